Context: an optimization exercise on an open-source flow, tuned for small area and a short achievable clock period. The choices shown serve that exercise and are no tape-out recipe.
RTL that was checked went through simulation tests only; none was proved equivalent to the original.
Order is by start time. A run may have started before the one above it ended, and the first run may already hold edits.
The series may have gaps, and a smaller design here may also do less where the tests do not look.
Function not checked in runs 2 to 6, 9, 10, 12 and 20 to 22: the RTL went through the layout flow alone.

<file path="flow/run.sh">
#!/bin/bash
# synth_recipe.tcl (not shown) runs the flow's synth.tcl, then flattens the netlist and writes it again
# the make line also repeats each setting of config.mk as NAME=value (left out here)
make -C /OpenROAD-flow-scripts/flow DESIGN_CONFIG=/design/flow/config.mk WORK_HOME=/design/flow/orfs CLKGATE_MAP_FILE= SYNTH_SCRIPT=/design/flow/synth_recipe.tcl finish
</file>
<file path="flow/config.mk">
export PLATFORM = sky130hd
export DESIGN_NAME = jram
export DESIGN_NICKNAME = jram
export VERILOG_FILES = /design/flow/design.v
export SDC_FILE = /design/flow/constraint.sdc
export NUM_CORES = 4
export LEC_CHECK = 0
export CAP_MARGIN = 20
export CORE_MARGIN = 2
export CORE_UTILIZATION = 40
export SLEW_MARGIN = 20
</file>
<file path="flow/constraint.sdc">
create_clock -name core_clock -period 5.5 [get_ports {wclk}]
set_input_delay 1.1000 -clock core_clock [delete_from_list [all_inputs] [get_ports {wclk}]]
set_output_delay 1.1000 -clock core_clock [all_outputs]
set_load 0.01 [all_outputs]
</file>
<file path="flow/design.v">
package jram_pkg;
  typedef enum logic {
    SEQ_IDLE,
    SEQ_CLEAR
  } seq_e;
  localparam int JRAM_WIDTH = 8;
  localparam int JRAM_ABITS = 8;
  function automatic int jram_depth(input int abits);
    jram_depth = 1 << abits;
  endfunction
endpackage
module jmar
#(
  parameter int ABITS = jram_pkg::JRAM_ABITS
) (
  input  logic             clk_i,
  input  logic             rst_ni,
  input  logic             hold_i,
  input  logic             ld_i,
  input  logic             inc_i,
  input  logic [ABITS-1:0] d_i,
  output logic [ABITS-1:0] mar_o
);
  logic [ABITS-1:0] mar_q;
  logic [ABITS-1:0] mar_d;
  always_comb begin
    mar_d = mar_q;
    if (!hold_i) begin
      if (ld_i) begin
        mar_d = d_i;
      end else if (inc_i) begin
        mar_d = mar_q + 1'b1;
      end
    end
  end
  always_ff @(posedge clk_i) begin
    if (!rst_ni) begin
      mar_q <= '0;
    end else begin
      mar_q <= mar_d;
    end
  end
  assign mar_o = mar_q;
endmodule
module jram
#(
  parameter int WIDTH = jram_pkg::JRAM_WIDTH,
  parameter int ABITS = jram_pkg::JRAM_ABITS
) (
  input  logic             wclk,
  input  logic             wrst_n,
  input  logic [WIDTH-1:0] bis,
  input  logic             wsa,
  input  logic             winc,
  input  logic             ws,
  input  logic             we,
  output logic [WIDTH-1:0] bos,
  output logic [ABITS-1:0] bmar,
  output logic             wbusy
);
  localparam int DEPTH = jram_pkg::jram_depth(ABITS);
  logic [WIDTH-1:0] mem_q [DEPTH];
  logic [ABITS-1:0] mar;
  logic             busy;
  logic             mem_we;
  jmar #(
    .ABITS(ABITS)
  ) u_jmar (
    .clk_i (wclk),
    .rst_ni(wrst_n),
    .hold_i(busy),
    .ld_i  (wsa),
    .inc_i (winc),
    .d_i   (bis[ABITS-1:0]),
    .mar_o (mar)
  );
  assign mem_we = ws & ~busy & wrst_n;
  jram_pkg::seq_e             state_q;
  jram_pkg::seq_e             state_d;
  logic [ABITS-1:0] cnt_q;
  logic [ABITS-1:0] cnt_d;
  logic             clr;
  always_ff @(posedge wclk) begin
    if (!wrst_n) begin
      state_q <= jram_pkg::SEQ_CLEAR;
      cnt_q   <= '0;
    end else begin
      state_q <= state_d;
      cnt_q   <= cnt_d;
    end
  end
  always_comb begin
    state_d = state_q;
    cnt_d   = cnt_q;
    case (state_q)
      jram_pkg::SEQ_CLEAR: begin
        cnt_d = cnt_q + 1'b1;
        if (&cnt_q) begin
          state_d = jram_pkg::SEQ_IDLE;
        end
      end
      default: ;
    endcase
  end
  assign busy = (state_q == jram_pkg::SEQ_CLEAR);
  assign clr  = busy & wrst_n;
  always_ff @(posedge wclk) begin
    if (clr) begin
      mem_q[cnt_q] <= '0;
    end else if (mem_we) begin
      mem_q[mar] <= bis;
    end
  end
  assign bos   = (we & ~busy) ? mem_q[mar] : '0;
  assign bmar  = mar;
  assign wbusy = busy;
endmodule
</file>
==> flow_summary_export.csv, run 1 <==
group,metric,value,unit
run_status,status,"timing/DRC/antenna clean",
placement,port_buffers,30,
logic_synthesis,ys_seq_elements,2073,
setup_path,cp-start-kind,"register",
timing,skew,0.0356,ns
logic_synthesis,synthCells,4116,
logic_synthesis,synthTopCellsByCount,"2048 x edfxtp_1, 391 x mux4_2, 304 x nor2_1",
layout,postLayoutCoreUtil,46.7,%
layout,layoutNonFillerInstCount,7341,
placement,gp_congestion,0.886,
global_routing,grt_overflow,0,
layout,nFillCells,16800,
timing,max_slew_margin,25.3,%
floorplanning,pin_count,31,
logic_synthesis,synth-seq-area-share,76.2,%
logic_synthesis,yosys.area.top_type,"edfxtp_1",
clock_network,clkLatencyLatePin,0.84,ns
drt,totalWireLength,225000,um
global_routing,antenna_found_initial,10,
global_routing,grt.total_usage,21.6,%
clock_network,cts_sinks,2073,
global_routing,grt_max_degree,149,
placement,hpwl,142000,um
logic_synthesis,async_flop_share,0,%
min_path,min-delay-start,"cnt_q[6]",
clock_network,cts_hold_buffers,0,
drt,num_vias,43400,
clock_network,h-tree-depth,4,
logic_synthesis,synthesis.area,81400,um2
setup_path,arrival,4.34,ns
floorplanning,die-area,207000,um2
logic_synthesis,synth_edf_count,2048,
drt,first_pass_iters,6,
global_routing,grt_pass1_wl,318000,um
drt,drc,0,
clock_network,cts_buffers,208,
setup_path,critPathMaxFanout,24,
floorplanning,dieWidth,455,um
job,cap_viol_max_count,0,
layout,nNetsFinal,4503,
clock_network,cts_root_buf,"clkbuf_16",
timing,slew_viol_final,0,
logic_synthesis,synth.most_common_cell,"edfxtp_1",
clock_network,clk_pin_slew,0.06,ns
timing,clock.fmax,0.184,GHz
logic_synthesis,synth_fp_nets,4132,
floorplanning,core-area,202000,um2
timing,hold_viol_final,0,
logic_synthesis,ys.warnings.count,2,
floorplanning,rows,165,
timing,worstMarginPinSlew,1.12,ns
placement,dp_slack,-0.480,ns
timing,rsz0062_at_grt,"yes",
logic_synthesis,synth.area.top_cells,"edfxtp_1 76%, mux4_2 11%, mux2i_1 2.5%",
timing,setup_ws,0.0609,ns
clock_network,cts_buffer_depth,3,
logic_synthesis,synth_top_area_share,75.5,%
min_path,hp-class,"reg2reg",
timing,timing.final.crit_period,5.44,ns
logic_synthesis,synth_ff_type,"edfxtp_1",
floorplanning,initial_utilization,40.2,%
timing,timing.final.crit_share,98.9,%
drt,drt-initial-drc-count,5710,
logic_synthesis,synth_cell_type_count,72,
drt,ant_nets,0,
setup_path,criticalPathCategory,"reg2out",
drt,vias_per_cell,5.91,
clock_network,tritoncts,"done",
logic_synthesis,postSynthAreaPerCell,19.8,um2
setup_path,endpoint_kind,"output port",
placement,post-place-cells,6919,
timing,report.final.setup_viol,0,
layout,drive_gt1_share,25.4,%
drt,drt-wirelength-per-cell,30.7,um
global_routing,grt_pass1_vias,42500,
timing,fin_hold_ws,0.608,ns
layout,syn2layout_area_growth,16.1,%
setup_path,worst_ep_required_time,4.40,ns
setup_path,rr_startpoint,"state_q",
floorplanning,die_h,455,um
==> routing by layer <==
| layer | vias up | track usage (%) | routed length (um) |
|---|---|---|---|
| li1 | 17900 | - | - |
| met1 | 23000 | 30.9 | 92100 |
| met2 | 2129 | 33.4 | 105000 |
| met3 | 380 | 4.17 | 20600 |
| met4 | 4 | 7.09 | 7140 |
| met5 | - | 0 | 27 |
==> placed cells by master, fill, tap and decap left out, types with 9 or more instances in the layout <==
| cell type | n |
|---|---|
| buf_16 | 9 |
| nor3_1 | 61 |
| clkinv_2 | 39 |
| mux4_2 | 392 |
| mux4_1 | 10 |
| buf_12 | 43 |
| nand2_1 | 97 |
| a22oi_1 | 30 |
| clkbuf_16 | 211 |
| nand3_1 | 44 |
| clkbuf_1 | 42 |
| nor2b_1 | 13 |
| nor2_1 | 302 |
| o22ai_1 | 79 |
| a31oi_1 | 9 |
| clkdlybuf4s50_1 | 25 |
| nor4_1 | 22 |
| o32ai_1 | 10 |
| or3_1 | 16 |
| o21ai_1 | 11 |
| dfxtp_1 | 21 |
| o21ai_0 | 77 |
| o31ai_1 | 12 |
| a221oi_1 | 9 |
| edfxtp_1 | 2048 |
| bufinv_16 | 15 |
| buf_4 | 319 |
| o221ai_1 | 56 |
| a21oi_1 | 42 |
| clkinv_1 | 62 |
| mux2_2 | 25 |
| and2_1 | 16 |
| or4_1 | 9 |
| nand4_1 | 14 |
| and3_1 | 14 |
| nand2b_1 | 13 |
| nand3b_1 | 12 |
| mux2i_1 | 205 |
| a211oi_1 | 20 |
==> timing repair <==
item / CTS / global route
setup endpoints to repair: 8 / 5
pin swaps: 6 / 7
cloned: 7 / 2
gates resized for setup: 85 / 36
hold endpoints to repair: 0 / 0
setup buffers: 21 / 0
==> metrics by stage <==
step | cell area, um2 | setup TNS [ns]
floorplan | 81400 | 0
global placement | 86900 | -2.06
detailed placement | 86900 | -1.66
CTS | 94300 | -0.132
global route | 94500 | -0.0911
finish | 94500 | 0
==> cells by family after synthesis <==
kind of cell | share of synthesized area [%]
mux | 14.0
buf+inv | 1.91
simple gates | 4.14
fa+ha+maj | 0.0307
flops | 76.2
xor+xnor | 0.0646
compound gates | 3.66
==> sequential cells by signal, summed over array words and instances, names as in the netlist, named ones only <==
| register | cells |
|---|---|
| cnt_q | 8 |
| mem_q | 2048 |
| state_q | 1 |
| u_jmar.mar_q | 8 |
==> worst paths after layout <==
check / slack (ns) / endpoint / cells past startpoint
worst max register to register: 1.54 / mem_q[245][1] / 6
worst min-delay path: 0.61 / cnt_q[6] / 2
worst max-delay path: 0.06 / bos[6] / 10
worst min register to register: 0.61 / cnt_q[6] / 2
==> layout make-up <==
| type | count | area, um2 | share of cell area (%) |
|---|---|---|---|
| Sequential cell | 2073 | 62000 | 65.6 |
| Multi-Input combinational cell | 1778 | 18400 | 19.4 |
| Clock buffer | 251 | 5390 | 5.70 |
| Timing Repair Buffer | 423 | 4230 | 4.47 |
| Tap cell | 2672 | 3340 | 3.54 |
| Clock inverter | 134 | 1170 | 1.24 |
| Antenna cell | 7 | 17.5 | 0.0185 |
| Inverter | 3 | 15.0 | 0.0159 |
==> worst max-delay path, stage by stage, from the launching register on <==
cell and delay, ns:
dfxtp_4 0.38, buf_12 0.17, nand2b_4 0.31, buf_6 0.29
o221ai_1 0.25, o22ai_1 0.27, a2111oi_2 0.55, nand4_1 0.23
o22ai_4 0.31, buf_4 0.16, clkdlybuf4s50_1 0.52
Power of run 1 is not shown: the default activity estimate is doubtful for this run.
==> inputs of run 2 (changes only) <==
--- a/flow/design.v
+++ b/flow/design.v
@@ -42,6 +42,42 @@
   end
   assign mar_o = mar_q;
 endmodule
+module jword
+#(
+  parameter int WIDTH = jram_pkg::JRAM_WIDTH
+) (
+  input  logic             clk_i,
+  input  logic             ld_i,
+  input  logic             hd_i,
+  input  logic [WIDTH-1:0] d_i,
+  output logic [WIDTH-1:0] q_o
+);
+  logic [WIDTH-1:0] q;
+  always_ff @(posedge clk_i) begin
+    q <= (q & {WIDTH{hd_i}}) | (d_i & {WIDTH{ld_i}});
+  end
+  assign q_o = q;
+endmodule
+module jrsel8 (
+  input  logic [7:0] s_i,
+  input  logic [7:0] w_i,
+  output logic       y_o
+);
+  assign y_o = |(s_i & w_i);
+endmodule
+module jor32 (
+  input  logic [31:0] a_i,
+  output logic        y_o
+);
+  assign y_o = |a_i;
+endmodule
+module jnor2 (
+  input  logic a_i,
+  input  logic b_i,
+  output logic y_o
+);
+  assign y_o = ~(a_i | b_i);
+endmodule
 module jram
 #(
   parameter int WIDTH = jram_pkg::JRAM_WIDTH,
@@ -59,10 +95,8 @@
   output logic             wbusy
 );
   localparam int DEPTH = jram_pkg::jram_depth(ABITS);
-  logic [WIDTH-1:0] mem_q [DEPTH];
   logic [ABITS-1:0] mar;
   logic             busy;
-  logic             mem_we;
   jmar #(
     .ABITS(ABITS)
   ) u_jmar (
@@ -74,44 +108,106 @@
     .d_i   (bis[ABITS-1:0]),
     .mar_o (mar)
   );
-  assign mem_we = ws & ~busy & wrst_n;
-  jram_pkg::seq_e             state_q;
-  jram_pkg::seq_e             state_d;
-  logic [ABITS-1:0] cnt_q;
-  logic [ABITS-1:0] cnt_d;
-  logic             clr;
+  logic [ABITS:0] cnt_q;
   always_ff @(posedge wclk) begin
     if (!wrst_n) begin
-      state_q <= jram_pkg::SEQ_CLEAR;
-      cnt_q   <= '0;
+      cnt_q <= '0;
+    end else if (!cnt_q[ABITS]) begin
+      cnt_q <= cnt_q + 1'b1;
+    end
+  end
+  assign busy = ~cnt_q[ABITS];
+  logic wr_go;
+  logic ld_go;
+  logic inc_go;
+  assign wr_go  = ws & ~busy;
+  assign ld_go  = wsa & ~busy;
+  assign inc_go = winc & ~busy;
+  logic [15:0] wh_n;
+  logic [15:0] wl_n;
+  logic        rst_b;
+  logic [WIDTH-1:0] wdat;
+  assign rst_b = ~wrst_n;
+  always_comb begin
+    for (int j = 0; j < 16; j++) begin
+      wh_n[j] = ~(wr_go & ~rst_b & (mar[7:4] == 4'(j)));
+      wl_n[j] = ~(mar[3:0] == 4'(j));
+    end
+  end
+  assign wdat = bis;
+  logic [DEPTH*WIDTH-1:0] mem;
+  logic [DEPTH-1:0]       wld;
+  logic [DEPTH-1:0]       whd;
+  for (genvar i = 0; i < DEPTH; i++) begin : g_w
+    jnor2 u_ld (.a_i(wh_n[i/16]), .b_i(wl_n[i%16]), .y_o(wld[i]));
+    jnor2 u_hd (.a_i(wld[i]),     .b_i(rst_b),      .y_o(whd[i]));
+    jword #(
+      .WIDTH(WIDTH)
+    ) u_word (
+      .clk_i(wclk),
+      .ld_i (wld[i]),
+      .hd_i (whd[i]),
+      .d_i  (wdat),
+      .q_o  (mem[i*WIDTH +: WIDTH])
+    );
+  end
+  logic [ABITS-1:0] mar_inc;
+  logic [ABITS-1:0] radr;
+  logic [15:0]      rh_n;
+  logic [15:0]      rl_n;
+  assign mar_inc = mar + 1'b1;
+  assign radr    = wsa ? bis[ABITS-1:0] : mar_inc;
+  always_comb begin
+    for (int j = 0; j < 16; j++) begin
+      rh_n[j] = ~(radr[7:4] == 4'(j));
+      rl_n[j] = ~(radr[3:0] == 4'(j));
+    end
+  end
+  logic [DEPTH-1:0]          rsel;
+  logic [DEPTH/8*WIDTH-1:0]  t8;      
+  logic [WIDTH-1:0]          rd;
+  for (genvar i = 0; i < DEPTH; i++) begin : g_rs
+    jnor2 u_rs (.a_i(rh_n[i/16]), .b_i(rl_n[i%16]), .y_o(rsel[i]));
+  end
+  for (genvar g = 0; g < DEPTH/8; g++) begin : g_t8
+    for (genvar b = 0; b < WIDTH; b++) begin : g_b
+      logic [7:0] w;
+      for (genvar k = 0; k < 8; k++) begin : g_k
+        assign w[k] = mem[(8*g+k)*WIDTH + b];
+      end
+      jrsel8 u_t8 (
+        .s_i(rsel[8*g +: 8]),
+        .w_i(w),
+        .y_o(t8[g*WIDTH + b])
+      );
+    end
+  end
+  for (genvar b = 0; b < WIDTH; b++) begin : g_t32
+    logic [DEPTH/8-1:0] w;
+    for (genvar g = 0; g < DEPTH/8; g++) begin : g_g
+      assign w[g] = t8[g*WIDTH + b];
+    end
+    jor32 u_t32 (.a_i(w), .y_o(rd[b]));
+  end
+  logic [WIDTH-1:0] rdat_q;
+  logic [WIDTH-1:0] rdat_d;
+  always_comb begin
+    if (ld_go) begin
+      rdat_d = (wr_go && bis[ABITS-1:0] == mar) ? bis : rd;
+    end else if (inc_go) begin
+      rdat_d = rd;
     end else begin
-      state_q <= state_d;
-      cnt_q   <= cnt_d;
-    end
-  end
-  always_comb begin
-    state_d = state_q;
-    cnt_d   = cnt_q;
-    case (state_q)
-      jram_pkg::SEQ_CLEAR: begin
-        cnt_d = cnt_q + 1'b1;
-        if (&cnt_q) begin
-          state_d = jram_pkg::SEQ_IDLE;
-        end
-      end
-      default: ;
-    endcase
-  end
-  assign busy = (state_q == jram_pkg::SEQ_CLEAR);
-  assign clr  = busy & wrst_n;
+      rdat_d = wr_go ? bis : rdat_q;
+    end
+  end
   always_ff @(posedge wclk) begin
-    if (clr) begin
-      mem_q[cnt_q] <= '0;
-    end else if (mem_we) begin
-      mem_q[mar] <= bis;
-    end
-  end
-  assign bos   = (we & ~busy) ? mem_q[mar] : '0;
+    if (!wrst_n) begin
+      rdat_q <= '0;
+    end else begin
+      rdat_q <= rdat_d;
+    end
+  end
+  assign bos   = rdat_q & {WIDTH{we & ~busy}};
   assign bmar  = mar;
   assign wbusy = busy;
 endmodule
--- a/flow/config.mk
+++ b/flow/config.mk
@@ -9,3 +9,4 @@
 export CORE_MARGIN = 2
 export CORE_UTILIZATION = 40
 export SLEW_MARGIN = 20
+export SYNTH_HIERARCHICAL = 1
==> run 2 against run 1 <==
Against the previous run:
- still clean on timing, DRC and antenna
- sequential share of layout area is 18 points lower
- routed wire length up 26%
- count of clock-buffer cells in the layout up 39
- die area shrank 3.7%
- synthesized cell count is 72% higher
- global-route usage up 5.8 points
- worst hold slack lost 0.13 ns
- maximum frequency up 0.17%
- utilization down 1.9 points
- setup slack better by 0.0090 ns
- critical path depth increased by 6
- largest cell class unchanged
==> flow_summary_export.csv, run 2 <==
group,metric,value,unit
run_status,status,"timing/DRC/antenna clean",
logic_synthesis,synth_ff_type,"dfxtp_1",
placement,port_buffers,30,
timing,slew_viol_final,0,
layout,design_area,87200,um2
global_routing,grt_max_degree,139,
floorplanning,dieWidth,447,um
timing,worstMarginPinSlew,1.22,ns
layout,seqCellArea,41500,um2
clock_network,clkLatencyLatePin,0.85,ns
floorplanning,core-area,195000,um2
timing,max_slew_margin,18.4,%
setup_path,arrival,6.15,ns
drt,vias_per_cell,6.51,
layout,largest_reg_flops,2048,
drt,first_pass_iters,8,
setup_path,reg2reg_depth,16,
placement,gp_congestion,1.06,
drt,num_vias,64200,
global_routing,antenna_found_initial,13,
logic_synthesis,synth_top_area_share,53.0,%
placement,dp_slack,-0.0629,ns
floorplanning,die_h,447,um
global_routing,grt_pass1_wl,415000,um
logic_synthesis,synth.area.top_cells,"dfxtp_1 53%, a22o_1 23%, a22oi_1 9.8%",
clock_network,h-tree-depth,4,
timing,timing.final.crit_share,98.7,%
floorplanning,die-area,199000,um2
drt,totalWireLength,284000,um
clock_network,cts_root_buf,"clkbuf_16",
logic_synthesis,postSynthAreaPerCell,11.0,um2
layout,top_regs,"g_w.u_word.q (2048), cnt_q (9)",
timing,report.final.setup_viol,0,
setup_path,worst_ep_required_time,6.22,ns
drt,ant_nets,0,
placement,hpwl,186000,um
logic_synthesis,synth.most_common_cell,"dfxtp_1",
logic_synthesis,synth-seq-area-share,53.0,%
min_path,hold_path_depth,1,
min_path,hp-class,"reg2reg",
setup_path,cp-start-kind,"register",
timing,setup_ws,0.0699,ns
logic_synthesis,synthCells,7095,
clock_network,post-cts-setup-buffers,0,
clock_network,clk_pin_slew,0.06,ns
drt,drt-wirelength-per-cell,28.8,um
logic_synthesis,synth_fp_nets,7115,
timing,hold_viol_final,0,
layout,final_common_cell,"dfxtp_1",
layout,nNetsFinal,7081,
floorplanning,pin_count,31,
timing,clock.fmax,0.184,GHz
logic_synthesis,synth_cell_type_count,55,
layout,postLayoutCoreUtil,44.8,%
drt,drt-initial-drc-count,7737,
layout,nFillCells,18000,
timing,rsz0062_at_grt,"no",
logic_synthesis,async_flop_share,0,%
setup_path,endpoint_kind,"register",
global_routing,grt.total_usage,27.4,%
layout,multiInputGateArea,32600,um2
layout,syn2layout_area_growth,11.3,%
clock_network,cts_buffers,204,
clock_network,tritoncts,"done",
global_routing,grt_pass1_vias,61200,
clock_network,cts_sinks,2073,
logic_synthesis,synthesis.area,78400,um2
drt,drc,0,
setup_path,criticalPathCategory,"reg2reg",
timing,timing.final.crit_period,5.43,ns
logic_synthesis,ys.warnings.count,9,
logic_synthesis,synthTopCellsByCount,"2073 x dfxtp_1, 2048 x a22o_1, 1024 x a22oi_1",
job,cap_viol_max_count,0,
setup_path,critPathMaxFanout,9,
logic_synthesis,yosys.area.top_type,"dfxtp_1",
global_routing,grt_overflow,0,
floorplanning,rows,162,
timing,skew,0.0357,ns
timing,final.setup.tns,0,ns
placement,place_area,80000,um2
layout,top_register,"g_w.u_word.q",
clock_network,cts_buffer_depth,3,
floorplanning,initial_utilization,40.2,%
layout,final_cell_mix,"2073 x dfxtp_1, 2048 x a22o_1, 1024 x a22oi_1, 797 x nor2_1, 292 x nand4_1",
logic_synthesis,ys_seq_elements,2073,
logic_synthesis,synth_edf_count,0,
layout,drive_gt1_share,9.27,%
[run 2: cell types whose count changed after synthesis, sizes merged, moves of 69 or more]
| cell | change |
|---|---|
| a22o | +2044 |
| a22oi | +994 |
| buf | +384 |
| clkbuf | -113 |
| dfxtp | +2048 |
| edfxtp | -2048 |
| mux2i | -203 |
| mux4 | -402 |
| nand4 | +279 |
| nor2 | +493 |
| o21ai | -69 |
| o22ai | -84 |
[run 2: path summary, 6_finish.rpt]
path | start | endpoint | slack [ns]
worst max-delay path | u_jmar.mar_q[1] | rdat_q[0] | 0.07
worst min-delay path | g_w[174].u_word.q[5] | g_w[174].u_word.q[5] | 0.48
worst max register to register | u_jmar.mar_q[1] | rdat_q[0] | 0.07
worst min register to register | g_w[174].u_word.q[5] | g_w[174].u_word.q[5] | 0.48
[run 2: logic make-up (layout without fill, tap and decap cells)]
kind of cell,count (synthesis),after routing,synth area share [%]
xor gates and xnor gates,15,15,0.187
buffers and inverters,554,684,5.56
AOI/OAI and AO/OA,3164,3164,33.6
other,0,4,0
and+or+nand+nor,1281,1281,7.57
DFF,2073,2073,53.0
adders and majority gates,6,6,0.0958
muxes,2,2,0.0255
[run 2: modules after synthesis (local to each module, per instance), a selection]
module,copies in the design,flip-flops and latches,cells
jrsel8,256,0,5
jor32,8,0,11
jnor2,768,0,1
jram,1,17,290
[run 2: layer usage]
metal / vias to the layer above / global-route usage [%] / routed length [um]
li1: 28200 / - / -
met4: 8 / 14.2 / 16300
met2: 3345 / 41.7 / 124000
met3: 778 / 5.27 / 24700
met5: - / 0 / 54
met1: 31800 / 36.8 / 119000
[run 2: area by class of cell]
type                       instances  area share (%)
antenna                            4          0.0115
clock buffer                     290            6.90
clock inverter                    80            1.43
inverter                          20          0.0946
multi-input combinational       4468            37.4
sequential                      2073            47.6
tap                             2624            3.76
timing repair buffer             294            2.83
[run 2: per-stage QoR]
step	hold WS (ns)	cells
after global placement	0.462	9478
after CTS	0.482	9848
after global routing	0.492	9850
after floorplan	0.450	7095
final	0.481	9853
after detailed placement	0.464	9478
[run 2: timing repair]
action	in CTS	in global routing
endpoints found under the hold margin	0	0
resized for setup	0	1
hold buffers	0	0
endpoints found under the setup margin	0	1
[run 2: worst max-delay path, stage by stage (launching register included)]
cell	delay, ns
dfxtp_1	0.35
ha_1	0.36
nand3_2	0.33
o21ai_0	0.36
a31oi_2	0.23
nand4_1	0.69
buf_4	0.31
nor2_1	0.14
a22oi_1	0.28
nand4_1	0.21
nor4_1	0.92
nand4_1	0.31
or2_1	0.30
inv_1	0.07
a221o_1	0.14
a21oi_1	0.06
a211o_1	0.23
Power of run 2 is not shown: the default activity estimate is doubtful for this run.
==> inputs of run 3 (changes only) <==
--- a/flow/config.mk
+++ b/flow/config.mk
@@ -7,6 +7,7 @@
 export LEC_CHECK = 0
 export CAP_MARGIN = 20
 export CORE_MARGIN = 2
-export CORE_UTILIZATION = 40
+export CORE_UTILIZATION = 55
+export SETUP_SLACK_MARGIN = 2.0
 export SLEW_MARGIN = 20
 export SYNTH_HIERARCHICAL = 1
==> run 3 against run 2 <==
Against the previous run:
- still clean
- cell count decreased by 6.3%
- critical path depth increased by 2
- global-route usage increased by 10 points
- highest routed layer unchanged
- critical endpoint is now rdat_q[7]
==> flow_summary_export.csv, run 3 <==
group,metric,value,unit
layout,top_register,"g_w.u_word.q",
layout,final_cell_mix,"2068 x dfxtp_1, 2048 x a22o_1, 986 x a22oi_1, 704 x nor2_1, 302 x buf_4",
clock_network,h-tree-depth,4,
timing,rsz0062_at_grt,"yes",
setup_path,critPathMaxStageDelay,0.44,ns
logic_synthesis,synthMuxAreaShare,0.0255,%
clock_network,cts_hold_buffers,0,
logic_synthesis,postSynthAreaPerCell,11.0,um2
timing,report.final.setup_viol,0,
global_routing,use_met2,55.5,%
logic_synthesis,synth_fa_ha_area_share,0.0958,%
layout,drive_gt1_share,13.2,%
placement,port_buffers,30,
run_status,status,"timing/DRC/antenna clean",
placement,post-place-cells,8797,
drt,ant_nets,0,
setup_path,worst_ep_required_time,6.20,ns
floorplanning,core-area,141000,um2
logic_synthesis,synthesis.area,78400,um2
layout,nNetsFinal,7184,
timing,worstMarginPinSlew,1.19,ns
setup_path,critPathTopFamily,"simple AND/OR/NAND/NOR gates",
global_routing,grt_pass1_wl,417000,um
timing,hold_viol_final,0,
drt,drc,0,
placement,gp_congestion,0.956,
timing,skew,0.0216,ns
global_routing,grt_max_degree,145,
timing,timing.final.crit_share,80.5,%
logic_synthesis,ys_seq_elements,2073,
timing,fin_hold_ws,0.482,ns
timing,max_slew_margin,20.8,%
setup_path,crit_top_cell,"nand4_1",
global_routing,grt.total_usage,37.7,%
clock_network,clk_pin_slew,0.06,ns
layout,final_common_cell,"dfxtp_1",
setup_path,endpoint_kind,"register",
clock_network,cts_sinks,2073,
layout,largest_reg_flops,2048,
floorplanning,pin_count,31,
logic_synthesis,synth_ff_type,"dfxtp_1",
setup_path,arrival,5.13,ns
global_routing,grt_use_met3,7.39,%
global_routing,grt_pass1_vias,61200,
drt,drt-wirelength-per-cell,30.9,um
job,cap_viol_max_count,0,
floorplanning,die_h,381,um
timing,slew_viol_final,0,
logic_synthesis,ys.warnings.count,9,
drt,vias_per_cell,7.05,
logic_synthesis,synth-seq-area-share,53.0,%
clock_network,tritoncts,"done",
global_routing,grt.met1_usage,52.9,%
min_path,hp-class,"reg2reg",
timing,clock.fmax,0.226,GHz
layout,top_regs,"g_w.u_word.q (2048), cnt_q (9)",
logic_synthesis,synth.area.top_cells,"dfxtp_1 53%, a22o_1 23%, a22oi_1 9.8%",
logic_synthesis,synth.most_common_cell,"dfxtp_1",
floorplanning,die-area,146000,um2
logic_synthesis,synth_fp_nets,7115,
setup_path,critical-path-slowest-cell,"nor4_4",
setup_path,cp_cell_sequence,"buf_6, ha_4, nand3_4, or3_4, a31o_4, nand4_1, buf_6, buf_12, nor2_2, a22oi_1, nand4_1, nor4_4, nand4_1, or2_1, inv_1, a221o_1, a21oi_1, a211o_1",
floorplanning,initial_utilization,55.4,%
logic_synthesis,synth_cell_type_count,55,
clock_network,cts_buffers,204,
floorplanning,rows,138,
placement,hpwl,183000,um
timing,timing.final.crit_period,4.43,ns
logic_synthesis,synth_top_area_share,53.0,%
setup_path,critPathMaxFanout,8,
clock_network,clkLatencyLatePin,0.83,ns
global_routing,grt.busiest_layer,"met2",
logic_synthesis,synth_xor_area_share,0.187,%
drt,totalWireLength,285000,um
setup_path,worst-path-buf-inv,4,
clock_network,cts_root_buf,"clkbuf_16",
global_routing,antenna_found_initial,12,
setup_path,criticalPathCategory,"reg2reg",
logic_synthesis,async_flop_share,0,%
logic_synthesis,synth_compound_area_share,33.6,%
clock_network,cts_buffer_depth,3,
logic_synthesis,synthTopCellsByCount,"2073 x dfxtp_1, 2048 x a22o_1, 1024 x a22oi_1",
drt,first_pass_iters,7,
logic_synthesis,yosys.area_share.simple,7.57,%
setup_path,cp-start-kind,"register",
global_routing,grt_overflow,0,
floorplanning,dieWidth,381,um
layout,layoutNonFillerInstCount,9229,
layout,syn2layout_area_growth,13.0,%
logic_synthesis,synth_edf_count,0,
logic_synthesis,synth_comb_area_leader,"compound AO/OA/AOI/OAI gates",
drt,drt-initial-drc-count,8318,
logic_synthesis,yosys.area.top_type,"dfxtp_1",
drt,num_vias,65000,
logic_synthesis,synthCells,7095,
==> run 3: cell count changes in the layout (fill, tap and decap cells not counted), sizes merged <==
cell | before | now
clkbuf | 291 | 307
clkinv | 34 | 42
buf | 272 | 376
clkinvlp | 13 | 8
inv | 25 | 21
bufinv | 28 | 21
dlymetal6s2s | 0 | 1
clkdlybuf4s50 | 21 | 20
diode | 4 | 2
==> run 3: per-module statistics from Yosys, one instance, submodules excluded, excerpt <==
| module | cells inside | copies in the design | flip-flops and latches | area, um2 |
|---|---|---|---|---|
| jram | 290 | 1 | 17 | 1990 |
| jor32 | 11 | 8 | 0 | 75.1 |
| jrsel8 | 5 | 256 | 0 | 36.3 |
| jnor2 | 1 | 768 | 0 | 3.75 |
==> run 3: per-stage QoR <==
step                      setup slack (ns)  TNS (ns)  instance area (um2)  util [%]
after global placement               -1.16     -3.94                79500      56.2
after detailed placement            -0.535     -1.17                79600      56.3
after CTS                             1.22         0                88200      62.3
after floorplan                       1.61         0                78400         -
final                                 1.07         0                88500      62.6
after global routing                  1.04         0                88500      62.6
==> run 3: timing repair <==
item / CTS / global route
setup buffers: 41 / 8
resized for setup: 218 / 73
endpoints found under the setup margin: 150 / 247
gates cloned: 2 / 0
pin swaps: 71 / 48
==> run 3: final timing paths <==
check | slack [ns] | startpoint | endpoint | depth (start not counted)
worst min register to register | 0.48 | g_w[33].u_word.q[6] | g_w[33].u_word.q[6] | 1
worst min-delay path | 0.48 | g_w[33].u_word.q[6] | g_w[33].u_word.q[6] | 1
worst max-delay path | 1.07 | u_jmar.mar_q[1] | rdat_q[7] | 18
worst max register to register | 1.07 | u_jmar.mar_q[1] | rdat_q[7] | 18
==> run 3: layout make-up <==
cell class / instances / area (um2)
multi-input combinational: 4468 / 33700
clock buffer: 307 / 6200
clock inverter: 72 / 962
antenna: 2 / 5.00
fill: 11500 / 52900
tap: 1890 / 2360
sequential: 2073 / 41500
timing repair buffer: 397 / 3670
inverter: 20 / 91.3
==> run 3: layer usage <==
| layer | share of wire [%] | wire length (um) |
|---|---|---|
| met1 | 42 | 121000 |
| met2 | 42 | 120000 |
| met3 | 9.9 | 28200 |
| met4 | 5.4 | 15300 |
| met5 | 0.020 | 57 |
==> run 3: logic make-up (layout without fill, tap and decap cells) <==
group           count (synthesis)  after routing
mux                             2              2
xor+xnor                       15             15
buf+inv                       554            796
flops                        2073           2073
other cells                     0              2
compound gates               3164           3164
fa+ha+maj                       6              6
simple gates                 1281           1281
Power of run 3 is not shown: the default activity estimate is doubtful for this run.
==> inputs of run 4 (changes only) <==
--- a/flow/config.mk
+++ b/flow/config.mk
@@ -8,6 +8,6 @@
 export CAP_MARGIN = 20
 export CORE_MARGIN = 2
 export CORE_UTILIZATION = 55
-export SETUP_SLACK_MARGIN = 2.0
+export SETUP_SLACK_MARGIN = 2.6
 export SLEW_MARGIN = 20
 export SYNTH_HIERARCHICAL = 1
==> run 4 against run 3 <==
Against the previous run:
- synthesized cell count unchanged
- sequential cell count unchanged
- still clean on timing, DRC and antenna
- via count about the same
- cell count up 0.50%
- utilization up 0.54 points
- cell area up 0.87%
- global-route usage down 0.33 points
- worst hold slack worse by 0.0012 ns
- largest cell class unchanged
==> flow_summary_export.csv, run 4 <==
group,metric,value,unit
run_status,status,"timing/DRC/antenna clean",
logic_synthesis,ys_seq_elements,2073,
timing,max_slew_margin,31.9,%
drt,vias_per_cell,7.01,
floorplanning,initial_utilization,55.4,%
clock_network,cts_hold_buffers,0,
timing,slew_viol_final,0,
global_routing,grt_overflow,0,
drt,drt-wirelength-per-cell,30.4,um
timing,rsz0062_at_grt,"yes",
timing,fin_hold_ws,0.481,ns
drt,wl_met2,119000,um
timing,report.final.setup_viol,0,
placement,place_area,79800,um2
layout,nFillCells,11500,
placement,post-place-cells,8844,
layout,design_area,89300,um2
setup_path,critPathTopFamily,"simple AND/OR/NAND/NOR gates",
layout,top_regs,"g_w.u_word.q (2048), cnt_q (9)",
drt,wl_met3,29100,um
logic_synthesis,async_flop_share,0,%
clock_network,cts_root_buf,"clkbuf_16",
logic_synthesis,synthCells,7095,
logic_synthesis,synth.area.top_cells,"dfxtp_1 53%, a22o_1 23%, a22oi_1 9.8%",
logic_synthesis,synth_ff_type,"dfxtp_1",
placement,gp_congestion,0.993,
drt,drt-initial-drc-count,7490,
floorplanning,core-area,141000,um2
placement,port_buffers,30,
floorplanning,die-area,146000,um2
layout,nNetsFinal,7240,
global_routing,grt_pass1_wl,414000,um
setup_path,worst-path-buf-inv,5,
setup_path,criticalPathCategory,"reg2reg",
timing,hold_viol_final,0,
setup_path,arrival,5.08,ns
layout,final_common_cell,"dfxtp_1",
drt,highest_layer,"met5",
layout,final_cell_mix,"2065 x dfxtp_1, 2048 x a22o_1, 998 x a22oi_1, 518 x nor2_1, 359 x buf_4",
setup_path,crit_top_cell,"buf_4",
drt,drc,0,
placement,hpwl,182000,um
logic_synthesis,ys.warnings.count,9,
logic_synthesis,yosys.area.top_type,"dfxtp_1",
floorplanning,pin_count,31,
setup_path,cp_cell_sequence,"ha_4, buf_4, xnor2_2, o21ai_1, o211a_1, nand2_2, buf_6, nor2_1, a22oi_1, nand4_1, nor4_4, buf_4, nand4_1, buf_4, or2_4, inv_2, a221o_1, a21oi_1, a211o_1",
logic_synthesis,postSynthAreaPerCell,11.0,um2
global_routing,grt_pass1_vias,61300,
timing,worstMarginPinSlew,1.02,ns
drt,ant_nets,0,
drt,first_pass_iters,10,
timing,skew,0.0244,ns
setup_path,worst_ep_required_time,6.20,ns
timing,timing.final.crit_share,79.7,%
clock_network,tritoncts,"done",
drt,wl_met1,121000,um
setup_path,critPathMaxStageDelay,0.44,ns
clock_network,cts_buffer_depth,3,
logic_synthesis,synth-seq-area-share,53.0,%
floorplanning,die_h,381,um
min_path,hp-class,"reg2reg",
global_routing,antenna_found_initial,9,
floorplanning,dieWidth,381,um
layout,top_register,"g_w.u_word.q",
timing,timing.final.crit_period,4.38,ns
clock_network,h-tree-depth,4,
logic_synthesis,synth_fp_nets,7115,
global_routing,grt.total_usage,37.3,%
floorplanning,rows,138,
job,cap_viol_max_count,0,
global_routing,grt_max_degree,111,
layout,layoutNonFillerInstCount,9275,
logic_synthesis,synthTopCellsByCount,"2073 x dfxtp_1, 2048 x a22o_1, 1024 x a22oi_1",
clock_network,clk_pin_slew,0.06,ns
logic_synthesis,synthesis.area,78400,um2
drt,totalWireLength,282000,um
logic_synthesis,synth_cell_type_count,55,
clock_network,clkLatencyLatePin,0.83,ns
logic_synthesis,synth.most_common_cell,"dfxtp_1",
timing,clock.fmax,0.228,GHz
setup_path,critPathMaxFanout,8,
layout,syn2layout_area_growth,14.0,%
drt,num_vias,65100,
logic_synthesis,synth_edf_count,0,
setup_path,endpoint_kind,"register",
setup_path,cp-start-kind,"register",
layout,largest_reg_flops,2048,
clock_network,cts_buffers,205,
setup_path,critical-path-slowest-cell,"nor4_4",
layout,drive_gt1_share,16.2,%
logic_synthesis,synth_top_area_share,53.0,%
clock_network,cts_sinks,2073,
==> run 4: Yosys stat by module, one instance, submodules excluded, excerpt <==
module / cell area, um2 / times used
jnor2: 3.75 / 768
jram: 1990 / 1
jor32: 75.1 / 8
jrsel8: 36.3 / 256
==> run 4: metal layers <==
layer | track usage (%) | vias up
met5 | 0 | -
met4 | 14.8 | 6
met3 | 8.10 | 632
met2 | 54.5 | 3624
met1 | 53.6 | 32200
li1 | - | 28600
==> run 4: cells by family after synthesis <==
group | count (synthesis) | synth area share, %
AO/OA/AOI/OAI | 3164 | 33.6
XOR/XNOR | 15 | 0.187
adder cells (fa/ha/maj) | 6 | 0.0958
buffers and inverters | 554 | 5.56
flip-flops | 2073 | 53.0
multiplexers | 2 | 0.0255
AND/OR/NAND/NOR | 1281 | 7.57
==> run 4: layout make-up <==
| type | instances | area [um2] | area share, % |
|---|---|---|---|
| clock buffer | 311 | 6150 | 6.88 |
| inverter | 20 | 113 | 0.126 |
| multi-input combinational | 4468 | 34400 | 38.5 |
| timing repair buffer | 452 | 3950 | 4.42 |
| tap | 1890 | 2360 | 2.65 |
| clock inverter | 58 | 805 | 0.901 |
| sequential | 2073 | 41500 | 46.5 |
| antenna | 3 | 7.51 | 0.00841 |
==> run 4: final timing paths <==
kind,endpoint,cells after the start,slack (ns),startpoint
hold / removal,g_w[30].u_word.q[5],1,0.48,g_w[30].u_word.q[5]
setup reg to reg,rdat_q[0],19,1.12,u_jmar.mar_q[0]
setup / recovery,rdat_q[0],19,1.12,u_jmar.mar_q[0]
hold reg to reg,g_w[30].u_word.q[5],1,0.48,g_w[30].u_word.q[5]
==> run 4: repair_timing <==
item                                    in CTS  in global routing
pin swaps                                   60                 23
gates cloned                                 2                  0
setup buffers                               45                 12
gates resized for setup                    395                190
endpoints found under the setup margin    1835               1757
==> run 4: stage by stage <==
stage | TNS (ns) | utilization [%] | worst slack (ns)
after floorplan | 0 | - | 1.61
after global placement | -0.274 | 56.4 | -0.182
after detailed placement | -0.186 | 56.4 | -0.186
after CTS | 0 | 62.7 | 1.26
after global routing | 0 | 63.2 | 1.02
final | 0 | 63.2 | 1.12
==> run 4: worst register-to-register path: stages, from the launching register on <==
cell and delay (ns):
dfxtp_4 0.38, ha_4 0.19, buf_4 0.14, xnor2_2 0.23, o21ai_1 0.16, o211a_1 0.22
nand2_2 0.13, buf_6 0.26, nor2_1 0.22, a22oi_1 0.29, nand4_1 0.22, nor4_4 0.45
buf_4 0.18, nand4_1 0.24, buf_4 0.25, or2_4 0.24, inv_2 0.06, a221o_1 0.13
a21oi_1 0.06, a211o_1 0.23
Power of run 4 is not shown: the default activity estimate is doubtful for this run.
==> inputs of run 5 (changes only) <==
--- a/flow/design.v
+++ b/flow/design.v
@@ -151,16 +151,36 @@
       .q_o  (mem[i*WIDTH +: WIDTH])
     );
   end
-  logic [ABITS-1:0] mar_inc;
-  logic [ABITS-1:0] radr;
+  logic [ABITS-1:0] mar_nx;
+  logic [ABITS-1:0] mar_nx_inc;
+  logic [15:0]      ih_q;
+  logic [15:0]      il_q;
   logic [15:0]      rh_n;
   logic [15:0]      rl_n;
-  assign mar_inc = mar + 1'b1;
-  assign radr    = wsa ? bis[ABITS-1:0] : mar_inc;
-  always_comb begin
+  logic             use_rd;
+  always_comb begin
+    if (!wrst_n) begin
+      mar_nx = '0;
+    end else if (ld_go) begin
+      mar_nx = bis[ABITS-1:0];
+    end else if (inc_go) begin
+      mar_nx = mar + 1'b1;
+    end else begin
+      mar_nx = mar;
+    end
+  end
+  assign mar_nx_inc = mar_nx + 1'b1;
+  always_ff @(posedge wclk) begin
     for (int j = 0; j < 16; j++) begin
-      rh_n[j] = ~(radr[7:4] == 4'(j));
-      rl_n[j] = ~(radr[3:0] == 4'(j));
+      ih_q[j] <= (mar_nx_inc[7:4] == 4'(j));
+      il_q[j] <= (mar_nx_inc[3:0] == 4'(j));
+    end
+  end
+  assign use_rd = ld_go | inc_go;
+  always_comb begin
+    for (int j = 0; j < 16; j++) begin
+      rh_n[j] = ~(use_rd & (wsa ? (bis[7:4] == 4'(j)) : ih_q[j]));
+      rl_n[j] = ~(wsa ? (bis[3:0] == 4'(j)) : il_q[j]);
     end
   end
   logic [DEPTH-1:0]          rsel;
@@ -191,15 +211,11 @@
   end
   logic [WIDTH-1:0] rdat_q;
   logic [WIDTH-1:0] rdat_d;
-  always_comb begin
-    if (ld_go) begin
-      rdat_d = (wr_go && bis[ABITS-1:0] == mar) ? bis : rd;
-    end else if (inc_go) begin
-      rdat_d = rd;
-    end else begin
-      rdat_d = wr_go ? bis : rdat_q;
-    end
-  end
+  logic             fwd;
+  logic [WIDTH-1:0] alt;
+  assign fwd    = ld_go & wr_go & (bis[ABITS-1:0] == mar);
+  assign alt    = fwd ? bis : (use_rd ? '0 : (wr_go ? bis : rdat_q));
+  assign rdat_d = (rd & {WIDTH{~fwd}}) | alt;
   always_ff @(posedge wclk) begin
     if (!wrst_n) begin
       rdat_q <= '0;
==> run 5 against run 4 <==
Against the previous run:
- first-iteration DRC count increased by 11%
- cell area increased by 5.2%
- critical path depth decreased by 4
- synthesized cell count increased by 1.6%
- via count increased by 1.7%
- routed wire length increased by 4.3%
- clock skew decreased by 0.0039 ns
- count of clock-buffer cells in the layout decreased by 11
- maximum frequency increased by 24%
- cell count increased by 1.5%
- setup slack improved by 0.84 ns
==> flow_summary_export.csv, run 5 <==
group,metric,value,unit
logic_synthesis,synth_top_area_share,53.1,%
min_path,hold_path_depth,1,
run_status,status,"timing/DRC/antenna clean",
drt,vias_per_cell,7.03,
drt,drc,0,
logic_synthesis,async_flop_share,0,%
logic_synthesis,synth.area.top_cells,"dfxtp_1 53%, a22o_1 23%, a22oi_1 9.7%",
logic_synthesis,synth-seq-area-share,53.1,%
timing,hold_viol_final,0,
timing,skew,0.0205,ns
timing,clock.fmax,0.283,GHz
logic_synthesis,ys_seq_elements,2105,
setup_path,endpoint_kind,"register",
drt,totalWireLength,294000,um
drt,drt-wirelength-per-cell,31.2,um
clock_network,cts_buffer_depth,3,
clock_network,cts_sinks,2105,
drt,num_vias,66200,
floorplanning,core-area,143000,um2
timing,rsz0062_at_grt,"yes",
logic_synthesis,synth_ff_type,"dfxtp_1",
layout,layoutNonFillerInstCount,9412,
global_routing,grt_pass1_vias,61700,
job,cap_viol_max_count,0,
logic_synthesis,synth.most_common_cell,"dfxtp_1",
setup_path,reg2reg_depth,14,
drt,drt-initial-drc-count,8310,
clock_network,cts_hold_buffers,0,
layout,largest_reg_flops,2048,
setup_path,criticalPathCategory,"in2reg",
logic_synthesis,synthCells,7206,
placement,post-place-cells,8787,
setup_path,cp-start-kind,"input port",
clock_network,tritoncts,"done",
global_routing,antenna_found_initial,5,
global_routing,grt_pass1_wl,425000,um
timing,timing.final.crit_share,64.3,%
placement,hpwl,182000,um
logic_synthesis,synth_cell_type_count,64,
logic_synthesis,synth_fp_nets,7226,
setup_path,critPathMaxFanout,8,
layout,top_regs,"g_w.u_word.q (2048), ih_q (16), il_q (16)",
floorplanning,pin_count,31,
setup_path,worst_ep_required_time,6.20,ns
layout,design_area,93900,um2
floorplanning,dieWidth,384,um
floorplanning,die_h,384,um
timing,final.setup.tns,0,ns
global_routing,grt_overflow,0,
layout,final_common_cell,"dfxtp_1",
placement,gp_congestion,0.982,
drt,ant_nets,0,
min_path,hp-class,"reg2reg",
logic_synthesis,synth_edf_count,0,
floorplanning,rows,139,
placement,place_area,80000,um2
placement,port_buffers,30,
clock_network,clkLatencyLatePin,0.83,ns
clock_network,clk_pin_slew,0.06,ns
setup_path,arrival,4.24,ns
clock_network,cts_root_buf,"clkbuf_16",
timing,worstMarginPinSlew,1.17,ns
floorplanning,initial_utilization,55.3,%
clock_network,cts_buffers,207,
logic_synthesis,synthesis.area,79400,um2
layout,drive_gt1_share,19.2,%
floorplanning,die-area,147000,um2
logic_synthesis,synthTopCellsByCount,"2105 x dfxtp_1, 2048 x a22o_1, 1025 x a22oi_1",
logic_synthesis,ys.warnings.count,9,
timing,slew_viol_final,0,
global_routing,grt.total_usage,38.3,%
timing,max_slew_margin,22.2,%
clock_network,h-tree-depth,4,
logic_synthesis,yosys.area.top_type,"dfxtp_1",
timing,fin_hold_ws,0.479,ns
layout,syn2layout_area_growth,18.3,%
drt,first_pass_iters,9,
logic_synthesis,postSynthAreaPerCell,11.0,um2
layout,final_cell_mix,"2088 x dfxtp_1, 2048 x a22o_1, 873 x a22oi_1, 486 x nor2_1, 287 x buf_4",
global_routing,grt_max_degree,132,
layout,top_register,"g_w.u_word.q",
timing,timing.final.crit_period,3.54,ns
layout,nNetsFinal,7353,
timing,report.final.setup_viol,0,
## run 5: cell types whose count changed after synthesis, sizes merged, moves of 9 or more
cell,before,now
a31oi,7,23
inv,20,11
a21oi,13,25
nand4,293,278
dfxtp,2073,2105
and3,8,23
nand2,55,44
o21ai,20,30
nor2b,4,43
nor2,797,812
## run 5: what timing repair did
action                                  in CTS  in global routing
setup buffers                              181                 44
pin swaps                                  235                111
cloned                                      13                  2
endpoints found under the setup margin    2048               1057
gates resized for setup                    829                168
## run 5: cell type report
cell class | count | area, um2
tap | 1903 | 2380
clock buffer | 300 | 6090
fill | 11200 | 49600
timing repair buffer | 455 | 5180
antenna | 4 | 10.0
multi-input combinational | 4552 | 36900
inverter | 12 | 56.3
clock inverter | 81 | 1070
sequential | 2105 | 42200
## run 5: logic make-up after synthesis
| group | after synthesis | synth area share, % |
|---|---|---|
| xor+xnor | 13 | 0.143 |
| fa+ha+maj | 6 | 0.0945 |
| compound gates | 3196 | 33.3 |
| mux | 2 | 0.0252 |
| buf+inv | 549 | 5.45 |
| flops | 2105 | 53.1 |
| simple gates | 1335 | 7.91 |
## run 5: final timing paths
kind	start	end	slack, ns
setup / recovery	wsa	rdat_q[4]	1.96
hold / removal	g_w[117].u_word.q[5]	g_w[117].u_word.q[5]	0.48
setup reg to reg	cnt_q[8]	rdat_q[4]	2.12
hold reg to reg	g_w[117].u_word.q[5]	g_w[117].u_word.q[5]	0.48
## run 5: modules after synthesis (local to each module, per instance), excerpt
| module | flops+latches | cells inside | copies in the design | cell area (um2) |
|---|---|---|---|---|
| jram | 49 | 401 | 1 | 3040 |
| jrsel8 | 0 | 5 | 256 | 36.3 |
| jor32 | 0 | 11 | 8 | 75.1 |
| jnor2 | 0 | 1 | 768 | 3.75 |
## run 5: critical path: stages
cell       delay, ns
buf_16          0.13
o21a_4          0.31
buf_12          0.18
o21ai_4         0.09
buf_12          0.17
buf_16          0.16
nor2_4          0.07
a22oi_1         0.21
nand4_1         0.32
nor4_4          0.48
nand4_1         0.30
or2_1           0.34
a21oi_2         0.14
a2bb2oi_2       0.15
nor2_1          0.06
## run 5: metrics by stage
stage	utilization, %	worst slack (ns)
after global routing	65.5	1.98
after detailed placement	55.7	0.0952
after global placement	55.7	0.0579
after floorplan	-	1.72
final	65.5	1.96
after CTS	64.6	2.10
## run 5: layer usage
layer | global-route usage [%] | vias up | wire length [um]
li1 | - | 29000 | -
met4 | 15.4 | 10 | 13200
met1 | 55.0 | 33000 | 125000
met5 | 0 | - | 67
met2 | 55.2 | 3505 | 123000
met3 | 8.95 | 641 | 32100
Power of run 5 is not shown: the default activity estimate is doubtful for this run.
==> inputs of run 6 (changes only) <==
--- a/flow/config.mk
+++ b/flow/config.mk
@@ -7,7 +7,7 @@
 export LEC_CHECK = 0
 export CAP_MARGIN = 20
 export CORE_MARGIN = 2
-export CORE_UTILIZATION = 55
+export CORE_UTILIZATION = 70
 export SETUP_SLACK_MARGIN = 2.6
 export SLEW_MARGIN = 20
 export SYNTH_HIERARCHICAL = 1
==> run 6 against run 5 <==
Against the previous run:
- still clean on timing, DRC and antenna
- worst hold slack gained 0.0050 ns
- synthesized area did not move
- first-iteration DRC count is 23% higher
- via count grew 5.3%
- cell count down 3.8%
- setup slack worse by 0.020 ns
- global-route usage is 8.0 points higher
- register-to-register slack worse by 0.04 ns
- highest routed layer unchanged
==> flow_summary_export.csv, run 6 <==
group,metric,value,unit
run_status,status,"timing/DRC/antenna clean",
timing,hold_viol_final,0,
clock_network,h-tree-depth,4,
floorplanning,core-area,112000,um2
global_routing,grt_max_degree,136,
global_routing,grt_pass1_wl,413000,um
layout,nFillCells,6188,
floorplanning,initial_utilization,70.6,%
clock_network,cts_sinks,2105,
global_routing,antenna_found_initial,8,
logic_synthesis,synth_top_area_share,53.1,%
timing,timing.final.crit_period,3.56,ns
setup_path,reg2reg_depth,16,
placement,dp_slack,0.179,ns
setup_path,cp-start-kind,"input port",
placement,gp_congestion,1.01,
floorplanning,dieWidth,341,um
logic_synthesis,synth_edf_count,0,
logic_synthesis,synth.area.top_cells,"dfxtp_1 53%, a22o_1 23%, a22oi_1 9.7%",
drt,first_pass_iters,9,
drt,drc,0,
layout,design_area,93800,um2
min_path,min-delay-start,"g_w[119].u_word.q[5]",
logic_synthesis,synth_fp_nets,7226,
drt,vias_per_cell,7.69,
setup_path,cp_cell_sequence,"bufbuf_16, nor2b_1, o21ai_4, buf_12, buf_16, nor2_4, buf_4, buf_4, a22oi_1, nand4_1, nor4_4, nand4_1, or2_1, a21oi_2, a2bb2oi_2, nor2_1",
min_path,hp-class,"reg2reg",
drt,drt-initial-drc-count,10200,
job,cap_viol_max_count,0,
layout,final_common_cell,"dfxtp_1",
drt,totalWireLength,291000,um
setup_path,critPathMaxStageDelay,0.52,ns
setup_path,worst_ep_required_time,6.20,ns
global_routing,grt.busiest_layer,"met2",
global_routing,grt_overflow,0,
global_routing,grt_pass1_vias,64200,
floorplanning,die_h,341,um
global_routing,use_met2,66.6,%
setup_path,critPathMaxFanout,12,
logic_synthesis,synthesis.area,79400,um2
timing,clock.fmax,0.281,GHz
logic_synthesis,ys.warnings.count,9,
timing,worstMarginPinSlew,1.18,ns
layout,largest_reg_flops,2048,
drt,num_vias,69700,
placement,port_buffers,30,
layout,nNetsFinal,7420,
clock_network,clkLatencyLatePin,0.82,ns
clock_network,cts_buffer_depth,3,
logic_synthesis,synthCells,7206,
logic_synthesis,synth_ff_type,"dfxtp_1",
setup_path,endpoint_kind,"register",
timing,max_slew_margin,21.4,%
logic_synthesis,synth-seq-area-share,53.1,%
setup_path,critical-path-slowest-cell,"nor4_4",
timing,timing.final.crit_share,64.7,%
logic_synthesis,synthTopCellsByCount,"2105 x dfxtp_1, 2048 x a22o_1, 1025 x a22oi_1",
logic_synthesis,ys_seq_elements,2105,
floorplanning,die-area,116000,um2
layout,top_register,"g_w.u_word.q",
logic_synthesis,async_flop_share,0,%
clock_network,clk_pin_slew,0.06,ns
placement,hpwl,169000,um
timing,slew_viol_final,0,
layout,syn2layout_area_growth,18.2,%
clock_network,tritoncts,"done",
setup_path,startpoint,"wsa",
placement,place_area,79200,um2
global_routing,grt.total_usage,46.3,%
drt,drt-wirelength-per-cell,32.1,um
timing,setup_ws,1.94,ns
layout,top_regs,"g_w.u_word.q (2048), ih_q (16), il_q (16)",
timing,skew,0.0299,ns
logic_synthesis,synth_cell_type_count,64,
global_routing,grt_use_met3,13.6,%
setup_path,rr_startpoint,"cnt_q[8]",
global_routing,grt.met1_usage,60.8,%
setup_path,criticalPathCategory,"in2reg",
layout,drive_gt1_share,19.8,%
min_path,hold_path_depth,1,
logic_synthesis,postSynthAreaPerCell,11.0,um2
clock_network,cts_buffers,197,
clock_network,cts_root_buf,"clkbuf_16",
logic_synthesis,yosys.area.top_type,"dfxtp_1",
timing,rsz0062_at_grt,"yes",
floorplanning,rows,123,
drt,ant_nets,0,
layout,final_cell_mix,"2094 x dfxtp_1, 2048 x a22o_1, 905 x a22oi_1, 454 x nor2_1, 355 x buf_4",
setup_path,arrival,4.25,ns
logic_synthesis,synth.most_common_cell,"dfxtp_1",
timing,report.final.setup_viol,0,
floorplanning,pin_count,31,
-- run 6: cell counts after synthesis --
Identical to the previous run, type by type.
-- run 6: what timing repair did --
item | in CTS | in global routing
hold buffers | 0 | 0
gates resized for setup | 631 | 421
setup buffers | 120 | 207
cloned | 15 | 9
setup endpoints to repair | 2026 | 2060
pin swaps | 152 | 202
-- run 6: cells by family after synthesis --
group / share of synthesized area [%]
flops: 53.1
xor+xnor: 0.143
compound gates: 33.3
simple gates: 7.91
mux: 0.0252
fa+ha+maj: 0.0945
buf+inv: 5.45
-- run 6: per-module statistics from Yosys, one instance, submodules excluded, a selection --
module | times used | flops+latches | cells | cell area (um2)
jnor2 | 768 | 0 | 1 | 3.75
jor32 | 8 | 0 | 11 | 75.1
jram | 1 | 49 | 401 | 3040
jrsel8 | 256 | 0 | 5 | 36.3
-- run 6: final timing paths --
check	endpoint	slack, ns
max	rdat_q[4]	1.94
max reg2reg	rdat_q[4]	2.08
min reg2reg	g_w[119].u_word.q[5]	0.48
min	g_w[119].u_word.q[5]	0.48
-- run 6: layout make-up --
class | instances | area (um2) | area share, %
multi-input cells | 4554 | 37100 | 39.5
clock buffers | 287 | 5800 | 6.18
repair buffers | 530 | 5920 | 6.31
flip-flops and latches | 2105 | 42200 | 45.0
diodes | 1 | 2.50 | 0.00267
well taps | 1500 | 1880 | 2.00
clock inverters | 69 | 901 | 0.960
inverters | 12 | 56.3 | 0.0600
-- run 6: layer usage --
| metal | vias to the layer above | share of wire, % | wire length [um] |
|---|---|---|---|
| met4 | 14 | 8.2 | 23700 |
| met1 | 33900 | 36 | 105000 |
| met3 | 1359 | 14 | 41600 |
| met5 | - | 0.065 | 188 |
| met2 | 5319 | 41 | 120000 |
| li1 | 29100 | - | - |
-- run 6: critical path, delay by kind of cell --
family | cells | cell delay (ns)
AOI/OAI and AO/OA | 4 | 0.75
buffers and inverters | 5 | 0.84
and+or+nand+nor | 7 | 1.53
-- run 6: stage by stage --
stage	utilization (%)	hold slack [ns]	setup TNS, ns	instances
finish	83.4	0.484	0	9058
CTS	80.0	0.482	0	8841
global route	83.4	0.491	0	9057
detailed placement	70.4	0.464	0	8350
global placement	70.3	0.461	-0.230	8349
floorplan	-	0.450	0	7206
Power of run 6 is not shown: the default activity estimate is doubtful for this run.
==> inputs of run 7 (changes only) <==
--- a/flow/design.v
+++ b/flow/design.v
@@ -65,11 +65,13 @@
 );
   assign y_o = |(s_i & w_i);
 endmodule
-module jor32 (
+module jrfin (
   input  logic [31:0] a_i,
+  input  logic        kill_i,
+  input  logic        alt_i,
   output logic        y_o
 );
-  assign y_o = |a_i;
+  assign y_o = ((|a_i) & ~kill_i) | alt_i;
 endmodule
 module jnor2 (
   input  logic a_i,
@@ -202,26 +204,26 @@
       );
     end
   end
-  for (genvar b = 0; b < WIDTH; b++) begin : g_t32
+  logic [WIDTH-1:0] rdat_q;
+  logic [WIDTH-1:0] rdat_d;
+  logic             fwd;
+  logic             kill;
+  logic [WIDTH-1:0] alt;
+  assign fwd  = ld_go & wr_go & (bis[ABITS-1:0] == mar);
+  assign kill = fwd | rst_b;
+  assign alt  = rst_b  ? '0 :
+                fwd    ? bis :
+                use_rd ? '0 :
+                wr_go  ? bis : rdat_q;
+  for (genvar b = 0; b < WIDTH; b++) begin : g_fin
     logic [DEPTH/8-1:0] w;
     for (genvar g = 0; g < DEPTH/8; g++) begin : g_g
       assign w[g] = t8[g*WIDTH + b];
     end
-    jor32 u_t32 (.a_i(w), .y_o(rd[b]));
-  end
-  logic [WIDTH-1:0] rdat_q;
-  logic [WIDTH-1:0] rdat_d;
-  logic             fwd;
-  logic [WIDTH-1:0] alt;
-  assign fwd    = ld_go & wr_go & (bis[ABITS-1:0] == mar);
-  assign alt    = fwd ? bis : (use_rd ? '0 : (wr_go ? bis : rdat_q));
-  assign rdat_d = (rd & {WIDTH{~fwd}}) | alt;
+    jrfin u_fin (.a_i(w), .kill_i(kill), .alt_i(alt[b]), .y_o(rdat_d[b]));
+  end
   always_ff @(posedge wclk) begin
-    if (!wrst_n) begin
-      rdat_q <= '0;
-    end else begin
-      rdat_q <= rdat_d;
-    end
+    rdat_q <= rdat_d;
   end
   assign bos   = rdat_q & {WIDTH{we & ~busy}};
   assign bmar  = mar;
--- a/flow/config.mk
+++ b/flow/config.mk
@@ -7,7 +7,8 @@
 export LEC_CHECK = 0
 export CAP_MARGIN = 20
 export CORE_MARGIN = 2
-export CORE_UTILIZATION = 70
-export SETUP_SLACK_MARGIN = 2.6
+export CORE_UTILIZATION = 60
+export CTS_BUF_LIST = sky130_fd_sc_hd__clkbuf_4 sky130_fd_sc_hd__clkbuf_8
+export SETUP_SLACK_MARGIN = 2.8
 export SLEW_MARGIN = 20
 export SYNTH_HIERARCHICAL = 1
==> run 7 against run 6 <==
Against the previous run:
- synthesized cell count is 0.22% higher
- count of clock-buffer cells in the layout is 241 higher
- cell area fell by 0.49%
- routed wire length about the same
- critical path type unchanged
- highest routed layer unchanged
==> flow_summary_export.csv, run 7 <==
group,metric,value,unit
layout,design_area,93400,um2
setup_path,worst-path-buf-inv,2,
floorplanning,die_h,368,um
global_routing,grt_overflow,0,
logic_synthesis,ys_seq_elements,2105,
setup_path,worst_ep_required_time,6.37,ns
layout,postLayoutCoreUtil,71.0,%
logic_synthesis,synth_fa_ha_area_share,0.0945,%
setup_path,cp.depth,11,
logic_synthesis,synth-seq-area-share,53.0,%
layout,top_register,"g_w.u_word.q",
setup_path,critical-path-slowest-cell,"nor4_4",
layout,top_regs,"g_w.u_word.q (2048), ih_q (16), il_q (16)",
setup_path,criticalPathCategory,"in2reg",
setup_path,cp-start-kind,"input port",
logic_synthesis,synth_xor_area_share,0.143,%
timing,skew,0.0503,ns
logic_synthesis,synth_comb_area_leader,"compound AO/OA/AOI/OAI gates",
drt,ant_nets,0,
logic_synthesis,synth.area.top_cells,"dfxtp_1 53%, a22o_1 23%, a22oi_1 9.7%",
layout,final_cell_mix,"2088 x dfxtp_1, 2048 x a22o_1, 884 x a22oi_1, 426 x clkbuf_8, 419 x nor2_1",
floorplanning,pin_count,31,
layout,final_common_cell,"dfxtp_1",
setup_path,arrival,4.06,ns
min_path,hold_path_depth,2,
timing,final.setup.tns,0,ns
timing,timing.final.crit_period,3.20,ns
drt,vias_per_cell,7.17,
floorplanning,core-area,131000,um2
timing,fin_hold_ws,0.468,ns
drt,num_vias,67900,
logic_synthesis,synthMuxAreaShare,0.0252,%
clock_network,cts_buffer_depth,4,
timing,clock.fmax,0.313,GHz
setup_path,cp_cell_sequence,"buf_8, nor2b_2, a31oi_4, buf_4, nor2_2, a22oi_1, nand4_1, nor4_4, nand4_1, nor2_1, o21bai_1",
logic_synthesis,synth_cell_type_count,64,
drt,drt-initial-drc-count,8645,
logic_synthesis,synth_edf_count,0,
global_routing,grt_max_degree,141,
logic_synthesis,async_flop_share,0,%
logic_synthesis,synth_ff_type,"dfxtp_1",
setup_path,critPathTopFamily,"simple AND/OR/NAND/NOR gates",
logic_synthesis,synth_compound_area_share,33.4,%
floorplanning,rows,133,
logic_synthesis,synth.most_common_cell,"dfxtp_1",
setup_path,startpoint,"bis[0]",
setup_path,rr_startpoint,"cnt_q[8]",
logic_synthesis,yosys.area.top_type,"dfxtp_1",
logic_synthesis,synthesis.area,79400,um2
placement,gp_congestion,1.00,
global_routing,grt.total_usage,41.3,%
timing,hold_viol_final,0,
logic_synthesis,yosys.area_share.simple,7.87,%
clock_network,clkLatencyLatePin,1.04,ns
clock_network,cts_root_buf,"clkbuf_8",
setup_path,critPathMaxFanout,30,
clock_network,h-tree-depth,5,
global_routing,grt_pass1_vias,64300,
job,cap_viol_max_count,0,
timing,rsz0062_at_grt,"yes",
clock_network,cts_hold_buffers,0,
drt,drc,0,
run_status,status,"timing/DRC/antenna clean",
placement,place_area,79900,um2
floorplanning,initial_utilization,60.4,%
drt,totalWireLength,291000,um
clock_network,tritoncts,"done",
global_routing,grt_pass1_wl,425000,um
timing,max_slew_margin,22.1,%
timing,worstMarginPinSlew,1.17,ns
min_path,hp-class,"in2reg",
min_path,min-delay-start,"bis[7]",
placement,hpwl,181000,um
clock_network,clk_pin_slew,0.07,ns
layout,largest_reg_flops,2048,
setup_path,endpoint_kind,"register",
clock_network,cts_sinks,2105,
setup_path,critPathMaxStageDelay,0.72,ns
placement,port_buffers,30,
logic_synthesis,synth_fp_nets,7242,
global_routing,antenna_found_initial,12,
layout,drive_gt1_share,22.5,%
timing,report.final.setup_viol,0,
logic_synthesis,synthCells,7222,
setup_path,crit_top_cell,"nand4_1",
logic_synthesis,synth_top_area_share,53.0,%
floorplanning,dieWidth,368,um
timing,slew_viol_final,0,
layout,syn2layout_area_growth,17.5,%
clock_network,cts_buffers,345,
logic_synthesis,ys.warnings.count,9,
drt,first_pass_iters,9,
logic_synthesis,postSynthAreaPerCell,11.0,um2
setup_path,reg2reg_depth,13,
timing,timing.final.crit_share,58.1,%
drt,drt-wirelength-per-cell,30.7,um
layout,nNetsFinal,7492,
logic_synthesis,synthTopCellsByCount,"2105 x dfxtp_1, 2048 x a22o_1, 1024 x a22oi_1",
floorplanning,die-area,135000,um2
run 7: changes by cell type after synthesis, moves of 4 or more:
cell,change
nand2_1,+16
or2_1,-8
nor4_1,+10
o22ai_1,-4
o21bai_1,+8
buf_2,+4
nor4_2,-8
a211oi_1,+4
a2bb2oi_1,-8
run 7: cell families after synthesis:
group / count (synthesis)
flops: 2105
fa+ha+maj: 6
mux: 2
compound gates: 3199
simple gates: 1346
buf+inv: 551
xor+xnor: 13
run 7: path summary, 6_finish.rpt:
path / end / slack, ns
max: rdat_q[6] / 2.30
min: g_w[97].u_word.q[7] / 0.47
max reg2reg: rdat_q[4] / 2.36
min reg2reg: g_w[76].u_word.q[5] / 0.48
run 7: through the flow:
step,instances,worst slack (ns)
floorplan,7222,2.11
global placement,8643,0.00703
detailed placement,8647,0.439
CTS,9348,2.43
global route,9466,2.36
finish,9475,2.30
run 7: Yosys stat by module, one instance, submodules excluded, excerpt:
| module | flops+latches | times used |
|---|---|---|
| jram | 49 | 1 |
| jnor2 | 0 | 768 |
| jrfin | 0 | 8 |
| jrsel8 | 0 | 256 |
run 7: layer usage:
layer | global-route usage (%) | wire length [um]
met3 | 11.7 | 35000
met4 | 24.4 | 17700
met2 | 59.1 | 122000
met5 | 0 | 95
met1 | 55.5 | 116000
run 7: cell type report:
class	count	area, um2
multi-input cells	4568	37200
inverters	11	61.3
well taps	1755	2200
clock buffers	528	6630
diodes	11	27.5
clock inverters	56	578
repair buffers	441	4520
fillers	9762	38100
flip-flops and latches	2105	42200
run 7: timing repair:
item,4_1_cts,5_1_grt
resized for setup,832,236
cloned,9,1
endpoints found under the setup margin,2095,1629
pin swaps,208,93
setup buffers,108,115
Power of run 7 is not shown: the default activity estimate is doubtful for this run.
==> inputs of run 8 (changes only) <==
==> flow/config.mk (replaced) <==
export PLATFORM = sky130hd
export DESIGN_NAME = jram
export DESIGN_NICKNAME = jram
export VERILOG_FILES = /design/flow/design.v
export SDC_FILE = /design/flow/constraint.sdc
export NUM_CORES = 4
export LEC_CHECK = 0
export CAP_MARGIN = 20
export CORE_MARGIN = 2
export CORE_UTILIZATION = 70
export SETUP_SLACK_MARGIN = 2.6
export SLEW_MARGIN = 20
export SYNTH_HIERARCHICAL = 1
==> run 8 against run 7 <==
Against the previous run:
- sequential share of layout area is 0.92 points higher
- utilization is 10 points higher
- via count rose by 0.97%
- cell count fell by 5.1%
- critical endpoint is now rdat_q[2]
==> flow_summary_export.csv, run 8 <==
group,metric,value,unit
run_status,status,"timing/DRC/antenna clean",
layout,final_common_cell,"dfxtp_1",
clock_network,clkLatencyLatePin,0.81,ns
logic_synthesis,synth_ff_type,"dfxtp_1",
global_routing,grt_overflow,0,
clock_network,cts_root_buf,"clkbuf_16",
setup_path,critPathTopFamily,"simple AND/OR/NAND/NOR gates",
clock_network,clk_pin_slew,0.07,ns
timing,skew,0.0245,ns
layout,syn2layout_area_growth,15.2,%
logic_synthesis,ys.warnings.count,9,
global_routing,grt_max_degree,129,
global_routing,grt.total_usage,46.8,%
logic_synthesis,synth_fp_nets,7242,
logic_synthesis,synth_edf_count,0,
layout,top_register,"g_w.u_word.q",
clock_network,tritoncts,"done",
logic_synthesis,synthesis.area,79400,um2
global_routing,antenna_found_initial,18,
floorplanning,die_h,341,um
timing,final.setup.tns,0,ns
setup_path,cp.depth,12,
timing,clock.fmax,0.292,GHz
clock_network,cts_buffer_depth,3,
layout,final_cell_mix,"2096 x dfxtp_1, 2048 x a22o_1, 964 x a22oi_1, 560 x nor2_1, 320 x buf_4",
layout,drive_gt1_share,16.5,%
drt,drc,0,
logic_synthesis,synthTopCellsByCount,"2105 x dfxtp_1, 2048 x a22o_1, 1024 x a22oi_1",
setup_path,cp_cell_sequence,"buf_12, and2_4, a31oi_4, buf_4, buf_4, nor2_1, a22oi_1, nand4_1, nor4_4, nand4_1, nor2_1, o21bai_1",
logic_synthesis,postSynthAreaPerCell,11.0,um2
setup_path,reg2reg_depth,13,
global_routing,grt_pass1_wl,417000,um
logic_synthesis,synth_fa_ha_area_share,0.0945,%
logic_synthesis,yosys.area.top_type,"dfxtp_1",
floorplanning,pin_count,31,
timing,rsz0062_at_grt,"yes",
floorplanning,core-area,112000,um2
setup_path,worst-path-buf-inv,3,
logic_synthesis,ys_seq_elements,2105,
logic_synthesis,synthCells,7222,
drt,ant_nets,0,
layout,largest_reg_flops,2048,
drt,drt-initial-drc-count,10500,
layout,top_regs,"g_w.u_word.q (2048), ih_q (16), il_q (16)",
global_routing,grt_pass1_vias,64200,
drt,first_pass_iters,12,
logic_synthesis,synth_comb_area_leader,"compound AO/OA/AOI/OAI gates",
timing,timing.final.crit_share,62.3,%
setup_path,r2r_slack,2.30,ns
setup_path,cp-start-kind,"input port",
setup_path,critical-path-slowest-cell,"nor4_4",
placement,gp_congestion,1.03,
placement,port_buffers,30,
logic_synthesis,synth.most_common_cell,"dfxtp_1",
logic_synthesis,yosys.area_share.simple,7.87,%
setup_path,rr_startpoint,"cnt_q[8]",
setup_path,startpoint,"bis[0]",
logic_synthesis,synth.area.top_cells,"dfxtp_1 53%, a22o_1 23%, a22oi_1 9.7%",
placement,hpwl,173000,um
min_path,hp-class,"reg2reg",
timing,hold_viol_final,0,
timing,worstMarginPinSlew,1.09,ns
setup_path,endpoint_kind,"register",
timing,slew_viol_final,0,
setup_path,critPathMaxFanout,29,
logic_synthesis,synth_compound_area_share,33.4,%
logic_synthesis,async_flop_share,0,%
timing,timing.final.crit_period,3.43,ns
drt,vias_per_cell,7.63,
setup_path,worst_ep_required_time,6.19,ns
setup_path,r2r_end,"rdat_q[4]",
logic_synthesis,synth_top_area_share,53.0,%
timing,report.final.setup_viol,0,
clock_network,cts_buffers,197,
clock_network,cts_hold_buffers,0,
logic_synthesis,synth_cell_type_count,64,
floorplanning,rows,123,
setup_path,cp-endpoint,"rdat_q[2]",
logic_synthesis,synth_xor_area_share,0.143,%
floorplanning,initial_utilization,70.6,%
layout,nFillCells,6707,
timing,max_slew_margin,27.1,%
layout,nNetsFinal,7347,
clock_network,h-tree-depth,4,
drt,totalWireLength,283000,um
clock_network,cts_sinks,2105,
job,cap_viol_max_count,0,
setup_path,arrival,4.11,ns
floorplanning,die-area,116000,um2
drt,drt-wirelength-per-cell,31.5,um
setup_path,critPathMaxStageDelay,0.59,ns
floorplanning,dieWidth,341,um
drt,num_vias,68600,
logic_synthesis,synth-seq-area-share,53.0,%
logic_synthesis,synthMuxAreaShare,0.0252,%
setup_path,criticalPathCategory,"in2reg",
[run 8: changes by cell type in the layout (fill, tap and decap cells not counted), moves of 12 or more]
cell / before / now
a22oi_1: 884 / 964
a22oi_2: 140 / 60
buf_4: 298 / 320
buf_6: 42 / 19
bufinv_16: 11 / 23
clkbuf_1: 0 / 30
clkbuf_16: 1 / 203
clkbuf_4: 102 / 0
clkbuf_8: 426 / 41
nand2_8: 16 / 3
nor2_1: 419 / 560
nor2_2: 183 / 89
nor2_4: 209 / 162
nor4_1: 16 / 28
[run 8: Yosys stat by module (local to each module, per instance), excerpt]
module | copies in the design | cells
jram | 1 | 409
jrfin | 8 | 12
jrsel8 | 256 | 5
jnor2 | 768 | 1
[run 8: through the flow]
stage / hold slack, ns / setup slack, ns / instances / utilization [%] / instance area [um2]
floorplan: 0.450 / 2.11 / 7222 / - / 79900
global placement: 0.461 / -0.453 / 8433 / 70.8 / 79700
detailed placement: 0.464 / 0.163 / 8435 / 70.9 / 79800
CTS: 0.483 / 2.40 / 8932 / 80.5 / 90600
global route: 0.491 / 2.13 / 8990 / 81.3 / 91500
finish: 0.484 / 2.07 / 8996 / 81.3 / 91500
[run 8: logic make-up (layout without fill, tap and decap cells)]
family                   count (synthesis)  in the layout
AO/OA/AOI/OAI                         3199           3199
flip-flops                            2105           2105
AND/OR/NAND/NOR                       1346           1346
buffers and inverters                  551            819
XOR/XNOR                                13             13
adder cells (fa/ha/maj)                  6              6
multiplexers                             2              2
other                                    0              6
[run 8: area by class of cell]
class                   instances  area [um2]  area share, %
diodes                          6        15.0         0.0164
clock buffers                 274        5760           6.29
clock inverters                88        1140           1.25
inverters                      11        52.6         0.0574
multi-input cells            4566       35900           39.2
flip-flops and latches       2105       42200           46.1
well taps                    1500        1880           2.05
repair buffers                446        4610           5.04
[run 8: worst min path at each step]
stage          cells past startpoint  slack (ns)                 start                   end
6_report                           1        0.48   g_w[62].u_word.q[0]   g_w[62].u_word.q[0]
5_1_grt                            1        0.49  g_w[174].u_word.q[5]  g_w[174].u_word.q[5]
4_1_cts                            1        0.48  g_w[165].u_word.q[5]  g_w[165].u_word.q[5]
3_5_place_dp                       1        0.46   g_w[21].u_word.q[5]   g_w[21].u_word.q[5]
3_3_place_gp                       1        0.46  g_w[187].u_word.q[5]  g_w[187].u_word.q[5]
2_1_floorplan                      1        0.45    g_w[0].u_word.q[5]    g_w[0].u_word.q[5]
[run 8: routing by layer]
| layer | global-route usage (%) | wire, um | share of wire (%) |
|---|---|---|---|
| met5 | 0 | 232 | 0.082 |
| met4 | 30.7 | 21400 | 7.6 |
| met3 | 15.8 | 41300 | 15 |
| met2 | 66.6 | 117000 | 41 |
| met1 | 60.7 | 104000 | 37 |
[run 8: what timing repair did]
| item | in CTS | in global routing |
|---|---|---|
| endpoints found under the setup margin | 2033 | 1678 |
| setup buffers | 125 | 58 |
| cloned | 10 | 0 |
| resized for setup | 593 | 123 |
| pin swaps | 111 | 73 |
[run 8: worst reg2reg max path, stage by stage (launching register included)]
cell and delay, ns:
dfxtp_4 0.35, buf_12 0.14, o21a_4 0.15, buf_8 0.15
buf_4 0.14, o21ai_4 0.06, buf_12 0.18, nor2_1 0.15
a22oi_1 0.27, nand4_1 0.30, nor4_4 0.69, nand4_1 0.26
nor2_1 0.17, o21bai_1 0.07
Power of run 8 is not shown: the default activity estimate is doubtful for this run.
==> inputs of run 9 (changes only) <==
--- a/flow/design.v
+++ b/flow/design.v
@@ -65,13 +65,12 @@
 );
   assign y_o = |(s_i & w_i);
 endmodule
-module jrfin (
-  input  logic [31:0] a_i,
+module jrhalf (
+  input  logic [15:0] a_i,
   input  logic        kill_i,
-  input  logic        alt_i,
   output logic        y_o
 );
-  assign y_o = ((|a_i) & ~kill_i) | alt_i;
+  assign y_o = (|a_i) & ~kill_i;
 endmodule
 module jnor2 (
   input  logic a_i,
@@ -204,28 +203,38 @@
       );
     end
   end
-  logic [WIDTH-1:0] rdat_q;
-  logic [WIDTH-1:0] rdat_d;
+  logic [WIDTH-1:0] rlo_q;
+  logic [WIDTH-1:0] rhi_q;
+  logic [WIDTH-1:0] alt_q;
+  logic [WIDTH-1:0] rlo_d;
+  logic [WIDTH-1:0] rhi_d;
+  logic [WIDTH-1:0] alt_d;
+  logic [WIDTH-1:0] cur;
   logic             fwd;
   logic             kill;
-  logic [WIDTH-1:0] alt;
-  assign fwd  = ld_go & wr_go & (bis[ABITS-1:0] == mar);
-  assign kill = fwd | rst_b;
-  assign alt  = rst_b  ? '0 :
-                fwd    ? bis :
-                use_rd ? '0 :
-                wr_go  ? bis : rdat_q;
+  assign cur   = rlo_q | rhi_q | alt_q;
+  assign fwd   = ld_go & wr_go & (bis[ABITS-1:0] == mar);
+  assign kill  = fwd | rst_b;
+  assign alt_d = rst_b  ? '0 :
+                 fwd    ? bis :
+                 use_rd ? '0 :
+                 wr_go  ? bis : cur;
   for (genvar b = 0; b < WIDTH; b++) begin : g_fin
-    logic [DEPTH/8-1:0] w;
-    for (genvar g = 0; g < DEPTH/8; g++) begin : g_g
-      assign w[g] = t8[g*WIDTH + b];
-    end
-    jrfin u_fin (.a_i(w), .kill_i(kill), .alt_i(alt[b]), .y_o(rdat_d[b]));
+    logic [DEPTH/16-1:0] wl;
+    logic [DEPTH/16-1:0] wh;
+    for (genvar g = 0; g < DEPTH/16; g++) begin : g_g
+      assign wl[g] = t8[g*WIDTH + b];
+      assign wh[g] = t8[(g+DEPTH/16)*WIDTH + b];
+    end
+    jrhalf u_lo (.a_i(wl), .kill_i(kill), .y_o(rlo_d[b]));
+    jrhalf u_hi (.a_i(wh), .kill_i(kill), .y_o(rhi_d[b]));
   end
   always_ff @(posedge wclk) begin
-    rdat_q <= rdat_d;
-  end
-  assign bos   = rdat_q & {WIDTH{we & ~busy}};
+    rlo_q <= rlo_d;
+    rhi_q <= rhi_d;
+    alt_q <= alt_d;
+  end
+  assign bos   = cur & {WIDTH{we & ~busy}};
   assign bmar  = mar;
   assign wbusy = busy;
 endmodule
--- a/flow/config.mk
+++ b/flow/config.mk
@@ -7,7 +7,7 @@
 export LEC_CHECK = 0
 export CAP_MARGIN = 20
 export CORE_MARGIN = 2
-export CORE_UTILIZATION = 70
-export SETUP_SLACK_MARGIN = 2.6
+export CORE_UTILIZATION = 60
+export SETUP_SLACK_MARGIN = 2.7
 export SLEW_MARGIN = 20
 export SYNTH_HIERARCHICAL = 1
==> run 9 against run 8 <==
Against the previous run:
- largest cell class unchanged
- still clean on timing, DRC and antenna
- critical path type unchanged
- maximum frequency rose by 16%
- worst hold slack worse by 0.0034 ns
- synthesized cell count hardly changed
- routed wire length is 1.8% higher
- critical path depth shrank 2
- cell count up 4.7%
- synthesized area is 0.33% higher
==> flow_summary_export.csv, run 9 <==
group,metric,value,unit
run_status,status,"timing/DRC/antenna clean",
setup_path,cp-start-kind,"input port",
logic_synthesis,synthTopCellsByCount,"2121 x dfxtp_1, 2048 x a22o_1, 1024 x a22oi_1",
setup_path,rr_startpoint,"cnt_q[8]",
logic_synthesis,synth_edf_count,0,
setup_path,criticalPathCategory,"in2reg",
setup_path,arrival,3.62,ns
min_path,min_to,"g_w[116].u_word.q[5]",
setup_path,worst-path-buf-inv,3,
min_path,hp-class,"reg2reg",
setup_path,r2r_slack,2.66,ns
logic_synthesis,synth.area.top_cells,"dfxtp_1 53%, a22o_1 23%, a22oi_1 9.6%",
drt,ant_nets,0,
setup_path,critPathTopFamily,"simple AND/OR/NAND/NOR gates",
timing,slew_viol_final,0,
placement,hpwl,174000,um
clock_network,tritoncts,"done",
min_path,min-delay-start,"g_w[116].u_word.q[5]",
drt,vias_per_cell,7.21,
timing,final.setup.tns,0,ns
logic_synthesis,postSynthAreaPerCell,11.0,um2
layout,final_common_cell,"dfxtp_1",
floorplanning,dieWidth,368,um
timing,rsz0062_at_grt,"yes",
layout,drive_gt1_share,22.0,%
clock_network,clkLatencyLatePin,0.83,ns
clock_network,cts_root_buf,"clkbuf_16",
layout,top_regs,"g_w.u_word.q (2048), ih_q (16), il_q (16)",
drt,num_vias,67900,
logic_synthesis,synth_cell_type_count,64,
layout,largest_reg_flops,2048,
global_routing,grt_max_degree,135,
timing,timing.final.crit_period,2.96,ns
logic_synthesis,synth_fp_nets,7247,
placement,gp_congestion,1.03,
global_routing,grt.total_usage,39.8,%
timing,hold_viol_final,0,
setup_path,endpoint_kind,"register",
logic_synthesis,synth.most_common_cell,"dfxtp_1",
clock_network,h-tree-depth,4,
timing,timing.final.crit_share,53.8,%
layout,syn2layout_area_growth,20.3,%
placement,port_buffers,30,
drt,totalWireLength,289000,um
logic_synthesis,ys.warnings.count,9,
layout,final_cell_mix,"2099 x dfxtp_1, 2048 x a22o_1, 895 x a22oi_1, 426 x buf_4, 375 x nor2_1",
floorplanning,rows,133,
job,cap_viol_max_count,0,
setup_path,critical-path-slowest-cell,"nor4_4",
clock_network,cts_sinks,2121,
drt,drc,0,
floorplanning,core-area,132000,um2
floorplanning,initial_utilization,60.5,%
timing,report.final.setup_viol,0,
floorplanning,die-area,136000,um2
layout,nNetsFinal,7507,
min_path,hold_path_depth,1,
setup_path,startpoint,"bis[0]",
logic_synthesis,synth-seq-area-share,53.3,%
global_routing,grt_pass1_vias,62200,
clock_network,cts_buffer_depth,3,
logic_synthesis,async_flop_share,0,%
clock_network,cts_hold_buffers,0,
logic_synthesis,synthesis.area,79700,um2
timing,worstMarginPinSlew,1.20,ns
floorplanning,die_h,368,um
clock_network,cts_buffers,206,
setup_path,r2r_end,"rlo_q[1]",
drt,first_pass_iters,7,
logic_synthesis,synth_ff_type,"dfxtp_1",
timing,clock.fmax,0.338,GHz
timing,max_slew_margin,20.2,%
global_routing,grt_overflow,0,
timing,skew,0.0250,ns
drt,drt-initial-drc-count,9270,
logic_synthesis,synth_top_area_share,53.3,%
logic_synthesis,yosys.area.top_type,"dfxtp_1",
setup_path,worst_ep_required_time,6.16,ns
clock_network,clk_pin_slew,0.06,ns
setup_path,critPathMaxStageDelay,0.66,ns
logic_synthesis,ys_seq_elements,2121,
setup_path,critPathMaxFanout,17,
global_routing,antenna_found_initial,7,
floorplanning,pin_count,31,
logic_synthesis,synthCells,7227,
global_routing,grt_pass1_wl,412000,um
drt,drt-wirelength-per-cell,30.6,um
layout,top_register,"g_w.u_word.q",
setup_path,reg2reg_depth,12,
setup_path,cp_cell_sequence,"buf_16, nor2b_4, a31oi_4, buf_12, buf_6, nor2_2, a22oi_1, nand4_1, nor4_4, a41oi_2",
## run 9: cell type report
class                      count  area, um2
sequential                  2121      42500
fill                        9235      35700
clock buffer                 282       5960
inverter                      10       50.0
multi-input combinational   4562      37700
clock inverter                97       1420
tap                         1755       2200
timing repair buffer         586       6030
antenna                        2       5.00
## run 9: timing repair
action                     in CTS  in global routing
pin swaps                     118                269
gates resized for setup       729                523
setup endpoints to repair    2037               1802
hold endpoints to repair        0                  0
setup buffers                  92                286
cloned                          9                 11
## run 9: modules after synthesis (local to each module, per instance), a selection
module / cells / copies in the design / area [um2]
jnor2: 1 / 768 / 3.75
jram: 430 / 1 / 3400
jrhalf: 5 / 16 / 33.8
jrsel8: 5 / 256 / 36.3
## run 9: per-stage QoR
| step | setup slack (ns) | hold WS, ns | area (um2) | instances | utilization, % |
|---|---|---|---|---|---|
| after floorplan | 2.22 | 0.450 | 80100 | 7227 | - |
| after global placement | 0.182 | 0.462 | 79700 | 8635 | 60.6 |
| after detailed placement | 0.303 | 0.464 | 79800 | 8636 | 60.6 |
| after CTS | 2.56 | 0.482 | 91100 | 9116 | 69.2 |
| after global routing | 2.58 | 0.491 | 95900 | 9413 | 72.8 |
| final | 2.54 | 0.481 | 95900 | 9415 | 72.8 |
## run 9: kinds of logic (layout without fill, tap and decap cells)
kind of cell	Yosys count	after routing	synth area share, %
AOI/OAI and AO/OA	3209	3211	33.3
xor gates and xnor gates	12	12	0.132
adders and majority gates	6	6	0.0942
buffers and inverters	548	975	5.42
DFF	2121	2121	53.3
muxes	4	4	0.0518
other	0	2	0
and+or+nand+nor	1327	1329	7.73
## run 9: worst max-delay path by stage
| stage | slack [ns] | end | cells after the start |
|---|---|---|---|
| 2_1_floorplan | 2.22 | rhi_q[0] | 10 |
| 3_3_place_gp | 0.18 | rhi_q[0] | 11 |
| 3_5_place_dp | 0.30 | rhi_q[1] | 11 |
| 4_1_cts | 2.56 | g_w[185].u_word.q[5] | 10 |
| 5_1_grt | 2.58 | rlo_q[1] | 12 |
| 6_report | 2.54 | rhi_q[0] | 10 |
## run 9: metal layers
| metal | part of all wire [%] | wire length, um | global-route usage, % |
|---|---|---|---|
| met1 | 40 | 116000 | 55.2 |
| met2 | 43 | 123000 | 58.4 |
| met3 | 12 | 33900 | 9.85 |
| met4 | 5.4 | 15600 | 18.4 |
| met5 | 0.0097 | 28 | 0 |
Power of run 9 is not shown: the default activity estimate is doubtful for this run.
==> inputs of run 10 (changes only) <==
--- a/flow/config.mk
+++ b/flow/config.mk
@@ -11,3 +11,4 @@
 export SETUP_SLACK_MARGIN = 2.7
 export SLEW_MARGIN = 20
 export SYNTH_HIERARCHICAL = 1
+export TNS_END_PERCENT = 5
==> run 10 against run 9 <==
Against the previous run:
- routed wire length is 4.2% lower
- critical path depth is 1 lower
- worst hold slack better by 0.0012 ns
- cell area is 5.0% lower
- first-iteration DRC count is 9.1% lower
- critical endpoint is now rlo_q[7]
==> flow_summary_export.csv, run 10 <==
group,metric,value,unit
layout,design_area,91100,um2
drt,drt-wirelength-per-cell,30.1,um
layout,layoutNonFillerInstCount,9202,
floorplanning,initial_utilization,60.5,%
logic_synthesis,synth_cell_type_count,64,
logic_synthesis,synth_fp_nets,7247,
timing,skew,0.0262,ns
logic_synthesis,synth_edf_count,0,
layout,top_register,"g_w.u_word.q",
timing,hold_viol_final,0,
layout,nNetsFinal,7296,
clock_network,clk_pin_slew,0.07,ns
timing,rsz0062_at_grt,"yes",
layout,largest_reg_flops,2048,
logic_synthesis,synth.most_common_cell,"dfxtp_1",
timing,max_slew_margin,19.4,%
logic_synthesis,synth-seq-area-share,53.3,%
drt,ant_nets,0,
clock_network,h-tree-depth,4,
logic_synthesis,synthCells,7227,
logic_synthesis,postSynthAreaPerCell,11.0,um2
global_routing,grt_max_degree,136,
layout,final_cell_mix,"2112 x dfxtp_1, 2048 x a22o_1, 1009 x a22oi_1, 561 x nor2_1, 271 x buf_4",
placement,gp_congestion,0.953,
min_path,hp-class,"reg2reg",
logic_synthesis,synth_top_area_share,53.3,%
setup_path,critical-path-slowest-cell,"nor4_2",
placement,port_buffers,30,
clock_network,cts_buffers,204,
global_routing,grt_pass1_vias,62000,
timing,report.final.setup_viol,0,
timing,final.setup.tns,0,ns
logic_synthesis,ys.warnings.count,9,
global_routing,grt_overflow,0,
layout,drive_gt1_share,14.8,%
placement,post-place-cells,8666,
drt,totalWireLength,277000,um
timing,timing.final.crit_period,3.08,ns
setup_path,critPathTopFamily,"simple AND/OR/NAND/NOR gates",
clock_network,cts_hold_buffers,0,
floorplanning,die-area,136000,um2
placement,dp_slack,0.476,ns
logic_synthesis,synth_ff_type,"dfxtp_1",
setup_path,critPathMaxFanout,26,
drt,drt-initial-drc-count,8425,
clock_network,cts_root_buf,"clkbuf_16",
setup_path,worst_ep_required_time,6.14,ns
setup_path,arrival,3.72,ns
placement,place_area,80000,um2
drt,num_vias,66200,
floorplanning,core-area,132000,um2
drt,first_pass_iters,7,
logic_synthesis,synthesis.area,79700,um2
logic_synthesis,ys_seq_elements,2121,
logic_synthesis,yosys.area.top_type,"dfxtp_1",
global_routing,antenna_found_initial,7,
floorplanning,rows,133,
setup_path,worst-path-buf-inv,2,
timing,worstMarginPinSlew,1.21,ns
drt,vias_per_cell,7.20,
layout,top_regs,"g_w.u_word.q (2048), ih_q (16), il_q (16)",
timing,clock.fmax,0.325,GHz
global_routing,grt.total_usage,38.9,%
logic_synthesis,synth.area.top_cells,"dfxtp_1 53%, a22o_1 23%, a22oi_1 9.6%",
placement,hpwl,171000,um
timing,setup_ws,2.42,ns
logic_synthesis,synthTopCellsByCount,"2121 x dfxtp_1, 2048 x a22o_1, 1024 x a22oi_1",
setup_path,endpoint_kind,"register",
clock_network,clkLatencyLatePin,0.84,ns
drt,drc,0,
floorplanning,pin_count,31,
floorplanning,dieWidth,368,um
setup_path,cp-start-kind,"input port",
run_status,status,"timing/DRC/antenna clean",
timing,slew_viol_final,0,
logic_synthesis,async_flop_share,0,%
clock_network,cts_buffer_depth,3,
setup_path,criticalPathCategory,"in2reg",
job,cap_viol_max_count,0,
clock_network,cts_sinks,2121,
setup_path,critPathMaxStageDelay,0.55,ns
floorplanning,die_h,368,um
clock_network,tritoncts,"done",
layout,syn2layout_area_growth,14.3,%
global_routing,grt_pass1_wl,404000,um
layout,final_common_cell,"dfxtp_1",
timing,timing.final.crit_share,56.0,%
setup_path,cp_cell_sequence,"buf_16, nor2b_4, a31oi_4, buf_4, nor2_1, a22oi_1, nand4_1, nor4_2, a41oi_1",
## run 10: stage by stage
step | utilization [%] | hold slack (ns)
finish | 69.2 | 0.482
global placement | 60.7 | 0.462
detailed placement | 60.7 | 0.464
CTS | 67.8 | 0.482
global route | 69.2 | 0.487
floorplan | - | 0.450
## run 10: cell families after synthesis
kind of cell             Yosys count  share of synthesized area (%)
adder cells (fa/ha/maj)            6                         0.0942
AO/OA/AOI/OAI                   3209                           33.3
flip-flops                      2121                           53.3
AND/OR/NAND/NOR                 1327                           7.73
XOR/XNOR                          12                          0.132
buffers and inverters            548                           5.42
multiplexers                       4                         0.0518
## run 10: worst register-to-register path, stage by stage (launching register included)
cell	delay [ns]
dfxtp_4	0.40
ha_1	0.39
nand2_2	0.52
buf_4	0.59
nor2_1	0.13
buf_4	0.19
nor2_1	0.45
a22o_1	0.24
## run 10: per-module statistics from Yosys (local to each module, per instance), excerpt
module	cells	cell area [um2]	times used
jram	430	3400	1
jrhalf	5	33.8	16
jrsel8	5	36.3	256
jnor2	1	3.75	768
## run 10: worst paths after layout
| kind | startpoint | end | slack (ns) | depth (start not counted) |
|---|---|---|---|---|
| worst min register to register | g_w[39].u_word.q[5] | g_w[39].u_word.q[5] | 0.48 | 1 |
| worst max register to register | u_jmar.mar_q[0] | g_w[3].u_word.q[0] | 2.53 | 7 |
| worst max-delay path | bis[2] | rlo_q[7] | 2.42 | 9 |
| worst min-delay path | g_w[39].u_word.q[5] | g_w[39].u_word.q[5] | 0.48 | 1 |
## run 10: what timing repair did
item | CTS | global route
resized for setup | 321 | 299
setup buffers | 85 | 64
pin swaps | 51 | 53
setup endpoints to repair | 2023 | 1990
gates cloned | 6 | 4
## run 10: cell type report
| cell class | count | area [um2] |
|---|---|---|
| flip-flops and latches | 2121 | 42500 |
| clock inverters | 76 | 1130 |
| well taps | 1755 | 2200 |
| diodes | 4 | 10.0 |
| fillers | 9951 | 40500 |
| multi-input cells | 4560 | 35400 |
| inverters | 10 | 45.0 |
| repair buffers | 379 | 3880 |
| clock buffers | 297 | 6030 |
## run 10: layer usage
layer / up-vias / global-route usage, % / part of all wire, % / wire (um)
met5: - / 0 / 0.058 / 161
met1: 32700 / 53.8 / 41 / 114000
met3: 734 / 9.20 / 11 / 30800
met4: 6 / 19.2 / 5.0 / 13900
li1: 28900 / - / - / -
met2: 3906 / 56.8 / 42 / 117000
Power of run 10 is not shown: the default activity estimate is doubtful for this run.
==> inputs of run 11 (changes only) <==
--- a/flow/design.v
+++ b/flow/design.v
@@ -65,12 +65,20 @@
 );
   assign y_o = |(s_i & w_i);
 endmodule
+module jrgrp (
+  input  logic a_i,
+  input  logic b_i,
+  input  logic s_i,
+  output logic y_no
+);
+  assign y_no = ~((a_i | b_i) & s_i);
+endmodule
 module jrhalf (
-  input  logic [15:0] a_i,
-  input  logic        kill_i,
-  output logic        y_o
-);
-  assign y_o = (|a_i) & ~kill_i;
+  input  logic [7:0] a_ni,
+  input  logic       kill_i,
+  output logic       y_o
+);
+  assign y_o = ~(&a_ni) & ~kill_i;
 endmodule
 module jnor2 (
   input  logic a_i,
@@ -156,8 +164,6 @@
   logic [ABITS-1:0] mar_nx_inc;
   logic [15:0]      ih_q;
   logic [15:0]      il_q;
-  logic [15:0]      rh_n;
-  logic [15:0]      rl_n;
   logic             use_rd;
   always_comb begin
     if (!wrst_n) begin
@@ -178,18 +184,16 @@
     end
   end
   assign use_rd = ld_go | inc_go;
+  logic [15:0] rl;
+  logic [15:0] rh;
   always_comb begin
     for (int j = 0; j < 16; j++) begin
-      rh_n[j] = ~(use_rd & (wsa ? (bis[7:4] == 4'(j)) : ih_q[j]));
-      rl_n[j] = ~(wsa ? (bis[3:0] == 4'(j)) : il_q[j]);
-    end
-  end
-  logic [DEPTH-1:0]          rsel;
-  logic [DEPTH/8*WIDTH-1:0]  t8;      
-  logic [WIDTH-1:0]          rd;
-  for (genvar i = 0; i < DEPTH; i++) begin : g_rs
-    jnor2 u_rs (.a_i(rh_n[i/16]), .b_i(rl_n[i%16]), .y_o(rsel[i]));
-  end
+      rh[j] = use_rd & (wsa ? (bis[7:4] == 4'(j)) : ih_q[j]);
+      rl[j] = wsa ? (bis[3:0] == 4'(j)) : il_q[j];
+    end
+  end
+  logic [DEPTH/8*WIDTH-1:0]  t8;
+  logic [DEPTH/16*WIDTH-1:0] tg_n;
   for (genvar g = 0; g < DEPTH/8; g++) begin : g_t8
     for (genvar b = 0; b < WIDTH; b++) begin : g_b
       logic [7:0] w;
@@ -197,9 +201,19 @@
         assign w[k] = mem[(8*g+k)*WIDTH + b];
       end
       jrsel8 u_t8 (
-        .s_i(rsel[8*g +: 8]),
+        .s_i(rl[8*(g%2) +: 8]),
         .w_i(w),
         .y_o(t8[g*WIDTH + b])
+      );
+    end
+  end
+  for (genvar j = 0; j < DEPTH/16; j++) begin : g_tg
+    for (genvar b = 0; b < WIDTH; b++) begin : g_b
+      jrgrp u_tg (
+        .a_i  (t8[(2*j)*WIDTH + b]),
+        .b_i  (t8[(2*j+1)*WIDTH + b]),
+        .s_i  (rh[j]),
+        .y_no (tg_n[j*WIDTH + b])
       );
     end
   end
@@ -220,14 +234,14 @@
                  use_rd ? '0 :
                  wr_go  ? bis : cur;
   for (genvar b = 0; b < WIDTH; b++) begin : g_fin
-    logic [DEPTH/16-1:0] wl;
-    logic [DEPTH/16-1:0] wh;
-    for (genvar g = 0; g < DEPTH/16; g++) begin : g_g
-      assign wl[g] = t8[g*WIDTH + b];
-      assign wh[g] = t8[(g+DEPTH/16)*WIDTH + b];
-    end
-    jrhalf u_lo (.a_i(wl), .kill_i(kill), .y_o(rlo_d[b]));
-    jrhalf u_hi (.a_i(wh), .kill_i(kill), .y_o(rhi_d[b]));
+    logic [DEPTH/32-1:0] wl;
+    logic [DEPTH/32-1:0] wh;
+    for (genvar j = 0; j < DEPTH/32; j++) begin : g_j
+      assign wl[j] = tg_n[j*WIDTH + b];
+      assign wh[j] = tg_n[(j+DEPTH/32)*WIDTH + b];
+    end
+    jrhalf u_lo (.a_ni(wl), .kill_i(kill), .y_o(rlo_d[b]));
+    jrhalf u_hi (.a_ni(wh), .kill_i(kill), .y_o(rhi_d[b]));
   end
   always_ff @(posedge wclk) begin
     rlo_q <= rlo_d;
--- a/flow/config.mk
+++ b/flow/config.mk
@@ -8,6 +8,8 @@
 export CAP_MARGIN = 20
 export CORE_MARGIN = 2
 export CORE_UTILIZATION = 60
+export CTS_CLUSTER_DIAMETER = 80
+export CTS_CLUSTER_SIZE = 28
 export SETUP_SLACK_MARGIN = 2.7
 export SLEW_MARGIN = 20
 export SYNTH_HIERARCHICAL = 1
==> run 11 against run 10 <==
Against the previous run:
- synthesized cell count down 2.1%
- die area is 0.64% lower
- first-iteration DRC count increased by 3.1%
- clock skew grew 0.0038 ns
- utilization down 4.3 points
- still clean on timing, DRC and antenna
- cell count fell by 5.7%
- count of clock-buffer cells in the layout decreased by 192
- sequential cell count is the same
- global-route usage is 1.5 points lower
==> flow_summary_export.csv, run 11 <==
group,metric,value,unit
setup_path,r2r_end,"g_w[192].u_word.q[0]",
timing,final.setup.tns,0,ns
timing,rsz0062_at_grt,"yes",
clock_network,cts_sinks,2121,
logic_synthesis,yosys.area.top_type,"dfxtp_1",
global_routing,grt.total_usage,37.3,%
layout,largest_reg_flops,2048,
setup_path,r2r_slack,2.55,ns
floorplanning,die-area,135000,um2
layout,final_cell_mix,"2111 x dfxtp_1, 2048 x a22o_1, 985 x a22oi_1, 326 x nor2_1, 277 x nand4_1",
logic_synthesis,synth_ff_type,"dfxtp_1",
layout,drive_gt1_share,11.9,%
logic_synthesis,synth_fp_nets,7097,
logic_synthesis,synth_edf_count,0,
floorplanning,die_h,367,um
timing,max_slew_margin,28.5,%
drt,drt-wirelength-per-cell,31.4,um
clock_network,h-tree-depth,3,
clock_network,tritoncts,"done",
clock_network,cts_root_buf,"clkbuf_16",
setup_path,critPathMaxStageDelay,0.49,ns
global_routing,antenna_found_initial,11,
layout,top_register,"g_w.u_word.q",
floorplanning,core-area,131000,um2
clock_network,clkLatencyLatePin,0.75,ns
timing,report.final.setup_viol,0,
floorplanning,initial_utilization,60.3,%
logic_synthesis,synthesis.area,79200,um2
clock_network,cts_buffers,94,
timing,worstMarginPinSlew,1.07,ns
logic_synthesis,postSynthAreaPerCell,11.2,um2
global_routing,grt_pass1_vias,58600,
setup_path,worst_ep_required_time,6.18,ns
logic_synthesis,ys_seq_elements,2121,
min_path,hp-class,"reg2reg",
placement,port_buffers,30,
floorplanning,pin_count,31,
setup_path,critical-path-slowest-cell,"nor2_1",
logic_synthesis,synthTopCellsByCount,"2121 x dfxtp_1, 2048 x a22o_1, 1024 x a22oi_1",
logic_synthesis,synth-seq-area-share,53.6,%
drt,num_vias,64500,
timing,slew_viol_final,0,
drt,drt-initial-drc-count,8684,
global_routing,grt_pass1_wl,389000,um
setup_path,critPathMaxFanout,10,
layout,final_common_cell,"dfxtp_1",
logic_synthesis,synth.most_common_cell,"dfxtp_1",
drt,drc,0,
setup_path,reg2reg_depth,8,
placement,place_area,79000,um2
placement,gp_congestion,0.941,
logic_synthesis,synth.area.top_cells,"dfxtp_1 54%, a22o_1 23%, a22oi_1 9.7%",
setup_path,rr_startpoint,"u_jmar.mar_q[1]",
logic_synthesis,synthCells,7077,
floorplanning,rows,133,
layout,nFillCells,10500,
clock_network,clk_pin_slew,0.11,ns
global_routing,grt_max_degree,167,
placement,hpwl,163000,um
setup_path,cp-start-kind,"input port",
logic_synthesis,synth_cell_type_count,64,
timing,timing.final.crit_share,54.1,%
timing,hold_viol_final,0,
job,cap_viol_max_count,0,
layout,nNetsFinal,6898,
drt,first_pass_iters,6,
setup_path,cp_cell_sequence,"clkdlybuf4s15_1, nand4_1, nor2_1, buf_4, nand2_2, buf_4, nor2_1, buf_4, nor2_1, a22o_1",
timing,clock.fmax,0.336,GHz
logic_synthesis,async_flop_share,0,%
logic_synthesis,ys.warnings.count,9,
floorplanning,dieWidth,367,um
setup_path,cp-endpoint,"g_w[234].u_word.q[4]",
logic_synthesis,synth_top_area_share,53.6,%
setup_path,endpoint_kind,"register",
setup_path,startpoint,"ws",
layout,syn2layout_area_growth,7.65,%
run_status,status,"timing/DRC/antenna clean",
global_routing,grt_overflow,0,
timing,skew,0.0300,ns
clock_network,cts_buffer_depth,3,
drt,vias_per_cell,7.43,
setup_path,criticalPathCategory,"in2reg",
drt,totalWireLength,273000,um
timing,timing.final.crit_period,2.98,ns
drt,ant_nets,0,
setup_path,arrival,3.66,ns
layout,design_area,85200,um2
layout,top_regs,"g_w.u_word.q (2048), ih_q (16), il_q (16)",
-- run 11: cell count changes after synthesis, moves of 17 or more --
cell and change:
and4_1 +33, a21oi_1 +20, nor4_1 -63, a31oi_1 -17, nor2_1 -255, and3_1 -18, o21ai_1 +127, nand2_1 +19
nand4_1 +17, nor2b_1 -32
-- run 11: per-layer routing --
metal	track usage [%]	vias to the layer above	wire length, um
li1	-	27800	-
met4	12.4	14	10500
met3	7.74	578	31100
met1	55.0	32300	115000
met2	54.3	3697	116000
met5	0	-	88
-- run 11: area by class of cell --
type | instances | area (um2) | share of cell area, %
antenna | 1 | 2.50 | 0.00294
clock buffer | 105 | 2520 | 2.95
clock inverter | 36 | 402 | 0.471
inverter | 25 | 109 | 0.128
multi-input combinational | 4391 | 34600 | 40.6
sequential | 2121 | 42500 | 49.8
tap | 1755 | 2200 | 2.58
timing repair buffer | 244 | 2940 | 3.44
timing repair inverter | 1 | 5.00 | 0.00587
-- run 11: cells by family (layout without fill, tap and decap cells) --
| family | after synthesis | count (layout) | synth area share [%] |
|---|---|---|---|
| buffers and inverters | 571 | 411 | 5.57 |
| AO/OA/AOI/OAI | 3332 | 3338 | 34.3 |
| multiplexers | 2 | 2 | 0.0253 |
| AND/OR/NAND/NOR | 1033 | 1033 | 6.28 |
| XOR/XNOR | 12 | 12 | 0.133 |
| flip-flops | 2121 | 2121 | 53.6 |
| adder cells (fa/ha/maj) | 6 | 6 | 0.0948 |
| other | 0 | 1 | 0 |
-- run 11: stage by stage --
stage          utilization [%]  hold slack (ns)  worst slack (ns)  std cells
2_1_floorplan                -            0.450              1.51       7077
6_report                  64.9            0.489              2.52       8679
5_1_grt                   64.9            0.502              2.48       8678
3_3_place_gp              60.1            0.461             0.831       8453
3_5_place_dp              60.2            0.465             0.904       8454
4_1_cts                   63.7            0.492              2.48       8619
-- run 11: critical path: cells and delay by family --
| family | cells | cell delay, ns |
|---|---|---|
| and+or+nand+nor | 5 | 1.28 |
| buffers and inverters | 4 | 1.01 |
| AOI/OAI and AO/OA | 1 | 0.24 |
-- run 11: how the worst min path moves through the flow --
stage	from	end	slack [ns]	depth (start not counted)
after floorplan	g_w[0].u_word.q[5]	g_w[0].u_word.q[5]	0.45	1
after global placement	g_w[253].u_word.q[5]	g_w[253].u_word.q[5]	0.46	1
after detailed placement	g_w[81].u_word.q[5]	g_w[81].u_word.q[5]	0.46	1
after CTS	g_w[101].u_word.q[5]	g_w[101].u_word.q[5]	0.49	1
after global routing	g_w[54].u_word.q[5]	g_w[54].u_word.q[5]	0.50	1
final	g_w[119].u_word.q[5]	g_w[119].u_word.q[5]	0.49	1
-- run 11: timing repair --
| item | in CTS | in global routing |
|---|---|---|
| setup buffers | 19 | 40 |
| pin swaps | 11 | 45 |
| hold endpoints to repair | 0 | 0 |
| hold buffers | 0 | 0 |
| resized for setup | 477 | 201 |
| endpoints found under the setup margin | 2105 | 1716 |
| gates cloned | 5 | 19 |
-- run 11: modules after synthesis, one instance, submodules excluded, a selection --
module / flops+latches / times used
jrsel8: 0 / 256
jnor2: 0 / 512
jrgrp: 0 / 128
jrhalf: 0 / 16
jram: 65 / 1
Power of run 11 is not shown: the default activity estimate is doubtful for this run.
==> inputs of run 12 (changes only) <==
--- a/flow/design.v
+++ b/flow/design.v
@@ -132,24 +132,34 @@
   assign wr_go  = ws & ~busy;
   assign ld_go  = wsa & ~busy;
   assign inc_go = winc & ~busy;
-  logic [15:0] wh_n;
-  logic [15:0] wl_n;
-  logic        rst_b;
+  logic             rst_b;
+  logic             clr_q;
+  logic             pw_q;
+  logic [ABITS-1:0] pa_q;
+  logic [WIDTH-1:0] pd_q;
+  logic [15:0]      wh_n;
+  logic [15:0]      wl_n;
   logic [WIDTH-1:0] wdat;
   assign rst_b = ~wrst_n;
+  always_ff @(posedge wclk) begin
+    clr_q <= rst_b;
+    pw_q  <= wr_go & ~rst_b;
+    pa_q  <= mar;
+    pd_q  <= bis;
+  end
   always_comb begin
     for (int j = 0; j < 16; j++) begin
-      wh_n[j] = ~(wr_go & ~rst_b & (mar[7:4] == 4'(j)));
-      wl_n[j] = ~(mar[3:0] == 4'(j));
-    end
-  end
-  assign wdat = bis;
+      wh_n[j] = ~((pw_q & (pa_q[7:4] == 4'(j))) | clr_q);
+      wl_n[j] = ~((pa_q[3:0] == 4'(j)) | clr_q);
+    end
+  end
+  assign wdat = pd_q & {WIDTH{~clr_q}};
   logic [DEPTH*WIDTH-1:0] mem;
   logic [DEPTH-1:0]       wld;
   logic [DEPTH-1:0]       whd;
+  assign whd = ~wld;
   for (genvar i = 0; i < DEPTH; i++) begin : g_w
     jnor2 u_ld (.a_i(wh_n[i/16]), .b_i(wl_n[i%16]), .y_o(wld[i]));
-    jnor2 u_hd (.a_i(wld[i]),     .b_i(rst_b),      .y_o(whd[i]));
     jword #(
       .WIDTH(WIDTH)
     ) u_word (
@@ -226,11 +236,16 @@
   logic [WIDTH-1:0] cur;
   logic             fwd;
   logic             kill;
+  logic [ABITS-1:0] mar_inc;
+  logic             pfwd;
+  assign mar_inc = mar + 1'b1;
   assign cur   = rlo_q | rhi_q | alt_q;
   assign fwd   = ld_go & wr_go & (bis[ABITS-1:0] == mar);
-  assign kill  = fwd | rst_b;
+  assign pfwd  = pw_q & (ld_go ? (bis[ABITS-1:0] == pa_q) : (inc_go & (mar_inc == pa_q)));
+  assign kill  = fwd | pfwd | rst_b;
   assign alt_d = rst_b  ? '0 :
                  fwd    ? bis :
+                 pfwd   ? pd_q :
                  use_rd ? '0 :
                  wr_go  ? bis : cur;
   for (genvar b = 0; b < WIDTH; b++) begin : g_fin
==> run 12 against run 11 <==
Against the previous run:
- via count down 0.76%
- global-route usage up 1.2 points
- still clean
- maximum frequency down 4.2%
- setup slack worse by 0.13 ns
- sequential share of layout area up 0.54 points
- critical path type is now reg2reg
- critical path depth down 4
- sequential cell count up 18
- synthesized area up 1.3%
- cell count up 1.3%
- die area up 1.3%
- cell area down 0.16%
==> flow_summary_export.csv, run 12 <==
group,metric,value,unit
run_status,status,"timing/DRC/antenna clean",
logic_synthesis,ys_seq_elements,2139,
clock_network,clk_pin_slew,0.11,ns
drt,first_pass_iters,8,
clock_network,h-tree-depth,3,
timing,clock.fmax,0.322,GHz
timing,rsz0062_at_grt,"yes",
global_routing,grt_use_met3,8.15,%
setup_path,endpoint_kind,"register",
floorplanning,dieWidth,370,um
setup_path,worst_ep_required_time,6.15,ns
layout,final_cell_mix,"2117 x dfxtp_1, 2048 x a22o_1, 1011 x a22oi_1, 284 x inv_1, 278 x nand4_1",
logic_synthesis,synth_fp_nets,7214,
global_routing,grt_overflow,0,
clock_network,clkLatencyLatePin,0.76,ns
placement,gp_congestion,0.956,
floorplanning,initial_utilization,60.3,%
timing,final.setup.tns,0,ns
layout,seqCellArea,42900,um2
global_routing,grt_pass1_vias,58500,
clock_network,tritoncts,"done",
layout,syn2layout_area_growth,6.06,%
logic_synthesis,ys.warnings.count,9,
logic_synthesis,synth-seq-area-share,53.4,%
global_routing,use_met2,55.0,%
setup_path,criticalPathCategory,"reg2reg",
clock_network,cts_buffers,97,
drt,drt-wirelength-per-cell,31.2,um
logic_synthesis,postSynthAreaPerCell,11.1,um2
drt,ant_nets,0,
logic_synthesis,synth_ff_type,"dfxtp_1",
logic_synthesis,synthTopCellsByCount,"2139 x dfxtp_1, 2048 x a22o_1, 1024 x a22oi_1",
global_routing,grt.busiest_layer,"met1",
layout,nFillCells,10700,
setup_path,arrival,3.76,ns
logic_synthesis,synth_edf_count,0,
logic_synthesis,synthCells,7197,
timing,slew_viol_final,0,
layout,top_register,"g_w.u_word.q",
clock_network,cts_sinks,2139,
global_routing,grt.total_usage,38.6,%
floorplanning,die_h,370,um
clock_network,cts_hold_buffers,0,
global_routing,antenna_found_initial,11,
drt,drc,0,
timing,skew,0.0352,ns
timing,timing.final.crit_period,3.11,ns
floorplanning,rows,134,
layout,final_common_cell,"dfxtp_1",
clock_network,cts_root_buf,"clkbuf_16",
layout,top_regs,"g_w.u_word.q (2048), ih_q (16), il_q (16)",
logic_synthesis,synth_cell_type_count,70,
floorplanning,core-area,133000,um2
global_routing,grt_max_degree,159,
logic_synthesis,async_flop_share,0,%
drt,totalWireLength,274000,um
drt,num_vias,64000,
floorplanning,pin_count,31,
global_routing,grt_pass1_wl,402000,um
logic_synthesis,synth.most_common_cell,"dfxtp_1",
layout,nNetsFinal,6990,
timing,timing.final.crit_share,56.5,%
timing,fin_hold_ws,0.470,ns
timing,report.final.setup_viol,0,
job,cap_viol_max_count,0,
layout,multiInputGateArea,33200,um2
timing,max_slew_margin,17.3,%
drt,drt-initial-drc-count,8733,
logic_synthesis,yosys.area.top_type,"dfxtp_1",
placement,port_buffers,30,
global_routing,grt.met1_usage,56.9,%
drt,vias_per_cell,7.28,
setup_path,critPathMaxFanout,16,
layout,drive_gt1_share,8.76,%
setup_path,cp-start-kind,"register",
placement,hpwl,167000,um
layout,largest_reg_flops,2048,
floorplanning,die-area,137000,um2
timing,worstMarginPinSlew,1.24,ns
clock_network,cts_buffer_depth,3,
timing,hold_viol_final,0,
logic_synthesis,synth.area.top_cells,"dfxtp_1 53%, a22o_1 22%, a22oi_1 9.6%",
logic_synthesis,synth_top_area_share,53.4,%
min_path,hp-class,"reg2reg",
logic_synthesis,synthesis.area,80200,um2
[run 12: metal layers]
| metal | share of wire, % | up-vias |
|---|---|---|
| met3 | 11 | 570 |
| li1 | - | 27900 |
| met1 | 43 | 31900 |
| met2 | 42 | 3559 |
| met5 | 0.022 | - |
| met4 | 4.6 | 10 |
[run 12: area by class of cell]
type | count | area share [%]
Timing Repair Buffer | 225 | 3.13
Tap cell | 1768 | 2.60
Inverter | 285 | 1.26
Clock buffer | 111 | 3.08
Antenna cell | 1 | 0.00294
Sequential cell | 2139 | 50.4
Clock inverter | 35 | 0.531
Multi-Input combinational cell | 4225 | 39.0
[run 12: cells by family after synthesis]
logic type,count (synthesis),synth area share (%)
buf+inv,842,6.80
flops,2139,53.4
compound gates,3397,34.3
xor+xnor,30,0.327
mux,3,0.0374
simple gates,783,5.09
fa+ha+maj,3,0.0468
[run 12: per-module statistics from Yosys, one instance, submodules excluded, a selection]
module  flip-flops and latches  cells  cell area (um2)
jram                        83    816             5340
jrsel8                       0      5             36.3
jrhalf                       0      3             26.3
jnor2                        0      1             3.75
jrgrp                        0      1             5.00
[run 12: final timing paths]
kind	cells after the start	end	start	slack, ns
worst max register to register	6	g_w[168].u_word.q[5]	pa_q[5]	2.39
worst min-delay path	0	pa_q[1]	u_jmar.mar_q[1]	0.47
worst max-delay path	6	g_w[168].u_word.q[5]	pa_q[5]	2.39
worst min register to register	0	pa_q[1]	u_jmar.mar_q[1]	0.47
[run 12: critical path: stages, from the launching register on]
cell	delay [ns]
dfxtp_1	0.77
nor2b_1	0.54
a21oi_1	0.16
buf_4	0.25
nor2_1	0.61
inv_1	0.35
a22o_1	0.31
[run 12: repair_timing]
item                                     CTS  global route
pin swaps                                 32             1
setup buffers                             44             0
cloned                                    16             1
endpoints found under the setup margin  2070          1877
gates resized for setup                  259            32
[run 12: per-stage QoR]
step	worst slack, ns	util [%]	std cells	instance area (um2)
floorplan	1.54	-	7197	80500
global placement	1.07	60.4	8579	80400
detailed placement	0.999	60.4	8581	80400
CTS	2.48	63.8	8787	85000
finish	2.39	63.9	8789	85100
global route	2.36	63.9	8788	85100
Power of run 12 is not shown: the default activity estimate is doubtful for this run.
==> inputs of run 13 (changes only) <==
--- a/flow/design.v
+++ b/flow/design.v
@@ -132,34 +132,24 @@
   assign wr_go  = ws & ~busy;
   assign ld_go  = wsa & ~busy;
   assign inc_go = winc & ~busy;
-  logic             rst_b;
-  logic             clr_q;
-  logic             pw_q;
-  logic [ABITS-1:0] pa_q;
-  logic [WIDTH-1:0] pd_q;
-  logic [15:0]      wh_n;
-  logic [15:0]      wl_n;
+  logic [15:0] wh_n;
+  logic [15:0] wl_n;
+  logic        rst_b;
   logic [WIDTH-1:0] wdat;
   assign rst_b = ~wrst_n;
-  always_ff @(posedge wclk) begin
-    clr_q <= rst_b;
-    pw_q  <= wr_go & ~rst_b;
-    pa_q  <= mar;
-    pd_q  <= bis;
-  end
   always_comb begin
     for (int j = 0; j < 16; j++) begin
-      wh_n[j] = ~((pw_q & (pa_q[7:4] == 4'(j))) | clr_q);
-      wl_n[j] = ~((pa_q[3:0] == 4'(j)) | clr_q);
-    end
-  end
-  assign wdat = pd_q & {WIDTH{~clr_q}};
+      wh_n[j] = ~(wr_go & ~rst_b & (mar[7:4] == 4'(j)));
+      wl_n[j] = ~(mar[3:0] == 4'(j));
+    end
+  end
+  assign wdat = bis;
   logic [DEPTH*WIDTH-1:0] mem;
   logic [DEPTH-1:0]       wld;
   logic [DEPTH-1:0]       whd;
-  assign whd = ~wld;
   for (genvar i = 0; i < DEPTH; i++) begin : g_w
     jnor2 u_ld (.a_i(wh_n[i/16]), .b_i(wl_n[i%16]), .y_o(wld[i]));
+    jnor2 u_hd (.a_i(wld[i]),     .b_i(rst_b),      .y_o(whd[i]));
     jword #(
       .WIDTH(WIDTH)
     ) u_word (
@@ -236,16 +226,11 @@
   logic [WIDTH-1:0] cur;
   logic             fwd;
   logic             kill;
-  logic [ABITS-1:0] mar_inc;
-  logic             pfwd;
-  assign mar_inc = mar + 1'b1;
   assign cur   = rlo_q | rhi_q | alt_q;
   assign fwd   = ld_go & wr_go & (bis[ABITS-1:0] == mar);
-  assign pfwd  = pw_q & (ld_go ? (bis[ABITS-1:0] == pa_q) : (inc_go & (mar_inc == pa_q)));
-  assign kill  = fwd | pfwd | rst_b;
+  assign kill  = fwd | rst_b;
   assign alt_d = rst_b  ? '0 :
                  fwd    ? bis :
-                 pfwd   ? pd_q :
                  use_rd ? '0 :
                  wr_go  ? bis : cur;
   for (genvar b = 0; b < WIDTH; b++) begin : g_fin
--- a/flow/config.mk
+++ b/flow/config.mk
@@ -10,6 +10,7 @@
 export CORE_UTILIZATION = 60
 export CTS_CLUSTER_DIAMETER = 80
 export CTS_CLUSTER_SIZE = 28
+export PLACE_DENSITY = 0.85
 export SETUP_SLACK_MARGIN = 2.7
 export SLEW_MARGIN = 20
 export SYNTH_HIERARCHICAL = 1
==> run 13 against run 12 <==
Against the previous run:
- cell count fell by 0.92%
- largest cell class unchanged
- utilization rose by 0.87 points
- global-route usage decreased by 2.4 points
- maximum frequency decreased by 1.4%
- sequential cell count shrank 18
- clock skew decreased by 0.0037 ns
- critical path type is now in2reg
- highest routed layer unchanged
- still clean
==> flow_summary_export.csv, run 13 <==
group,metric,value,unit
logic_synthesis,yosys.area.top_type,"dfxtp_1",
global_routing,grt_pass1_wl,382000,um
timing,hold_viol_final,0,
floorplanning,rows,133,
setup_path,criticalPathCategory,"in2reg",
timing,report.final.setup_viol,0,
clock_network,clk_pin_slew,0.10,ns
placement,hpwl,154000,um
logic_synthesis,synthCells,7077,
layout,drive_gt1_share,11.6,%
layout,final_common_cell,"dfxtp_1",
layout,top_regs,"g_w.u_word.q (2048), ih_q (16), il_q (16)",
logic_synthesis,synthTopCellsByCount,"2121 x dfxtp_1, 2048 x a22o_1, 1024 x a22oi_1",
logic_synthesis,synth.most_common_cell,"dfxtp_1",
setup_path,cp_cell_sequence,"buf_16, nor2b_4, nand3_1, o21ai_4, clkbuf_16, a22oi_1, nand4_1, o21ai_1, and4_1, a21oi_2",
timing,final.setup.tns,0,ns
timing,clock.fmax,0.317,GHz
global_routing,antenna_found_initial,10,
floorplanning,initial_utilization,60.3,%
setup_path,endpoint_kind,"register",
layout,syn2layout_area_growth,7.45,%
clock_network,clkLatencyLatePin,0.78,ns
job,cap_viol_max_count,0,
placement,port_buffers,30,
clock_network,cts_root_buf,"clkbuf_16",
global_routing,grt_max_degree,138,
drt,drt-wirelength-per-cell,30.4,um
setup_path,critPathMaxFanout,48,
logic_synthesis,synth_edf_count,0,
min_path,hp-class,"reg2reg",
floorplanning,pin_count,31,
layout,largest_reg_flops,2048,
logic_synthesis,synth_top_area_share,53.6,%
layout,nNetsFinal,6949,
timing,slew_viol_final,0,
logic_synthesis,postSynthAreaPerCell,11.2,um2
clock_network,cts_buffer_depth,3,
drt,vias_per_cell,7.62,
drt,num_vias,66400,
timing,max_slew_margin,16.1,%
logic_synthesis,synth_comb_area_leader,"compound AO/OA/AOI/OAI gates",
setup_path,worst-path-buf-inv,2,
logic_synthesis,synth_fp_nets,7097,
clock_network,h-tree-depth,3,
logic_synthesis,synth_ff_type,"dfxtp_1",
setup_path,critPathTopFamily,"compound AO/OA/AOI/OAI gates",
layout,top_register,"g_w.u_word.q",
logic_synthesis,synth_fa_ha_area_share,0.0948,%
logic_synthesis,synth_xor_area_share,0.133,%
layout,final_cell_mix,"2112 x dfxtp_1, 2048 x a22o_1, 1017 x a22oi_1, 325 x nor2_1, 277 x nand4_1",
timing,skew,0.0315,ns
run_status,status,"timing/DRC/antenna clean",
drt,drc,0,
floorplanning,die_h,367,um
timing,timing.final.crit_period,3.15,ns
drt,first_pass_iters,10,
logic_synthesis,synth.area.top_cells,"dfxtp_1 54%, a22o_1 23%, a22oi_1 9.7%",
floorplanning,dieWidth,367,um
setup_path,worst_ep_required_time,6.15,ns
drt,drt-initial-drc-count,11300,
setup_path,critical-path-slowest-cell,"a22oi_1",
drt,ant_nets,0,
logic_synthesis,async_flop_share,0,%
clock_network,tritoncts,"done",
logic_synthesis,ys.warnings.count,9,
logic_synthesis,synth-seq-area-share,53.6,%
drt,totalWireLength,264000,um
setup_path,arrival,3.80,ns
logic_synthesis,synthesis.area,79200,um2
timing,rsz0062_at_grt,"yes",
timing,worstMarginPinSlew,1.26,ns
clock_network,cts_sinks,2121,
global_routing,grt_pass1_vias,60600,
logic_synthesis,yosys.area_share.simple,6.28,%
global_routing,grt.total_usage,36.1,%
logic_synthesis,ys_seq_elements,2121,
floorplanning,core-area,131000,um2
logic_synthesis,synth_compound_area_share,34.3,%
clock_network,cts_buffers,88,
logic_synthesis,synthMuxAreaShare,0.0253,%
setup_path,critPathMaxStageDelay,0.39,ns
floorplanning,die-area,135000,um2
layout,nFillCells,9459,
setup_path,cp-start-kind,"input port",
timing,timing.final.crit_share,57.3,%
global_routing,grt_overflow,0,
placement,gp_congestion,0.982,
logic_synthesis,synth_cell_type_count,64,
## run 13: changes by cell type after synthesis, moves of 10 or more
cell	before	now
a21oi_1	73	34
a31oi_1	17	6
dfxtp_1	2139	2121
inv_1	285	25
nor2_1	311	563
o21a_1	10	0
xor2_1	16	6
## run 13: final cells by class
class / instances / area, um2 / area share [%]
sequential: 2121 / 42500 / 49.9
multi-input combinational: 4391 / 34500 / 40.5
timing repair buffer: 301 / 3340 / 3.93
clock buffer: 91 / 2210 / 2.60
tap: 1755 / 2200 / 2.58
clock inverter: 19 / 240 / 0.282
inverter: 25 / 114 / 0.134
antenna: 4 / 10.0 / 0.0118
timing repair inverter: 1 / 5.00 / 0.00588
## run 13: repair_timing
| item | in CTS | in global routing |
|---|---|---|
| setup endpoints to repair | 2117 | 2116 |
| hold buffers | 0 | 0 |
| pin swaps | 25 | 45 |
| gates resized for setup | 497 | 158 |
| cloned | 11 | 9 |
| setup buffers | 46 | 90 |
## run 13: cell families (layout without fill, tap and decap cells)
kind of cell | Yosys count | count (layout)
flip-flops | 2121 | 2121
buffers and inverters | 571 | 437
multiplexers | 2 | 2
AND/OR/NAND/NOR | 1033 | 1033
XOR/XNOR | 12 | 12
AO/OA/AOI/OAI | 3332 | 3338
adder cells (fa/ha/maj) | 6 | 6
other | 0 | 4
## run 13: layer usage
metal	up-vias	global-route usage (%)	part of all wire [%]
li1	27900	-	-
met1	32200	49.5	37
met2	5250	51.9	41
met3	1015	8.95	15
met4	2	20.5	6.7
met5	-	0	0.0053
## run 13: Yosys stat by module (local to each module, per instance), excerpt
module  times used  cells
jram             1    440
jrhalf          16      3
jrgrp          128      1
jnor2          512      1
jrsel8         256      5
## run 13: metrics by stage
step,hold WS (ns),utilization (%),worst slack [ns],std cells,area [um2]
after global placement,0.461,60.0,0.721,8435,78700
after floorplan,0.450,-,1.51,7077,79400
final,0.487,64.8,2.35,8708,85100
after detailed placement,0.464,60.0,0.579,8438,78800
after global routing,0.500,64.8,2.38,8704,85100
after CTS,0.491,63.6,2.48,8605,83500
## run 13: worst paths after layout
| kind | end | startpoint | cells after the start | slack [ns] |
|---|---|---|---|---|
| worst max-delay path | rhi_q[7] | bis[0] | 10 | 2.35 |
| worst min register to register | g_w[176].u_word.q[5] | g_w[176].u_word.q[5] | 1 | 0.49 |
| worst min-delay path | g_w[176].u_word.q[5] | g_w[176].u_word.q[5] | 1 | 0.49 |
| worst max register to register | g_w[76].u_word.q[4] | u_jmar.mar_q[0] | 8 | 2.38 |
## run 13: worst reg2reg max path: stages (launching register included)
cell and delay (ns):
dfxtp_2 0.56, inv_1 0.14, ha_1 0.33, nand3_2 0.39
buf_4 0.60, nor2_1 0.15, buf_4 0.20, nor2_1 0.44
a22o_1 0.24
Power of run 13 is not shown: the default activity estimate is doubtful for this run.
==> inputs of run 14 (changes only) <==
--- a/flow/config.mk
+++ b/flow/config.mk
@@ -10,8 +10,7 @@
 export CORE_UTILIZATION = 60
 export CTS_CLUSTER_DIAMETER = 80
 export CTS_CLUSTER_SIZE = 28
-export PLACE_DENSITY = 0.85
-export SETUP_SLACK_MARGIN = 2.7
+export SETUP_SLACK_MARGIN = 2.5
 export SLEW_MARGIN = 20
 export SYNTH_HIERARCHICAL = 1
 export TNS_END_PERCENT = 5
==> run 14 against run 13 <==
Against the previous run:
- cell count fell by 0.63%
- utilization fell by 0.65 points
- die area did not move
- clock skew barely moved
- cell area fell by 1.0%
- first-iteration DRC count fell by 21%
- synthesized area did not move
- sequential share of layout area rose by 0.50 points
- count of clock-buffer cells in the layout rose by 11
- via count fell by 3.2%
- highest routed layer unchanged
- maximum frequency fell by 3.1%
- routed wire length rose by 3.4%
==> flow_summary_export.csv, run 14 <==
group,metric,value,unit
run_status,status,"timing/DRC/antenna clean",
setup_path,crit_top_cell,"nor2_1",
setup_path,reg2reg_depth,6,
setup_path,worst-path-buf-inv,2,
setup_path,cp_cell_sequence,"clkdlybuf4s50_1, nand4_1, nor2_4, nand2_1, buf_4, nor2_1, nor2_1, a22o_1",
clock_network,cts_hold_buffers,0,
setup_path,arrival,3.89,ns
clock_network,tritoncts,"done",
logic_synthesis,synthTopCellsByCount,"2121 x dfxtp_1, 2048 x a22o_1, 1024 x a22oi_1",
drt,vias_per_cell,7.43,
clock_network,clkLatencyLatePin,0.76,ns
timing,rsz0062_at_grt,"yes",
drt,wl_met1,115000,um
logic_synthesis,synth_top_area_share,53.6,%
logic_synthesis,synthCells,7077,
floorplanning,die_h,367,um
logic_synthesis,async_flop_share,0,%
logic_synthesis,synth_ff_type,"dfxtp_1",
logic_synthesis,synthesis.area,79200,um2
min_path,min_to,"g_w[9].u_word.q[5]",
drt,num_vias,64300,
drt,first_pass_iters,6,
logic_synthesis,yosys.area.top_type,"dfxtp_1",
drt,drc,0,
global_routing,antenna_found_initial,11,
timing,final.setup.tns,0,ns
min_path,hold_path_depth,1,
setup_path,criticalPathCategory,"in2reg",
timing,skew,0.0312,ns
timing,hold_viol_final,0,
logic_synthesis,synth_fp_nets,7097,
logic_synthesis,ys_seq_elements,2121,
layout,postLayoutCoreUtil,64.2,%
placement,post-place-cells,8452,
setup_path,r2r_end,"g_w[93].u_word.q[5]",
floorplanning,pin_count,31,
logic_synthesis,synth.area.top_cells,"dfxtp_1 54%, a22o_1 23%, a22oi_1 9.7%",
setup_path,critPathMaxFanout,16,
placement,dp_slack,0.862,ns
layout,top_register,"g_w.u_word.q",
layout,drive_gt1_share,9.57,%
drt,ant_nets,0,
min_path,hp-class,"reg2reg",
clock_network,cts_buffers,93,
layout,nNetsFinal,6882,
global_routing,grt_max_degree,151,
timing,worstMarginPinSlew,1.15,ns
floorplanning,dieWidth,367,um
floorplanning,initial_utilization,60.3,%
drt,highest_layer,"met5",
timing,slew_viol_final,0,
timing,clock.fmax,0.308,GHz
timing,timing.final.crit_share,59.1,%
logic_synthesis,synth_cell_type_count,64,
global_routing,grt_pass1_vias,59600,
clock_network,cts_buffer_depth,3,
layout,top_regs,"g_w.u_word.q (2048), ih_q (16), il_q (16)",
clock_network,cts_root_buf,"clkbuf_16",
layout,layoutNonFillerInstCount,8653,
logic_synthesis,postSynthAreaPerCell,11.2,um2
placement,gp_congestion,0.874,
layout,syn2layout_area_growth,6.38,%
setup_path,endpoint_kind,"register",
logic_synthesis,synth.most_common_cell,"dfxtp_1",
global_routing,grt_pass1_wl,397000,um
job,cap_viol_max_count,0,
timing,report.final.setup_viol,0,
drt,drt-initial-drc-count,8990,
logic_synthesis,synth-seq-area-share,53.6,%
placement,port_buffers,30,
setup_path,critical-path-slowest-cell,"clkdlybuf4s50_1",
layout,largest_reg_flops,2048,
min_path,min-delay-start,"g_w[9].u_word.q[5]",
floorplanning,rows,133,
timing,setup_ws,2.25,ns
global_routing,grt.total_usage,38.2,%
timing,max_slew_margin,23.6,%
clock_network,clk_pin_slew,0.09,ns
drt,totalWireLength,273000,um
floorplanning,die-area,135000,um2
global_routing,grt_overflow,0,
setup_path,cp.depth,8,
layout,nFillCells,10500,
setup_path,critPathMaxStageDelay,0.61,ns
floorplanning,core-area,131000,um2
clock_network,h-tree-depth,3,
drt,wl_met3,29700,um
setup_path,r2r_slack,2.30,ns
timing,timing.final.crit_period,3.25,ns
drt,drt-wirelength-per-cell,31.6,um
drt,wl_met2,116000,um
setup_path,critPathTopFamily,"simple AND/OR/NAND/NOR gates",
placement,hpwl,159000,um
logic_synthesis,synth_edf_count,0,
layout,final_common_cell,"dfxtp_1",
clock_network,cts_sinks,2121,
logic_synthesis,ys.warnings.count,9,
setup_path,worst_ep_required_time,6.14,ns
setup_path,rr_startpoint,"u_jmar.mar_q[0]",
setup_path,cp-start-kind,"input port",
layout,final_cell_mix,"2112 x dfxtp_1, 2048 x a22o_1, 1023 x a22oi_1, 360 x nor2_1, 277 x nand4_1",
==> run 14: kinds of logic after synthesis <==
kind of cell	Yosys count	synth area share [%]
compound gates	3332	34.3
xor+xnor	12	0.133
fa+ha+maj	6	0.0948
buf+inv	571	5.57
flops	2121	53.6
mux	2	0.0253
simple gates	1033	6.28
==> run 14: layout make-up <==
| class | count | area (um2) | share of cell area (%) |
|---|---|---|---|
| Sequential cell | 2121 | 42500 | 50.4 |
| Multi-Input combinational cell | 4387 | 34100 | 40.4 |
| Inverter | 25 | 114 | 0.135 |
| Timing Repair inverter | 1 | 5.00 | 0.00594 |
| Tap cell | 1755 | 2200 | 2.61 |
| Clock buffer | 102 | 2410 | 2.87 |
| Timing Repair Buffer | 233 | 2650 | 3.15 |
| Clock inverter | 28 | 320 | 0.380 |
| Antenna cell | 1 | 2.50 | 0.00297 |
==> run 14: per-layer routing <==
| layer | track usage [%] | vias up |
|---|---|---|
| met3 | 6.99 | 533 |
| met4 | 14.5 | 8 |
| met1 | 55.9 | 32200 |
| met2 | 55.9 | 3717 |
| li1 | - | 27800 |
| met5 | 0 | - |
==> run 14: how the worst max path moves through the flow <==
stage,to,slack (ns),from
after floorplan,rlo_q[0],1.51,wsa
after global placement,rhi_q[7],0.88,wsa
after detailed placement,rhi_q[7],0.86,wsa
after CTS,g_w[248].u_word.q[5],2.25,ws
after global routing,bos[3],2.24,rlo_q[3]
final,g_w[105].u_word.q[5],2.25,ws
==> run 14: timing repair <==
item	CTS	global route
pin swaps	13	1
resized for setup	396	99
endpoints found under the setup margin	2097	1955
cloned	11	8
setup buffers	35	16
==> run 14: per-module statistics from Yosys (local to each module, per instance), a selection <==
module  area [um2]  copies in the design
jnor2         3.75                   512
jrgrp         5.00                   128
jrsel8        36.3                   256
jrhalf        26.3                    16
jram          3320                     1
==> run 14: per-stage QoR <==
| step | hold slack [ns] | area [um2] |
|---|---|---|
| 2_1_floorplan | 0.450 | 79400 |
| 3_3_place_gp | 0.462 | 78900 |
| 3_5_place_dp | 0.464 | 78900 |
| 4_1_cts | 0.492 | 83600 |
| 5_1_grt | 0.502 | 84200 |
| 6_report | 0.491 | 84200 |
Power of run 14 is not shown: the default activity estimate is doubtful for this run.
==> inputs of run 15 (changes only) <==
--- a/flow/config.mk
+++ b/flow/config.mk
@@ -10,7 +10,7 @@
 export CORE_UTILIZATION = 60
 export CTS_CLUSTER_DIAMETER = 80
 export CTS_CLUSTER_SIZE = 28
-export SETUP_SLACK_MARGIN = 2.5
+export SETUP_SLACK_MARGIN = 3.2
 export SLEW_MARGIN = 20
 export SYNTH_HIERARCHICAL = 1
 export TNS_END_PERCENT = 5
==> run 15 against run 14 <==
Against the previous run:
- still clean
- synthesized cell count unchanged
- sequential share of layout area down 3.1 points
- clock skew is 0.0029 ns lower
- sequential cell count stayed put
- cell count increased by 2.8%
- setup slack improved by 0.48 ns
- cell area is 6.6% higher
- utilization increased by 4.2 points
==> flow_summary_export.csv, run 15 <==
group,metric,value,unit
timing,max_slew_margin,30.8,%
setup_path,criticalPathCategory,"in2reg",
setup_path,arrival,3.40,ns
timing,hold_viol_final,0,
logic_synthesis,synth_edf_count,0,
setup_path,reg2reg_depth,7,
setup_path,cp.depth,12,
layout,nFillCells,9842,
clock_network,clk_pin_slew,0.11,ns
min_path,hold_path_depth,1,
drt,drc,0,
layout,top_regs,"g_w.u_word.q (2048), ih_q (16), il_q (16)",
logic_synthesis,synth.most_common_cell,"dfxtp_1",
global_routing,grt_pass1_vias,60300,
clock_network,cts_root_buf,"clkbuf_16",
logic_synthesis,synth_top_area_share,53.6,%
logic_synthesis,synth_fp_nets,7097,
setup_path,crit_top_cell,"nand4_1",
job,cap_viol_max_count,0,
clock_network,h-tree-depth,3,
timing,worstMarginPinSlew,1.04,ns
setup_path,critical-path-slowest-cell,"a22oi_1",
clock_network,cts_sinks,2121,
timing,timing.final.crit_share,50.4,%
setup_path,critPathMaxFanout,32,
timing,rsz0062_at_grt,"yes",
floorplanning,core-area,131000,um2
drt,totalWireLength,298000,um
floorplanning,die-area,135000,um2
layout,syn2layout_area_growth,13.4,%
layout,largest_reg_flops,2048,
setup_path,worst-path-buf-inv,4,
drt,ant_nets,0,
logic_synthesis,synth.area.top_cells,"dfxtp_1 54%, a22o_1 23%, a22oi_1 9.7%",
min_path,hp-class,"reg2reg",
timing,skew,0.0284,ns
placement,port_buffers,30,
layout,top_register,"g_w.u_word.q",
drt,num_vias,66800,
global_routing,grt_max_degree,115,
layout,drive_gt1_share,17.5,%
floorplanning,die_h,367,um
timing,report.final.setup_viol,0,
setup_path,cp_cell_sequence,"buf_16, nor2b_4, nand4_1, o21ai_4, buf_4, buf_6, buf_12, a22oi_1, nand4_1, o21ai_1, and4_2, a21oi_2",
clock_network,tritoncts,"done",
timing,final.setup.tns,0,ns
timing,timing.final.crit_period,2.77,ns
global_routing,grt_overflow,0,
floorplanning,initial_utilization,60.3,%
logic_synthesis,ys_seq_elements,2121,
layout,nNetsFinal,7113,
floorplanning,pin_count,31,
setup_path,worst_ep_required_time,6.13,ns
clock_network,clkLatencyLatePin,0.76,ns
global_routing,grt.total_usage,39.0,%
floorplanning,dieWidth,367,um
placement,hpwl,161000,um
timing,slew_viol_final,0,
layout,final_common_cell,"dfxtp_1",
logic_synthesis,synthTopCellsByCount,"2121 x dfxtp_1, 2048 x a22o_1, 1024 x a22oi_1",
drt,drt-initial-drc-count,10100,
setup_path,critPathTopFamily,"simple AND/OR/NAND/NOR gates",
drt,drt-wirelength-per-cell,33.5,um
layout,final_cell_mix,"2098 x dfxtp_1, 2048 x a22o_1, 893 x a22oi_1, 292 x nor2_1, 277 x nand4_1",
logic_synthesis,synth_cell_type_count,64,
logic_synthesis,synth_ff_type,"dfxtp_1",
global_routing,grt_pass1_wl,404000,um
placement,gp_congestion,0.902,
setup_path,critPathMaxStageDelay,0.34,ns
global_routing,antenna_found_initial,8,
logic_synthesis,yosys.area.top_type,"dfxtp_1",
logic_synthesis,async_flop_share,0,%
clock_network,cts_buffers,94,
clock_network,cts_buffer_depth,3,
floorplanning,rows,133,
logic_synthesis,synth-seq-area-share,53.6,%
logic_synthesis,postSynthAreaPerCell,11.2,um2
setup_path,cp-start-kind,"input port",
logic_synthesis,ys.warnings.count,9,
run_status,status,"timing/DRC/antenna clean",
drt,vias_per_cell,7.51,
timing,clock.fmax,0.361,GHz
drt,first_pass_iters,8,
setup_path,endpoint_kind,"register",
logic_synthesis,synthCells,7077,
logic_synthesis,synthesis.area,79200,um2
==> run 15: cell families (layout without fill, tap and decap cells) <==
kind of cell,count (synthesis),after routing,synth area share (%)
xor gates and xnor gates,12,12,0.133
muxes,2,2,0.0253
AOI/OAI and AO/OA,3332,3340,34.3
buffers and inverters,571,620,5.57
adders and majority gates,6,6,0.0948
DFF,2121,2121,53.6
and+or+nand+nor,1033,1034,6.28
other,0,6,0
==> run 15: layer usage <==
layer	vias to the layer above	share of wire, %	GRT usage (%)
li1	28300	-	-
met1	33100	39	55.3
met2	4518	42	57.5
met3	848	13	8.37
met4	10	5.5	16.8
met5	-	0.086	0
==> run 15: timing repair <==
| item | 4_1_cts | 5_1_grt |
|---|---|---|
| cloned | 30 | 54 |
| hold buffers | 0 | 0 |
| pin swaps | 41 | 187 |
| resized for setup | 664 | 364 |
| setup buffers | 74 | 146 |
| setup endpoints to repair | 2133 | 2114 |
==> run 15: final cells by class <==
class,instances,area [um2],area share [%]
inverters,25,130,0.145
clock buffers,104,2480,2.77
diodes,6,15.0,0.0167
well taps,1755,2200,2.45
clock inverters,34,445,0.496
repair inverters,4,38.8,0.0432
flip-flops and latches,2121,42500,47.4
multi-input cells,4394,36100,40.2
repair buffers,453,5860,6.52
==> run 15: Yosys stat by module, one instance, submodules excluded, a selection <==
module | flip-flops and latches | cells inside | times used
jrgrp | 0 | 1 | 128
jrhalf | 0 | 3 | 16
jnor2 | 0 | 1 | 512
jrsel8 | 0 | 5 | 256
jram | 65 | 440 | 1
==> run 15: final timing paths <==
kind | startpoint | end | slack (ns)
setup / recovery | bis[2] | rlo_q[0] | 2.73
hold / removal | g_w[36].u_word.q[5] | g_w[36].u_word.q[5] | 0.49
setup reg to reg | u_jmar.mar_q[1] | g_w[239].u_word.q[7] | 2.80
hold reg to reg | g_w[36].u_word.q[5] | g_w[36].u_word.q[5] | 0.49
==> run 15: through the flow <==
stage          area (um2)  hold slack [ns]  util, %  instances  setup WS (ns)
5_1_grt             89800            0.503     68.4       8890           2.70
3_5_place_dp        79300            0.464     60.4       8448          0.989
2_1_floorplan       79900            0.450        -       7077           1.51
4_1_cts             85900            0.490     65.5       8690           2.77
6_report            89800            0.487     68.4       8896           2.73
3_3_place_gp        79300            0.461     60.4       8447           1.01
Power of run 15 is not shown: the default activity estimate is doubtful for this run.
==> inputs of run 16 (changes only) <==
--- a/flow/config.mk
+++ b/flow/config.mk
@@ -10,7 +10,7 @@
 export CORE_UTILIZATION = 60
 export CTS_CLUSTER_DIAMETER = 80
 export CTS_CLUSTER_SIZE = 28
-export SETUP_SLACK_MARGIN = 3.2
+export SETUP_SLACK_MARGIN = 3.6
 export SLEW_MARGIN = 20
 export SYNTH_HIERARCHICAL = 1
 export TNS_END_PERCENT = 5
==> run 16 against run 15 <==
Against the previous run:
- setup slack lost 0.12 ns
- count of clock-buffer cells in the layout is the same
- critical path depth shrank 7
- synthesized cell count is the same
- critical path type is now in2out
==> flow_summary_export.csv, run 16 <==
group,metric,value,unit
run_status,status,"timing/DRC/antenna clean",
logic_synthesis,synth_cell_type_count,64,
logic_synthesis,yosys.area.top_type,"dfxtp_1",
logic_synthesis,synth.area.top_cells,"dfxtp_1 54%, a22o_1 23%, a22oi_1 9.7%",
clock_network,clk_pin_slew,0.10,ns
timing,max_slew_margin,28.4,%
timing,timing.final.crit_period,2.89,ns
timing,fin_hold_ws,0.490,ns
timing,setup_ws,2.61,ns
layout,top_regs,"g_w.u_word.q (2048), ih_q (16), il_q (16)",
layout,largest_reg_flops,2048,
timing,final.setup.tns,0,ns
logic_synthesis,synth_edf_count,0,
min_path,min-delay-start,"g_w[192].u_word.q[5]",
job,cap_viol_max_count,0,
setup_path,r2r_end,"g_w[68].u_word.q[6]",
setup_path,critPathMaxFanout,4,
placement,port_buffers,30,
global_routing,grt_overflow,0,
setup_path,rr_startpoint,"u_jmar.mar_q[3]",
setup_path,worst_ep_required_time,4.40,ns
clock_network,h-tree-depth,3,
floorplanning,pin_count,31,
setup_path,r2r_slack,2.72,ns
layout,layoutNonFillerInstCount,8980,
timing,clock.fmax,0.346,GHz
min_path,hold_path_depth,1,
drt,num_vias,67600,
clock_network,cts_buffers,98,
setup_path,endpoint_kind,"output port",
timing,worstMarginPinSlew,1.07,ns
timing,skew,0.0318,ns
drt,totalWireLength,314000,um
logic_synthesis,synthesis.area,79200,um2
setup_path,criticalPathCategory,"in2out",
logic_synthesis,synth_fp_nets,7097,
floorplanning,die_h,367,um
clock_network,cts_sinks,2121,
min_path,min_to,"g_w[192].u_word.q[5]",
layout,final_cell_mix,"2106 x dfxtp_1, 2048 x a22o_1, 870 x a22oi_1, 326 x nor2_1, 286 x buf_4",
timing,rsz0062_at_grt,"yes",
min_path,hp-class,"reg2reg",
floorplanning,rows,133,
drt,vias_per_cell,7.53,
layout,syn2layout_area_growth,14.5,%
clock_network,cts_root_buf,"clkbuf_16",
logic_synthesis,synth_ff_type,"dfxtp_1",
setup_path,arrival,1.79,ns
placement,gp_congestion,0.963,
logic_synthesis,synth_top_area_share,53.6,%
layout,drive_gt1_share,18.2,%
floorplanning,core-area,131000,um2
logic_synthesis,ys.warnings.count,9,
layout,final_common_cell,"dfxtp_1",
global_routing,grt.total_usage,39.5,%
layout,nNetsFinal,7192,
logic_synthesis,async_flop_share,0,%
floorplanning,initial_utilization,60.3,%
setup_path,reg2reg_depth,8,
layout,top_register,"g_w.u_word.q",
timing,hold_viol_final,0,
clock_network,cts_buffer_depth,3,
setup_path,cp-start-kind,"input port",
placement,dp_slack,1.12,ns
global_routing,grt_pass1_vias,60600,
logic_synthesis,synth.most_common_cell,"dfxtp_1",
drt,drt-wirelength-per-cell,34.9,um
drt,ant_nets,0,
timing,slew_viol_final,0,
drt,drt-initial-drc-count,9903,
logic_synthesis,synthTopCellsByCount,"2121 x dfxtp_1, 2048 x a22o_1, 1024 x a22oi_1",
timing,timing.final.crit_share,52.6,%
global_routing,antenna_found_initial,11,
placement,post-place-cells,8492,
logic_synthesis,postSynthAreaPerCell,11.2,um2
drt,drc,0,
logic_synthesis,ys_seq_elements,2121,
logic_synthesis,synth-seq-area-share,53.6,%
floorplanning,dieWidth,367,um
clock_network,tritoncts,"done",
drt,first_pass_iters,8,
global_routing,grt_pass1_wl,407000,um
placement,hpwl,163000,um
timing,report.final.setup_viol,0,
logic_synthesis,synthCells,7077,
global_routing,grt_max_degree,120,
clock_network,clkLatencyLatePin,0.77,ns
floorplanning,die-area,135000,um2
[run 16: how the worst max path moves through the flow]
stage / from / to / slack [ns] / depth (start not counted)
2_1_floorplan: wsa / rlo_q[0] / 1.51 / 9
3_3_place_gp: we / bos[6] / 1.13 / 4
3_5_place_dp: we / bos[7] / 1.12 / 4
4_1_cts: cnt_q[8] / bos[4] / 2.64 / 4
5_1_grt: cnt_q[8] / bos[6] / 2.62 / 4
6_report: we / bos[6] / 2.61 / 5
[run 16: layer usage]
layer / vias to the layer above / wire [um] / track usage, %
met2: 4484 / 132000 / 58.6
met1: 33700 / 119000 / 54.6
met5: - / 78 / 0
met3: 974 / 40300 / 8.93
li1: 28500 / - / -
met4: 12 / 22000 / 18.7
[run 16: critical path, stage by stage]
cell	delay, ns
buf_4	0.12
nand2_8	0.07
buf_12	0.16
nor2_4	0.19
buf_6	0.14
[run 16: cells by family (layout without fill, tap and decap cells)]
| family | count (synthesis) | count (layout) | share of synthesized area [%] |
|---|---|---|---|
| simple gates | 1033 | 1037 | 6.28 |
| flops | 2121 | 2121 | 53.6 |
| xor+xnor | 12 | 12 | 0.133 |
| mux | 2 | 2 | 0.0253 |
| other cells | 0 | 2 | 0 |
| buf+inv | 571 | 707 | 5.57 |
| fa+ha+maj | 6 | 6 | 0.0948 |
| compound gates | 3332 | 3338 | 34.3 |
[run 16: per-stage QoR]
stage,utilization (%),area (um2)
final,69.0,90700
after global routing,69.0,90600
after CTS,65.3,85700
after detailed placement,60.7,79600
after global placement,60.7,79600
after floorplan,-,79900
[run 16: area by class of cell]
class,count,area [um2]
Sequential cell,2121,42500
Inverter,25,126
Clock inverter,47,536
Fill cell,9754,40600
Antenna cell,2,5.00
Timing Repair inverter,2,22.5
Tap cell,1755,2200
Clock buffer,104,2550
Timing Repair Buffer,529,6810
Multi-Input combinational cell,4395,35900
[run 16: repair_timing]
action / in CTS / in global routing
cloned: 21 / 70
hold buffers: 0 / 0
setup endpoints to repair: 2125 / 2123
setup buffers: 68 / 176
gates resized for setup: 502 / 495
pin swaps: 42 / 220
hold endpoints to repair: 0 / 0
[run 16: Yosys stat by module, one instance, submodules excluded, a selection]
module | area [um2] | cells | times used | flops+latches
jrhalf | 26.3 | 3 | 16 | 0
jram | 3320 | 440 | 1 | 65
jrgrp | 5.00 | 1 | 128 | 0
jrsel8 | 36.3 | 5 | 256 | 0
jnor2 | 3.75 | 1 | 512 | 0
Power of run 16 is not shown: the default activity estimate is doubtful for this run.
==> inputs of run 17 (changes only) <==
--- a/flow/config.mk
+++ b/flow/config.mk
@@ -10,7 +10,7 @@
 export CORE_UTILIZATION = 60
 export CTS_CLUSTER_DIAMETER = 80
 export CTS_CLUSTER_SIZE = 28
-export SETUP_SLACK_MARGIN = 3.6
+export SETUP_SLACK_MARGIN = 3.2
 export SLEW_MARGIN = 20
 export SYNTH_HIERARCHICAL = 1
-export TNS_END_PERCENT = 5
+export TNS_END_PERCENT = 0
==> run 17 against run 16 <==
Against the previous run:
- still clean
- cell area decreased by 5.5%
- via count decreased by 4.1%
- global-route usage decreased by 0.10 points
==> flow_summary_export.csv, run 17 <==
group,metric,value,unit
placement,gp_congestion,0.889,
logic_synthesis,synth_top_area_share,53.6,%
logic_synthesis,synth.area.top_cells,"dfxtp_1 54%, a22o_1 23%, a22oi_1 9.7%",
setup_path,arrival,3.88,ns
clock_network,tritoncts,"done",
clock_network,cts_buffers,94,
global_routing,grt_overflow,0,
logic_synthesis,yosys.area.top_type,"dfxtp_1",
floorplanning,pin_count,31,
drt,drt-wirelength-per-cell,31.8,um
global_routing,grt_max_degree,145,
timing,final.setup.tns,0,ns
layout,drive_gt1_share,11.0,%
timing,worstMarginPinSlew,1.41,ns
drt,ant_nets,0,
clock_network,cts_sinks,2121,
logic_synthesis,synth-seq-area-share,53.6,%
global_routing,grt.total_usage,39.4,%
setup_path,cp_cell_sequence,"buf_16, nor2_1, nand4_1, o21ai_4, buf_16, a22oi_1, nand4_1, o21ai_1, and4_1, a21oi_2",
setup_path,criticalPathCategory,"in2reg",
logic_synthesis,synthesis.area,79200,um2
layout,nFillCells,10400,
placement,hpwl,154000,um
logic_synthesis,synth_ff_type,"dfxtp_1",
global_routing,use_met2,57.6,%
timing,timing.final.crit_share,58.9,%
setup_path,endpoint_kind,"register",
layout,final_cell_mix,"2114 x dfxtp_1, 2048 x a22o_1, 1020 x a22oi_1, 328 x nor2_1, 277 x nand4_1",
drt,totalWireLength,276000,um
job,cap_viol_max_count,0,
clock_network,h-tree-depth,3,
logic_synthesis,synth_cell_type_count,64,
setup_path,critPathTopFamily,"simple AND/OR/NAND/NOR gates",
global_routing,grt_pass1_vias,60400,
floorplanning,rows,133,
timing,hold_viol_final,0,
min_path,min-delay-start,"g_w[25].u_word.q[5]",
floorplanning,dieWidth,367,um
placement,port_buffers,30,
setup_path,worst-path-buf-inv,2,
timing,skew,0.0270,ns
timing,setup_ws,2.26,ns
layout,top_regs,"g_w.u_word.q (2048), ih_q (16), il_q (16)",
timing,rsz0062_at_grt,"yes",
setup_path,rr_startpoint,"u_jmar.mar_q[4]",
clock_network,clkLatencyLatePin,0.77,ns
placement,dp_slack,0.865,ns
clock_network,cts_root_buf,"clkbuf_16",
global_routing,grt_use_met3,8.84,%
layout,top_register,"g_w.u_word.q",
floorplanning,core-area,131000,um2
setup_path,critPathMaxStageDelay,0.46,ns
min_path,hp-class,"reg2reg",
floorplanning,die_h,367,um
logic_synthesis,ys.warnings.count,9,
logic_synthesis,async_flop_share,0,%
timing,max_slew_margin,5.84,%
logic_synthesis,synthCells,7077,
layout,final_common_cell,"dfxtp_1",
drt,drc,0,
logic_synthesis,synthTopCellsByCount,"2121 x dfxtp_1, 2048 x a22o_1, 1024 x a22oi_1",
clock_network,clk_pin_slew,0.10,ns
logic_synthesis,synth.most_common_cell,"dfxtp_1",
logic_synthesis,synth_edf_count,0,
run_status,status,"timing/DRC/antenna clean",
floorplanning,initial_utilization,60.3,%
setup_path,critPathMaxFanout,64,
timing,slew_viol_final,0,
setup_path,worst_ep_required_time,6.14,ns
drt,num_vias,64800,
global_routing,grt.met1_usage,56.4,%
timing,clock.fmax,0.309,GHz
global_routing,antenna_found_initial,12,
clock_network,cts_buffer_depth,3,
layout,syn2layout_area_growth,8.16,%
logic_synthesis,ys_seq_elements,2121,
logic_synthesis,synth_fp_nets,7097,
floorplanning,die-area,135000,um2
drt,first_pass_iters,6,
logic_synthesis,postSynthAreaPerCell,11.2,um2
timing,report.final.setup_viol,0,
drt,vias_per_cell,7.47,
setup_path,critical-path-slowest-cell,"a22oi_1",
layout,nNetsFinal,6900,
timing,timing.final.crit_period,3.24,ns
setup_path,startpoint,"bis[0]",
global_routing,grt.busiest_layer,"met2",
setup_path,cp-start-kind,"input port",
layout,largest_reg_flops,2048,
drt,drt-initial-drc-count,8628,
global_routing,grt_pass1_wl,407000,um
run 17: cell counts after synthesis:
No cell type changed its count.
run 17: stage by stage:
step / hold slack [ns] / area [um2] / util [%] / cells
global placement: 0.461 / 78900 / 60.1 / 8440
global route: 0.498 / 85600 / 65.2 / 8678
floorplan: 0.450 / 79400 / - / 7077
finish: 0.489 / 85600 / 65.2 / 8681
CTS: 0.491 / 85200 / 64.9 / 8678
detailed placement: 0.464 / 78900 / 60.1 / 8440
run 17: kinds of logic after synthesis:
logic type,Yosys count,share of synthesized area (%)
mux,2,0.0253
buf+inv,571,5.57
flops,2121,53.6
fa+ha+maj,6,0.0948
simple gates,1033,6.28
compound gates,3332,34.3
xor+xnor,12,0.133
run 17: area by class of cell:
cell class / instances / area [um2] / share of cell area, %
repair buffers: 249 / 3120 / 3.64
repair inverters: 1 / 5.00 / 0.00584
clock inverters: 36 / 462 / 0.539
clock buffers: 103 / 2450 / 2.86
diodes: 3 / 7.51 / 0.00877
inverters: 25 / 118 / 0.137
multi-input cells: 4388 / 34800 / 40.6
flip-flops and latches: 2121 / 42500 / 49.6
well taps: 1755 / 2200 / 2.56
run 17: path summary, 6_finish.rpt:
check / cells after the start / slack [ns] / end
worst max-delay path: 10 / 2.26 / rlo_q[5]
worst min-delay path: 1 / 0.49 / g_w[25].u_word.q[5]
worst max register to register: 7 / 2.55 / g_w[66].u_word.q[5]
worst min register to register: 1 / 0.49 / g_w[25].u_word.q[5]
run 17: per-layer routing:
layer  share of wire, %  routed length, um  vias to the layer above
met5              0.022                 62                        -
met4                4.3              12000                       10
met3                 11              31600                      609
met2                 43             117000                     3761
met1                 42             115000                    32600
li1                   -                  -                    27900
run 17: worst reg2reg max path: cells and delay by family (launching register included):
kind,cells,cell delay [ns]
AOI/OAI and AO/OA,1,0.31
DFF,1,0.32
and+or+nand+nor,4,1.65
buffers and inverters,2,0.55
run 17: what timing repair did:
item	CTS	global route
cloned	22	0
gates resized for setup	609	87
hold buffers	0	0
setup buffers	77	0
setup endpoints to repair	2121	2121
hold endpoints to repair	0	0
pin swaps	44	1
run 17: per-module statistics from Yosys (local to each module, per instance), excerpt:
module	cells	cell area [um2]	flip-flops and latches	copies in the design
jnor2	1	3.75	0	512
jram	440	3320	65	1
jrgrp	1	5.00	0	128
jrhalf	3	26.3	0	16
jrsel8	5	36.3	0	256
Power of run 17 is not shown: the default activity estimate is doubtful for this run.
==> inputs of run 18 (changes only) <==
--- a/flow/design.v
+++ b/flow/design.v
@@ -132,24 +132,30 @@
   assign wr_go  = ws & ~busy;
   assign ld_go  = wsa & ~busy;
   assign inc_go = winc & ~busy;
-  logic [15:0] wh_n;
-  logic [15:0] wl_n;
-  logic        rst_b;
+  logic             rst_b;
+  logic             pw_q;
+  logic [ABITS-1:0] pa_q;
+  logic [WIDTH-1:0] pd_q;
+  logic [15:0]      wh_n;
+  logic [15:0]      wl_n;
   logic [WIDTH-1:0] wdat;
   assign rst_b = ~wrst_n;
-  always_comb begin
+  always_ff @(posedge wclk) begin
+    pw_q  <= wr_go & ~rst_b;
+    pa_q  <= mar;
+    pd_q  <= bis & {WIDTH{~rst_b}};
     for (int j = 0; j < 16; j++) begin
-      wh_n[j] = ~(wr_go & ~rst_b & (mar[7:4] == 4'(j)));
-      wl_n[j] = ~(mar[3:0] == 4'(j));
-    end
-  end
-  assign wdat = bis;
+      wh_n[j] <= ~((wr_go & ~rst_b & (mar[7:4] == 4'(j))) | rst_b);
+      wl_n[j] <= ~((mar[3:0] == 4'(j)) | rst_b);
+    end
+  end
+  assign wdat = pd_q;
   logic [DEPTH*WIDTH-1:0] mem;
   logic [DEPTH-1:0]       wld;
   logic [DEPTH-1:0]       whd;
+  assign whd = ~wld;
   for (genvar i = 0; i < DEPTH; i++) begin : g_w
     jnor2 u_ld (.a_i(wh_n[i/16]), .b_i(wl_n[i%16]), .y_o(wld[i]));
-    jnor2 u_hd (.a_i(wld[i]),     .b_i(rst_b),      .y_o(whd[i]));
     jword #(
       .WIDTH(WIDTH)
     ) u_word (
@@ -162,7 +168,7 @@
   end
   logic [ABITS-1:0] mar_nx;
   logic [ABITS-1:0] mar_nx_inc;
-  logic [15:0]      ih_q;
+  logic [ABITS-1:0] mar_inc;
   logic [15:0]      il_q;
   logic             use_rd;
   always_comb begin
@@ -177,9 +183,9 @@
     end
   end
   assign mar_nx_inc = mar_nx + 1'b1;
+  assign mar_inc    = mar + 1'b1;
   always_ff @(posedge wclk) begin
     for (int j = 0; j < 16; j++) begin
-      ih_q[j] <= (mar_nx_inc[7:4] == 4'(j));
       il_q[j] <= (mar_nx_inc[3:0] == 4'(j));
     end
   end
@@ -188,7 +194,7 @@
   logic [15:0] rh;
   always_comb begin
     for (int j = 0; j < 16; j++) begin
-      rh[j] = use_rd & (wsa ? (bis[7:4] == 4'(j)) : ih_q[j]);
+      rh[j] = use_rd & (wsa ? (bis[7:4] == 4'(j)) : (mar_inc[7:4] == 4'(j)));
       rl[j] = wsa ? (bis[3:0] == 4'(j)) : il_q[j];
     end
   end
@@ -226,11 +232,14 @@
   logic [WIDTH-1:0] cur;
   logic             fwd;
   logic             kill;
+  logic             pfwd;
   assign cur   = rlo_q | rhi_q | alt_q;
   assign fwd   = ld_go & wr_go & (bis[ABITS-1:0] == mar);
-  assign kill  = fwd | rst_b;
+  assign pfwd  = pw_q & (ld_go ? (bis[ABITS-1:0] == pa_q) : (inc_go & (mar_inc == pa_q)));
+  assign kill  = fwd | pfwd | rst_b;
   assign alt_d = rst_b  ? '0 :
                  fwd    ? bis :
+                 pfwd   ? pd_q :
                  use_rd ? '0 :
                  wr_go  ? bis : cur;
   for (genvar b = 0; b < WIDTH; b++) begin : g_fin
--- a/flow/config.mk
+++ b/flow/config.mk
@@ -11,6 +11,6 @@
 export CTS_CLUSTER_DIAMETER = 80
 export CTS_CLUSTER_SIZE = 28
 export SETUP_SLACK_MARGIN = 3.2
-export SLEW_MARGIN = 20
+export SLEW_MARGIN = 35
 export SYNTH_HIERARCHICAL = 1
-export TNS_END_PERCENT = 0
+export TNS_END_PERCENT = 5
==> run 18 against run 17 <==
Against the previous run:
- routed wire length fell by 2.9%
- first-iteration DRC count fell by 0.32%
- maximum frequency rose by 14%
- sequential cell count rose by 33
- count of clock-buffer cells in the layout rose by 7
- clock skew rose by 0.0080 ns
- synthesized cell count rose by 1.1%
- highest routed layer unchanged
- critical path depth fell by 6
- non-clock buffer count rose by 27
- utilization fell by 0.52 points
- critical endpoint is now bos[2]
- cell count rose by 1.5%
- sequential share of layout area rose by 0.65 points
- largest cell class unchanged
==> flow_summary_export.csv, run 18 <==
group,metric,value,unit
run_status,status,"timing/DRC/antenna clean",
global_routing,grt_overflow,0,
floorplanning,die-area,136000,um2
placement,hpwl,164000,um
drt,drt-initial-drc-count,8600,
timing,clock.fmax,0.353,GHz
layout,nNetsFinal,6999,
drt,wl_met1,113000,um
min_path,hp-class,"reg2reg",
timing,hold_viol_final,0,
logic_synthesis,synthTopCellsByCount,"2154 x dfxtp_1, 2050 x a22o_1, 1024 x a22oi_1",
logic_synthesis,ys.warnings.count,9,
drt,num_vias,63600,
placement,dp_slack,0.981,ns
global_routing,grt_pass1_vias,58900,
setup_path,startpoint,"rhi_q[2]",
logic_synthesis,synth.area.top_cells,"dfxtp_1 54%, a22o_1 22%, a22oi_1 9.6%",
setup_path,critPathMaxStageDelay,0.43,ns
logic_synthesis,synth_edf_count,0,
clock_network,cts_root_buf,"clkbuf_16",
drt,vias_per_cell,7.22,
timing,report.final.setup_viol,0,
drt,first_pass_iters,6,
timing,timing.final.crit_period,2.83,ns
setup_path,critPathMaxFanout,2,
global_routing,grt_pass1_wl,387000,um
timing,final.setup.tns,0,ns
logic_synthesis,synth_cell_type_count,59,
drt,drt-wirelength-per-cell,30.4,um
timing,worstMarginPinSlew,1.01,ns
layout,postLayoutCoreUtil,64.7,%
layout,top_register,"g_w.u_word.q",
floorplanning,die_h,369,um
timing,slew_viol_final,0,
setup_path,cp-endpoint,"bos[2]",
drt,wl_met3,26200,um
placement,port_buffers,30,
timing,setup_ws,2.67,ns
setup_path,critPathTopFamily,"flip-flops",
global_routing,antenna_found_initial,11,
setup_path,critical-path-slowest-cell,"dfxtp_4",
drt,drc,0,
timing,timing.final.crit_share,51.5,%
setup_path,cp.depth,4,
floorplanning,core-area,133000,um2
logic_synthesis,synth.most_common_cell,"dfxtp_1",
drt,totalWireLength,268000,um
setup_path,reg2reg_depth,11,
setup_path,cp-start-kind,"register",
layout,largest_reg_flops,2048,
setup_path,r2r_slack,2.78,ns
setup_path,endpoint_kind,"output port",
drt,wl_met2,116000,um
logic_synthesis,yosys.area.top_type,"dfxtp_1",
logic_synthesis,postSynthAreaPerCell,11.2,um2
global_routing,grt_max_degree,159,
global_routing,grt.total_usage,36.9,%
logic_synthesis,synth_ff_type,"dfxtp_1",
timing,skew,0.0350,ns
clock_network,tritoncts,"done",
drt,ant_nets,0,
drt,highest_layer,"met5",
logic_synthesis,synthCells,7152,
setup_path,worst-path-buf-inv,2,
logic_synthesis,synth-seq-area-share,53.9,%
setup_path,arrival,1.73,ns
layout,syn2layout_area_growth,7.48,%
layout,drive_gt1_share,9.98,%
timing,max_slew_margin,32.6,%
layout,final_common_cell,"dfxtp_1",
placement,gp_congestion,0.905,
clock_network,h-tree-depth,3,
logic_synthesis,ys_seq_elements,2154,
setup_path,criticalPathCategory,"reg2out",
clock_network,clk_pin_slew,0.11,ns
logic_synthesis,synthesis.area,80000,um2
timing,rsz0062_at_grt,"yes",
logic_synthesis,synth_fp_nets,7172,
floorplanning,initial_utilization,60.2,%
floorplanning,pin_count,31,
layout,final_cell_mix,"2108 x dfxtp_1, 2050 x a22o_1, 950 x a22oi_1, 314 x nor2_1, 284 x inv_1",
logic_synthesis,synth_top_area_share,53.9,%
setup_path,worst_ep_required_time,4.40,ns
setup_path,r2r_end,"rlo_q[5]",
setup_path,cp_cell_sequence,"nor3_4, buf_6, nor2_1, buf_2",
clock_network,cts_buffer_depth,3,
logic_synthesis,async_flop_share,0,%
clock_network,cts_sinks,2154,
clock_network,cts_buffers,98,
job,cap_viol_max_count,0,
clock_network,clkLatencyLatePin,0.77,ns
floorplanning,rows,134,
setup_path,rr_startpoint,"u_jmar.mar_q[2]",
floorplanning,dieWidth,369,um
[run 18: cell types whose count changed after synthesis, moves of 5 or more]
cell and delta:
a211oi_1 -8, and2_1 +10, clkbuf_1 +6, dfxtp_1 +33, inv_1 +262, nand2_1 -5
nand3_1 -16, nand4_1 -7, nor2_1 -230, nor2b_1 -9, o21ai_0 +27, xnor2_1 +7
xor2_1 +11
[run 18: modules after synthesis (local to each module, per instance), excerpt]
| module | cells inside | flip-flops and latches |
|---|---|---|
| jram | 771 | 98 |
| jrsel8 | 5 | 0 |
| jrgrp | 1 | 0 |
| jnor2 | 1 | 0 |
| jrhalf | 3 | 0 |
[run 18: final cells by class]
class / instances / area [um2]
Fill cell: 10500 / 46900
Timing Repair Buffer: 276 / 3610
Inverter: 287 / 1080
Tap cell: 1768 / 2210
Sequential cell: 2154 / 43200
Clock buffer: 110 / 2560
Clock inverter: 44 / 534
Antenna cell: 6 / 15.0
Multi-Input combinational cell: 4162 / 32800
[run 18: what timing repair did]
action                     4_1_cts  5_1_grt
pin swaps                       48       81
cloned                           5       15
hold buffers                     0        0
resized for setup              304      153
setup buffers                   49       40
setup endpoints to repair       47       69
[run 18: cell families after synthesis]
logic type,share of synthesized area [%]
and+or+nand+nor,4.85
AOI/OAI and AO/OA,34.1
muxes,0.0250
buffers and inverters,6.75
DFF,53.9
xor gates and xnor gates,0.328
adders and majority gates,0.0938
[run 18: per-layer routing]
metal | global-route usage, % | vias up
li1 | - | 27800
met3 | 6.46 | 589
met4 | 15.0 | 4
met2 | 55.0 | 3361
met1 | 52.9 | 31900
met5 | 0 | -
[run 18: worst min-delay path by stage]
| stage | startpoint | to | slack (ns) | cells past startpoint |
|---|---|---|---|---|
| after floorplan | u_jmar.mar_q[7] | pa_q[7] | 0.42 | 0 |
| after global placement | g_w[169].u_word.q[5] | g_w[169].u_word.q[5] | 0.46 | 1 |
| after detailed placement | g_w[138].u_word.q[5] | g_w[138].u_word.q[5] | 0.46 | 1 |
| after CTS | g_w[97].u_word.q[5] | g_w[97].u_word.q[5] | 0.49 | 1 |
| after global routing | g_w[201].u_word.q[5] | g_w[201].u_word.q[5] | 0.50 | 1 |
| final | g_w[97].u_word.q[5] | g_w[97].u_word.q[5] | 0.49 | 1 |
[run 18: through the flow]
step | hold WS, ns | instances | area, um2
6_report | 0.488 | 8807 | 86000
4_1_cts | 0.491 | 8743 | 84600
2_1_floorplan | 0.419 | 7152 | 80300
3_5_place_dp | 0.464 | 8535 | 80000
3_3_place_gp | 0.461 | 8525 | 79700
5_1_grt | 0.501 | 8801 | 86000
[run 18: worst reg2reg max path: cells and delay by family (launching register included)]
family,cells,cell delay (ns)
compound gates,3,0.42
flops,1,0.37
simple gates,5,1.29
xor+xnor,1,0.21
buf+inv,2,0.37
Power of run 18 is not shown: the default activity estimate is doubtful for this run.
==> inputs of run 19 (changes only) <==
--- a/flow/config.mk
+++ b/flow/config.mk
@@ -10,7 +10,7 @@
 export CORE_UTILIZATION = 60
 export CTS_CLUSTER_DIAMETER = 80
 export CTS_CLUSTER_SIZE = 28
-export SETUP_SLACK_MARGIN = 3.2
+export SETUP_SLACK_MARGIN = 3.6
 export SLEW_MARGIN = 35
 export SYNTH_HIERARCHICAL = 1
 export TNS_END_PERCENT = 5
==> run 19 against run 18 <==
Against the previous run:
- non-clock buffer count rose by 52
- highest routed layer unchanged
- register-to-register slack better by 0.11 ns
- still clean
- cell count rose by 0.64%
- critical endpoint unchanged
- count of clock-buffer cells in the layout unchanged
==> flow_summary_export.csv, run 19 <==
group,metric,value,unit
drt,vias_per_cell,7.23,
setup_path,critPathMaxFanout,2,
logic_synthesis,async_flop_share,0,%
drt,drt-initial-drc-count,8372,
logic_synthesis,ys_seq_elements,2154,
clock_network,clk_pin_slew,0.11,ns
timing,skew,0.0279,ns
logic_synthesis,synth_ff_type,"dfxtp_1",
logic_synthesis,synth_top_area_share,53.9,%
floorplanning,dieWidth,369,um
global_routing,grt.total_usage,37.8,%
drt,drt-wirelength-per-cell,30.6,um
clock_network,tritoncts,"done",
floorplanning,rows,134,
timing,timing.final.crit_period,2.84,ns
layout,layoutNonFillerInstCount,8863,
floorplanning,pin_count,31,
clock_network,cts_sinks,2154,
drt,num_vias,64100,
timing,final.setup.tns,0,ns
setup_path,cp-start-kind,"register",
floorplanning,die-area,136000,um2
logic_synthesis,synth_cell_type_count,59,
layout,nNetsFinal,7051,
floorplanning,initial_utilization,60.2,%
placement,gp_congestion,0.905,
clock_network,cts_buffer_depth,3,
layout,largest_reg_flops,2048,
setup_path,critPathMaxStageDelay,0.43,ns
clock_network,clkLatencyLatePin,0.76,ns
layout,drive_gt1_share,12.4,%
setup_path,criticalPathCategory,"reg2out",
global_routing,grt_overflow,0,
drt,first_pass_iters,7,
logic_synthesis,synth_fp_nets,7172,
drt,wl_met3,27600,um
clock_network,cts_buffers,98,
timing,rsz0062_at_grt,"yes",
logic_synthesis,synthTopCellsByCount,"2154 x dfxtp_1, 2050 x a22o_1, 1024 x a22oi_1",
placement,hpwl,164000,um
logic_synthesis,synth.most_common_cell,"dfxtp_1",
timing,timing.final.crit_share,51.6,%
layout,top_register,"g_w.u_word.q",
drt,totalWireLength,271000,um
clock_network,h-tree-depth,3,
global_routing,grt_max_degree,159,
clock_network,cts_root_buf,"clkbuf_16",
timing,clock.fmax,0.352,GHz
global_routing,grt_pass1_vias,59500,
placement,port_buffers,30,
logic_synthesis,synthesis.area,80000,um2
drt,wl_met2,118000,um
placement,post-place-cells,8535,
timing,worstMarginPinSlew,1.02,ns
timing,max_slew_margin,31.8,%
logic_synthesis,synth.area.top_cells,"dfxtp_1 54%, a22o_1 22%, a22oi_1 9.6%",
layout,syn2layout_area_growth,9.40,%
setup_path,worst-path-buf-inv,2,
setup_path,critical-path-slowest-cell,"dfxtp_4",
logic_synthesis,ys.warnings.count,9,
setup_path,critPathTopFamily,"flip-flops",
drt,drc,0,
floorplanning,die_h,369,um
job,cap_viol_max_count,0,
floorplanning,core-area,133000,um2
setup_path,endpoint_kind,"output port",
drt,highest_layer,"met5",
timing,report.final.setup_viol,0,
drt,wl_met1,113000,um
logic_synthesis,synth_edf_count,0,
logic_synthesis,synth-seq-area-share,53.9,%
global_routing,antenna_found_initial,8,
logic_synthesis,postSynthAreaPerCell,11.2,um2
layout,final_common_cell,"dfxtp_1",
layout,final_cell_mix,"2101 x dfxtp_1, 2050 x a22o_1, 897 x a22oi_1, 288 x nor2_1, 282 x inv_1",
logic_synthesis,yosys.area.top_type,"dfxtp_1",
setup_path,arrival,1.74,ns
min_path,hp-class,"reg2reg",
global_routing,grt_pass1_wl,395000,um
timing,hold_viol_final,0,
run_status,status,"timing/DRC/antenna clean",
logic_synthesis,synthCells,7152,
drt,ant_nets,0,
timing,slew_viol_final,0,
setup_path,cp_cell_sequence,"nor3_4, buf_6, nor2_1, buf_2",
setup_path,worst_ep_required_time,4.40,ns
## run 19: cell count changes in the layout (fill, tap and decap cells not counted), moves of 12 or more
cell,before,now
nor2_1,314,288
a22oi_1,950,897
buf_6,31,57
buf_4,114,126
nor2_4,14,33
buf_16,12,26
a22oi_2,74,127
## run 19: cell type report
cell class | count | area [um2]
Tap cell | 1768 | 2210
Inverter | 287 | 1090
Fill cell | 10300 | 45400
Multi-Input combinational cell | 4162 | 33400
Sequential cell | 2154 | 43300
Clock inverter | 44 | 534
Antenna cell | 10 | 25.0
Clock buffer | 110 | 2560
Timing Repair Buffer | 328 | 4490
## run 19: stage by stage
step | util [%] | hold slack (ns) | instance area, um2 | setup slack (ns)
2_1_floorplan | - | 0.419 | 80300 | 1.43
3_3_place_gp | 60.0 | 0.461 | 79700 | 0.850
3_5_place_dp | 60.2 | 0.464 | 80000 | 0.981
4_1_cts | 65.1 | 0.491 | 86600 | 2.66
5_1_grt | 65.8 | 0.501 | 87500 | 2.64
6_report | 65.9 | 0.490 | 87600 | 2.66
## run 19: path summary, 6_finish.rpt
check	end	slack, ns	startpoint	cells after the start
hold / removal	g_w[30].u_word.q[5]	0.49	g_w[30].u_word.q[5]	1
setup reg to reg	rlo_q[3]	2.89	u_jmar.mar_q[0]	13
hold reg to reg	g_w[30].u_word.q[5]	0.49	g_w[30].u_word.q[5]	1
setup / recovery	bos[2]	2.66	rhi_q[2]	4
## run 19: Yosys stat by module, one instance, submodules excluded, a selection
module  times used  cell area, um2
jram             1            5140
jrsel8         256            36.3
jrhalf          16            26.3
jrgrp          128            5.00
jnor2          256            3.75
## run 19: what timing repair did
action	CTS	global route
setup endpoints to repair	1449	1862
hold buffers	0	0
resized for setup	594	113
pin swaps	162	62
gates cloned	16	7
setup buffers	114	25
hold endpoints to repair	0	0
## run 19: cells by family (layout without fill, tap and decap cells)
kind of cell,after synthesis,after routing,synth area share (%)
AOI/OAI and AO/OA,3357,3357,34.1
DFF,2154,2154,53.9
buffers and inverters,836,769,6.75
and+or+nand+nor,767,767,4.85
xor gates and xnor gates,30,30,0.328
adders and majority gates,6,6,0.0938
muxes,2,2,0.0250
other,0,10,0
## run 19: per-layer routing
metal | vias to the layer above | GRT usage, %
met4 | 2 | 15.6
met5 | - | 0
met3 | 617 | 6.83
li1 | 27900 | -
met2 | 3585 | 56.1
met1 | 32000 | 54.1
Power of run 19 is not shown: the default activity estimate is doubtful for this run.
==> inputs of run 20 (changes only) <==
--- a/flow/design.v
+++ b/flow/design.v
@@ -80,6 +80,25 @@
 );
   assign y_o = ~(&a_ni) & ~kill_i;
 endmodule
+module jrdec (
+  input  logic [3:0]  a_i,
+  input  logic        ld_i,
+  input  logic [15:0] alt_i,
+  output logic [15:0] y_o
+);
+  always_comb begin
+    for (int j = 0; j < 16; j++) begin
+      y_o[j] = ld_i ? (a_i == 4'(j)) : alt_i[j];
+    end
+  end
+endmodule
+module jand2 (
+  input  logic a_i,
+  input  logic b_i,
+  output logic y_o
+);
+  assign y_o = a_i & b_i;
+endmodule
 module jnor2 (
   input  logic a_i,
   input  logic b_i,
@@ -190,13 +209,15 @@
     end
   end
   assign use_rd = ld_go | inc_go;
-  logic [15:0] rl;
+  logic [15:0] rl [4];
   logic [15:0] rh;
   always_comb begin
     for (int j = 0; j < 16; j++) begin
       rh[j] = use_rd & (wsa ? (bis[7:4] == 4'(j)) : (mar_inc[7:4] == 4'(j)));
-      rl[j] = wsa ? (bis[3:0] == 4'(j)) : il_q[j];
-    end
+    end
+  end
+  for (genvar q = 0; q < 4; q++) begin : g_rl
+    jrdec u_rl (.a_i(bis[3:0]), .ld_i(wsa), .alt_i(il_q), .y_o(rl[q]));
   end
   logic [DEPTH/8*WIDTH-1:0]  t8;
   logic [DEPTH/16*WIDTH-1:0] tg_n;
@@ -207,7 +228,7 @@
         assign w[k] = mem[(8*g+k)*WIDTH + b];
       end
       jrsel8 u_t8 (
-        .s_i(rl[8*(g%2) +: 8]),
+        .s_i(rl[g/8][8*(g%2) +: 8]),
         .w_i(w),
         .y_o(t8[g*WIDTH + b])
       );
@@ -257,7 +278,17 @@
     rhi_q <= rhi_d;
     alt_q <= alt_d;
   end
-  assign bos   = cur & {WIDTH{we & ~busy}};
-  assign bmar  = mar;
-  assign wbusy = busy;
-endmodule
+  logic [ABITS-1:0] omar_q;
+  logic             obusy_q;
+  logic [WIDTH-1:0] ocur;
+  always_ff @(posedge wclk) begin
+    omar_q  <= mar_nx;
+    obusy_q <= rst_b | (busy & ~(&cnt_q[ABITS-1:0]));
+  end
+  assign ocur = cur & {WIDTH{~obusy_q}};
+  for (genvar b = 0; b < WIDTH; b++) begin : g_bos
+    jand2 u_bos (.a_i(we), .b_i(ocur[b]), .y_o(bos[b]));
+  end
+  assign bmar  = omar_q;
+  assign wbusy = obusy_q;
+endmodule
--- a/flow/config.mk
+++ b/flow/config.mk
@@ -10,7 +10,7 @@
 export CORE_UTILIZATION = 60
 export CTS_CLUSTER_DIAMETER = 80
 export CTS_CLUSTER_SIZE = 28
-export SETUP_SLACK_MARGIN = 3.6
+export SETUP_SLACK_MARGIN = 3.2
 export SLEW_MARGIN = 35
 export SYNTH_HIERARCHICAL = 1
 export TNS_END_PERCENT = 5
==> run 20 against run 19 <==
Against the previous run:
- synthesized area grew 1.8%
- worst hold slack lost 0.0025 ns
- first-iteration DRC count grew 13%
- cell count grew 0.42%
- maximum frequency shrank 2.7%
- critical path type unchanged
- count of clock-buffer cells in the layout is the same
- largest cell class unchanged
==> flow_summary_export.csv, run 20 <==
group,metric,value,unit
run_status,status,"timing/DRC/antenna clean",
timing,report.final.setup_viol,0,
global_routing,grt_overflow,0,
placement,post-place-cells,8620,
setup_path,startpoint,"rlo_q[0]",
setup_path,cp_cell_sequence,"nor3_4, buf_12, nor2_2, and2_1, buf_2",
setup_path,endpoint_kind,"output port",
job,cap_viol_max_count,0,
logic_synthesis,synth_ff_type,"dfxtp_1",
floorplanning,pin_count,31,
timing,worstMarginPinSlew,1.12,ns
setup_path,critPathMaxStageDelay,0.39,ns
layout,largest_reg_flops,2048,
global_routing,grt_pass1_vias,58800,
drt,totalWireLength,286000,um
setup_path,rr_startpoint,"il_q[2]",
floorplanning,core-area,135000,um2
logic_synthesis,synth_xor_area_share,0.376,%
logic_synthesis,synth-seq-area-share,53.1,%
logic_synthesis,synth_top_area_share,53.1,%
global_routing,grt_pass1_wl,397000,um
logic_synthesis,synth_cell_type_count,69,
timing,max_slew_margin,25.5,%
floorplanning,initial_utilization,60.3,%
timing,clock.fmax,0.343,GHz
layout,top_register,"g_w.u_word.q",
global_routing,grt_max_degree,146,
logic_synthesis,async_flop_share,0,%
logic_synthesis,synth.area.top_cells,"dfxtp_1 53%, a22o_1 22%, a22oi_1 9.4%",
drt,drt-initial-drc-count,9476,
timing,fin_hold_ws,0.488,ns
drt,drt-wirelength-per-cell,32.1,um
clock_network,cts_sinks,2163,
drt,drc,0,
logic_synthesis,synth_edf_count,0,
logic_synthesis,synthMuxAreaShare,0.127,%
floorplanning,die-area,139000,um2
logic_synthesis,synth_fa_ha_area_share,0.0921,%
placement,gp_congestion,0.962,
logic_synthesis,yosys.area.top_type,"dfxtp_1",
setup_path,critPathTopFamily,"flip-flops",
logic_synthesis,synthesis.area,81500,um2
clock_network,cts_root_buf,"clkbuf_16",
setup_path,criticalPathCategory,"reg2out",
clock_network,cts_buffer_depth,3,
global_routing,grt.total_usage,37.5,%
clock_network,cts_hold_buffers,0,
placement,hpwl,169000,um
timing,timing.final.crit_period,2.92,ns
min_path,hp-class,"reg2reg",
global_routing,antenna_found_initial,20,
clock_network,clk_pin_slew,0.09,ns
drt,vias_per_cell,7.43,
drt,ant_nets,0,
timing,hold_viol_final,0,
layout,layoutNonFillerInstCount,8900,
floorplanning,die_h,373,um
timing,final.setup.tns,0,ns
clock_network,tritoncts,"done",
setup_path,worst_ep_required_time,4.40,ns
layout,final_cell_mix,"2107 x dfxtp_1, 2049 x a22o_1, 1007 x a22oi_1, 311 x nor2_1, 275 x inv_1",
min_path,min-delay-start,"g_w[86].u_word.q[5]",
placement,port_buffers,30,
clock_network,h-tree-depth,3,
setup_path,worst-path-buf-inv,2,
logic_synthesis,ys_seq_elements,2163,
timing,slew_viol_final,0,
logic_synthesis,synth_compound_area_share,34.0,%
logic_synthesis,synth_fp_nets,7318,
setup_path,cp-start-kind,"register",
logic_synthesis,synth.most_common_cell,"dfxtp_1",
logic_synthesis,synthCells,7298,
floorplanning,rows,135,
drt,num_vias,66100,
layout,nNetsFinal,7075,
logic_synthesis,synth_comb_area_leader,"compound AO/OA/AOI/OAI gates",
logic_synthesis,yosys.area_share.simple,5.63,%
clock_network,cts_buffers,100,
setup_path,arrival,1.82,ns
setup_path,critPathMaxFanout,2,
logic_synthesis,postSynthAreaPerCell,11.2,um2
timing,rsz0062_at_grt,"yes",
placement,dp_slack,0.974,ns
logic_synthesis,ys.warnings.count,11,
timing,setup_ws,2.58,ns
clock_network,clkLatencyLatePin,0.78,ns
logic_synthesis,synthTopCellsByCount,"2163 x dfxtp_1, 2049 x a22o_1, 1025 x a22oi_1",
drt,first_pass_iters,7,
setup_path,critical-path-slowest-cell,"dfxtp_4",
timing,skew,0.0322,ns
layout,drive_gt1_share,9.10,%
layout,final_common_cell,"dfxtp_1",
timing,timing.final.crit_share,53.0,%
floorplanning,dieWidth,373,um
layout,syn2layout_area_growth,6.39,%
[run 20: final timing paths]
check / end / slack, ns / depth (start not counted)
worst max-delay path: bos[0] / 2.58 / 5
worst min register to register: g_w[86].u_word.q[5] / 0.49 / 1
worst max register to register: rhi_q[6] / 2.68 / 7
worst min-delay path: g_w[86].u_word.q[5] / 0.49 / 1
[run 20: logic make-up (layout without fill, tap and decap cells)]
group	count (synthesis)	after routing
flip-flops	2163	2163
adder cells (fa/ha/maj)	6	6
other	0	7
AO/OA/AOI/OAI	3383	3417
XOR/XNOR	35	35
buffers and inverters	830	610
multiplexers	10	10
AND/OR/NAND/NOR	871	871
[run 20: layout make-up]
cell class                 instances  area [um2]
clock buffer                     110        2610
fill                           10800       48400
clock inverter                    49         587
tap                             1781        2230
antenna                            7        17.5
sequential                      2163       43500
inverter                         277        1050
multi-input combinational       4339       34700
timing repair buffer             174        2070
[run 20: through the flow]
stage	util [%]	area, um2
after floorplan	-	81800
after global placement	59.6	80500
after detailed placement	59.7	80700
after CTS	63.2	85400
after global routing	64.1	86700
final	64.2	86700
[run 20: what timing repair did]
action / CTS / global route
setup buffers: 37 / 32
cloned: 7 / 36
setup endpoints to repair: 77 / 86
resized for setup: 278 / 83
pin swaps: 34 / 58
[run 20: worst register-to-register path, stage by stage (launching register included)]
cell	delay, ns
dfxtp_1	0.62
nor2b_2	0.61
a31o_2	0.56
a22oi_1	0.18
nand4_1	0.23
o21ai_1	0.19
and4_1	0.24
a21oi_2	0.12
[run 20: modules after synthesis, one instance, submodules excluded, excerpt]
module	cells inside	copies in the design	area (um2)
jrhalf	3	16	26.3
jand2	1	8	6.26
jrgrp	1	128	5.00
jnor2	1	256	3.75
jrsel8	5	256	36.3
jram	741	1	5240
jrdec	42	4	322
[run 20: per-layer routing]
metal	GRT usage, %	vias to the layer above	share of wire (%)
met2	54.1	4121	42
li1	-	28300	-
met3	8.09	667	12
met1	55.6	33000	42
met5	0	-	0.048
met4	12.1	18	4.2
Power of run 20 is not shown: the default activity estimate is doubtful for this run.
==> inputs of run 21 (changes only) <==
--- a/flow/config.mk
+++ b/flow/config.mk
@@ -10,7 +10,7 @@
 export CORE_UTILIZATION = 60
 export CTS_CLUSTER_DIAMETER = 80
 export CTS_CLUSTER_SIZE = 28
-export SETUP_SLACK_MARGIN = 3.2
+export SETUP_SLACK_MARGIN = 3.4
 export SLEW_MARGIN = 35
 export SYNTH_HIERARCHICAL = 1
 export TNS_END_PERCENT = 5
==> run 21 against run 20 <==
Against the previous run:
- still clean
- synthesized cell count is the same
- first-iteration DRC count down 0.88%
- global-route usage is the same
- sequential share of layout area shrank 0.56 points
- register-to-register slack better by 0.13 ns
- clock skew is 0.0026 ns higher
- cell count up 0.49%
- critical endpoint unchanged
- largest cell class unchanged
==> flow_summary_export.csv, run 21 <==
group,metric,value,unit
placement,hpwl,169000,um
logic_synthesis,yosys.area.top_type,"dfxtp_1",
placement,port_buffers,30,
timing,hold_viol_final,0,
clock_network,cts_buffers,100,
clock_network,clkLatencyLatePin,0.78,ns
layout,nFillCells,10700,
floorplanning,rows,135,
floorplanning,dieWidth,373,um
logic_synthesis,synth_fp_nets,7318,
setup_path,worst_ep_required_time,4.40,ns
run_status,status,"timing/DRC/antenna clean",
floorplanning,die_h,373,um
logic_synthesis,synth.most_common_cell,"dfxtp_1",
timing,max_slew_margin,22.8,%
timing,worstMarginPinSlew,1.16,ns
clock_network,cts_sinks,2163,
timing,timing.final.crit_period,2.91,ns
floorplanning,die-area,139000,um2
layout,largest_reg_flops,2048,
layout,final_common_cell,"dfxtp_1",
drt,num_vias,66600,
placement,gp_congestion,0.962,
logic_synthesis,async_flop_share,0,%
logic_synthesis,ys_seq_elements,2163,
logic_synthesis,synth_top_area_share,53.1,%
min_path,hp-class,"reg2reg",
drt,ant_nets,0,
timing,rsz0062_at_grt,"yes",
timing,skew,0.0348,ns
timing,report.final.setup_viol,0,
timing,timing.final.crit_share,53.0,%
clock_network,clk_pin_slew,0.10,ns
global_routing,grt.total_usage,37.5,%
layout,top_register,"g_w.u_word.q",
drt,drt-initial-drc-count,9393,
clock_network,tritoncts,"done",
layout,drive_gt1_share,10.5,%
job,cap_viol_max_count,0,
layout,multiInputGateArea,35300,um2
drt,first_pass_iters,8,
global_routing,antenna_found_initial,24,
global_routing,grt_max_degree,146,
logic_synthesis,postSynthAreaPerCell,11.2,um2
layout,syn2layout_area_growth,7.61,%
placement,post-place-cells,8620,
drt,drc,0,
setup_path,critPathMaxFanout,2,
clock_network,h-tree-depth,3,
layout,final_cell_mix,"2103 x dfxtp_1, 2049 x a22o_1, 991 x a22oi_1, 309 x nor2_1, 272 x inv_1",
layout,layoutNonFillerInstCount,8944,
timing,final.setup.tns,0,ns
logic_synthesis,synth-seq-area-share,53.1,%
logic_synthesis,ys.warnings.count,11,
floorplanning,initial_utilization,60.3,%
floorplanning,core-area,135000,um2
drt,drt-wirelength-per-cell,32.8,um
logic_synthesis,synth_cell_type_count,69,
setup_path,arrival,1.81,ns
layout,seqCellArea,43500,um2
logic_synthesis,synthCells,7298,
global_routing,grt_overflow,0,
setup_path,cp-start-kind,"register",
global_routing,grt_pass1_vias,58800,
layout,nNetsFinal,7114,
logic_synthesis,synth_ff_type,"dfxtp_1",
setup_path,criticalPathCategory,"reg2out",
logic_synthesis,synthesis.area,81500,um2
clock_network,cts_root_buf,"clkbuf_16",
setup_path,endpoint_kind,"output port",
clock_network,cts_buffer_depth,3,
timing,clock.fmax,0.343,GHz
logic_synthesis,synthTopCellsByCount,"2163 x dfxtp_1, 2049 x a22o_1, 1025 x a22oi_1",
logic_synthesis,synth.area.top_cells,"dfxtp_1 53%, a22o_1 22%, a22oi_1 9.4%",
global_routing,grt_pass1_wl,397000,um
floorplanning,pin_count,31,
timing,slew_viol_final,0,
drt,vias_per_cell,7.45,
logic_synthesis,synth_edf_count,0,
drt,totalWireLength,293000,um
layout,postLayoutCoreUtil,64.9,%
==> run 21: cell counts after synthesis <==
Identical to the previous run, type by type.
==> run 21: worst paths after layout <==
check	to	cells past startpoint	from	slack [ns]
hold reg to reg	g_w[170].u_word.q[5]	1	g_w[170].u_word.q[5]	0.49
setup reg to reg	rhi_q[1]	13	u_jmar.mar_q[0]	2.81
setup / recovery	bos[0]	5	rlo_q[0]	2.59
hold / removal	g_w[170].u_word.q[5]	1	g_w[170].u_word.q[5]	0.49
==> run 21: repair_timing <==
item,in CTS,in global routing
cloned,7,50
pin swaps,34,115
setup buffers,37,57
hold buffers,0,0
gates resized for setup,278,206
setup endpoints to repair,180,411
==> run 21: metal layers <==
layer / vias up / track usage (%) / wire (um)
li1: 28500 / - / -
met1: 33200 / 55.6 / 121000
met2: 4276 / 54.1 / 122000
met3: 710 / 8.09 / 36900
met4: 16 / 12.1 / 12700
met5: - / 0 / 123
==> run 21: cell type report <==
class | instances | area share, %
antenna | 12 | 0.0342
tap | 1781 | 2.54
sequential | 2163 | 49.6
timing repair buffer | 200 | 2.77
clock inverter | 49 | 0.669
inverter | 277 | 1.19
clock buffer | 110 | 2.98
multi-input combinational | 4352 | 40.2
==> run 21: worst max-delay path, stage by stage (launching register included) <==
cell	delay [ns]
dfxtp_4	0.39
nor3_4	0.22
buf_12	0.16
nor2_2	0.03
and2_1	0.12
buf_2	0.13
==> run 21: kinds of logic after synthesis <==
logic type                 count (synthesis)  synth area share, %
AOI/OAI and AO/OA                       3383                 34.0
xor gates and xnor gates                  35                0.376
adders and majority gates                  6               0.0921
buffers and inverters                    830                 6.66
DFF                                     2163                 53.1
muxes                                     10                0.127
and+or+nand+nor                          871                 5.63
==> run 21: Yosys stat by module, one instance, submodules excluded, excerpt <==
module	cell area, um2	copies in the design
jrgrp	5.00	128
jrhalf	26.3	16
jrsel8	36.3	256
jram	5240	1
jand2	6.26	8
jnor2	3.75	256
jrdec	322	4
==> run 21: stage by stage <==
step / cell area, um2 / setup slack, ns / hold WS (ns)
after global routing: 87700 / 2.54 / 0.502
after global placement: 80500 / 1.03 / 0.461
after floorplan: 81800 / 2.93 / 0.385
after CTS: 85400 / 2.60 / 0.490
final: 87700 / 2.59 / 0.489
after detailed placement: 80700 / 0.974 / 0.465
Power of run 21 is not shown: the default activity estimate is doubtful for this run.
==> inputs of run 22 (changes only) <==
--- a/flow/design.v
+++ b/flow/design.v
@@ -80,25 +80,6 @@
 );
   assign y_o = ~(&a_ni) & ~kill_i;
 endmodule
-module jrdec (
-  input  logic [3:0]  a_i,
-  input  logic        ld_i,
-  input  logic [15:0] alt_i,
-  output logic [15:0] y_o
-);
-  always_comb begin
-    for (int j = 0; j < 16; j++) begin
-      y_o[j] = ld_i ? (a_i == 4'(j)) : alt_i[j];
-    end
-  end
-endmodule
-module jand2 (
-  input  logic a_i,
-  input  logic b_i,
-  output logic y_o
-);
-  assign y_o = a_i & b_i;
-endmodule
 module jnor2 (
   input  logic a_i,
   input  logic b_i,
@@ -185,39 +166,16 @@
       .q_o  (mem[i*WIDTH +: WIDTH])
     );
   end
-  logic [ABITS-1:0] mar_nx;
-  logic [ABITS-1:0] mar_nx_inc;
   logic [ABITS-1:0] mar_inc;
-  logic [15:0]      il_q;
-  logic             use_rd;
-  always_comb begin
-    if (!wrst_n) begin
-      mar_nx = '0;
-    end else if (ld_go) begin
-      mar_nx = bis[ABITS-1:0];
-    end else if (inc_go) begin
-      mar_nx = mar + 1'b1;
-    end else begin
-      mar_nx = mar;
-    end
-  end
-  assign mar_nx_inc = mar_nx + 1'b1;
-  assign mar_inc    = mar + 1'b1;
-  always_ff @(posedge wclk) begin
-    for (int j = 0; j < 16; j++) begin
-      il_q[j] <= (mar_nx_inc[3:0] == 4'(j));
-    end
-  end
+  assign mar_inc = mar + 1'b1;
   assign use_rd = ld_go | inc_go;
-  logic [15:0] rl [4];
+  logic [15:0] rl;
   logic [15:0] rh;
   always_comb begin
     for (int j = 0; j < 16; j++) begin
       rh[j] = use_rd & (wsa ? (bis[7:4] == 4'(j)) : (mar_inc[7:4] == 4'(j)));
-    end
-  end
-  for (genvar q = 0; q < 4; q++) begin : g_rl
-    jrdec u_rl (.a_i(bis[3:0]), .ld_i(wsa), .alt_i(il_q), .y_o(rl[q]));
+      rl[j] = wsa ? (bis[3:0] == 4'(j)) : (mar_inc[3:0] == 4'(j));
+    end
   end
   logic [DEPTH/8*WIDTH-1:0]  t8;
   logic [DEPTH/16*WIDTH-1:0] tg_n;
@@ -228,7 +186,7 @@
         assign w[k] = mem[(8*g+k)*WIDTH + b];
       end
       jrsel8 u_t8 (
-        .s_i(rl[g/8][8*(g%2) +: 8]),
+        .s_i(rl[8*(g%2) +: 8]),
         .w_i(w),
         .y_o(t8[g*WIDTH + b])
       );
@@ -278,17 +236,7 @@
     rhi_q <= rhi_d;
     alt_q <= alt_d;
   end
-  logic [ABITS-1:0] omar_q;
-  logic             obusy_q;
-  logic [WIDTH-1:0] ocur;
-  always_ff @(posedge wclk) begin
-    omar_q  <= mar_nx;
-    obusy_q <= rst_b | (busy & ~(&cnt_q[ABITS-1:0]));
-  end
-  assign ocur = cur & {WIDTH{~obusy_q}};
-  for (genvar b = 0; b < WIDTH; b++) begin : g_bos
-    jand2 u_bos (.a_i(we), .b_i(ocur[b]), .y_o(bos[b]));
-  end
-  assign bmar  = omar_q;
-  assign wbusy = obusy_q;
-endmodule
+  assign bos   = cur & {WIDTH{we & ~busy}};
+  assign bmar  = mar;
+  assign wbusy = busy;
+endmodule
--- a/flow/config.mk
+++ b/flow/config.mk
@@ -10,7 +10,7 @@
 export CORE_UTILIZATION = 60
 export CTS_CLUSTER_DIAMETER = 80
 export CTS_CLUSTER_SIZE = 28
-export SETUP_SLACK_MARGIN = 3.4
+export SETUP_SLACK_MARGIN = 3.2
 export SLEW_MARGIN = 35
 export SYNTH_HIERARCHICAL = 1
 export TNS_END_PERCENT = 5
==> run 22 against run 21 <==
Against the previous run:
- largest cell class unchanged
- sequential cell count fell by 25
- maximum frequency fell by 4.2%
- cell area fell by 3.7%
- still clean
==> flow_summary_export.csv, run 22 <==
group,metric,value,unit
run_status,status,"timing/DRC/antenna clean",
drt,drt-initial-drc-count,7881,
placement,hpwl,159000,um
clock_network,cts_root_buf,"clkbuf_16",
job,cap_viol_max_count,0,
drt,drc,0,
placement,gp_congestion,0.930,
global_routing,grt_pass1_vias,57400,
placement,port_buffers,30,
floorplanning,pin_count,31,
global_routing,antenna_found_initial,17,
setup_path,worst_ep_required_time,6.16,ns
timing,slew_viol_final,0,
layout,final_cell_mix,"2104 x dfxtp_1, 2048 x a22o_1, 927 x a22oi_1, 286 x nor2_1, 267 x inv_1",
drt,drt-wirelength-per-cell,30.9,um
setup_path,endpoint_kind,"register",
logic_synthesis,synth_top_area_share,53.9,%
layout,drive_gt1_share,8.72,%
layout,top_regs,"g_w.u_word.q (2048), wh_n (16), wl_n (16)",
floorplanning,core-area,131000,um2
logic_synthesis,synth_edf_count,0,
logic_synthesis,synthTopCellsByCount,"2138 x dfxtp_1, 2048 x a22o_1, 1024 x a22oi_1",
clock_network,cts_sinks,2138,
setup_path,critPathMaxStageDelay,0.39,ns
clock_network,cts_buffer_depth,3,
timing,timing.final.crit_period,3.04,ns
timing,fin_hold_ws,0.443,ns
drt,ant_nets,0,
clock_network,cts_buffers,97,
layout,nFillCells,10500,
layout,largest_reg_flops,2048,
layout,syn2layout_area_growth,6.30,%
layout,nNetsFinal,6810,
global_routing,grt.total_usage,37.5,%
logic_synthesis,synth_ff_type,"dfxtp_1",
logic_synthesis,synthesis.area,79400,um2
timing,worstMarginPinSlew,1.05,ns
setup_path,crit_top_cell,"and4_4",
layout,top_register,"g_w.u_word.q",
clock_network,tritoncts,"done",
drt,vias_per_cell,7.26,
global_routing,grt_overflow,0,
setup_path,cp-start-kind,"register",
global_routing,grt_max_degree,146,
logic_synthesis,synth_fp_nets,7060,
logic_synthesis,ys.warnings.count,10,
timing,report.final.setup_viol,0,
setup_path,critical-path-slowest-cell,"dfxtp_4",
layout,final_common_cell,"dfxtp_1",
drt,totalWireLength,265000,um
floorplanning,rows,133,
min_path,hp-class,"reg2reg",
floorplanning,initial_utilization,60.4,%
setup_path,critPathMaxFanout,72,
logic_synthesis,synth-seq-area-share,53.9,%
timing,clock.fmax,0.329,GHz
floorplanning,die-area,135000,um2
layout,layoutNonFillerInstCount,8598,
logic_synthesis,synth_cell_type_count,57,
logic_synthesis,synth.most_common_cell,"dfxtp_1",
logic_synthesis,ys_seq_elements,2138,
floorplanning,die_h,368,um
clock_network,h-tree-depth,3,
floorplanning,dieWidth,368,um
global_routing,grt_pass1_wl,389000,um
timing,timing.final.crit_share,55.3,%
logic_synthesis,synthCells,7040,
timing,rsz0062_at_grt,"yes",
drt,num_vias,62500,
setup_path,cp_cell_sequence,"buf_6, and4_4, or2_4, a21o_4, nand2_8, nor2_4, buf_12, a22oi_1, nand4_1, o21ai_2, and4_4, a21oi_2",
timing,max_slew_margin,30.1,%
logic_synthesis,async_flop_share,0,%
logic_synthesis,synth.area.top_cells,"dfxtp_1 54%, a22o_1 23%, a22oi_1 9.7%",
drt,first_pass_iters,8,
clock_network,clk_pin_slew,0.11,ns
setup_path,criticalPathCategory,"reg2reg",
setup_path,arrival,3.70,ns
logic_synthesis,postSynthAreaPerCell,11.3,um2
logic_synthesis,yosys.area.top_type,"dfxtp_1",
placement,post-place-cells,8390,
clock_network,clkLatencyLatePin,0.76,ns
timing,skew,0.0358,ns
timing,hold_viol_final,0,
timing,final.setup.tns,0,ns
-- run 22: changes by cell type after synthesis, sizes merged, moves of 7 or more --
cell	change
o21ai	+11
a41o	-25
nor2b	-79
a31o	-36
dfxtp	-25
a21oi	-25
a21boi	+31
nand3	-21
buf	-16
a21o	-7
nor3	-8
nor2	-22
inv	-10
-- run 22: modules after synthesis (local to each module, per instance), excerpt --
module,flip-flops and latches,times used,area (um2)
jnor2,0,256,3.75
jrgrp,0,128,5.00
jram,82,1,4510
jrhalf,0,16,26.3
jrsel8,0,256,36.3
-- run 22: kinds of logic after synthesis --
logic type | count (synthesis) | share of synthesized area, %
fa+ha+maj | 6 | 0.0945
compound gates | 3327 | 34.3
simple gates | 732 | 4.70
buf+inv | 801 | 6.64
flops | 2138 | 53.9
xor+xnor | 33 | 0.364
mux | 3 | 0.0378
-- run 22: cell type report --
class | count | area, um2 | area share [%]
flip-flops and latches | 2138 | 42900 | 50.8
multi-input cells | 4101 | 32500 | 38.5
repair buffers | 184 | 2740 | 3.24
clock buffers | 107 | 2560 | 3.03
well taps | 1755 | 2200 | 2.60
inverters | 268 | 1010 | 1.20
clock inverters | 40 | 475 | 0.563
diodes | 5 | 12.5 | 0.0148
-- run 22: what timing repair did --
item | CTS | global route
endpoints found under the setup margin | 43 | 88
pin swaps | 126 | 16
gates resized for setup | 365 | 46
setup buffers | 27 | 1
cloned | 21 | 2
hold buffers | 0 | 0
-- run 22: worst max-delay path: cells and delay by family (launching register included) --
kind	cells	cell delay, ns
flops	1	0.39
simple gates	6	1.18
compound gates	4	0.89
buf+inv	2	0.32
-- run 22: path summary, 6_finish.rpt --
kind	start	end	slack [ns]	cells past startpoint
setup / recovery	u_jmar.mar_q[0]	rlo_q[2]	2.46	12
hold / removal	u_jmar.mar_q[2]	pa_q[2]	0.44	0
setup reg to reg	u_jmar.mar_q[0]	rlo_q[2]	2.46	12
hold reg to reg	u_jmar.mar_q[2]	pa_q[2]	0.44	0
-- run 22: metal layers --
| metal | vias up | wire length [um] | share of wire, % | global-route usage [%] |
|---|---|---|---|---|
| li1 | 27200 | - | - | - |
| met1 | 31300 | 112000 | 42 | 54.2 |
| met2 | 3316 | 112000 | 42 | 54.1 |
| met3 | 610 | 27100 | 10 | 7.17 |
| met4 | 18 | 13700 | 5.2 | 16.8 |
| met5 | - | 102 | 0.038 | 0 |
-- run 22: through the flow --
step	util (%)	instance area (um2)	worst slack [ns]
6_report	64.2	84400	2.46
5_1_grt	64.2	84400	2.49
4_1_cts	63.9	84100	2.59
3_5_place_dp	60.2	79100	0.588
3_3_place_gp	60.0	78900	0.520
2_1_floorplan	-	79600	1.04
Power of run 22 is not shown: the default activity estimate is doubtful for this run.
==> inputs of run 23 (changes only) <==
--- a/flow/design.v
+++ b/flow/design.v
@@ -166,15 +166,36 @@
       .q_o  (mem[i*WIDTH +: WIDTH])
     );
   end
+  logic [ABITS-1:0] mar_nx;
+  logic [ABITS-1:0] mar_nx_inc;
   logic [ABITS-1:0] mar_inc;
-  assign mar_inc = mar + 1'b1;
+  logic [15:0]      il_q;
+  logic             use_rd;
+  always_comb begin
+    if (!wrst_n) begin
+      mar_nx = '0;
+    end else if (ld_go) begin
+      mar_nx = bis[ABITS-1:0];
+    end else if (inc_go) begin
+      mar_nx = mar + 1'b1;
+    end else begin
+      mar_nx = mar;
+    end
+  end
+  assign mar_nx_inc = mar_nx + 1'b1;
+  assign mar_inc    = mar + 1'b1;
+  always_ff @(posedge wclk) begin
+    for (int j = 0; j < 16; j++) begin
+      il_q[j] <= (mar_nx_inc[3:0] == 4'(j));
+    end
+  end
   assign use_rd = ld_go | inc_go;
   logic [15:0] rl;
   logic [15:0] rh;
   always_comb begin
     for (int j = 0; j < 16; j++) begin
       rh[j] = use_rd & (wsa ? (bis[7:4] == 4'(j)) : (mar_inc[7:4] == 4'(j)));
-      rl[j] = wsa ? (bis[3:0] == 4'(j)) : (mar_inc[3:0] == 4'(j));
+      rl[j] = wsa ? (bis[3:0] == 4'(j)) : il_q[j];
     end
   end
   logic [DEPTH/8*WIDTH-1:0]  t8;
--- a/flow/config.mk
+++ b/flow/config.mk
@@ -7,7 +7,7 @@
 export LEC_CHECK = 0
 export CAP_MARGIN = 20
 export CORE_MARGIN = 2
-export CORE_UTILIZATION = 60
+export CORE_UTILIZATION = 50
 export CTS_CLUSTER_DIAMETER = 80
 export CTS_CLUSTER_SIZE = 28
 export SETUP_SLACK_MARGIN = 3.2
==> run 23 against run 22 <==
Against the previous run:
- synthesized area is 0.79% higher
- critical endpoint is now bos[0]
- count of clock-buffer cells in the layout is 12 higher
- non-clock buffer count is 52 higher
- clock skew is 0.0036 ns lower
- largest cell class unchanged
- sequential cell count is 16 higher
- die area is 21% higher
- maximum frequency is 7.0% higher
- cell count is 5.9% higher
==> flow_summary_export.csv, run 23 <==
group,metric,value,unit
logic_synthesis,async_flop_share,0,%
placement,gp_congestion,0.896,
layout,final_common_cell,"dfxtp_1",
floorplanning,dieWidth,404,um
placement,port_buffers,30,
drt,ant_nets,0,
clock_network,cts_sinks,2154,
layout,top_register,"g_w.u_word.q",
logic_synthesis,postSynthAreaPerCell,11.2,um2
layout,drive_gt1_share,8.85,%
logic_synthesis,synth_top_area_share,53.9,%
clock_network,h-tree-depth,3,
global_routing,grt.total_usage,32.4,%
drt,drt-initial-drc-count,7724,
timing,worstMarginPinSlew,1.06,ns
floorplanning,pin_count,31,
global_routing,grt_max_degree,149,
logic_synthesis,synth_cell_type_count,59,
setup_path,cp_cell_sequence,"nor3_4, buf_6, nor2_1, buf_2",
clock_network,clkLatencyLatePin,0.78,ns
floorplanning,die-area,163000,um2
logic_synthesis,synth_fp_nets,7172,
logic_synthesis,yosys.area.top_type,"dfxtp_1",
logic_synthesis,synth-seq-area-share,53.9,%
clock_network,cts_buffers,109,
global_routing,antenna_found_initial,8,
logic_synthesis,ys.warnings.count,9,
setup_path,cp-start-kind,"register",
timing,max_slew_margin,29.5,%
layout,syn2layout_area_growth,7.81,%
setup_path,critPathTopFamily,"flip-flops",
setup_path,endpoint_kind,"output port",
min_path,hp-class,"reg2reg",
layout,final_cell_mix,"2106 x dfxtp_1, 2050 x a22o_1, 1000 x a22oi_1, 312 x nor2_1, 283 x inv_1",
logic_synthesis,synthTopCellsByCount,"2154 x dfxtp_1, 2050 x a22o_1, 1024 x a22oi_1",
global_routing,grt_overflow,0,
logic_synthesis,synth.area.top_cells,"dfxtp_1 54%, a22o_1 22%, a22oi_1 9.6%",
global_routing,grt_pass1_vias,58500,
logic_synthesis,ys_seq_elements,2154,
logic_synthesis,synth.most_common_cell,"dfxtp_1",
layout,nNetsFinal,6974,
timing,skew,0.0322,ns
setup_path,worst_ep_required_time,4.40,ns
setup_path,r2r_slack,2.72,ns
timing,final.setup.tns,0,ns
setup_path,critPathMaxStageDelay,0.36,ns
timing,hold_viol_final,0,
drt,drc,0,
setup_path,criticalPathCategory,"reg2out",
setup_path,critical-path-slowest-cell,"dfxtp_2",
placement,hpwl,165000,um
timing,fin_hold_ws,0.489,ns
global_routing,grt_pass1_wl,404000,um
drt,first_pass_iters,6,
drt,num_vias,62900,
setup_path,arrival,1.74,ns
logic_synthesis,synth_edf_count,0,
timing,timing.final.crit_period,2.84,ns
run_status,status,"timing/DRC/antenna clean",
clock_network,cts_hold_buffers,0,
logic_synthesis,synthesis.area,80000,um2
clock_network,cts_buffer_depth,3,
floorplanning,initial_utilization,50.4,%
timing,slew_viol_final,0,
timing,report.final.setup_viol,0,
logic_synthesis,synth_ff_type,"dfxtp_1",
job,cap_viol_max_count,0,
floorplanning,rows,146,
logic_synthesis,synthCells,7152,
drt,vias_per_cell,6.91,
clock_network,clk_pin_slew,0.10,ns
clock_network,cts_root_buf,"clkbuf_16",
timing,clock.fmax,0.352,GHz
clock_network,tritoncts,"done",
setup_path,critPathMaxFanout,2,
layout,nFillCells,13800,
drt,totalWireLength,275000,um
timing,rsz0062_at_grt,"yes",
drt,drt-wirelength-per-cell,30.2,um
floorplanning,core-area,159000,um2
floorplanning,die_h,404,um
setup_path,worst-path-buf-inv,2,
layout,largest_reg_flops,2048,
timing,timing.final.crit_share,51.7,%
==> run 23: changes by cell type in the layout (fill, tap and decap cells not counted), sizes merged, moves of 9 or more <==
cell,change
dfxtp,+16
a21oi,+21
buf,+54
inv,+40
clkinv,+9
nor2,+14
xnor2,-11
nand3,+11
o21ai,+36
a21boi,-31
==> run 23: cell families (layout without fill, tap and decap cells) <==
logic type | after synthesis | after routing | synth area share (%)
xor gates and xnor gates | 30 | 30 | 0.328
muxes | 2 | 2 | 0.0250
DFF | 2154 | 2154 | 53.9
buffers and inverters | 836 | 712 | 6.75
and+or+nand+nor | 767 | 767 | 4.85
AOI/OAI and AO/OA | 3357 | 3360 | 34.1
other | 0 | 2 | 0
adders and majority gates | 6 | 6 | 0.0938
==> run 23: layer usage <==
metal,up-vias,routed length [um],global-route usage [%]
met2,3000,117000,47.8
met3,424,25100,5.64
met5,-,47,0
li1,27800,-,-
met4,6,9320,9.68
met1,31700,123000,48.2
==> run 23: repair_timing <==
item,4_1_cts,5_1_grt
setup buffers,75,2
resized for setup,319,10
pin swaps,67,2
gates cloned,19,1
setup endpoints to repair,67,110
==> run 23: worst paths after layout <==
check / from / end / cells past startpoint
setup / recovery: rlo_q[0] / bos[0] / 4
hold / removal: cnt_q[6] / cnt_q[6] / 2
setup reg to reg: u_jmar.mar_q[0] / rlo_q[1] / 11
hold reg to reg: cnt_q[6] / cnt_q[6] / 2
==> run 23: final cells by class <==
cell class	instances	area, um2	area share (%)
antenna	2	5.00	0.00580
clock buffer	119	2880	3.34
clock inverter	69	906	1.05
inverter	287	1090	1.26
multi-input combinational	4165	32500	37.6
sequential	2154	43200	50.1
tap	2072	2590	3.00
timing repair buffer	236	3110	3.60
timing repair inverter	1	5.00	0.00580
==> run 23: worst register-to-register path, cell delays in order, from the launching register on <==
cell,delay (ns)
dfxtp_1,0.35
buf_8,0.15
and3_4,0.24
nand3_1,0.23
xnor2_2,0.37
o21a_1,0.28
nand2_4,0.18
nor2_4,0.18
buf_12,0.15
o21ai_1,0.16
and4_1,0.31
a21oi_2,0.15
==> run 23: through the flow <==
step	instances	utilization, %	setup slack, ns	cell area (um2)
final	9105	54.4	2.66	86300
after detailed placement	8813	50.5	1.05	80200
after CTS	9095	54.2	2.67	86100
after global routing	9103	54.4	2.61	86300
after global placement	8806	50.4	0.965	80000
after floorplan	7152	-	1.43	80300
==> run 23: Yosys stat by module, one instance, submodules excluded, a selection <==
module / flip-flops and latches / cells inside
jrsel8: 0 / 5
jnor2: 0 / 1
jrhalf: 0 / 3
jrgrp: 0 / 1
jram: 98 / 771
Power of run 23 is not shown: the default activity estimate is doubtful for this run.
==> inputs of run 24 (changes only) <==
--- a/flow/config.mk
+++ b/flow/config.mk
@@ -7,7 +7,7 @@
 export LEC_CHECK = 0
 export CAP_MARGIN = 20
 export CORE_MARGIN = 2
-export CORE_UTILIZATION = 50
+export CORE_UTILIZATION = 70
 export CTS_CLUSTER_DIAMETER = 80
 export CTS_CLUSTER_SIZE = 28
 export SETUP_SLACK_MARGIN = 3.2
==> run 24 against run 23 <==
Against the previous run:
- critical path depth stayed put
- via count rose by 2.4%
- still clean
- sequential share of layout area rose by 1.3 points
- setup slack better by 0.052 ns
- utilization increased by 19 points
- sequential cell count unchanged
- worst hold slack about the same
- critical path type is now in2out
- cell count down 7.1%
- cell area is 2.6% lower
==> flow_summary_export.csv, run 24 <==
group,metric,value,unit
drt,vias_per_cell,7.61,
floorplanning,initial_utilization,70.3,%
clock_network,clkLatencyLatePin,0.72,ns
floorplanning,rows,124,
logic_synthesis,synth.most_common_cell,"dfxtp_1",
logic_synthesis,ys_seq_elements,2154,
layout,final_common_cell,"dfxtp_1",
placement,hpwl,151000,um
logic_synthesis,synthMuxAreaShare,0.0250,%
drt,totalWireLength,254000,um
clock_network,tritoncts,"done",
logic_synthesis,synth-seq-area-share,53.9,%
setup_path,criticalPathCategory,"in2out",
logic_synthesis,synth_xor_area_share,0.328,%
timing,timing.final.crit_share,50.8,%
setup_path,endpoint_kind,"output port",
timing,worstMarginPinSlew,1.10,ns
timing,slew_viol_final,0,
clock_network,cts_sinks,2154,
layout,top_register,"g_w.u_word.q",
setup_path,cp_cell_sequence,"buf_2, nand2_8, nor2_4, buf_6",
drt,first_pass_iters,7,
drt,drc,0,
min_path,hp-class,"reg2reg",
layout,drive_gt1_share,7.97,%
logic_synthesis,synth_ff_type,"dfxtp_1",
setup_path,worst_ep_required_time,4.40,ns
floorplanning,die-area,117000,um2
logic_synthesis,synth_fp_nets,7172,
logic_synthesis,synth_top_area_share,53.9,%
placement,port_buffers,30,
clock_network,h-tree-depth,3,
timing,hold_viol_final,0,
logic_synthesis,synth_comb_area_leader,"compound AO/OA/AOI/OAI gates",
logic_synthesis,synth_fa_ha_area_share,0.0938,%
timing,skew,0.0228,ns
layout,nFillCells,7960,
timing,timing.final.crit_period,2.79,ns
logic_synthesis,synth.area.top_cells,"dfxtp_1 54%, a22o_1 22%, a22oi_1 9.6%",
global_routing,grt_pass1_wl,377000,um
drt,ant_nets,0,
global_routing,grt_overflow,0,
logic_synthesis,synthTopCellsByCount,"2154 x dfxtp_1, 2050 x a22o_1, 1024 x a22oi_1",
setup_path,cp-start-kind,"input port",
clock_network,cts_buffer_depth,3,
timing,max_slew_margin,26.5,%
global_routing,antenna_found_initial,6,
floorplanning,pin_count,31,
logic_synthesis,synth_compound_area_share,34.1,%
setup_path,arrival,1.69,ns
floorplanning,die_h,342,um
layout,syn2layout_area_growth,5.04,%
logic_synthesis,synth_cell_type_count,59,
floorplanning,dieWidth,342,um
drt,drt-wirelength-per-cell,30.1,um
logic_synthesis,ys.warnings.count,9,
layout,nNetsFinal,6943,
timing,rsz0062_at_grt,"yes",
logic_synthesis,synth_edf_count,0,
timing,report.final.setup_viol,0,
logic_synthesis,postSynthAreaPerCell,11.2,um2
global_routing,grt_max_degree,166,
logic_synthesis,yosys.area.top_type,"dfxtp_1",
logic_synthesis,async_flop_share,0,%
setup_path,critPathTopFamily,"buffers and inverters",
logic_synthesis,synthesis.area,80000,um2
floorplanning,core-area,114000,um2
job,cap_viol_max_count,0,
clock_network,cts_buffers,88,
global_routing,grt.total_usage,41.5,%
setup_path,critPathMaxFanout,8,
setup_path,critical-path-slowest-cell,"nor2_4",
setup_path,worst-path-buf-inv,2,
run_status,status,"timing/DRC/antenna clean",
logic_synthesis,synthCells,7152,
clock_network,cts_root_buf,"clkbuf_16",
setup_path,critPathMaxStageDelay,0.17,ns
timing,final.setup.tns,0,ns
global_routing,grt_pass1_vias,59700,
clock_network,clk_pin_slew,0.10,ns
drt,num_vias,64400,
layout,final_cell_mix,"2107 x dfxtp_1, 2050 x a22o_1, 991 x a22oi_1, 307 x nor2_1, 282 x inv_1",
timing,clock.fmax,0.358,GHz
layout,largest_reg_flops,2048,
drt,drt-initial-drc-count,8739,
logic_synthesis,yosys.area_share.simple,4.85,%
placement,gp_congestion,0.957,
-- run 24: area by class of cell --
type / instances / area (um2) / area share [%]
diodes: 7 / 17.5 / 0.0208
repair buffers: 227 / 2910 / 3.46
well taps: 1512 / 1890 / 2.25
flip-flops and latches: 2154 / 43300 / 51.4
clock inverters: 8 / 90.1 / 0.107
clock buffers: 95 / 2260 / 2.69
inverters: 287 / 1090 / 1.29
multi-input cells: 4165 / 32600 / 38.7
-- run 24: cells by family (layout without fill, tap and decap cells) --
logic type / after synthesis / count (layout)
AO/OA/AOI/OAI: 3357 / 3360
XOR/XNOR: 30 / 30
adder cells (fa/ha/maj): 6 / 6
multiplexers: 2 / 2
AND/OR/NAND/NOR: 767 / 767
buffers and inverters: 836 / 617
flip-flops: 2154 / 2154
other: 0 / 7
-- run 24: timing repair --
item                                    in CTS  in global routing
endpoints found under the setup margin      59                 66
pin swaps                                   58                 29
hold buffers                                 0                  0
gates cloned                                14                  5
gates resized for setup                    332                 57
setup buffers                               67                 18
-- run 24: final timing paths --
kind	from	end	slack, ns	depth (start not counted)
worst max-delay path	we	bos[1]	2.71	4
worst min-delay path	g_w[164].u_word.q[5]	g_w[164].u_word.q[5]	0.49	1
worst max register to register	u_jmar.mar_q[3]	rlo_q[1]	2.84	12
worst min register to register	g_w[164].u_word.q[5]	g_w[164].u_word.q[5]	0.49	1
-- run 24: stage by stage --
| stage | instance area, um2 | hold WS [ns] | worst slack, ns | cells | utilization (%) |
|---|---|---|---|---|---|
| global route | 84100 | 0.502 | 2.70 | 8449 | 73.8 |
| floorplan | 80300 | 0.419 | 1.43 | 7152 | - |
| CTS | 83500 | 0.492 | 2.74 | 8422 | 73.3 |
| global placement | 79200 | 0.461 | 0.878 | 8233 | 69.5 |
| detailed placement | 79300 | 0.464 | 0.845 | 8238 | 69.6 |
| finish | 84100 | 0.489 | 2.71 | 8455 | 73.8 |
-- run 24: Yosys stat by module (local to each module, per instance), a selection --
module	times used	cell area (um2)	flops+latches	cells
jram	1	5140	98	771
jrsel8	256	36.3	0	5
jrhalf	16	26.3	0	3
jrgrp	128	5.00	0	1
jnor2	256	3.75	0	1
-- run 24: per-layer routing --
layer	share of wire (%)	global-route usage, %	vias up
met3	11	8.33	782
met4	6.0	22.6	8
li1	-	-	27600
met1	40	57.7	31800
met2	43	60.8	4106
met5	0.023	0	-
Power of run 24 is not shown: the default activity estimate is doubtful for this run.
==> inputs of run 25 (changes only) <==
--- a/flow/config.mk
+++ b/flow/config.mk
@@ -7,7 +7,7 @@
 export LEC_CHECK = 0
 export CAP_MARGIN = 20
 export CORE_MARGIN = 2
-export CORE_UTILIZATION = 70
+export CORE_UTILIZATION = 80
 export CTS_CLUSTER_DIAMETER = 80
 export CTS_CLUSTER_SIZE = 28
 export SETUP_SLACK_MARGIN = 3.2
==> run 25 against run 24 <==
Against the previous run:
- first-iteration DRC count grew 33%
- cell area shrank 0.57%
- worst hold slack gained 0.0039 ns
- count of clock-buffer cells in the layout shrank 1
- setup slack lost 0.0055 ns
- via count grew 2.6%
- sequential share of layout area grew 0.29 points
- sequential cell count is the same
- register-to-register slack lost 0.06 ns
- routed wire length grew 1.8%
==> flow_summary_export.csv, run 25 <==
group,metric,value,unit
run_status,status,"timing/DRC/antenna clean",
setup_path,endpoint_kind,"output port",
placement,port_buffers,30,
global_routing,grt_use_met3,15.2,%
floorplanning,dieWidth,320,um
setup_path,worst_ep_required_time,4.40,ns
min_path,hp-class,"reg2reg",
placement,hpwl,150000,um
floorplanning,core-area,99700,um2
clock_network,cts_sinks,2154,
logic_synthesis,synth_top_area_share,53.9,%
layout,postLayoutCoreUtil,83.8,%
floorplanning,rows,116,
clock_network,cts_buffer_depth,3,
drt,drt-initial-drc-count,11600,
setup_path,critPathMaxStageDelay,0.40,ns
timing,report.final.setup_viol,0,
logic_synthesis,synth_edf_count,0,
floorplanning,pin_count,31,
global_routing,grt_overflow,0,
logic_synthesis,synth_cell_type_count,59,
clock_network,clkLatencyLatePin,0.74,ns
setup_path,arrival,1.70,ns
global_routing,grt.met1_usage,63.7,%
clock_network,cts_hold_buffers,0,
timing,timing.final.crit_share,50.9,%
layout,nFillCells,5551,
drt,drt-wirelength-per-cell,31.5,um
setup_path,cp-start-kind,"register",
logic_synthesis,synthesis.area,80000,um2
layout,top_register,"g_w.u_word.q",
layout,syn2layout_area_growth,4.44,%
floorplanning,die_h,320,um
drt,ant_nets,0,
global_routing,grt.total_usage,47.5,%
timing,skew,0.0248,ns
layout,largest_reg_flops,2048,
drt,totalWireLength,259000,um
timing,worstMarginPinSlew,1.11,ns
layout,nNetsFinal,6919,
logic_synthesis,async_flop_share,0,%
logic_synthesis,synthCells,7152,
drt,drc,0,
logic_synthesis,synthTopCellsByCount,"2154 x dfxtp_1, 2050 x a22o_1, 1024 x a22oi_1",
layout,final_common_cell,"dfxtp_1",
drt,num_vias,66100,
floorplanning,die-area,103000,um2
logic_synthesis,ys.warnings.count,9,
logic_synthesis,synth.most_common_cell,"dfxtp_1",
logic_synthesis,synth-seq-area-share,53.9,%
drt,vias_per_cell,8.04,
global_routing,use_met2,66.9,%
setup_path,critical-path-slowest-cell,"dfxtp_1",
timing,slew_viol_final,0,
logic_synthesis,synth.area.top_cells,"dfxtp_1 54%, a22o_1 22%, a22oi_1 9.6%",
clock_network,cts_buffers,87,
timing,hold_viol_final,0,
logic_synthesis,synth_ff_type,"dfxtp_1",
setup_path,cp_cell_sequence,"nor3_4, nor2_2, buf_2",
global_routing,grt_pass1_wl,379000,um
clock_network,h-tree-depth,3,
timing,max_slew_margin,26.3,%
global_routing,antenna_found_initial,14,
timing,final.setup.tns,0,ns
logic_synthesis,ys_seq_elements,2154,
layout,final_cell_mix,"2108 x dfxtp_1, 2050 x a22o_1, 1001 x a22oi_1, 306 x nor2_1, 282 x inv_1",
placement,gp_congestion,1.02,
clock_network,cts_root_buf,"clkbuf_16",
global_routing,grt.busiest_layer,"met2",
timing,rsz0062_at_grt,"yes",
setup_path,criticalPathCategory,"reg2out",
logic_synthesis,synth_fp_nets,7172,
logic_synthesis,yosys.area.top_type,"dfxtp_1",
drt,first_pass_iters,13,
timing,clock.fmax,0.357,GHz
logic_synthesis,postSynthAreaPerCell,11.2,um2
floorplanning,initial_utilization,80.3,%
layout,drive_gt1_share,7.42,%
setup_path,critPathMaxFanout,2,
timing,fin_hold_ws,0.493,ns
global_routing,grt_max_degree,153,
timing,timing.final.crit_period,2.80,ns
clock_network,tritoncts,"done",
global_routing,grt_pass1_vias,60900,
job,cap_viol_max_count,0,
clock_network,clk_pin_slew,0.11,ns
-- run 25: cell types whose count changed in the layout (fill, tap and decap cells not counted), sizes merged, moves of 2 or more --
cell,before,now
clkbuf,99,103
bufbuf,6,4
diode,7,4
clkinv,3,1
buf,201,175
dlymetal6s2s,1,3
clkdlybuf4s50,9,7
inv,289,291
-- run 25: cells by family (layout without fill, tap and decap cells) --
kind of cell / count (synthesis) / count (layout) / share of synthesized area [%]
adder cells (fa/ha/maj): 6 / 6 / 0.0938
flip-flops: 2154 / 2154 / 53.9
XOR/XNOR: 30 / 30 / 0.328
AND/OR/NAND/NOR: 767 / 767 / 4.85
buffers and inverters: 836 / 591 / 6.75
AO/OA/AOI/OAI: 3357 / 3360 / 34.1
multiplexers: 2 / 2 / 0.0250
other: 0 / 4 / 0
-- run 25: cell type report --
| cell class | count | area [um2] | share of cell area, % |
|---|---|---|---|
| sequential | 2154 | 43200 | 51.7 |
| multi-input combinational | 4165 | 32500 | 38.9 |
| timing repair buffer | 204 | 2770 | 3.31 |
| clock buffer | 94 | 2270 | 2.71 |
| tap | 1298 | 1620 | 1.94 |
| inverter | 287 | 1080 | 1.30 |
| clock inverter | 6 | 67.6 | 0.0808 |
| antenna | 4 | 10.0 | 0.0120 |
-- run 25: worst paths after layout --
path,to,slack [ns],startpoint,cells after the start
max reg2reg,rlo_q[0],2.78,u_jmar.mar_q[1],11
min reg2reg,g_w[75].u_word.q[5],0.49,g_w[75].u_word.q[5],1
max,bos[5],2.70,rlo_q[5],3
min,g_w[75].u_word.q[5],0.49,g_w[75].u_word.q[5],1
-- run 25: repair_timing --
item,in CTS,in global routing
setup endpoints to repair,61,69
resized for setup,267,92
gates cloned,11,9
setup buffers,49,21
pin swaps,39,44
-- run 25: critical path: cells and delay by family, from the launching register on --
kind          cells  cell delay, ns
simple gates      2            0.43
flops             1            0.40
buf+inv           1            0.15
-- run 25: metal layers --
layer,routed length [um],up-vias,share of wire (%)
met1,93100,31800,36
li1,-,27500,-
met5,387,-,0.15
met2,105000,5479,41
met3,40300,1251,16
met4,20100,28,7.8
-- run 25: Yosys stat by module, one instance, submodules excluded, excerpt --
| module | cell area (um2) | times used | cells inside |
|---|---|---|---|
| jnor2 | 3.75 | 256 | 1 |
| jram | 5140 | 1 | 771 |
| jrsel8 | 36.3 | 256 | 5 |
| jrgrp | 5.00 | 128 | 1 |
| jrhalf | 26.3 | 16 | 3 |
-- run 25: stage by stage --
stage                     worst slack [ns]  cell area [um2]  std cells
after floorplan                       1.43            80300       7152
after global placement               0.990            78900       8009
after detailed placement             0.962            79100       8018
after CTS                             2.76            82800       8178
after global routing                  2.72            83600       8210
final                                 2.70            83600       8212
Power of run 25 is not shown: the default activity estimate is doubtful for this run.
==> inputs of run 26 (changes only) <==
--- a/flow/config.mk
+++ b/flow/config.mk
@@ -7,10 +7,10 @@
 export LEC_CHECK = 0
 export CAP_MARGIN = 20
 export CORE_MARGIN = 2
-export CORE_UTILIZATION = 80
+export CORE_UTILIZATION = 70
 export CTS_CLUSTER_DIAMETER = 80
 export CTS_CLUSTER_SIZE = 28
-export SETUP_SLACK_MARGIN = 3.2
+export SETUP_SLACK_MARGIN = 3.4
 export SLEW_MARGIN = 35
 export SYNTH_HIERARCHICAL = 1
 export TNS_END_PERCENT = 5
==> run 26 against run 25 <==
Against the previous run:
- still clean on timing, DRC and antenna
- critical path depth grew 9
- cell count grew 3.0%
- synthesized area is the same
- first-iteration DRC count shrank 23%
- synthesized cell count is the same
- count of clock-buffer cells in the layout grew 1
- cell area grew 0.86%
- clock skew shrank 0.0033 ns
- critical path type is now in2reg
==> flow_summary_export.csv, run 26 <==
group,metric,value,unit
floorplanning,pin_count,31,
layout,design_area,84300,um2
drt,vias_per_cell,7.60,
clock_network,h-tree-depth,3,
global_routing,grt_pass1_wl,379000,um
timing,timing.final.crit_period,2.80,ns
setup_path,criticalPathCategory,"in2reg",
clock_network,tritoncts,"done",
layout,drive_gt1_share,8.49,%
logic_synthesis,synth_top_area_share,53.9,%
logic_synthesis,async_flop_share,0,%
timing,setup_ws,2.70,ns
logic_synthesis,synth_ff_type,"dfxtp_1",
run_status,status,"timing/DRC/antenna clean",
timing,final.setup.tns,0,ns
placement,port_buffers,30,
timing,max_slew_margin,29.8,%
placement,hpwl,151000,um
layout,final_cell_mix,"2104 x dfxtp_1, 2050 x a22o_1, 983 x a22oi_1, 306 x nor2_1, 283 x inv_1",
logic_synthesis,synthCells,7152,
drt,totalWireLength,255000,um
timing,hold_viol_final,0,
drt,ant_nets,0,
logic_synthesis,synthTopCellsByCount,"2154 x dfxtp_1, 2050 x a22o_1, 1024 x a22oi_1",
layout,nNetsFinal,6948,
timing,fin_hold_ws,0.490,ns
floorplanning,core-area,114000,um2
layout,top_register,"g_w.u_word.q",
drt,first_pass_iters,7,
timing,report.final.setup_viol,0,
placement,dp_slack,0.845,ns
drt,drt-wirelength-per-cell,30.2,um
timing,slew_viol_final,0,
placement,gp_congestion,0.957,
logic_synthesis,yosys.area.top_type,"dfxtp_1",
layout,largest_reg_flops,2048,
logic_synthesis,synth_cell_type_count,59,
clock_network,cts_hold_buffers,0,
logic_synthesis,synth.area.top_cells,"dfxtp_1 54%, a22o_1 22%, a22oi_1 9.6%",
logic_synthesis,synth_fp_nets,7172,
global_routing,grt_overflow,0,
setup_path,critPathMaxFanout,15,
min_path,hp-class,"reg2reg",
clock_network,clk_pin_slew,0.11,ns
placement,place_area,79300,um2
floorplanning,dieWidth,342,um
setup_path,endpoint_kind,"register",
setup_path,worst_ep_required_time,6.12,ns
timing,rsz0062_at_grt,"yes",
setup_path,cp-start-kind,"input port",
global_routing,grt_max_degree,166,
logic_synthesis,synth.most_common_cell,"dfxtp_1",
floorplanning,die-area,117000,um2
timing,clock.fmax,0.357,GHz
clock_network,cts_sinks,2154,
layout,nFillCells,7921,
logic_synthesis,synth-seq-area-share,53.9,%
timing,timing.final.crit_share,50.9,%
floorplanning,initial_utilization,70.3,%
global_routing,grt_pass1_vias,59800,
layout,multiInputGateArea,32700,um2
logic_synthesis,synth_edf_count,0,
job,cap_viol_max_count,0,
layout,seqCellArea,43300,um2
drt,num_vias,64300,
floorplanning,die_h,342,um
drt,drc,0,
logic_synthesis,postSynthAreaPerCell,11.2,um2
layout,final_common_cell,"dfxtp_1",
layout,syn2layout_area_growth,5.33,%
timing,skew,0.0215,ns
logic_synthesis,synthesis.area,80000,um2
floorplanning,rows,124,
setup_path,arrival,3.42,ns
clock_network,cts_buffers,88,
clock_network,cts_buffer_depth,3,
clock_network,clkLatencyLatePin,0.73,ns
logic_synthesis,ys.warnings.count,9,
global_routing,antenna_found_initial,10,
global_routing,grt.total_usage,41.8,%
logic_synthesis,ys_seq_elements,2154,
clock_network,cts_root_buf,"clkbuf_16",
timing,worstMarginPinSlew,1.05,ns
drt,drt-initial-drc-count,8981,
==> run 26: cell types whose count changed in the layout (fill, tap and decap cells not counted), moves of 4 or more <==
cell       delta
a22oi_2      +18
dfxtp_1       -4
o21ai_2      +19
buf_16       +10
a22oi_1      -18
buf_4        +23
clkbuf_16     -9
buf_6         +5
and4_1        -5
buf_12        -6
o21ai_1      -17
==> run 26: area by class of cell <==
cell class / count / area share [%]
flip-flops and latches: 2154 / 51.3
multi-input cells: 4165 / 38.7
repair buffers: 232 / 3.63
clock buffers: 95 / 2.68
well taps: 1512 / 2.24
inverters: 287 / 1.29
clock inverters: 8 / 0.107
diodes: 4 / 0.0119
==> run 26: worst max-delay path, cell delays in order <==
cell and delay (ns):
buf_16 0.16, buf_16 0.16, inv_1 0.11, nand2_2 0.10
o21ai_4 0.07, buf_12 0.15, buf_4 0.17, a22oi_1 0.23
nand4_1 0.36, o21ai_2 0.38, and4_2 0.37, a21oi_2 0.07
==> run 26: worst paths after layout <==
path                            slack, ns                   to                 from  cells past startpoint
worst max register to register       2.86             rlo_q[0]      u_jmar.mar_q[2]                     10
worst min-delay path                 0.49  g_w[75].u_word.q[5]  g_w[75].u_word.q[5]                      1
worst min register to register       0.49  g_w[75].u_word.q[5]  g_w[75].u_word.q[5]                      1
worst max-delay path                 2.70             rlo_q[0]                  wsa                     12
==> run 26: cells by family after synthesis <==
group,count (synthesis),share of synthesized area [%]
muxes,2,0.0250
xor gates and xnor gates,30,0.328
buffers and inverters,836,6.75
AOI/OAI and AO/OA,3357,34.1
DFF,2154,53.9
and+or+nand+nor,767,4.85
adders and majority gates,6,0.0938
==> run 26: routing by layer <==
metal	global-route usage [%]	part of all wire (%)
met5	0	0.031
met4	22.6	6.0
met3	8.90	11
met2	61.5	43
met1	57.6	39
==> run 26: through the flow <==
step	instances	utilization [%]
final	8457	74.0
after global routing	8453	74.0
after CTS	8439	73.7
after detailed placement	8238	69.6
after global placement	8233	69.5
after floorplan	7152	-
==> run 26: modules after synthesis, one instance, submodules excluded, a selection <==
module / cells / flip-flops and latches / cell area (um2)
jram: 771 / 98 / 5140
jnor2: 1 / 0 / 3.75
jrsel8: 5 / 0 / 36.3
jrhalf: 3 / 0 / 26.3
jrgrp: 1 / 0 / 5.00
==> run 26: what timing repair did <==
action / 4_1_cts / 5_1_grt
gates cloned: 19 / 0
endpoints found under the setup margin: 153 / 384
resized for setup: 376 / 47
pin swaps: 81 / 28
setup buffers: 79 / 8
Power of run 26 is not shown: the default activity estimate is doubtful for this run.
==> inputs of run 27 (changes only) <==
--- a/flow/config.mk
+++ b/flow/config.mk
@@ -10,7 +10,7 @@
 export CORE_UTILIZATION = 70
 export CTS_CLUSTER_DIAMETER = 80
 export CTS_CLUSTER_SIZE = 28
-export SETUP_SLACK_MARGIN = 3.4
+export SETUP_SLACK_MARGIN = 3.2
 export SLEW_MARGIN = 35
 export SYNTH_HIERARCHICAL = 1
-export TNS_END_PERCENT = 5
+export TNS_END_PERCENT = 10
==> run 27 against run 26 <==
Against the previous run:
- still clean on timing, DRC and antenna
- register-to-register slack worse by 0.04 ns
- worst hold slack hardly changed
- sequential share of layout area up 0.11 points
- sequential cell count unchanged
- non-clock buffer count shrank 7
- clock skew grew 0.0015 ns
- routed wire length shrank 0.38%
- count of clock-buffer cells in the layout did not move
- first-iteration DRC count rose by 1.9%
- maximum frequency up 0.61%
- synthesized cell count stayed put
- via count is 0.16% lower
- critical path type is now reg2out
- highest routed layer unchanged
==> flow_summary_export.csv, run 27 <==
group,metric,value,unit
run_status,status,"timing/DRC/antenna clean",
logic_synthesis,ys_seq_elements,2154,
placement,port_buffers,30,
min_path,min-delay-start,"g_w[75].u_word.q[5]",
layout,top_register,"g_w.u_word.q",
setup_path,startpoint,"rlo_q[4]",
global_routing,grt.total_usage,41.7,%
clock_network,cts_root_buf,"clkbuf_16",
floorplanning,rows,124,
global_routing,grt_overflow,0,
clock_network,cts_buffer_depth,3,
logic_synthesis,synth_edf_count,0,
timing,timing.final.crit_period,2.78,ns
global_routing,antenna_found_initial,8,
setup_path,r2r_end,"rlo_q[6]",
min_path,hp-class,"reg2reg",
logic_synthesis,synth_ff_type,"dfxtp_1",
timing,report.final.setup_viol,0,
drt,drc,0,
timing,rsz0062_at_grt,"yes",
setup_path,critical-path-slowest-cell,"dfxtp_4",
min_path,min_to,"g_w[75].u_word.q[5]",
logic_synthesis,synth-seq-area-share,53.9,%
global_routing,grt.busiest_layer,"met2",
global_routing,grt_use_met3,8.66,%
global_routing,grt_max_degree,166,
logic_synthesis,synth.area.top_cells,"dfxtp_1 54%, a22o_1 22%, a22oi_1 9.6%",
setup_path,endpoint_kind,"output port",
floorplanning,core-area,114000,um2
logic_synthesis,synth_top_area_share,53.9,%
logic_synthesis,synth.most_common_cell,"dfxtp_1",
clock_network,clk_pin_slew,0.10,ns
placement,hpwl,151000,um
floorplanning,die_h,342,um
timing,hold_viol_final,0,
drt,first_pass_iters,8,
drt,vias_per_cell,7.59,
layout,drive_gt1_share,8.10,%
setup_path,worst_ep_required_time,4.40,ns
min_path,hold_path_depth,1,
timing,max_slew_margin,29.3,%
drt,num_vias,64200,
setup_path,reg2reg_depth,10,
timing,clock.fmax,0.359,GHz
setup_path,cp_cell_sequence,"nor3_4, nor2_1, buf_2",
layout,final_common_cell,"dfxtp_1",
clock_network,tritoncts,"done",
job,cap_viol_max_count,0,
setup_path,critPathMaxFanout,2,
drt,totalWireLength,254000,um
setup_path,critPathMaxStageDelay,0.40,ns
timing,final.setup.tns,0,ns
clock_network,cts_sinks,2154,
timing,slew_viol_final,0,
timing,timing.final.crit_share,50.6,%
drt,ant_nets,0,
placement,gp_congestion,0.957,
global_routing,use_met2,61.1,%
drt,drt-wirelength-per-cell,30.1,um
drt,drt-initial-drc-count,9155,
clock_network,h-tree-depth,3,
setup_path,criticalPathCategory,"reg2out",
layout,largest_reg_flops,2048,
logic_synthesis,synthTopCellsByCount,"2154 x dfxtp_1, 2050 x a22o_1, 1024 x a22oi_1",
timing,worstMarginPinSlew,1.06,ns
setup_path,rr_startpoint,"u_jmar.mar_q[2]",
clock_network,clkLatencyLatePin,0.72,ns
layout,nFillCells,7941,
logic_synthesis,synthesis.area,80000,um2
global_routing,grt_pass1_vias,59800,
setup_path,r2r_slack,2.82,ns
floorplanning,dieWidth,342,um
logic_synthesis,ys.warnings.count,9,
layout,layoutNonFillerInstCount,8454,
logic_synthesis,synth_fp_nets,7172,
logic_synthesis,synth_cell_type_count,59,
layout,syn2layout_area_growth,5.11,%
clock_network,cts_buffers,88,
setup_path,arrival,1.68,ns
setup_path,cp-start-kind,"register",
layout,final_cell_mix,"2106 x dfxtp_1, 2050 x a22o_1, 991 x a22oi_1, 306 x nor2_1, 283 x inv_1",
floorplanning,pin_count,31,
placement,post-place-cells,8238,
global_routing,grt.met1_usage,57.9,%
logic_synthesis,yosys.area.top_type,"dfxtp_1",
layout,nNetsFinal,6941,
floorplanning,initial_utilization,70.3,%
logic_synthesis,async_flop_share,0,%
logic_synthesis,synthCells,7152,
timing,skew,0.0229,ns
logic_synthesis,postSynthAreaPerCell,11.2,um2
floorplanning,die-area,117000,um2
global_routing,grt_pass1_wl,378000,um
==> run 27: changes by cell type in the layout (fill, tap and decap cells not counted), moves of 2 or more <==
cell,previous run,this run
o21ai_2,61,54
a22oi_1,983,991
dfxtp_1,2104,2106
a22oi_2,41,33
buf_2,8,6
dlymetal6s2s_1,4,1
buf_4,106,103
clkdlybuf4s50_1,4,8
buf_16,19,16
o21ai_1,73,80
diode_2,4,8
==> run 27: repair_timing <==
| action | in CTS | in global routing |
|---|---|---|
| hold buffers | 0 | 0 |
| endpoints found under the setup margin | 59 | 67 |
| pin swaps | 78 | 21 |
| hold endpoints to repair | 0 | 0 |
| gates resized for setup | 365 | 29 |
| setup buffers | 76 | 6 |
| gates cloned | 18 | 0 |
==> run 27: per-module statistics from Yosys, one instance, submodules excluded, excerpt <==
module  flops+latches  times used  cells
jram               98           1    771
jrsel8              0         256      5
jrhalf              0          16      3
jrgrp               0         128      1
jnor2               0         256      1
==> run 27: worst max-delay path: cells and delay by family, from the launching register on <==
kind	cells	cell delay, ns
flops	1	0.40
simple gates	2	0.42
buf+inv	1	0.15
==> run 27: area by class of cell <==
cell class / instances / area (um2) / area share (%)
repair buffers: 225 / 2950 / 3.51
flip-flops and latches: 2154 / 43300 / 51.4
diodes: 8 / 20.0 / 0.0238
well taps: 1512 / 1890 / 2.25
clock buffers: 95 / 2260 / 2.69
clock inverters: 8 / 90.1 / 0.107
inverters: 287 / 1080 / 1.29
multi-input cells: 4165 / 32600 / 38.7
==> run 27: how the worst max path moves through the flow <==
| stage | endpoint | cells past startpoint |
|---|---|---|
| after floorplan | rhi_q[0] | 10 |
| after global placement | rlo_q[5] | 11 |
| after global routing | bos[4] | 3 |
| final | bos[4] | 3 |
| after detailed placement | rlo_q[5] | 11 |
| after CTS | bos[7] | 3 |
==> run 27: cell families (layout without fill, tap and decap cells) <==
group           after synthesis  count (layout)  synth area share (%)
buf+inv                     836             615                  6.75
flops                      2154            2154                  53.9
xor+xnor                     30              30                 0.328
compound gates             3357            3360                  34.1
fa+ha+maj                     6               6                0.0938
mux                           2               2                0.0250
other cells                   0               8                     0
simple gates                767             767                  4.85
==> run 27: metrics by stage <==
stage | setup WS [ns] | utilization (%) | instance area [um2] | hold slack (ns)
finish | 2.72 | 73.9 | 84100 | 0.490
global route | 2.69 | 73.9 | 84100 | 0.502
CTS | 2.74 | 73.6 | 83800 | 0.492
detailed placement | 0.845 | 69.6 | 79300 | 0.464
global placement | 0.878 | 69.5 | 79200 | 0.461
floorplan | 1.43 | - | 80300 | 0.419
==> run 27: metal layers <==
layer  wire (um)  share of wire [%]
met1      101000                 40
met2      109000                 43
met3       28900                 11
met4       15600                6.1
met5          60              0.024
Power of run 27 is not shown: the default activity estimate is doubtful for this run.
==> inputs of run 28 (changes only) <==
--- a/flow/config.mk
+++ b/flow/config.mk
@@ -13,4 +13,4 @@
 export SETUP_SLACK_MARGIN = 3.2
 export SLEW_MARGIN = 35
 export SYNTH_HIERARCHICAL = 1
-export TNS_END_PERCENT = 10
+export TNS_END_PERCENT = 20
==> run 28 against run 27 <==
Against the previous run:
- still clean
- synthesized cell count is the same
- cell area increased by 0.14%
- cell count did not move
- register-to-register slack better by 0.02 ns
- non-clock buffer count grew 4
- die area unchanged
- setup slack hardly changed
- utilization grew 0.10 points
- count of clock-buffer cells in the layout did not move
- clock skew barely moved
- critical path type unchanged
- sequential share of layout area fell by 0.069 points
==> flow_summary_export.csv, run 28 <==
group,metric,value,unit
clock_network,cts_hold_buffers,0,
logic_synthesis,synthCells,7152,
logic_synthesis,ys_seq_elements,2154,
placement,gp_congestion,0.957,
drt,highest_layer,"met5",
layout,seqCellArea,43300,um2
global_routing,grt_max_degree,166,
timing,max_slew_margin,28.4,%
drt,drt-initial-drc-count,8772,
layout,top_register,"g_w.u_word.q",
logic_synthesis,synth.most_common_cell,"dfxtp_1",
clock_network,cts_sinks,2154,
clock_network,clk_pin_slew,0.11,ns
setup_path,critPathMaxFanout,2,
placement,port_buffers,30,
timing,final.setup.tns,0,ns
setup_path,arrival,1.68,ns
logic_synthesis,postSynthAreaPerCell,11.2,um2
layout,multiInputGateArea,32600,um2
job,cap_viol_max_count,0,
setup_path,rr_startpoint,"u_jmar.mar_q[2]",
run_status,status,"timing/DRC/antenna clean",
timing,slew_viol_final,0,
logic_synthesis,synth_top_area_share,53.9,%
min_path,min-delay-start,"g_w[2].u_word.q[5]",
setup_path,worst-path-buf-inv,1,
timing,clock.fmax,0.359,GHz
timing,worstMarginPinSlew,1.07,ns
setup_path,criticalPathCategory,"reg2out",
layout,nNetsFinal,6945,
setup_path,critPathTopFamily,"simple AND/OR/NAND/NOR gates",
timing,report.final.setup_viol,0,
floorplanning,core-area,114000,um2
setup_path,r2r_end,"rlo_q[6]",
drt,ant_nets,0,
logic_synthesis,async_flop_share,0,%
floorplanning,pin_count,31,
setup_path,worst_ep_required_time,4.40,ns
layout,syn2layout_area_growth,5.25,%
global_routing,grt_pass1_vias,59900,
timing,skew,0.0226,ns
timing,rsz0062_at_grt,"yes",
global_routing,grt_pass1_wl,380000,um
min_path,min_to,"g_w[2].u_word.q[5]",
setup_path,critical-path-slowest-cell,"dfxtp_4",
layout,final_cell_mix,"2104 x dfxtp_1, 2050 x a22o_1, 987 x a22oi_1, 306 x nor2_1, 283 x inv_1",
min_path,hp-class,"reg2reg",
clock_network,tritoncts,"done",
logic_synthesis,synth_edf_count,0,
min_path,hold_path_depth,1,
setup_path,cp_cell_sequence,"nor3_4, nor2_2, buf_2",
setup_path,cp-start-kind,"register",
clock_network,cts_buffers,88,
floorplanning,die_h,342,um
clock_network,clkLatencyLatePin,0.72,ns
floorplanning,initial_utilization,70.3,%
logic_synthesis,synth_fp_nets,7172,
timing,timing.final.crit_share,50.6,%
logic_synthesis,synth_ff_type,"dfxtp_1",
drt,vias_per_cell,7.61,
layout,nFillCells,7935,
timing,hold_viol_final,0,
logic_synthesis,synth-seq-area-share,53.9,%
logic_synthesis,yosys.area.top_type,"dfxtp_1",
logic_synthesis,synthesis.area,80000,um2
placement,hpwl,151000,um
setup_path,critPathMaxStageDelay,0.40,ns
clock_network,h-tree-depth,3,
logic_synthesis,synth.area.top_cells,"dfxtp_1 54%, a22o_1 22%, a22oi_1 9.6%",
global_routing,antenna_found_initial,8,
layout,drive_gt1_share,8.29,%
setup_path,endpoint_kind,"output port",
drt,first_pass_iters,9,
setup_path,r2r_slack,2.84,ns
logic_synthesis,synthTopCellsByCount,"2154 x dfxtp_1, 2050 x a22o_1, 1024 x a22oi_1",
drt,drc,0,
timing,timing.final.crit_period,2.78,ns
logic_synthesis,ys.warnings.count,9,
global_routing,grt_overflow,0,
drt,wl_met2,110000,um
logic_synthesis,synth_cell_type_count,59,
layout,final_common_cell,"dfxtp_1",
clock_network,cts_buffer_depth,3,
drt,wl_met3,29500,um
drt,num_vias,64300,
layout,largest_reg_flops,2048,
setup_path,reg2reg_depth,12,
floorplanning,dieWidth,342,um
drt,totalWireLength,255000,um
drt,wl_met1,100000,um
drt,drt-wirelength-per-cell,30.2,um
clock_network,cts_root_buf,"clkbuf_16",
floorplanning,die-area,117000,um2
floorplanning,rows,124,
global_routing,grt.total_usage,41.9,%
==> run 28: per-module statistics from Yosys, one instance, submodules excluded, excerpt <==
module / flops+latches / cells
jrgrp: 0 / 1
jrsel8: 0 / 5
jrhalf: 0 / 3
jnor2: 0 / 1
jram: 98 / 771
==> run 28: cells by family after synthesis <==
group                      share of synthesized area (%)
muxes                                             0.0250
DFF                                                 53.9
AOI/OAI and AO/OA                                   34.1
xor gates and xnor gates                           0.328
buffers and inverters                               6.75
and+or+nand+nor                                     4.85
adders and majority gates                         0.0938
==> run 28: layer usage <==
metal,global-route usage [%],vias up
met3,8.88,815
met5,0,-
li1,-,27600
met4,22.8,8
met1,57.8,31700
met2,61.6,4201
==> run 28: metrics by stage <==
step                cells  hold WS [ns]  utilization [%]  cell area [um2]  worst slack [ns]
finish               8454         0.490             74.0            84300              2.72
global route         8450         0.502             74.0            84200              2.70
CTS                  8442         0.492             73.8            84000              2.74
detailed placement   8238         0.464             69.6            79300             0.845
global placement     8233         0.461             69.5            79200             0.878
floorplan            7152         0.419                -            80300              1.43
==> run 28: cell type report <==
class	instances	share of cell area [%]
Antenna cell	4	0.0119
Clock buffer	95	2.68
Sequential cell	2154	51.3
Clock inverter	8	0.107
Inverter	287	1.29
Multi-Input combinational cell	4165	38.7
Timing Repair Buffer	229	3.63
Tap cell	1512	2.25
==> run 28: worst reg2reg max path, delay by kind of cell, from the launching register on <==
family	cells	cell delay, ns
AOI/OAI and AO/OA	3	0.51
xor gates and xnor gates	1	0.28
buffers and inverters	3	0.41
DFF	1	0.38
and+or+nand+nor	5	1.01
==> run 28: what timing repair did <==
item | CTS | global route
hold endpoints to repair | 0 | 0
setup buffers | 81 | 3
resized for setup | 394 | 20
setup endpoints to repair | 59 | 67
pin swaps | 85 | 13
cloned | 20 | 0
==> run 28: worst max-delay path by stage <==
stage                     startpoint        to  slack (ns)  cells after the start
after floorplan                  wsa  rhi_q[0]        1.43                     10
after global placement        bis[2]  rlo_q[5]        0.88                     11
after detailed placement      bis[2]  rlo_q[5]        0.85                     11
after CTS                   rlo_q[7]    bos[7]        2.74                      3
after global routing        rlo_q[4]    bos[4]        2.70                      3
final                       rlo_q[7]    bos[7]        2.72                      3
Power of run 28 is not shown: the default activity estimate is doubtful for this run.

==> port drivers added, routing unchanged <==
The results above use ideal ports. As a check the final layouts listed here were re-extracted and re-timed, cells and wires unchanged. Step 1 sets driving cells, clkbuf_16 on the clock port and buf_2 on the other inputs (assumed; they add their load-dependent delay and slew). Step 2 adds t to the input delays and takes it off the output delays; t is the mean of the earliest and latest rising clock arrival at the registers after step 1. Input paths then give back, and output paths get back, about the clock's delay inside the block. Three values: no drivers, after step 1, after step 2; two values: the first two.
| run | shift t [ns] | setup WS [ns] | slew at the worst register clock pin (ns) | pins driven straight from the clock port |
|---|---|---|---|---|
| run 1 | 0.912 | 0.061 / -0.025 / 0.045 | 0.07 / 0.07 | 1 |
| run 2 | 0.922 | 0.070 / 0.070 / -0.245 | 0.07 / 0.07 | 1 |
| run 3 | 0.905 | 1.075 / 1.075 / 0.270 | 0.07 / 0.07 | 1 |
| run 4 | 0.901 | 1.119 / 1.119 / 0.303 | 0.07 / 0.07 | 1 |
| run 5 | 0.913 | 1.962 / 1.719 / 0.806 | 0.07 / 0.07 | 1 |
| run 6 | 0.901 | 1.942 / 1.738 / 0.837 | 0.07 / 0.07 | 1 |
| run 7 | 1.090 | 2.302 / 2.348 / 1.259 | 0.07 / 0.07 | 1 |
| run 8 | 0.881 | 2.072 / 1.850 / 0.969 | 0.07 / 0.07 | 1 |
| run 9 | 0.901 | 2.540 / 2.351 / 1.450 | 0.07 / 0.07 | 1 |
| run 10 | 0.908 | 2.420 / 2.274 / 1.366 | 0.07 / 0.07 | 1 |
| run 11 | 0.821 | 2.524 / 2.373 / 1.552 | 0.11 / 0.11 | 1 |
| run 12 | 0.837 | 2.392 / 2.358 / 1.710 | 0.11 / 0.11 | 1 |
| run 13 | 0.837 | 2.349 / 2.045 / 1.208 | 0.11 / 0.11 | 1 |
| run 14 | 0.829 | 2.250 / 2.174 / 1.345 | 0.11 / 0.11 | 1 |
| run 15 | 0.829 | 2.730 / 2.350 / 1.521 | 0.11 / 0.11 | 1 |
| run 16 | 0.846 | 2.607 / 2.382 / 1.536 | 0.11 / 0.11 | 1 |
| run 17 | 0.840 | 2.263 / 2.258 / 1.418 | 0.11 / 0.11 | 1 |
| run 18 | 0.839 | 2.667 / 2.578 / 1.961 | 0.11 / 0.11 | 1 |
| run 19 | 0.841 | 2.661 / 2.572 / 2.008 | 0.11 / 0.11 | 1 |
| run 20 | 0.852 | 2.584 / 2.436 / 1.584 | 0.11 / 0.11 | 1 |
| run 21 | 0.853 | 2.586 / 2.439 / 1.585 | 0.11 / 0.11 | 1 |
| run 22 | 0.830 | 2.457 / 2.422 / 1.593 | 0.11 / 0.11 | 1 |
| run 23 | 0.851 | 2.655 / 2.567 / 1.862 | 0.11 / 0.11 | 1 |
| run 24 | 0.795 | 2.708 / 2.633 / 1.943 | 0.11 / 0.11 | 1 |
| run 25 | 0.804 | 2.702 / 2.621 / 1.891 | 0.11 / 0.11 | 1 |
| run 26 | 0.800 | 2.700 / 2.584 / 1.785 | 0.11 / 0.11 | 1 |
| run 27 | 0.794 | 2.717 / 2.636 / 1.861 | 0.11 / 0.11 | 1 |
| run 28 | 0.794 | 2.718 / 2.637 / 1.853 | 0.11 / 0.11 | 1 |
With both steps, setup timing fails in run 2, where it was met with ideal ports. For run 15, which loses most, drivers alone change the setup slack by -0.380 ns; drivers and shift together by -1.209 ns.
